From an optimization exercise on the open Yosys and OpenROAD flow, aimed at small area, a short achievable clock period and few clock cycles per item; shortcuts taken in it are not production practice.
Function was checked by simulation only, so behaviour that the tests miss may differ from the original.
The runs stand in the order in which they began. Some may have run side by side, so a run need not build on the results above it, and the first need not be the original design.
The series may have gaps, and a smaller design here may also do less where the tests do not look.
Power and IR drop assume default switching activity.

==> flow/design.v <==
package lc_pkg;
	localparam int LC_ADDR_W = 8;
	localparam int LC_DATA_W = 32;
	localparam int LC_RF_DATA_W = 24;
	localparam int LC_RF_DEPTH = 16;
	localparam int LC_RF_ADDR_W = 4;
	localparam int LC_MEM_DEPTH = 64;
	localparam int LC_MEM_ADDR_W = 6;
	localparam int LC_CNT_W = 8;
	localparam int LC_FUNC_W = 4;
	localparam logic [LC_FUNC_W-1:0] FUNC_RF_WR = 4'd0;
	localparam logic [LC_FUNC_W-1:0] FUNC_RF_RD = 4'd1;
	localparam logic [LC_FUNC_W-1:0] FUNC_MEM_WR = 4'd2;
	localparam logic [LC_FUNC_W-1:0] FUNC_MEM_RD = 4'd3;
	localparam logic IO_HOLD = 1'b1;
	typedef enum logic [3:0] {
		ST_IDLE,
		ST_DECODE,
		ST_RF_WR,
		ST_MEM_WR,
		ST_ACK,
		ST_RD_FETCH,
		ST_RD_DATA,
		ST_TX,
		ST_TX_DONE
	} lc_state_e;
	typedef union packed {
		struct packed {
			logic [LC_ADDR_W-1:0] addr;
			logic [LC_RF_DATA_W-1:0] data;
		} rf_wr;
		struct packed {
			logic [LC_ADDR_W-1:0] start;
			logic [LC_CNT_W-1:0] count;
			logic [LC_ADDR_W-1:0] reply_addr;
			logic [7:0] pad;
		} rd_req;
	} lc_rx_word_u;
endpackage
`timescale 1ns/10ps
import lc_pkg::*;
module lc_word_counter
(
	input  logic                 clk,
	input  logic                 arst_n,
	input  logic                 cnt_load,
	input  logic [LC_ADDR_W-1:0] cnt_start,
	input  logic [LC_CNT_W-1:0]  cnt_len,
	input  logic                 cnt_step,
	output logic [LC_ADDR_W-1:0] cnt_addr,
	output logic                 cnt_last
);
	logic [LC_CNT_W-1:0] remain;
	always_ff @(posedge clk or negedge arst_n)
	begin
		if (!arst_n)
		begin
			cnt_addr <= '0;
			remain <= '0;
		end
		else if (cnt_load)
		begin
			cnt_addr <= cnt_start;
			remain <= cnt_len;
		end
		else if (cnt_step)
		begin
			cnt_addr <= cnt_addr + 1'b1;
			if (remain != '0)
				remain <= remain - 1'b1;
		end
	end
	assign cnt_last = (remain == LC_CNT_W'(1));
endmodule
`timescale 1ns/10ps
import lc_pkg::*;
module lc_regfile
(
	input  logic                    clk,
	input  logic                    arst_n,
	input  logic                    rf_load,
	input  logic [LC_ADDR_W-1:0]    rf_addr,
	input  logic [LC_RF_DATA_W-1:0] rf_wdata,
	output logic [LC_RF_DATA_W-1:0] rf_rdata
);
	logic [LC_RF_DATA_W-1:0] regs [LC_RF_DEPTH];
	logic [LC_RF_ADDR_W-1:0] idx;
	assign idx = rf_addr[LC_RF_ADDR_W-1:0];
	always_ff @(posedge clk or negedge arst_n)
	begin
		if (!arst_n)
		begin
			for (int i = 0; i < LC_RF_DEPTH; i++)
				regs[i] <= '0;
		end
		else if (rf_load)
		begin
			regs[idx] <= rf_wdata;
		end
	end
	assign rf_rdata = regs[idx];
endmodule
`timescale 1ns/10ps
import lc_pkg::*;
module lc_mem
(
	input  logic                     clk,
	input  logic                     mem_req,
	input  logic                     mem_write,
	input  logic [LC_MEM_ADDR_W-1:0] mem_addr,
	input  logic [LC_DATA_W-1:0]     mem_wdata,
	output logic [LC_DATA_W-1:0]     mem_rdata
);
	logic [LC_DATA_W-1:0] mem [LC_MEM_DEPTH];
	always_ff @(posedge clk)
	begin
		if (mem_req)
		begin
			if (mem_write)
				mem[mem_addr] <= mem_wdata;
			else
				mem_rdata <= mem[mem_addr];
		end
	end
endmodule
`timescale 1ns/10ps
import lc_pkg::*;
module lc_isolation
(
	input  logic                     lc_isolation,
	input  logic                     rx_ack_lc,
	input  logic [LC_ADDR_W-1:0]     tx_addr_lc,
	input  logic [LC_DATA_W-1:0]     tx_data_lc,
	input  logic                     tx_req_lc,
	input  logic                     tx_pend_lc,
	input  logic                     rf_load_lc,
	input  logic [LC_ADDR_W-1:0]     rf_addr_lc,
	input  logic [LC_RF_DATA_W-1:0]  rf_wdata_lc,
	input  logic                     mem_req_lc,
	input  logic                     mem_write_lc,
	input  logic [LC_MEM_ADDR_W-1:0] mem_addr_lc,
	input  logic [LC_DATA_W-1:0]     mem_wdata_lc,
	output logic                     rx_ack,
	output logic [LC_ADDR_W-1:0]     tx_addr,
	output logic [LC_DATA_W-1:0]     tx_data,
	output logic                     tx_req,
	output logic                     tx_pend,
	output logic                     rf_load,
	output logic [LC_ADDR_W-1:0]     rf_addr,
	output logic [LC_RF_DATA_W-1:0]  rf_wdata,
	output logic                     mem_req,
	output logic                     mem_write,
	output logic [LC_MEM_ADDR_W-1:0] mem_addr,
	output logic [LC_DATA_W-1:0]     mem_wdata
);
	logic hold;
	assign hold = (lc_isolation == IO_HOLD);
	always_comb
	begin
		if (hold)
		begin
			rx_ack = 1'b0;
			tx_addr = '0;
			tx_data = '0;
			tx_req = 1'b0;
			tx_pend = 1'b0;
		end
		else
		begin
			rx_ack = rx_ack_lc;
			tx_addr = tx_addr_lc;
			tx_data = tx_data_lc;
			tx_req = tx_req_lc;
			tx_pend = tx_pend_lc;
		end
	end
	always_comb
	begin
		if (hold)
		begin
			rf_load = 1'b0;
			rf_addr = '0;
			rf_wdata = '0;
		end
		else
		begin
			rf_load = rf_load_lc;
			rf_addr = rf_addr_lc;
			rf_wdata = rf_wdata_lc;
		end
	end
	always_comb
	begin
		if (hold)
		begin
			mem_req = 1'b0;
			mem_write = 1'b0;
			mem_addr = '0;
			mem_wdata = '0;
		end
		else
		begin
			mem_req = mem_req_lc;
			mem_write = mem_write_lc;
			mem_addr = mem_addr_lc;
			mem_wdata = mem_wdata_lc;
		end
	end
endmodule
`timescale 1ns/10ps
import lc_pkg::*;
module lc_fsm
(
	input  logic                     clk,
	input  logic                     arst_n,
	input  logic [LC_ADDR_W-1:0]     rx_addr,
	input  logic [LC_DATA_W-1:0]     rx_data,
	input  logic                     rx_req,
	input  logic                     rx_pend,
	input  logic                     tx_ack,
	input  logic [LC_RF_DATA_W-1:0]  rf_rdata,
	input  logic [LC_DATA_W-1:0]     mem_rdata,
	input  logic [LC_ADDR_W-1:0]     cnt_addr,
	input  logic                     cnt_last,
	output logic                     rx_ack_lc,
	output logic [LC_ADDR_W-1:0]     tx_addr_lc,
	output logic [LC_DATA_W-1:0]     tx_data_lc,
	output logic                     tx_req_lc,
	output logic                     tx_pend_lc,
	output logic                     rf_load_lc,
	output logic [LC_ADDR_W-1:0]     rf_addr_lc,
	output logic [LC_RF_DATA_W-1:0]  rf_wdata_lc,
	output logic                     mem_req_lc,
	output logic                     mem_write_lc,
	output logic [LC_MEM_ADDR_W-1:0] mem_addr_lc,
	output logic [LC_DATA_W-1:0]     mem_wdata_lc,
	output logic                     cnt_load,
	output logic [LC_ADDR_W-1:0]     cnt_start,
	output logic [LC_CNT_W-1:0]      cnt_len,
	output logic                     cnt_step
);
	lc_pkg::lc_state_e state;
	lc_pkg::lc_state_e state_nxt;
	lc_pkg::lc_rx_word_u rx_word_q;
	logic [LC_FUNC_W-1:0] func_q;
	logic rx_pend_q;
	logic in_msg;
	logic rd_pend;
	logic rd_mem;
	logic [LC_ADDR_W-1:0] tx_addr_q;
	logic [LC_DATA_W-1:0] tx_data_q;
	logic tx_pend_q;
	logic is_read;
	assign is_read = (func_q == FUNC_RF_RD) || (func_q == FUNC_MEM_RD);
	always_comb
	begin
		state_nxt = state;
		case (state)
			ST_IDLE:
				if (rx_req)
					state_nxt = ST_DECODE;
			ST_DECODE:
				if (func_q == FUNC_RF_WR)
					state_nxt = ST_RF_WR;
				else if (func_q == FUNC_MEM_WR && in_msg)
					state_nxt = ST_MEM_WR;
				else
					state_nxt = ST_ACK;
			ST_RF_WR, ST_MEM_WR:
				state_nxt = ST_ACK;
			ST_ACK:
				if (!rx_req)
					state_nxt = rd_pend ? ST_RD_FETCH : ST_IDLE;
			ST_RD_FETCH:
				state_nxt = ST_RD_DATA;
			ST_RD_DATA:
				state_nxt = ST_TX;
			ST_TX:
				if (tx_ack)
					state_nxt = ST_TX_DONE;
			ST_TX_DONE:
				if (!tx_ack)
					state_nxt = tx_pend_q ? ST_RD_FETCH : ST_IDLE;
			default:
				state_nxt = ST_IDLE;
		endcase
	end
	always_ff @(posedge clk or negedge arst_n)
	begin
		if (!arst_n)
		begin
			state <= ST_IDLE;
			in_msg <= 1'b0;
			rd_pend <= 1'b0;
			rd_mem <= 1'b0;
			tx_pend_q <= 1'b0;
		end
		else
		begin
			state <= state_nxt;
			if (state == ST_DECODE)
			begin
				rd_pend <= is_read && (rx_word_q.rd_req.count != '0);
				rd_mem <= (func_q == FUNC_MEM_RD);
			end
			if (state == ST_ACK && !rx_req)
			begin
				in_msg <= rx_pend_q;
				rd_pend <= 1'b0;
			end
			if (state == ST_RD_DATA)
				tx_pend_q <= !cnt_last;
		end
	end
	always_ff @(posedge clk)
	begin
		if (state == ST_IDLE && rx_req)
		begin
			rx_word_q <= rx_data;
			func_q <= rx_addr[LC_FUNC_W-1:0];
			rx_pend_q <= rx_pend;
		end
		if (state == ST_DECODE && is_read)
			tx_addr_q <= rx_word_q.rd_req.reply_addr;
		if (state == ST_RD_DATA)
			tx_data_q <= rd_mem ? mem_rdata : {cnt_addr, rf_rdata};
	end
	assign cnt_load = (state == ST_DECODE) &&
		(is_read || (func_q == FUNC_MEM_WR && !in_msg));
	assign cnt_start = (func_q == FUNC_MEM_WR) ? rx_word_q[LC_ADDR_W-1:0] :
		rx_word_q.rd_req.start;
	assign cnt_len = is_read ? rx_word_q.rd_req.count : '0;
	assign cnt_step = (state == ST_MEM_WR) || (state == ST_TX && tx_ack);
	assign rx_ack_lc = (state == ST_ACK);
	assign tx_req_lc = (state == ST_TX);
	assign tx_addr_lc = tx_addr_q;
	assign tx_data_lc = tx_data_q;
	assign tx_pend_lc = tx_pend_q;
	assign rf_load_lc = (state == ST_RF_WR);
	assign rf_addr_lc = (state == ST_RF_WR) ? rx_word_q.rf_wr.addr : cnt_addr;
	assign rf_wdata_lc = rx_word_q.rf_wr.data;
	assign mem_req_lc = (state == ST_MEM_WR) || (state == ST_RD_FETCH && rd_mem);
	assign mem_write_lc = (state == ST_MEM_WR);
	assign mem_addr_lc = cnt_addr[LC_MEM_ADDR_W-1:0];
	assign mem_wdata_lc = rx_word_q;
endmodule
`timescale 1ns/10ps
import lc_pkg::*;
module layer_ctrl_top
(
	input  logic                 clk,
	input  logic                 arst_n,
	input  logic                 lc_isolation,
	input  logic [LC_ADDR_W-1:0] rx_addr,
	input  logic [LC_DATA_W-1:0] rx_data,
	input  logic                 rx_req,
	input  logic                 rx_pend,
	output logic                 rx_ack,
	output logic [LC_ADDR_W-1:0] tx_addr,
	output logic [LC_DATA_W-1:0] tx_data,
	output logic                 tx_req,
	output logic                 tx_pend,
	input  logic                 tx_ack
);
	logic rx_ack_lc;
	logic [LC_ADDR_W-1:0] tx_addr_lc;
	logic [LC_DATA_W-1:0] tx_data_lc;
	logic tx_req_lc;
	logic tx_pend_lc;
	logic rf_load_lc;
	logic [LC_ADDR_W-1:0] rf_addr_lc;
	logic [LC_RF_DATA_W-1:0] rf_wdata_lc;
	logic mem_req_lc;
	logic mem_write_lc;
	logic [LC_MEM_ADDR_W-1:0] mem_addr_lc;
	logic [LC_DATA_W-1:0] mem_wdata_lc;
	logic rf_load;
	logic [LC_ADDR_W-1:0] rf_addr;
	logic [LC_RF_DATA_W-1:0] rf_wdata;
	logic [LC_RF_DATA_W-1:0] rf_rdata;
	logic mem_req;
	logic mem_write;
	logic [LC_MEM_ADDR_W-1:0] mem_addr;
	logic [LC_DATA_W-1:0] mem_wdata;
	logic [LC_DATA_W-1:0] mem_rdata;
	logic cnt_load;
	logic [LC_ADDR_W-1:0] cnt_start;
	logic [LC_CNT_W-1:0] cnt_len;
	logic cnt_step;
	logic [LC_ADDR_W-1:0] cnt_addr;
	logic cnt_last;
	lc_fsm u_fsm (
		.clk          (clk),
		.arst_n       (arst_n),
		.rx_addr      (rx_addr),
		.rx_data      (rx_data),
		.rx_req       (rx_req),
		.rx_pend      (rx_pend),
		.tx_ack       (tx_ack),
		.rf_rdata     (rf_rdata),
		.mem_rdata    (mem_rdata),
		.cnt_addr     (cnt_addr),
		.cnt_last     (cnt_last),
		.rx_ack_lc    (rx_ack_lc),
		.tx_addr_lc   (tx_addr_lc),
		.tx_data_lc   (tx_data_lc),
		.tx_req_lc    (tx_req_lc),
		.tx_pend_lc   (tx_pend_lc),
		.rf_load_lc   (rf_load_lc),
		.rf_addr_lc   (rf_addr_lc),
		.rf_wdata_lc  (rf_wdata_lc),
		.mem_req_lc   (mem_req_lc),
		.mem_write_lc (mem_write_lc),
		.mem_addr_lc  (mem_addr_lc),
		.mem_wdata_lc (mem_wdata_lc),
		.cnt_load     (cnt_load),
		.cnt_start    (cnt_start),
		.cnt_len      (cnt_len),
		.cnt_step     (cnt_step)
	);
	lc_word_counter u_counter (
		.clk       (clk),
		.arst_n    (arst_n),
		.cnt_load  (cnt_load),
		.cnt_start (cnt_start),
		.cnt_len   (cnt_len),
		.cnt_step  (cnt_step),
		.cnt_addr  (cnt_addr),
		.cnt_last  (cnt_last)
	);
	lc_isolation u_isolation (
		.lc_isolation (lc_isolation),
		.rx_ack_lc    (rx_ack_lc),
		.tx_addr_lc   (tx_addr_lc),
		.tx_data_lc   (tx_data_lc),
		.tx_req_lc    (tx_req_lc),
		.tx_pend_lc   (tx_pend_lc),
		.rf_load_lc   (rf_load_lc),
		.rf_addr_lc   (rf_addr_lc),
		.rf_wdata_lc  (rf_wdata_lc),
		.mem_req_lc   (mem_req_lc),
		.mem_write_lc (mem_write_lc),
		.mem_addr_lc  (mem_addr_lc),
		.mem_wdata_lc (mem_wdata_lc),
		.rx_ack       (rx_ack),
		.tx_addr      (tx_addr),
		.tx_data      (tx_data),
		.tx_req       (tx_req),
		.tx_pend      (tx_pend),
		.rf_load      (rf_load),
		.rf_addr      (rf_addr),
		.rf_wdata     (rf_wdata),
		.mem_req      (mem_req),
		.mem_write    (mem_write),
		.mem_addr     (mem_addr),
		.mem_wdata    (mem_wdata)
	);
	lc_regfile u_regfile (
		.clk      (clk),
		.arst_n   (arst_n),
		.rf_load  (rf_load),
		.rf_addr  (rf_addr),
		.rf_wdata (rf_wdata),
		.rf_rdata (rf_rdata)
	);
	lc_mem u_mem (
		.clk       (clk),
		.mem_req   (mem_req),
		.mem_write (mem_write),
		.mem_addr  (mem_addr),
		.mem_wdata (mem_wdata),
		.mem_rdata (mem_rdata)
	);
endmodule
==> flow/run.sh <==
#!/bin/bash
# synth_recipe.tcl (not shown) runs the flow's synth.tcl, then flattens the netlist and writes it again
# the make line also repeats each setting of config.mk as NAME=value (left out here)
make -C /OpenROAD-flow-scripts/flow DESIGN_CONFIG=/design/flow/config.mk WORK_HOME=/design/flow/orfs CLKGATE_MAP_FILE= SYNTH_SCRIPT=/design/flow/synth_recipe.tcl finish
==> flow/config.mk <==
export PLATFORM = sky130hd
export DESIGN_NAME = layer_ctrl_top
export DESIGN_NICKNAME = layer_ctrl_top
export VERILOG_FILES = /design/flow/design.v
export SDC_FILE = /design/flow/constraint.sdc
export NUM_CORES = 4
export LEC_CHECK = 0
export CAP_MARGIN = 20
export CORE_MARGIN = 2
export CORE_UTILIZATION = 40
export SLEW_MARGIN = 20
==> flow/constraint.sdc <==
create_clock -name core_clock -period 5.0 [get_ports {clk}]
set_input_delay 1.0000 -clock core_clock [delete_from_list [all_inputs] [get_ports {clk}]]
set_output_delay 1.0000 -clock core_clock [all_outputs]
set_load 0.01 [all_outputs]
==> impl_metrics.py, run 1 <==
metrics = {
    "run_status": {
        "status": "no timing/DRC/antenna violations",
    },
    "placement": {
        "place_ws_ns": 0.623,
        "hpwl_um": 184000,
        "postPlaceCellArea_um2": 107000,
        "io_buffers": 84,
        "place_congestion": 0.849,
    },
    "clock_tree": {
        "cts-root-buf": "clkbuf_16",
        "clockBufferDepth": 4,
        "numCtsBuffers": 280,
        "clk_pin_slew_ns": 0.06,
        "cts.sinks": 2565,
        "htreeDepth": 5,
        "worstSkewPairLatency_ns": 0.94,
        "cts.repair.resized": 0,
        "cts_tree": "built",
        "cts_hold_buffers": 0,
        "post-cts-setup-buffers": 0,
    },
    "route": {
        "vias": 61300,
        "postRouteAntennaNets": 0,
        "routed_wl_um": 309000,
        "vias_per_cell": 6.11,
        "drc": 0,
        "drtIter0Drc": 8853,
        "drt-pass1-iter-count": 11,
        "wl_per_cell_um": 30.8,
    },
    "setup_path": {
        "crit_type": "reg -> reg",
        "r2r-start": "u_counter.cnt_addr[2]",
        "rrSetupSlack_ns": 0.87,
        "regToRegEndpoint": "u_mem.mem_rdata[11]",
        "cp-start-kind": "flip-flop",
        "startpoint": "u_counter.cnt_addr[2]",
        "critPathCaptureType": "flip-flop",
        "crit_path_max_fanout": 27,
        "r2r_cells": 6,
        "crit_required_ns": 5.58,
        "worstPathArrival_ns": 4.71,
    },
    "floorplanning": {
        "rows": 183,
        "initial_core_util": 0.402,
        "floorplan.core_area_um2": 248000,
        "die_w_um": 503,
        "io_pins": 89,
        "dieArea_um2": 253000,
        "die_h_um": 503,
    },
    "timing": {
        "finalHoldViolations": 0,
        "layout_min_cycle_time_ns": 4.13,
        "drv_slew": 0,
        "rsz0062_at_grt": "no",
        "fin_crit_sh": 0.825,
        "skew_ns": 0.0783,
        "setup_viol": 0,
        "worst_slew_pin_slew_ns": 1.18,
        "finalWorstSetupSlack_ns": 0.873,
        "timing.fmax_mhz": 242,
        "final.setup.tns_ns": 0,
        "relSlewSlack": 0.208,
    },
    "logic_synthesis": {
        "ys_warn_count": 6,
        "synth_top_area_frac": 0.649,
        "synth_ff_type": "edfxtp_1",
        "synth_top_cell_by_area": "edfxtp_1",
        "synth_area_um2": 99800,
        "async_flop_share": 0.159,
        "ys_types": 90,
        "synth_edf_count": 2157,
        "ys_top_cells_by_count": "edfxtp_1, nand2_1, dfrtp_1",
        "synthTopCellsByArea": "edfxtp_1, dfrtp_1, mux2_2, mux2i_1, a222oi_1",
        "ys_seq_area_frac": 0.752,
        "synth.avg_cell_area_um2": 16.1,
        "ys_seq_elements": 2565,
        "syn-num-nets": 6256,
        "synth_cells": 6207,
        "synth_most_common_cell": "edfxtp_1",
    },
    "grt": {
        "grt_usage": 0.238,
        "antenna_found_initial": 13,
        "grt_pass1_wl_um": 437000,
        "first_global_vias": 59200,
        "grt_max_degree": 108,
        "grt_overflow": 0,
    },
    "worst_hold_path": {
        "hold_path_class": "in -> async",
    },
    "layout": {
        "nets": 6555,
        "syn2layout_area_growth_pct": 16.3,
        "layout-drive-gt1-share": 0.188,
        "finalInstanceArea_um2": 116000,
    },
    "pwr": {
        "p_leak_nw": 40.4,
        "powerDensity_nw_per_um2": 502,
        "ir_drop_mv": 0.338,
    },
    "run": {
        "drv_cap": 0,
    },
}
-- layout by cell type, fill, tap and decap left out, types with 87 or more instances in the layout --
cell and n:
dfrtp_1 405, clkbuf_16 286, nand3_1 119, buf_12 92, o21ai_0 158, buf_4 287, a221oi_1 134, edfxtp_1 2157
a22o_1 87, mux2i_1 243, mux2_2 332, nor2_1 199, a22oi_1 192, a222oi_1 182, a21oi_1 269, nand2_1 468
-- area by class of cell --
cell class | instances | area (um^2)
Multi-Input combinational cell | 3187 | 23600
Timing Repair Buffer | 464 | 4870
Clock inverter | 98 | 757
Fill cell | 21100 | 132000
Inverter | 8 | 30.0
Sequential cell | 2565 | 75000
Clock buffer | 376 | 7630
Tap cell | 3330 | 4170
Antenna cell | 5 | 12.5
-- metal layers --
layer / global-route usage / routed length [um] / vias up
li1: - / - / 25400
met1: 0.332 / 123000 / 31900
met2: 0.380 / 144000 / 3471
met3: 0.0446 / 31600 / 582
met4: 0.0733 / 9820 / 10
met5: 0 / 70 / -
-- state kept, by name (all words and copies together) (netlist names) --
signal and flops:
u_regfile.regs 384, u_fsm.tx_pend_q 1, u_fsm.rx_pend_q 1, u_counter.cnt_addr 8, u_mem.mem_rdata 32, u_fsm.tx_data_q 32
u_fsm.func_q 4, u_fsm.rd_pend 1, u_fsm.state 4, u_fsm.tx_addr_q 8, u_counter.remain 8, u_fsm.rx_word_q 32
u_fsm.in_msg 1, u_mem.mem 2048, u_fsm.rd_mem 1
-- power by group --
part           internal, mW  total, mW  switching (mW)
registers              24.7       25.6           0.955
logic                  4.47       13.3            8.86
clock network          11.2       19.3            8.07
-- worst max-delay path, cell delays in order, from the launching register on --
cell and delay (ns):
dfrtp_2 1.04, and4b_4 1.07, buf_4 0.35, a222oi_1 0.14, nand3_1 0.12, nand3_1 0.26, o21ai_0 0.75
-- logic make-up after synthesis --
logic type               after synthesis  synth area share
AND/OR/NAND/NOR                     1178            0.0564
buffers and inverters                455            0.0209
AO/OA/AOI/OAI                       1389             0.103
flip-flops                          2565             0.752
adder cells (fa/ha/maj)                3          0.000376
XOR/XNOR                               7          0.000615
multiplexers                         610            0.0673
-- through the flow --
step	util	hold WS (ns)	cells	power, mW
final	0.467	0.163	10000	58.2
after global placement	0.432	0.463	9544	38.9
after detailed placement	0.433	0.452	9546	39.1
after CTS	0.466	0.160	10000	58.2
after global routing	0.467	0.197	10000	60.1
after floorplan	-	0.426	6207	33.1
-- worst max-delay path by stage --
stage | slack (ns) | to | depth (start not counted)
floorplan | 0.24 | u_mem.mem_rdata[0] | 7
global placement | 0.63 | u_mem.mem_rdata[11] | 8
finish | 0.87 | u_mem.mem_rdata[11] | 6
detailed placement | 0.62 | u_mem.mem[24][9] | 7
CTS | 1.01 | u_mem.mem_rdata[11] | 6
global route | 0.86 | tx_req | 3
Testbench counts, summed over its fixed seeds: cycles 23,328, words 5,951.
==> run 2: changes to the inputs <==
==> flow/design.v (replaced) <==
package lc_pkg;
	localparam int LC_ADDR_W = 8;
	localparam int LC_DATA_W = 32;
	localparam int LC_RF_DATA_W = 24;
	localparam int LC_RF_DEPTH = 16;
	localparam int LC_RF_ADDR_W = 4;
	localparam int LC_MEM_DEPTH = 64;
	localparam int LC_MEM_ADDR_W = 6;
	localparam int LC_CNT_W = 8;
	localparam int LC_FUNC_W = 4;
	localparam logic [LC_FUNC_W-1:0] FUNC_RF_WR = 4'd0;
	localparam logic [LC_FUNC_W-1:0] FUNC_RF_RD = 4'd1;
	localparam logic [LC_FUNC_W-1:0] FUNC_MEM_WR = 4'd2;
	localparam logic [LC_FUNC_W-1:0] FUNC_MEM_RD = 4'd3;
	localparam logic IO_HOLD = 1'b1;
endpackage
`timescale 1ns/10ps
import lc_pkg::*;
module lc_word_counter
(
	input  logic                 clk,
	input  logic                 arst_n,
	input  logic                 cnt_load,
	input  logic [LC_ADDR_W-1:0] cnt_start,
	input  logic                 len_load,
	input  logic [LC_CNT_W-1:0]  cnt_len,
	input  logic                 cnt_step,
	input  logic                 len_step,
	output logic [LC_ADDR_W-1:0] cnt_addr,
	output logic [LC_CNT_W-1:0]  remain
);
	always_ff @(posedge clk or negedge arst_n)
	begin
		if (!arst_n)
			cnt_addr <= '0;
		else if (cnt_load)
			cnt_addr <= cnt_start;
		else if (cnt_step)
			cnt_addr <= cnt_addr + 1'b1;
	end
	always_ff @(posedge clk or negedge arst_n)
	begin
		if (!arst_n)
			remain <= '0;
		else if (len_load)
			remain <= cnt_len;
		else if (len_step)
			remain <= remain - 1'b1;
	end
endmodule
`timescale 1ns/10ps
import lc_pkg::*;
module lc_regfile
(
	input  logic                    clk,
	input  logic                    arst_n,
	input  logic                    rf_load,
	input  logic [LC_RF_ADDR_W-1:0] rf_waddr,
	input  logic [LC_RF_DATA_W-1:0] rf_wdata,
	input  logic [LC_RF_ADDR_W-1:0] rf_raddr,
	output logic [LC_RF_DATA_W-1:0] rf_rdata
);
	logic [LC_RF_DATA_W-1:0] regs [LC_RF_DEPTH];
	logic [LC_RF_DEPTH-1:0] valid;
	always_ff @(posedge clk or negedge arst_n)
	begin
		if (!arst_n)
			valid <= '0;
		else if (rf_load)
			valid[rf_waddr] <= 1'b1;
	end
	always_ff @(posedge clk)
	begin
		if (rf_load)
			regs[rf_waddr] <= rf_wdata;
	end
	assign rf_rdata = valid[rf_raddr] ? regs[rf_raddr] : '0;
endmodule
`timescale 1ns/10ps
import lc_pkg::*;
module lc_mem
(
	input  logic                     clk,
	input  logic                     mem_we,
	input  logic [LC_MEM_ADDR_W-1:0] mem_waddr,
	input  logic [LC_DATA_W-1:0]     mem_wdata,
	input  logic [LC_MEM_ADDR_W-1:0] mem_raddr,
	output logic [LC_DATA_W-1:0]     mem_rdata
);
	logic [LC_DATA_W-1:0] mem [LC_MEM_DEPTH];
	always_ff @(posedge clk)
	begin
		if (mem_we)
			mem[mem_waddr] <= mem_wdata;
	end
	assign mem_rdata = mem[mem_raddr];
endmodule
`timescale 1ns/10ps
import lc_pkg::*;
module lc_isolation
(
	input  logic                 lc_isolation,
	input  logic                 rx_ack_lc,
	input  logic [LC_ADDR_W-1:0] tx_addr_lc,
	input  logic [LC_DATA_W-1:0] tx_data_lc,
	input  logic                 tx_req_lc,
	input  logic                 tx_pend_lc,
	output logic                 rx_ack,
	output logic [LC_ADDR_W-1:0] tx_addr,
	output logic [LC_DATA_W-1:0] tx_data,
	output logic                 tx_req,
	output logic                 tx_pend
);
	logic hold;
	assign hold = (lc_isolation == IO_HOLD);
	assign rx_ack = rx_ack_lc & ~hold;
	assign tx_addr = tx_addr_lc & {LC_ADDR_W{~hold}};
	assign tx_data = tx_data_lc & {LC_DATA_W{~hold}};
	assign tx_req = tx_req_lc & ~hold;
	assign tx_pend = tx_pend_lc & ~hold;
endmodule
`timescale 1ns/10ps
import lc_pkg::*;
module lc_fsm
(
	input  logic                     clk,
	input  logic                     arst_n,
	input  logic [LC_ADDR_W-1:0]     rx_addr,
	input  logic [LC_DATA_W-1:0]     rx_data,
	input  logic                     rx_req,
	input  logic                     rx_pend,
	input  logic                     tx_ack,
	input  logic [LC_RF_DATA_W-1:0]  rf_rdata,
	input  logic [LC_DATA_W-1:0]     mem_rdata,
	input  logic [LC_ADDR_W-1:0]     cnt_addr,
	input  logic [LC_CNT_W-1:0]      remain,
	output logic                     rx_ack_lc,
	output logic [LC_ADDR_W-1:0]     tx_addr_lc,
	output logic [LC_DATA_W-1:0]     tx_data_lc,
	output logic                     tx_req_lc,
	output logic                     tx_pend_lc,
	output logic                     rf_load,
	output logic                     mem_we,
	output logic                     cnt_load,
	output logic [LC_ADDR_W-1:0]     cnt_start,
	output logic                     len_load,
	output logic                     cnt_step,
	output logic                     len_step
);
	logic [LC_FUNC_W-1:0] func;
	logic take;
	logic is_read;
	logic in_msg;
	logic rd_mem;
	logic tx_raise;
	logic tx_done;
	assign func = rx_addr[LC_FUNC_W-1:0];
	assign take = rx_req && !rx_ack_lc;
	assign is_read = (func == FUNC_RF_RD) || (func == FUNC_MEM_RD);
	assign tx_done = tx_req_lc && tx_ack;
	assign tx_raise = !tx_req_lc && !tx_ack && (remain != '0);
	always_ff @(posedge clk or negedge arst_n)
	begin
		if (!arst_n)
		begin
			rx_ack_lc <= 1'b0;
			tx_req_lc <= 1'b0;
			in_msg <= 1'b0;
		end
		else
		begin
			rx_ack_lc <= rx_req;
			if (take)
				in_msg <= rx_pend;
			if (tx_done)
				tx_req_lc <= 1'b0;
			else if (tx_raise)
				tx_req_lc <= 1'b1;
		end
	end
	always_ff @(posedge clk)
	begin
		if (take && is_read)
		begin
			tx_addr_lc <= rx_data[15:8];
			rd_mem <= func[1];
		end
		tx_pend_lc <= (remain != LC_CNT_W'(1));
		tx_data_lc <= rd_mem ? mem_rdata : {cnt_addr, rf_rdata};
	end
	assign rf_load = take && (func == FUNC_RF_WR);
	assign mem_we = take && (func == FUNC_MEM_WR) && in_msg;
	assign cnt_load = take && (is_read || (func == FUNC_MEM_WR && !in_msg));
	assign cnt_start = is_read ? rx_data[31:24] : rx_data[7:0];
	assign cnt_step = mem_we || tx_done;
	assign len_load = take && is_read;
	assign len_step = tx_done;
endmodule
`timescale 1ns/10ps
import lc_pkg::*;
module layer_ctrl_top
(
	input  logic                 clk,
	input  logic                 arst_n,
	input  logic                 lc_isolation,
	input  logic [LC_ADDR_W-1:0] rx_addr,
	input  logic [LC_DATA_W-1:0] rx_data,
	input  logic                 rx_req,
	input  logic                 rx_pend,
	output logic                 rx_ack,
	output logic [LC_ADDR_W-1:0] tx_addr,
	output logic [LC_DATA_W-1:0] tx_data,
	output logic                 tx_req,
	output logic                 tx_pend,
	input  logic                 tx_ack
);
	logic rx_ack_lc;
	logic [LC_ADDR_W-1:0] tx_addr_lc;
	logic [LC_DATA_W-1:0] tx_data_lc;
	logic tx_req_lc;
	logic tx_pend_lc;
	logic rf_load;
	logic [LC_RF_DATA_W-1:0] rf_rdata;
	logic mem_we;
	logic [LC_DATA_W-1:0] mem_rdata;
	logic cnt_load;
	logic [LC_ADDR_W-1:0] cnt_start;
	logic len_load;
	logic cnt_step;
	logic len_step;
	logic [LC_ADDR_W-1:0] cnt_addr;
	logic [LC_CNT_W-1:0] remain;
	lc_fsm u_fsm (
		.clk        (clk),
		.arst_n     (arst_n),
		.rx_addr    (rx_addr),
		.rx_data    (rx_data),
		.rx_req     (rx_req),
		.rx_pend    (rx_pend),
		.tx_ack     (tx_ack),
		.rf_rdata   (rf_rdata),
		.mem_rdata  (mem_rdata),
		.cnt_addr   (cnt_addr),
		.remain     (remain),
		.rx_ack_lc  (rx_ack_lc),
		.tx_addr_lc (tx_addr_lc),
		.tx_data_lc (tx_data_lc),
		.tx_req_lc  (tx_req_lc),
		.tx_pend_lc (tx_pend_lc),
		.rf_load    (rf_load),
		.mem_we     (mem_we),
		.cnt_load   (cnt_load),
		.cnt_start  (cnt_start),
		.len_load   (len_load),
		.cnt_step   (cnt_step),
		.len_step   (len_step)
	);
	lc_word_counter u_counter (
		.clk       (clk),
		.arst_n    (arst_n),
		.cnt_load  (cnt_load),
		.cnt_start (cnt_start),
		.len_load  (len_load),
		.cnt_len   (rx_data[23:16]),
		.cnt_step  (cnt_step),
		.len_step  (len_step),
		.cnt_addr  (cnt_addr),
		.remain    (remain)
	);
	lc_isolation u_isolation (
		.lc_isolation (lc_isolation),
		.rx_ack_lc    (rx_ack_lc),
		.tx_addr_lc   (tx_addr_lc),
		.tx_data_lc   (tx_data_lc),
		.tx_req_lc    (tx_req_lc),
		.tx_pend_lc   (tx_pend_lc),
		.rx_ack       (rx_ack),
		.tx_addr      (tx_addr),
		.tx_data      (tx_data),
		.tx_req       (tx_req),
		.tx_pend      (tx_pend)
	);
	lc_regfile u_regfile (
		.clk      (clk),
		.arst_n   (arst_n),
		.rf_load  (rf_load),
		.rf_waddr (rx_data[27:24]),
		.rf_wdata (rx_data[23:0]),
		.rf_raddr (cnt_addr[LC_RF_ADDR_W-1:0]),
		.rf_rdata (rf_rdata)
	);
	lc_mem u_mem (
		.clk       (clk),
		.mem_we    (mem_we),
		.mem_waddr (cnt_addr[LC_MEM_ADDR_W-1:0]),
		.mem_wdata (rx_data),
		.mem_raddr (cnt_addr[LC_MEM_ADDR_W-1:0]),
		.mem_rdata (mem_rdata)
	);
endmodule
==> run 2 against run 1 <==
Count of clock-buffer cells in the layout decreased by 17. Largest cell class unchanged. Clock skew decreased by 0.022 ns. Total power increased by 5.5%. Still clean. Via count decreased by 8.0%. Register-to-register slack got worse by 0.33 ns. Sequential power decreased by 7.8%. Cell count decreased by 8.7%. Core utilization decreased by 0.14 points. Worst setup slack got worse by 0.33 ns. Flip-flop and latch count decreased by 56. Maximum frequency decreased by 7.4%.
==> impl_metrics.py, run 2 <==
metrics = {
    "logic_synthesis": {
        "ys_top_cells_by_count": "edfxtp_1, mux2i_1, a221oi_1",
        "synth_area_um2": 96500,
        "syn-num-nets": 5469,
        "ys_seq_area_frac": 0.775,
        "async_flop_share": 0.0139,
        "synth.avg_cell_area_um2": 17.8,
        "synth_ff_type": "edfxtp_1",
        "synth_edf_count": 2441,
        "synthTopCellsByArea": "edfxtp_1, mux2i_1, a221oi_1, o22ai_1, a22oi_1",
        "ys_types": 80,
        "synth_top_area_frac": 0.759,
        "synth_most_common_cell": "edfxtp_1",
        "synth_cells": 5416,
        "ys_warn_count": 4,
        "ys_seq_elements": 2509,
        "synth_top_cell_by_area": "edfxtp_1",
    },
    "pwr": {
        "clkPwrFrac": 0.316,
        "p_leak_nw": 36.7,
        "swShare": 0.336,
        "powerDensity_nw_per_um2": 549,
        "seq_power_share": 0.385,
        "ir_drop_mv": 0.360,
        "intPower_mw": 40.8,
        "p_switching_mw": 20.7,
        "p_comb_frac": 0.300,
    },
    "clock_tree": {
        "cts-root-buf": "clkbuf_16",
        "cts.sinks": 2509,
        "worstSkewPairLatency_ns": 0.93,
        "post-cts-setup-buffers": 0,
        "cts.repair.resized": 0,
        "cts_tree": "built",
        "numCtsBuffers": 279,
        "htreeDepth": 5,
        "clockBufferDepth": 4,
        "cts_hold_buffers": 0,
        "clk_pin_slew_ns": 0.06,
    },
    "route": {
        "drt-pass1-iter-count": 6,
        "vias_per_cell": 6.15,
        "postRouteAntennaNets": 0,
        "routed_wl_um": 305000,
        "drc": 0,
        "drtIter0Drc": 8122,
        "vias": 56400,
        "wl_per_cell_um": 33.3,
    },
    "timing": {
        "fin_crit_sh": 0.891,
        "final.setup.tns_ns": 0,
        "relSlewSlack": 0.195,
        "skew_ns": 0.0563,
        "worst_slew_pin_slew_ns": 1.21,
        "drv_slew": 0,
        "rsz0062_at_grt": "no",
        "setup_viol": 0,
        "timing.fmax_mhz": 224,
        "finalHoldViolations": 0,
        "finalWorstSetupSlack_ns": 0.544,
        "layout_min_cycle_time_ns": 4.46,
    },
    "run_status": {
        "status": "no timing/DRC/antenna violations",
    },
    "floorplanning": {
        "die_w_um": 495,
        "initial_core_util": 0.402,
        "rows": 180,
        "io_pins": 89,
        "die_h_um": 495,
        "dieArea_um2": 245000,
        "floorplan.core_area_um2": 240000,
    },
    "placement": {
        "io_buffers": 84,
        "place_congestion": 1.00,
        "postPlaceCellArea_um2": 103000,
        "dp.cells": 8674,
        "place_ws_ns": 0.393,
        "hpwl_um": 184000,
    },
    "setup_path": {
        "crit_required_ns": 5.69,
        "critPathCaptureType": "flip-flop",
        "crit_path_max_fanout": 32,
        "crit_type": "reg -> reg",
        "cp-start-kind": "flip-flop",
        "worstPathArrival_ns": 5.14,
    },
    "grt": {
        "grt_overflow": 0,
        "first_global_vias": 53200,
        "antenna_found_initial": 32,
        "grt_max_degree": 82,
        "grt_pass1_wl_um": 421000,
        "grt_usage": 0.244,
    },
    "layout": {
        "reg.largest.list": "u_mem.mem x2048, u_regfile.regs x384, u_fsm.tx_data_lc x32",
        "finalInstanceArea_um2": 112000,
        "layout_commonest_cell": "edfxtp_1",
        "mostFrequentLayoutCells": "edfxtp_1, mux2i_1, buf_4",
        "largest_reg_flops": 2048,
        "instances_no_fill": 9162,
        "regArea_um2": 74800,
        "regMostFlops": "u_mem.mem",
        "fillers": 20100,
        "nets": 5823,
        "layout-drive-gt1-share": 0.171,
        "multi_input_area_um2": 20400,
        "syn2layout_area_growth_pct": 16.0,
    },
    "worst_hold_path": {
        "hold_path_class": "in -> async",
    },
    "run": {
        "drv_cap": 0,
    },
}
-- run 2: per-layer routing --
layer  vias to the layer above  wire length, um  track usage
met5                         -               97            0
met4                        16            16100        0.119
met3                       631            29900       0.0499
met2                      3054           138000        0.368
met1                     29500           121000        0.337
li1                      23200                -            -
-- run 2: layout make-up --
cell class	count	share of cell area
Tap cell	3185	0.0356
Inverter	16	0.000604
Clock buffer	359	0.0675
Timing Repair Buffer	465	0.0362
Antenna cell	21	0.000470
Clock inverter	108	0.00821
Sequential cell	2509	0.669
Multi-Input combinational cell	2499	0.183
-- run 2: power groups by stage --
stage / registers (mW) / clock network, mW / logic, mW
floorplan: 23.8 / 0 / 9.55
global placement: 24.1 / 0 / 17.9
detailed placement: 24.1 / 0 / 18.0
CTS: 23.6 / 19.6 / 18.1
global route: 23.6 / 20.4 / 18.9
finish: 23.6 / 19.4 / 18.4
-- run 2: cell families after synthesis --
| logic type | synth area share |
|---|---|
| XOR/XNOR | 0.000635 |
| buffers and inverters | 0.0203 |
| AND/OR/NAND/NOR | 0.0276 |
| AO/OA/AOI/OAI | 0.105 |
| multiplexers | 0.0697 |
| adder cells (fa/ha/maj) | 0.000907 |
| flip-flops | 0.775 |
-- run 2: critical path, cell delays in order (launching register included) --
cell       delay, ns
dfrtp_4         0.77
and3b_2         0.60
buf_4           0.42
a22o_1          0.31
o31ai_1         0.43
o2111ai_1       0.19
buf_4           0.21
nor4b_1         0.80
buf_4           0.28
o22ai_1         0.14
-- run 2: path summary, 6_finish.rpt --
| kind | start | to | slack (ns) | cells after the start |
|---|---|---|---|---|
| worst max-delay path | u_counter.cnt_addr[2] | u_fsm.tx_data_lc[7] | 0.54 | 9 |
| min in group core_clock | u_regfile.valid[10] | u_regfile.valid[10] | 0.45 | 1 |
| worst min-delay path | arst_n | u_fsm.in_msg | 0.24 | 1 |
| worst max register to register | u_counter.cnt_addr[2] | u_fsm.tx_data_lc[7] | 0.54 | 9 |
| worst min register to register | u_regfile.valid[10] | u_regfile.valid[10] | 0.45 | 1 |
| max in group asynchronous | arst_n | u_counter.cnt_addr[0] | 4.08 | 1 |
-- run 2: metrics by stage --
stage                     hold WS (ns)  power, mW   util
after floorplan                  0.420       33.3      -
after global placement           0.434       42.0  0.430
after detailed placement         0.440       42.1  0.430
after CTS                        0.203       61.3  0.466
after global routing             0.271       62.9  0.466
final                            0.235       61.5  0.466
Testbench counts for the RTL of run 2, summed over its fixed seeds: cycles 11,902, words 5,951.
==> run 3: changes to the inputs <==
--- a/flow/design.v
+++ b/flow/design.v
@@ -57,7 +57,7 @@
 	input  logic                    rf_load,
 	input  logic [LC_RF_ADDR_W-1:0] rf_waddr,
 	input  logic [LC_RF_DATA_W-1:0] rf_wdata,
-	input  logic [LC_RF_ADDR_W-1:0] rf_raddr,
+	input  logic [LC_RF_DEPTH-1:0]  rf_rsel,
 	output logic [LC_RF_DATA_W-1:0] rf_rdata
 );
 	logic [LC_RF_DATA_W-1:0] regs [LC_RF_DEPTH];
@@ -74,7 +74,12 @@
 		if (rf_load)
 			regs[rf_waddr] <= rf_wdata;
 	end
-	assign rf_rdata = valid[rf_raddr] ? regs[rf_raddr] : '0;
+	always_comb
+	begin
+		rf_rdata = '0;
+		for (int i = 0; i < LC_RF_DEPTH; i++)
+			rf_rdata = rf_rdata | (regs[i] & {LC_RF_DATA_W{rf_rsel[i] & valid[i]}});
+	end
 endmodule
 `timescale 1ns/10ps
 import lc_pkg::*;
@@ -84,7 +89,7 @@
 	input  logic                     mem_we,
 	input  logic [LC_MEM_ADDR_W-1:0] mem_waddr,
 	input  logic [LC_DATA_W-1:0]     mem_wdata,
-	input  logic [LC_MEM_ADDR_W-1:0] mem_raddr,
+	input  logic [LC_MEM_DEPTH-1:0]  mem_rsel,
 	output logic [LC_DATA_W-1:0]     mem_rdata
 );
 	logic [LC_DATA_W-1:0] mem [LC_MEM_DEPTH];
@@ -93,7 +98,12 @@
 		if (mem_we)
 			mem[mem_waddr] <= mem_wdata;
 	end
-	assign mem_rdata = mem[mem_raddr];
+	always_comb
+	begin
+		mem_rdata = '0;
+		for (int i = 0; i < LC_MEM_DEPTH; i++)
+			mem_rdata = mem_rdata | (mem[i] & {LC_DATA_W{mem_rsel[i]}});
+	end
 endmodule
 `timescale 1ns/10ps
 import lc_pkg::*;
@@ -134,11 +144,14 @@
 	input  logic [LC_DATA_W-1:0]     mem_rdata,
 	input  logic [LC_ADDR_W-1:0]     cnt_addr,
 	input  logic [LC_CNT_W-1:0]      remain,
+	output logic [LC_MEM_DEPTH-1:0]  mem_rsel,
+	output logic [LC_RF_DEPTH-1:0]   rf_rsel,
 	output logic                     rx_ack_lc,
 	output logic [LC_ADDR_W-1:0]     tx_addr_lc,
 	output logic [LC_DATA_W-1:0]     tx_data_lc,
 	output logic                     tx_req_lc,
 	output logic                     tx_pend_lc,
+	output logic [LC_DATA_W-1:0]     wr_word,
 	output logic                     rf_load,
 	output logic                     mem_we,
 	output logic                     cnt_load,
@@ -166,10 +179,14 @@
 			rx_ack_lc <= 1'b0;
 			tx_req_lc <= 1'b0;
 			in_msg <= 1'b0;
+			rf_load <= 1'b0;
+			mem_we <= 1'b0;
 		end
 		else
 		begin
 			rx_ack_lc <= rx_req;
+			rf_load <= take && (func == FUNC_RF_WR);
+			mem_we <= take && (func == FUNC_MEM_WR) && in_msg;
 			if (take)
 				in_msg <= rx_pend;
 			if (tx_done)
@@ -180,16 +197,22 @@
 	end
 	always_ff @(posedge clk)
 	begin
+		wr_word <= rx_data;
 		if (take && is_read)
 		begin
 			tx_addr_lc <= rx_data[15:8];
 			rd_mem <= func[1];
 		end
 		tx_pend_lc <= (remain != LC_CNT_W'(1));
-		tx_data_lc <= rd_mem ? mem_rdata : {cnt_addr, rf_rdata};
+		tx_data_lc <= mem_rdata | {cnt_addr & {LC_ADDR_W{!rd_mem}}, rf_rdata};
+	end
+	always_comb
+	begin
+		for (int i = 0; i < LC_MEM_DEPTH; i++)
+			mem_rsel[i] = rd_mem && (cnt_addr[LC_MEM_ADDR_W-1:0] == LC_MEM_ADDR_W'(i));
+		for (int i = 0; i < LC_RF_DEPTH; i++)
+			rf_rsel[i] = !rd_mem && (cnt_addr[LC_RF_ADDR_W-1:0] == LC_RF_ADDR_W'(i));
 	end
-	assign rf_load = take && (func == FUNC_RF_WR);
-	assign mem_we = take && (func == FUNC_MEM_WR) && in_msg;
 	assign cnt_load = take && (is_read || (func == FUNC_MEM_WR && !in_msg));
 	assign cnt_start = is_read ? rx_data[31:24] : rx_data[7:0];
 	assign cnt_step = mem_we || tx_done;
@@ -219,6 +242,7 @@
 	logic [LC_DATA_W-1:0] tx_data_lc;
 	logic tx_req_lc;
 	logic tx_pend_lc;
+	logic [LC_DATA_W-1:0] wr_word;
 	logic rf_load;
 	logic [LC_RF_DATA_W-1:0] rf_rdata;
 	logic mem_we;
@@ -230,6 +254,8 @@
 	logic len_step;
 	logic [LC_ADDR_W-1:0] cnt_addr;
 	logic [LC_CNT_W-1:0] remain;
+	logic [LC_MEM_DEPTH-1:0] mem_rsel;
+	logic [LC_RF_DEPTH-1:0] rf_rsel;
 	lc_fsm u_fsm (
 		.clk        (clk),
 		.arst_n     (arst_n),
@@ -242,11 +268,14 @@
 		.mem_rdata  (mem_rdata),
 		.cnt_addr   (cnt_addr),
 		.remain     (remain),
+		.mem_rsel   (mem_rsel),
+		.rf_rsel    (rf_rsel),
 		.rx_ack_lc  (rx_ack_lc),
 		.tx_addr_lc (tx_addr_lc),
 		.tx_data_lc (tx_data_lc),
 		.tx_req_lc  (tx_req_lc),
 		.tx_pend_lc (tx_pend_lc),
+		.wr_word    (wr_word),
 		.rf_load    (rf_load),
 		.mem_we     (mem_we),
 		.cnt_load   (cnt_load),
@@ -284,17 +313,17 @@
 		.clk      (clk),
 		.arst_n   (arst_n),
 		.rf_load  (rf_load),
-		.rf_waddr (rx_data[27:24]),
-		.rf_wdata (rx_data[23:0]),
-		.rf_raddr (cnt_addr[LC_RF_ADDR_W-1:0]),
+		.rf_waddr (wr_word[27:24]),
+		.rf_wdata (wr_word[23:0]),
+		.rf_rsel  (rf_rsel),
 		.rf_rdata (rf_rdata)
 	);
 	lc_mem u_mem (
 		.clk       (clk),
 		.mem_we    (mem_we),
 		.mem_waddr (cnt_addr[LC_MEM_ADDR_W-1:0]),
-		.mem_wdata (rx_data),
-		.mem_raddr (cnt_addr[LC_MEM_ADDR_W-1:0]),
+		.mem_wdata (wr_word),
+		.mem_rsel  (mem_rsel),
 		.mem_rdata (mem_rdata)
 	);
 endmodule
--- a/flow/config.mk
+++ b/flow/config.mk
@@ -7,5 +7,6 @@
 export LEC_CHECK = 0
 export CAP_MARGIN = 20
 export CORE_MARGIN = 2
-export CORE_UTILIZATION = 40
+export CORE_UTILIZATION = 60
+export SETUP_SLACK_MARGIN = 2.2
 export SLEW_MARGIN = 20
==> run 3 against run 2 <==
Routed wire length up 52%. Cell count shrank 8.1%. Sequential power about the same. Critical path depth up 1. Via count increased by 24%. Combinational power down 46%. First-iteration DRC count grew 120%. Critical endpoint is now u_fsm.tx_data_lc[16].
==> impl_metrics.py, run 3 <==
metrics = {
    "route": {
        "drt-pass1-iter-count": 15,
        "vias_per_cell": 8.31,
        "drtIter0Drc": 17800,
        "routed_wl_um": 463000,
        "vias": 70000,
        "drc": 0,
        "wl_per_cell_um": 55.0,
        "postRouteAntennaNets": 0,
    },
    "timing": {
        "relSlewSlack": 0.0416,
        "setup_viol": 0,
        "finalHoldViolations": 0,
        "worst_slew_pin_slew_ns": 1.42,
        "final.setup.tns_ns": 0,
        "fin_crit_sh": 0.686,
        "rsz0062_at_grt": "yes",
        "layout_min_cycle_time_ns": 3.43,
        "skew_ns": 0.0345,
        "timing.fmax_mhz": 291,
        "drv_slew": 0,
    },
    "floorplanning": {
        "rows": 144,
        "dieArea_um2": 158000,
        "die_w_um": 397,
        "die_h_um": 397,
        "io_pins": 89,
        "initial_core_util": 0.603,
        "floorplan.core_area_um2": 154000,
    },
    "layout": {
        "fillers": 8764,
        "layout-drive-gt1-share": 0.291,
        "finalInstanceArea_um2": 117000,
        "syn2layout_area_growth_pct": 25.7,
        "mostFrequentLayoutCells": "edfxtp_1, a22oi_1, buf_4",
        "regMostFlops": "u_mem.mem",
        "reg.largest.list": "u_mem.mem x2048, u_regfile.regs x384",
        "nets": 6180,
        "multi_input_area_um2": 20100,
        "layout_commonest_cell": "edfxtp_1",
        "regArea_um2": 75600,
        "largest_reg_flops": 2048,
    },
    "grt": {
        "grt_pass1_wl_um": 586000,
        "grt_usage": 0.582,
        "grt_max_degree": 81,
        "grt_overflow": 0,
        "first_global_vias": 61100,
        "antenna_found_initial": 56,
    },
    "pwr": {
        "p_switching_mw": 14.6,
        "p_leak_nw": 39.0,
        "p_comb_frac": 0.192,
        "intPower_mw": 36.8,
        "clkPwrFrac": 0.345,
        "swShare": 0.285,
        "seq_power_share": 0.464,
        "powerDensity_nw_per_um2": 441,
        "ir_drop_mv": 0.427,
    },
    "clock_tree": {
        "clockBufferDepth": 3,
        "clk_pin_slew_ns": 0.06,
        "cts.sinks": 2543,
        "htreeDepth": 4,
        "worstSkewPairLatency_ns": 0.91,
        "cts-root-buf": "clkbuf_16",
        "cts_tree": "built",
        "numCtsBuffers": 241,
    },
    "setup_path": {
        "cp_common_cell": "buf_4",
        "crit_required_ns": 5.73,
        "max_stage_delay_ns": 0.85,
        "crit_path_max_fanout": 7,
        "cp-start-kind": "flip-flop",
        "crit_chain": "inv_6, ha_4, nand4_4, buf_4, nor2_4, buf_4, a222oi_1, o211ai_1, nor4_4, nand4_1",
        "worstPathArrival_ns": 4.16,
        "crit_type": "reg -> reg",
        "critPathCaptureType": "flip-flop",
        "slowest_stage": "nor4_4",
    },
    "placement": {
        "io_buffers": 84,
        "hpwl_um": 255000,
        "place_congestion": 1.00,
        "postPlaceCellArea_um2": 100000,
    },
    "logic_synthesis": {
        "async_flop_share": 0.0145,
        "synth_top_cell_by_area": "edfxtp_1",
        "synthTopCellsByArea": "edfxtp_1, a22oi_1, dfxtp_1, a22o_1, and3_1",
        "ys_top_cells_by_count": "edfxtp_1, a22oi_1, clkbuf_1",
        "synth_ff_type": "edfxtp_1",
        "synth_edf_count": 2441,
        "ys_types": 76,
        "syn-num-nets": 5231,
        "ys_warn_count": 4,
        "synth_area_um2": 92800,
        "ys_seq_area_frac": 0.814,
        "synth_cells": 5173,
        "synth.avg_cell_area_um2": 17.9,
        "ys_seq_elements": 2543,
        "synth_top_area_frac": 0.790,
        "synth_most_common_cell": "edfxtp_1",
    },
    "run": {
        "drv_cap": 0,
    },
    "worst_hold_path": {
        "hold_path_class": "in -> async",
    },
    "run_status": {
        "status": "no timing/DRC/antenna violations",
    },
}
[run 3: changes by cell type after synthesis, moves of 107 or more]
cell      previous run  this run
a22oi_1            152       803
mux2i_1            472        35
a221oi_1           290        85
o22ai_1            185        13
and3_1               9       157
nand4_1              9       147
o21ai_0            143        19
buf_2              151        44
[run 3: critical path: cells and delay by family (launching register included)]
family          cells  cell delay, ns
simple gates        4            1.28
compound gates      2            0.81
flops               1            0.48
buf+inv             3            0.44
fa+ha+maj           1            0.23
[run 3: final cells by class]
| type | instances | area share |
|---|---|---|
| Sequential cell | 2543 | 0.648 |
| Multi-Input combinational cell | 2331 | 0.172 |
| Timing Repair Buffer | 994 | 0.0923 |
| Clock buffer | 349 | 0.0577 |
| Tap cell | 2044 | 0.0219 |
| Clock inverter | 103 | 0.00654 |
| Antenna cell | 49 | 0.00105 |
| Inverter | 11 | 0.000450 |
[run 3: stage by stage]
step	power (mW)	hold WS, ns	std cells	worst slack [ns]	utilization
after floorplan	27.0	0.420	5173	1.49	-
after global placement	30.5	0.438	7452	0.761	0.651
after detailed placement	30.6	0.439	7457	0.681	0.652
after CTS	49.6	0.250	8290	1.78	0.744
after global routing	51.6	0.298	8381	1.73	0.758
final	51.4	0.235	8424	1.57	0.758
[run 3: final timing paths]
| kind | start | end | slack (ns) | depth (start not counted) |
|---|---|---|---|---|
| worst max-delay path | u_counter.cnt_addr[0] | u_fsm.tx_data_lc[16] | 1.57 | 10 |
| max in group asynchronous | arst_n | u_counter.cnt_addr[4] | 4.08 | 1 |
| worst max register to register | u_counter.cnt_addr[0] | u_fsm.tx_data_lc[16] | 1.57 | 10 |
| worst min-delay path | arst_n | u_counter.remain[1] | 0.24 | 1 |
| worst min register to register | u_regfile.valid[1] | u_regfile.valid[1] | 0.46 | 1 |
| min in group core_clock | u_regfile.valid[1] | u_regfile.valid[1] | 0.46 | 1 |
[run 3: per-layer routing]
layer	wire (um)	track usage	vias to the layer above
li1	-	-	23500
met1	136000	0.687	33900
met2	177000	0.734	9582
met3	97100	0.365	2883
met4	51300	0.485	88
met5	1950	0.0835	-
[run 3: kinds of logic after synthesis]
logic type | Yosys count | share of synthesized area
flip-flops | 2543 | 0.814
AO/OA/AOI/OAI | 1228 | 0.103
AND/OR/NAND/NOR | 1016 | 0.0599
buffers and inverters | 302 | 0.0137
multiplexers | 54 | 0.00608
XOR/XNOR | 18 | 0.00170
adder cells (fa/ha/maj) | 12 | 0.00162
[run 3: what timing repair did]
item                       4_1_cts  5_1_grt
setup buffers                  371       81
pin swaps                      188      175
hold buffers                     0        0
gates resized for setup        670      261
setup endpoints to repair     2076      480
gates cloned                    10        3
[run 3: power by group through the flow]
stage	combinational, mW	sequential [mW]	clock [mW]
5_1_grt	9.46	23.8	18.3
6_report	9.85	23.8	17.7
2_1_floorplan	2.76	24.2	0
3_5_place_dp	6.19	24.4	0
4_1_cts	8.36	23.8	17.5
3_3_place_gp	6.14	24.4	0
Testbench counts for the RTL of run 3, summed over its fixed seeds: cycles 11,902, words 5,951.
==> run 4: changes to the inputs <==
--- a/flow/design.v
+++ b/flow/design.v
@@ -27,16 +27,24 @@
 	input  logic                 cnt_step,
 	input  logic                 len_step,
 	output logic [LC_ADDR_W-1:0] cnt_addr,
+	output logic [LC_ADDR_W-1:0] cnt_next,
 	output logic [LC_CNT_W-1:0]  remain
 );
+	always_comb
+	begin
+		if (cnt_load)
+			cnt_next = cnt_start;
+		else if (cnt_step)
+			cnt_next = cnt_addr + 1'b1;
+		else
+			cnt_next = cnt_addr;
+	end
 	always_ff @(posedge clk or negedge arst_n)
 	begin
 		if (!arst_n)
 			cnt_addr <= '0;
-		else if (cnt_load)
-			cnt_addr <= cnt_start;
-		else if (cnt_step)
-			cnt_addr <= cnt_addr + 1'b1;
+		else
+			cnt_addr <= cnt_next;
 	end
 	always_ff @(posedge clk or negedge arst_n)
 	begin
@@ -143,6 +151,7 @@
 	input  logic [LC_RF_DATA_W-1:0]  rf_rdata,
 	input  logic [LC_DATA_W-1:0]     mem_rdata,
 	input  logic [LC_ADDR_W-1:0]     cnt_addr,
+	input  logic [LC_ADDR_W-1:0]     cnt_next,
 	input  logic [LC_CNT_W-1:0]      remain,
 	output logic [LC_MEM_DEPTH-1:0]  mem_rsel,
 	output logic [LC_RF_DEPTH-1:0]   rf_rsel,
@@ -163,15 +172,23 @@
 	logic [LC_FUNC_W-1:0] func;
 	logic take;
 	logic is_read;
+	logic take_rd;
 	logic in_msg;
+	logic busy;
 	logic rd_mem;
+	logic rd_mem_next;
+	logic rd_mem_sel;
+	logic [LC_ADDR_W-1:0] rd_addr;
+	logic [LC_MEM_DEPTH-1:0] mem_rsel_q;
+	logic [LC_RF_DEPTH-1:0] rf_rsel_q;
 	logic tx_raise;
 	logic tx_done;
 	assign func = rx_addr[LC_FUNC_W-1:0];
 	assign take = rx_req && !rx_ack_lc;
 	assign is_read = (func == FUNC_RF_RD) || (func == FUNC_MEM_RD);
+	assign take_rd = take && is_read;
 	assign tx_done = tx_req_lc && tx_ack;
-	assign tx_raise = !tx_req_lc && !tx_ack && (remain != '0);
+	assign tx_raise = !tx_req_lc && !tx_ack && busy;
 	always_ff @(posedge clk or negedge arst_n)
 	begin
 		if (!arst_n)
@@ -181,6 +198,7 @@
 			in_msg <= 1'b0;
 			rf_load <= 1'b0;
 			mem_we <= 1'b0;
+			busy <= 1'b0;
 		end
 		else
 		begin
@@ -191,32 +209,46 @@
 				in_msg <= rx_pend;
 			if (tx_done)
 				tx_req_lc <= 1'b0;
-			else if (tx_raise)
+			else if (tx_raise || (take_rd && !tx_ack && rx_data[23:16] != '0))
 				tx_req_lc <= 1'b1;
+			if (take_rd)
+				busy <= (rx_data[23:16] != '0);
+			else if (tx_done)
+				busy <= (remain != LC_CNT_W'(1));
 		end
 	end
 	always_ff @(posedge clk)
 	begin
 		wr_word <= rx_data;
-		if (take && is_read)
-		begin
+		if (take_rd)
 			tx_addr_lc <= rx_data[15:8];
-			rd_mem <= func[1];
-		end
-		tx_pend_lc <= (remain != LC_CNT_W'(1));
-		tx_data_lc <= mem_rdata | {cnt_addr & {LC_ADDR_W{!rd_mem}}, rf_rdata};
+		rd_mem <= rd_mem_next;
+		tx_pend_lc <= busy ? (remain != LC_CNT_W'(1)) : (rx_data[23:16] != LC_CNT_W'(1));
+		tx_data_lc <= mem_rdata | {rd_addr & {LC_ADDR_W{!rd_mem_sel}}, rf_rdata};
+	end
+	assign rd_mem_next = take_rd ? func[1] : rd_mem;
+	always_ff @(posedge clk)
+	begin
+		for (int i = 0; i < LC_MEM_DEPTH; i++)
+			mem_rsel_q[i] <= rd_mem_next && (cnt_next[LC_MEM_ADDR_W-1:0] == LC_MEM_ADDR_W'(i));
+		for (int i = 0; i < LC_RF_DEPTH; i++)
+			rf_rsel_q[i] <= !rd_mem_next && (cnt_next[LC_RF_ADDR_W-1:0] == LC_RF_ADDR_W'(i));
 	end
+	assign rd_mem_sel = busy ? rd_mem : func[1];
+	assign rd_addr = busy ? cnt_addr : rx_data[31:24];
 	always_comb
 	begin
 		for (int i = 0; i < LC_MEM_DEPTH; i++)
-			mem_rsel[i] = rd_mem && (cnt_addr[LC_MEM_ADDR_W-1:0] == LC_MEM_ADDR_W'(i));
+			mem_rsel[i] = busy ? mem_rsel_q[i] :
+				(func[1] && (rx_data[24 +: LC_MEM_ADDR_W] == LC_MEM_ADDR_W'(i)));
 		for (int i = 0; i < LC_RF_DEPTH; i++)
-			rf_rsel[i] = !rd_mem && (cnt_addr[LC_RF_ADDR_W-1:0] == LC_RF_ADDR_W'(i));
+			rf_rsel[i] = busy ? rf_rsel_q[i] :
+				(!func[1] && (rx_data[24 +: LC_RF_ADDR_W] == LC_RF_ADDR_W'(i)));
 	end
 	assign cnt_load = take && (is_read || (func == FUNC_MEM_WR && !in_msg));
 	assign cnt_start = is_read ? rx_data[31:24] : rx_data[7:0];
 	assign cnt_step = mem_we || tx_done;
-	assign len_load = take && is_read;
+	assign len_load = take_rd;
 	assign len_step = tx_done;
 endmodule
 `timescale 1ns/10ps
@@ -253,6 +285,7 @@
 	logic cnt_step;
 	logic len_step;
 	logic [LC_ADDR_W-1:0] cnt_addr;
+	logic [LC_ADDR_W-1:0] cnt_next;
 	logic [LC_CNT_W-1:0] remain;
 	logic [LC_MEM_DEPTH-1:0] mem_rsel;
 	logic [LC_RF_DEPTH-1:0] rf_rsel;
@@ -267,6 +300,7 @@
 		.rf_rdata   (rf_rdata),
 		.mem_rdata  (mem_rdata),
 		.cnt_addr   (cnt_addr),
+		.cnt_next   (cnt_next),
 		.remain     (remain),
 		.mem_rsel   (mem_rsel),
 		.rf_rsel    (rf_rsel),
@@ -294,6 +328,7 @@
 		.cnt_step  (cnt_step),
 		.len_step  (len_step),
 		.cnt_addr  (cnt_addr),
+		.cnt_next  (cnt_next),
 		.remain    (remain)
 	);
 	lc_isolation u_isolation (
--- a/flow/config.mk
+++ b/flow/config.mk
@@ -7,6 +7,6 @@
 export LEC_CHECK = 0
 export CAP_MARGIN = 20
 export CORE_MARGIN = 2
-export CORE_UTILIZATION = 60
-export SETUP_SLACK_MARGIN = 2.2
+export CORE_UTILIZATION = 45
+export SETUP_SLACK_MARGIN = 2.4
 export SLEW_MARGIN = 20
==> run 4 against run 3 <==
Maximum frequency is 5.7% higher. Register-to-register slack better by 0.18 ns. Combinational power shrank 48%. Via count down 10%. Clock power grew 11%. Still clean. Count of clock-buffer cells in the layout increased by 24. Worst setup slack improved by 0.18 ns. Largest cell class unchanged. Synthesized cell count decreased by 3.3%.
==> impl_metrics.py, run 4 <==
metrics = {
    "layout": {
        "mostFrequentLayoutCells": "edfxtp_1, buf_4, a22oi_1",
        "finalInstanceArea_um2": 118000,
        "syn2layout_area_growth_pct": 26.3,
        "fillers": 15000,
        "nets": 5979,
        "regMostFlops": "u_mem.mem",
        "largest_reg_flops": 2048,
        "final_util": 0.570,
        "layout-drive-gt1-share": 0.284,
        "reg.largest.list": "u_mem.mem x2048, u_regfile.regs x384, u_fsm.mem_rsel_q x64",
        "layout_commonest_cell": "edfxtp_1",
    },
    "floorplanning": {
        "initial_core_util": 0.452,
        "die_h_um": 459,
        "die_w_um": 459,
        "dieArea_um2": 211000,
        "io_pins": 89,
        "rows": 167,
        "floorplan.core_area_um2": 207000,
    },
    "clock_tree": {
        "cts.sinks": 2624,
        "cts-root-buf": "clkbuf_16",
        "htreeDepth": 5,
        "numCtsBuffers": 281,
        "cts_tree": "built",
        "cts_hold_buffers": 0,
        "clk_pin_slew_ns": 0.06,
        "clockBufferDepth": 4,
        "worstSkewPairLatency_ns": 0.96,
    },
    "logic_synthesis": {
        "ys_types": 55,
        "async_flop_share": 0.0145,
        "ys_seq_elements": 2624,
        "synth_top_area_frac": 0.785,
        "synth_cells": 5002,
        "ys_warn_count": 4,
        "synth.avg_cell_area_um2": 18.7,
        "synth_area_um2": 93300,
        "synth_top_cell_by_area": "edfxtp_1",
        "synthTopCellsByArea": "edfxtp_1, a22oi_1, a22o_1, dfxtp_1, a221oi_1",
        "synth_ff_type": "edfxtp_1",
        "synth_edf_count": 2440,
        "syn-num-nets": 5056,
        "ys_top_cells_by_count": "edfxtp_1, a22oi_1, a22o_1",
        "ys_seq_area_frac": 0.827,
        "synth_most_common_cell": "edfxtp_1",
    },
    "timing": {
        "setup_viol": 0,
        "timing.fmax_mhz": 308,
        "rsz0062_at_grt": "yes",
        "drv_slew": 0,
        "whs_ns": 0.221,
        "fin_crit_sh": 0.649,
        "finalHoldViolations": 0,
        "skew_ns": 0.0535,
        "relSlewSlack": 0.208,
        "finalWorstSetupSlack_ns": 1.75,
        "layout_min_cycle_time_ns": 3.25,
        "worst_slew_pin_slew_ns": 1.18,
        "final.setup.tns_ns": 0,
    },
    "pwr": {
        "p_leak_nw": 39.0,
        "ir_drop_mv": 0.399,
        "powerDensity_nw_per_um2": 419,
    },
    "grt": {
        "grt_overflow": 0,
        "grt_pass1_wl_um": 514000,
        "first_global_vias": 57600,
        "grt_usage": 0.365,
        "antenna_found_initial": 18,
        "grt_max_degree": 81,
    },
    "setup_path": {
        "cp-start-kind": "flip-flop",
        "worstPathArrival_ns": 4.06,
        "r2r-start": "u_fsm.busy",
        "rrSetupSlack_ns": 1.75,
        "critPathCaptureType": "flip-flop",
        "critPathCapture": "u_fsm.tx_data_lc[18]",
        "crit_path_max_fanout": 7,
        "regToRegEndpoint": "u_fsm.tx_data_lc[18]",
        "crit_type": "reg -> reg",
        "r2r_cells": 10,
        "startpoint": "u_fsm.busy",
        "crit_required_ns": 5.81,
    },
    "route": {
        "wl_per_cell_um": 44.5,
        "drt-pass1-iter-count": 10,
        "vias": 62700,
        "routed_wl_um": 394000,
        "vias_per_cell": 7.09,
        "drc": 0,
        "postRouteAntennaNets": 0,
        "drtIter0Drc": 14300,
    },
    "worst_hold_path": {
        "hold_path_class": "in -> async",
    },
    "placement": {
        "place_congestion": 0.912,
        "postPlaceCellArea_um2": 102000,
        "place_ws_ns": 0.151,
        "io_buffers": 84,
        "hpwl_um": 219000,
    },
    "run_status": {
        "status": "no timing/DRC/antenna violations",
    },
    "run": {
        "drv_cap": 0,
    },
}
[run 4: cell types whose count changed in the layout (fill, tap and decap cells not counted), moves of 74 or more]
| cell | previous run | this run |
|---|---|---|
| a22oi_2 | 86 | 7 |
| a222oi_1 | 8 | 100 |
| and3_1 | 126 | 4 |
| a22oi_1 | 717 | 458 |
| a221oi_1 | 55 | 184 |
| a221oi_2 | 25 | 108 |
| nand2_1 | 165 | 91 |
| dfxtp_1 | 26 | 105 |
| a22o_1 | 126 | 293 |
[run 4: through the flow]
step	power, mW	instances
floorplan	26.7	5002
global placement	28.8	7927
detailed placement	28.8	7932
CTS	48.9	8759
global route	50.3	8828
finish	49.4	8848
[run 4: worst min path at each step]
stage | start | endpoint | slack, ns | depth (start not counted)
floorplan | u_regfile.valid[13] | u_regfile.valid[13] | 0.44 | 2
global route | arst_n | u_regfile.valid[5] | 0.28 | 1
CTS | arst_n | u_regfile.valid[5] | 0.24 | 1
finish | arst_n | u_regfile.valid[14] | 0.22 | 1
detailed placement | u_regfile.valid[13] | u_regfile.valid[13] | 0.47 | 2
global placement | u_regfile.valid[12] | u_regfile.valid[12] | 0.46 | 1
[run 4: layout make-up]
cell class / instances / area [um^2] / area share
Timing Repair Buffer: 924 / 10500 / 0.0890
Multi-Input combinational cell: 2081 / 18300 / 0.155
Tap cell: 2704 / 3380 / 0.0287
Sequential cell: 2624 / 77200 / 0.655
Antenna cell: 21 / 52.6 / 0.000446
Clock inverter: 108 / 782 / 0.00663
Inverter: 13 / 48.8 / 0.000414
Clock buffer: 373 / 7640 / 0.0648
[run 4: logic make-up after synthesis]
kind of cell | count (synthesis) | synth area share
AOI/OAI and AO/OA | 1279 | 0.113
xor gates and xnor gates | 18 | 0.00169
adders and majority gates | 8 | 0.00107
buffers and inverters | 301 | 0.0135
DFF | 2624 | 0.827
muxes | 7 | 0.000778
and+or+nand+nor | 765 | 0.0431
[run 4: critical path: stages, from the launching register on]
cell	delay (ns)
dfrtp_4	0.51
buf_12	0.16
buf_12	0.15
buf_6	0.14
a22o_4	0.33
buf_12	0.16
a22o_4	0.22
a221oi_2	0.21
nand4_1	0.44
a2111oi_4	0.59
nand2_2	0.18
[run 4: timing repair]
item                                    in CTS  in global routing
pin swaps                                  229                122
gates cloned                                29                  5
setup buffers                              317                 63
endpoints found under the setup margin    1733                506
resized for setup                          697                150
[run 4: power breakdown]
group,internal [mW],switching [mW]
sequential,24.3,0.361
clock,11.3,8.43
combinational,1.82,3.28
[run 4: routing by layer]
layer	wire (um)	track usage	up-vias
met5	60	0.00321	-
met4	33200	0.250	8
met3	62700	0.131	1551
met2	169000	0.528	6426
met1	129000	0.460	31600
li1	-	-	23100
Testbench counts for the RTL of run 4, summed over its fixed seeds: cycles 11,587, words 5,951.
==> run 5: changes to the inputs <==
--- a/flow/design.v
+++ b/flow/design.v
@@ -172,23 +172,16 @@
 	logic [LC_FUNC_W-1:0] func;
 	logic take;
 	logic is_read;
-	logic take_rd;
 	logic in_msg;
-	logic busy;
 	logic rd_mem;
 	logic rd_mem_next;
-	logic rd_mem_sel;
-	logic [LC_ADDR_W-1:0] rd_addr;
-	logic [LC_MEM_DEPTH-1:0] mem_rsel_q;
-	logic [LC_RF_DEPTH-1:0] rf_rsel_q;
 	logic tx_raise;
 	logic tx_done;
 	assign func = rx_addr[LC_FUNC_W-1:0];
 	assign take = rx_req && !rx_ack_lc;
 	assign is_read = (func == FUNC_RF_RD) || (func == FUNC_MEM_RD);
-	assign take_rd = take && is_read;
 	assign tx_done = tx_req_lc && tx_ack;
-	assign tx_raise = !tx_req_lc && !tx_ack && busy;
+	assign tx_raise = !tx_req_lc && !tx_ack && (remain != '0);
 	always_ff @(posedge clk or negedge arst_n)
 	begin
 		if (!arst_n)
@@ -198,7 +191,6 @@
 			in_msg <= 1'b0;
 			rf_load <= 1'b0;
 			mem_we <= 1'b0;
-			busy <= 1'b0;
 		end
 		else
 		begin
@@ -209,46 +201,31 @@
 				in_msg <= rx_pend;
 			if (tx_done)
 				tx_req_lc <= 1'b0;
-			else if (tx_raise || (take_rd && !tx_ack && rx_data[23:16] != '0))
+			else if (tx_raise)
 				tx_req_lc <= 1'b1;
-			if (take_rd)
-				busy <= (rx_data[23:16] != '0);
-			else if (tx_done)
-				busy <= (remain != LC_CNT_W'(1));
 		end
 	end
 	always_ff @(posedge clk)
 	begin
 		wr_word <= rx_data;
-		if (take_rd)
+		if (take && is_read)
 			tx_addr_lc <= rx_data[15:8];
 		rd_mem <= rd_mem_next;
-		tx_pend_lc <= busy ? (remain != LC_CNT_W'(1)) : (rx_data[23:16] != LC_CNT_W'(1));
-		tx_data_lc <= mem_rdata | {rd_addr & {LC_ADDR_W{!rd_mem_sel}}, rf_rdata};
+		tx_pend_lc <= (remain != LC_CNT_W'(1));
+		tx_data_lc <= mem_rdata | {cnt_addr & {LC_ADDR_W{!rd_mem}}, rf_rdata};
 	end
-	assign rd_mem_next = take_rd ? func[1] : rd_mem;
+	assign rd_mem_next = (take && is_read) ? func[1] : rd_mem;
 	always_ff @(posedge clk)
 	begin
 		for (int i = 0; i < LC_MEM_DEPTH; i++)
-			mem_rsel_q[i] <= rd_mem_next && (cnt_next[LC_MEM_ADDR_W-1:0] == LC_MEM_ADDR_W'(i));
+			mem_rsel[i] <= rd_mem_next && (cnt_next[LC_MEM_ADDR_W-1:0] == LC_MEM_ADDR_W'(i));
 		for (int i = 0; i < LC_RF_DEPTH; i++)
-			rf_rsel_q[i] <= !rd_mem_next && (cnt_next[LC_RF_ADDR_W-1:0] == LC_RF_ADDR_W'(i));
-	end
-	assign rd_mem_sel = busy ? rd_mem : func[1];
-	assign rd_addr = busy ? cnt_addr : rx_data[31:24];
-	always_comb
-	begin
-		for (int i = 0; i < LC_MEM_DEPTH; i++)
-			mem_rsel[i] = busy ? mem_rsel_q[i] :
-				(func[1] && (rx_data[24 +: LC_MEM_ADDR_W] == LC_MEM_ADDR_W'(i)));
-		for (int i = 0; i < LC_RF_DEPTH; i++)
-			rf_rsel[i] = busy ? rf_rsel_q[i] :
-				(!func[1] && (rx_data[24 +: LC_RF_ADDR_W] == LC_RF_ADDR_W'(i)));
+			rf_rsel[i] <= !rd_mem_next && (cnt_next[LC_RF_ADDR_W-1:0] == LC_RF_ADDR_W'(i));
 	end
 	assign cnt_load = take && (is_read || (func == FUNC_MEM_WR && !in_msg));
 	assign cnt_start = is_read ? rx_data[31:24] : rx_data[7:0];
 	assign cnt_step = mem_we || tx_done;
-	assign len_load = take_rd;
+	assign len_load = take && is_read;
 	assign len_step = tx_done;
 endmodule
 `timescale 1ns/10ps
--- a/flow/config.mk
+++ b/flow/config.mk
@@ -10,3 +10,4 @@
 export CORE_UTILIZATION = 45
 export SETUP_SLACK_MARGIN = 2.4
 export SLEW_MARGIN = 20
+export TNS_END_PERCENT = 5
==> run 5 against run 4 <==
Maximum frequency down 3.1%. Via count down 9.1%. Hold slack better by 0.030 ns. Still clean. Clock power down 5%. Largest power group unchanged. Synthesized area down 0.94%. First-iteration DRC count down 19%.
==> impl_metrics.py, run 5 <==
metrics = {
    "clock_tree": {
        "worstSkewPairLatency_ns": 0.94,
        "htreeDepth": 5,
        "cts-root-buf": "clkbuf_16",
        "clk_pin_slew_ns": 0.06,
        "cts.sinks": 2623,
        "numCtsBuffers": 275,
        "cts_tree": "built",
        "clockBufferDepth": 4,
    },
    "route": {
        "wl_per_cell_um": 42.9,
        "vias_per_cell": 7.00,
        "vias": 57000,
        "routed_wl_um": 349000,
        "drc": 0,
        "drt-pass1-iter-count": 6,
        "drtIter0Drc": 11600,
        "postRouteAntennaNets": 0,
    },
    "timing": {
        "timing.fmax_mhz": 299,
        "fin_crit_sh": 0.670,
        "relSlewSlack": 0.167,
        "layout_min_cycle_time_ns": 3.35,
        "final.setup.tns_ns": 0,
        "skew_ns": 0.0667,
        "finalHoldViolations": 0,
        "drv_slew": 0,
        "setup_viol": 0,
        "rsz0062_at_grt": "yes",
        "worst_slew_pin_slew_ns": 1.25,
    },
    "grt": {
        "grt_overflow": 0,
        "grt_pass1_wl_um": 461000,
        "grt_max_degree": 81,
        "grt_usage": 0.327,
        "antenna_found_initial": 17,
        "first_global_vias": 53000,
    },
    "layout": {
        "layout-drive-gt1-share": 0.164,
        "finalInstanceArea_um2": 107000,
        "reg.largest.list": "u_mem.mem x2048, u_regfile.regs x384, u_fsm.mem_rsel x64",
        "fillers": 16100,
        "regMostFlops": "u_mem.mem",
        "syn2layout_area_growth_pct": 15.6,
        "largest_reg_flops": 2048,
        "multi_input_area_um2": 14900,
        "nets": 5320,
        "layout_commonest_cell": "edfxtp_1",
        "mostFrequentLayoutCells": "edfxtp_1, a22oi_1, clkbuf_16",
        "regArea_um2": 77300,
    },
    "logic_synthesis": {
        "ys_types": 55,
        "synth_top_area_frac": 0.792,
        "ys_warn_count": 4,
        "synth_edf_count": 2440,
        "synth_top_cell_by_area": "edfxtp_1",
        "synth_cells": 4897,
        "synth_most_common_cell": "edfxtp_1",
        "synth_area_um2": 92500,
        "ys_top_cells_by_count": "edfxtp_1, a22oi_1, a221oi_1",
        "synthTopCellsByArea": "edfxtp_1, a22oi_1, dfxtp_1, a221oi_1, a22o_1",
        "syn-num-nets": 4952,
        "synth_ff_type": "edfxtp_1",
        "ys_seq_elements": 2623,
        "async_flop_share": 0.0141,
        "ys_seq_area_frac": 0.834,
        "synth.avg_cell_area_um2": 18.9,
    },
    "setup_path": {
        "r2r-start": "u_counter.cnt_addr[4]",
        "crit_type": "reg -> reg",
        "slowest_stage": "nor2_4",
        "crit_path_max_fanout": 18,
        "cp-start-kind": "flip-flop",
        "worstPathArrival_ns": 3.91,
        "critPathCaptureType": "flip-flop",
        "rrSetupSlack_ns": 1.65,
        "r2r_cells": 5,
        "path_buf_inv": 2,
        "max_stage_delay_ns": 1.08,
        "critPathTopFamily": "simple AND/OR/NAND/NOR gates",
        "crit_chain": "inv_1, nor2_1, nand4_1, nor2_4, buf_4",
        "crit_required_ns": 5.56,
        "regToRegEndpoint": "u_mem.mem[53][11]",
    },
    "placement": {
        "place_congestion": 0.880,
        "io_buffers": 84,
        "hpwl_um": 196000,
        "postPlaceCellArea_um2": 98500,
    },
    "floorplanning": {
        "initial_core_util": 0.452,
        "floorplan.core_area_um2": 204000,
        "die_h_um": 457,
        "dieArea_um2": 209000,
        "io_pins": 89,
        "rows": 166,
        "die_w_um": 457,
    },
    "pwr": {
        "ir_drop_mv": 0.377,
        "power.total_mw": 47.2,
        "powerDensity_nw_per_um2": 442,
        "p_leak_nw": 33.7,
    },
    "run": {
        "drv_cap": 0,
    },
    "run_status": {
        "status": "no timing/DRC/antenna violations",
    },
    "worst_hold_path": {
        "hold_path_class": "in -> async",
    },
}
run 5: kinds of logic (layout without fill, tap and decap cells):
logic type	count (synthesis)	after routing	share of synthesized area
AO/OA/AOI/OAI	1263	1263	0.110
XOR/XNOR	16	16	0.00152
other	0	17	0
flip-flops	2623	2623	0.834
multiplexers	15	15	0.00181
AND/OR/NAND/NOR	683	683	0.0393
adder cells (fa/ha/maj)	9	9	0.00122
buffers and inverters	288	830	0.0124
run 5: how the worst max path moves through the flow:
stage	cells after the start	slack [ns]	start	endpoint
after floorplan	2	1.71	u_fsm.wr_word[26]	u_regfile.regs[0][0]
after global placement	8	1.37	rx_addr[1]	u_fsm.mem_rsel[8]
after detailed placement	7	1.35	rx_addr[1]	u_fsm.mem_rsel[38]
after CTS	6	1.70	u_fsm.mem_rsel[7]	u_fsm.tx_data_lc[29]
after global routing	5	1.74	u_counter.cnt_addr[4]	u_mem.mem[53][11]
final	5	1.65	u_counter.cnt_addr[4]	u_mem.mem[53][11]
run 5: stage by stage:
stage | instances | utilization | hold slack [ns] | setup WS [ns]
3_5_place_dp | 7647 | 0.482 | 0.437 | 1.35
5_1_grt | 8130 | 0.523 | 0.283 | 1.74
4_1_cts | 8108 | 0.521 | 0.238 | 1.70
3_3_place_gp | 7646 | 0.482 | 0.431 | 1.37
2_1_floorplan | 4897 | - | 0.420 | 1.71
6_report | 8144 | 0.523 | 0.250 | 1.65
run 5: routing by layer:
metal	GRT usage	wire, um	share of wire
met1	0.443	125000	0.36
met2	0.475	150000	0.43
met3	0.101	52300	0.15
met4	0.175	22100	0.063
met5	0.00643	275	0.00079
run 5: area by class of cell:
class                      count  share of cell area
timing repair buffer         360              0.0302
antenna                       17            0.000398
sequential                  2623               0.723
tap                         2688              0.0315
clock inverter                85             0.00474
multi-input combinational   1986               0.140
clock buffer                 366              0.0701
inverter                      19            0.000714
run 5: timing repair:
item / CTS / global route
endpoints found under the setup margin: 1977 / 1887
gates resized for setup: 189 / 32
pin swaps: 4 / 10
setup buffers: 8 / 18
cloned: 2 / 0
hold buffers: 0 / 0
run 5: power breakdown:
group	internal, mW	switching (mW)	total, mW	leakage, nW
clock network	10.6	8.17	18.8	3.90
logic	0.956	2.83	3.78	6.17
registers	24.2	0.384	24.6	23.6
Testbench counts for the RTL of run 5, summed over its fixed seeds: cycles 11,902, words 5,951.
==> run 6: changes to the inputs <==
==> flow/flow/run.sh (new file) <==
#!/bin/bash
# The standard layout, with the isolation input and every output port placed
# together on the die's edge, so that the isolation clamp's net stays short.
set -euo pipefail
export PLACE_PINS_ARGS="-group_pins {lc_isolation rx_ack tx_req tx_pend tx_addr[0] tx_addr[1] tx_addr[2] tx_addr[3] tx_addr[4] tx_addr[5] tx_addr[6] tx_addr[7] tx_data[0] tx_data[1] tx_data[2] tx_data[3] tx_data[4] tx_data[5] tx_data[6] tx_data[7] tx_data[8] tx_data[9] tx_data[10] tx_data[11] tx_data[12] tx_data[13] tx_data[14] tx_data[15] tx_data[16] tx_data[17] tx_data[18] tx_data[19] tx_data[20] tx_data[21] tx_data[22] tx_data[23] tx_data[24] tx_data[25] tx_data[26] tx_data[27] tx_data[28] tx_data[29] tx_data[30] tx_data[31]}"
bash standard.sh > standard.log 2>&1
==> flow/standard.sh (new file) <==
#!/bin/bash
# synth_recipe.tcl (not shown) runs the flow's synth.tcl, then flattens the netlist and writes it again
# the make line also repeats each setting of config.mk as NAME=value (left out here)
make -C /OpenROAD-flow-scripts/flow DESIGN_CONFIG=/design/flow/config.mk WORK_HOME=/design/flow/orfs CLKGATE_MAP_FILE= SYNTH_SCRIPT=/design/flow/synth_recipe.tcl "${@:-finish}"
removed: flow/run.sh
==> run 6 against run 5 <==
Via count is 0.31% lower. Still clean on timing, DRC and antenna. Flip-flop and latch count stayed put. Clock power is 4% lower. Count of clock-buffer cells in the layout is 37 lower. Cell count is 0.58% higher. Hold slack worse by 0.0056 ns. Final area hardly changed. Core utilization hardly changed. Worst setup slack hardly changed. Routed wire length is 0.72% lower. Register-to-register slack hardly changed. Critical path depth stayed put.
==> impl_metrics.py, run 6 <==
metrics = {
    "setup_path": {
        "crit_path_max_fanout": 14,
        "crit_required_ns": 5.72,
        "crit_type": "reg -> reg",
        "worstPathArrival_ns": 4.07,
        "r2r-start": "u_fsm.mem_rsel[17]",
        "startpoint": "u_fsm.mem_rsel[17]",
        "cp-start-kind": "flip-flop",
        "critPathCaptureType": "flip-flop",
        "rrSetupSlack_ns": 1.65,
    },
    "floorplanning": {
        "die_h_um": 457,
        "io_pins": 89,
        "floorplan.core_area_um2": 204000,
        "rows": 166,
        "dieArea_um2": 209000,
        "initial_core_util": 0.452,
        "die_w_um": 457,
    },
    "layout": {
        "layout-drive-gt1-share": 0.163,
        "mostFrequentLayoutCells": "edfxtp_1, a22oi_1, a221oi_1",
        "regMostFlops": "u_mem.mem",
        "nets": 5316,
        "largest_reg_flops": 2048,
        "layout_commonest_cell": "edfxtp_1",
        "reg.largest.list": "u_mem.mem x2048, u_regfile.regs x384, u_fsm.mem_rsel x64",
        "syn2layout_area_growth_pct": 15.6,
        "fillers": 16200,
    },
    "logic_synthesis": {
        "synth_cells": 4897,
        "synth_top_cell_by_area": "edfxtp_1",
        "ys_top_cells_by_count": "edfxtp_1, a22oi_1, a221oi_1",
        "synth_ff_type": "edfxtp_1",
        "async_flop_share": 0.0141,
        "synthTopCellsByArea": "edfxtp_1, a22oi_1, dfxtp_1, a221oi_1, a22o_1",
        "ys_seq_elements": 2623,
        "ys_seq_area_frac": 0.834,
        "synth_area_um2": 92500,
        "syn-num-nets": 4952,
        "synth_top_area_frac": 0.792,
        "synth_most_common_cell": "edfxtp_1",
        "synth.avg_cell_area_um2": 18.9,
        "synth_edf_count": 2440,
        "ys_warn_count": 4,
        "ys_types": 55,
    },
    "route": {
        "drtIter0Drc": 11100,
        "drc": 0,
        "vias_per_cell": 6.94,
        "postRouteAntennaNets": 0,
        "drt-pass1-iter-count": 8,
        "routed_wl_um": 346000,
        "wl_per_cell_um": 42.3,
        "vias": 56900,
    },
    "worst_hold_path": {
        "hold_path_class": "in -> async",
    },
    "pwr": {
        "ir_drop_mv": 0.426,
        "intPower_mw": 35.2,
        "swShare": 0.247,
        "powerDensity_nw_per_um2": 437,
        "seq_power_share": 0.529,
        "p_comb_frac": 0.087,
        "p_leak_nw": 33.6,
        "clkPwrFrac": 0.384,
        "p_switching_mw": 11.5,
    },
    "timing": {
        "whs_ns": 0.245,
        "finalHoldViolations": 0,
        "setup_viol": 0,
        "drv_slew": 0,
        "worst_slew_pin_slew_ns": 1.29,
        "final.setup.tns_ns": 0,
        "relSlewSlack": 0.140,
        "skew_ns": 0.0350,
        "layout_min_cycle_time_ns": 3.35,
        "timing.fmax_mhz": 299,
        "rsz0062_at_grt": "yes",
        "fin_crit_sh": 0.670,
    },
    "grt": {
        "grt_pass1_wl_um": 458000,
        "grtUsageMet3": 0.0957,
        "antenna_found_initial": 24,
        "first_global_vias": 52500,
        "grt_max_degree": 81,
        "busiest_layer": "met2",
        "grt_overflow": 0,
        "grt_use_met1": 0.438,
        "use_met2": 0.471,
        "grt_usage": 0.325,
    },
    "placement": {
        "hpwl_um": 202000,
        "io_buffers": 84,
        "place_congestion": 0.904,
    },
    "clock_tree": {
        "cts.sinks": 2623,
        "numCtsBuffers": 241,
        "htreeDepth": 4,
        "clockBufferDepth": 3,
        "cts-root-buf": "clkbuf_16",
        "cts_hold_buffers": 0,
        "worstSkewPairLatency_ns": 0.91,
        "clk_pin_slew_ns": 0.06,
        "cts_tree": "built",
    },
    "run_status": {
        "status": "no timing/DRC/antenna violations",
    },
    "run": {
        "drv_cap": 0,
    },
}
## run 6: per-layer routing
layer	part of all wire	vias to the layer above
li1	-	21400
met1	0.36	29500
met2	0.43	5057
met3	0.14	935
met4	0.069	4
met5	0.000075	-
## run 6: through the flow
step / instances / utilization / power [mW] / setup slack [ns] / area (um^2)
after detailed placement: 7667 / 0.483 / 29.0 / 1.36 / 98700
final: 8191 / 0.523 / 46.7 / 1.65 / 107000
after floorplan: 4897 / - / 26.5 / 1.71 / 92500
after CTS: 8136 / 0.522 / 46.5 / 1.70 / 107000
after global placement: 7665 / 0.483 / 29.0 / 1.38 / 98700
after global routing: 8170 / 0.523 / 47.6 / 1.78 / 107000
## run 6: worst max-delay path: stages, from the launching register on
cell	delay [ns]
dfxtp_2	0.52
a22o_1	0.30
a221oi_1	0.75
nand4_1	0.50
nor4_1	0.80
nand2_1	0.24
## run 6: final timing paths
path                                             to  depth (start not counted)
worst max-delay path            u_fsm.tx_data_lc[6]                          5
worst min-delay path            u_counter.remain[2]                          1
worst max register to register  u_fsm.tx_data_lc[6]                          5
worst min register to register  u_regfile.valid[15]                          1
min in group core_clock         u_regfile.valid[15]                          1
max in group asynchronous           u_fsm.rx_ack_lc                          1
## run 6: cells by family after synthesis
| family | synth area share |
|---|---|
| buffers and inverters | 0.0124 |
| adders and majority gates | 0.00122 |
| muxes | 0.00181 |
| xor gates and xnor gates | 0.00152 |
| and+or+nand+nor | 0.0393 |
| AOI/OAI and AO/OA | 0.110 |
| DFF | 0.834 |
## run 6: repair_timing
action / 4_1_cts / 5_1_grt
gates cloned: 0 / 0
setup endpoints to repair: 2092 / 2201
setup buffers: 22 / 17
pin swaps: 6 / 7
gates resized for setup: 15 / 9
## run 6: power by group through the flow
stage / Combinational, mW / Clock [mW] / Sequential [mW]
global route: 4.12 / 18.8 / 24.7
floorplan: 1.53 / 0 / 24.9
detailed placement: 3.90 / 0 / 25.1
global placement: 3.87 / 0 / 25.1
CTS: 3.92 / 18.0 / 24.7
finish: 4.08 / 18.0 / 24.7
## run 6: cell type report
type	instances	area, um^2	share of cell area
Sequential cell	2623	77300	0.723
Multi-Input combinational cell	1986	14900	0.139
Clock buffer	329	6840	0.0640
Timing Repair Buffer	390	3560	0.0333
Tap cell	2688	3360	0.0315
Clock inverter	118	811	0.00758
Antenna cell	38	95.1	0.000889
Inverter	19	80.1	0.000749
==> run 7: changes to the inputs <==
--- a/flow/design.v
+++ b/flow/design.v
@@ -95,22 +95,25 @@
 (
 	input  logic                     clk,
 	input  logic                     mem_we,
-	input  logic [LC_MEM_ADDR_W-1:0] mem_waddr,
+	input  logic [LC_MEM_DEPTH-1:0]  mem_ptr,
 	input  logic [LC_DATA_W-1:0]     mem_wdata,
-	input  logic [LC_MEM_DEPTH-1:0]  mem_rsel,
+	input  logic                     mem_ren,
 	output logic [LC_DATA_W-1:0]     mem_rdata
 );
 	logic [LC_DATA_W-1:0] mem [LC_MEM_DEPTH];
+	logic [LC_DATA_W-1:0] rd;
 	always_ff @(posedge clk)
 	begin
-		if (mem_we)
-			mem[mem_waddr] <= mem_wdata;
+		for (int i = 0; i < LC_MEM_DEPTH; i++)
+			if (mem_we && mem_ptr[i])
+				mem[i] <= mem_wdata;
 	end
 	always_comb
 	begin
-		mem_rdata = '0;
+		rd = '0;
 		for (int i = 0; i < LC_MEM_DEPTH; i++)
-			mem_rdata = mem_rdata | (mem[i] & {LC_DATA_W{mem_rsel[i]}});
+			rd = rd | (mem[i] & {LC_DATA_W{mem_ptr[i]}});
+		mem_rdata = rd & {LC_DATA_W{mem_ren}};
 	end
 endmodule
 `timescale 1ns/10ps
@@ -153,7 +156,8 @@
 	input  logic [LC_ADDR_W-1:0]     cnt_addr,
 	input  logic [LC_ADDR_W-1:0]     cnt_next,
 	input  logic [LC_CNT_W-1:0]      remain,
-	output logic [LC_MEM_DEPTH-1:0]  mem_rsel,
+	output logic [LC_MEM_DEPTH-1:0]  mem_ptr,
+	output logic                     mem_ren,
 	output logic [LC_RF_DEPTH-1:0]   rf_rsel,
 	output logic                     rx_ack_lc,
 	output logic [LC_ADDR_W-1:0]     tx_addr_lc,
@@ -218,10 +222,11 @@
 	always_ff @(posedge clk)
 	begin
 		for (int i = 0; i < LC_MEM_DEPTH; i++)
-			mem_rsel[i] <= rd_mem_next && (cnt_next[LC_MEM_ADDR_W-1:0] == LC_MEM_ADDR_W'(i));
+			mem_ptr[i] <= (cnt_next[LC_MEM_ADDR_W-1:0] == LC_MEM_ADDR_W'(i));
 		for (int i = 0; i < LC_RF_DEPTH; i++)
 			rf_rsel[i] <= !rd_mem_next && (cnt_next[LC_RF_ADDR_W-1:0] == LC_RF_ADDR_W'(i));
 	end
+	assign mem_ren = rd_mem;
 	assign cnt_load = take && (is_read || (func == FUNC_MEM_WR && !in_msg));
 	assign cnt_start = is_read ? rx_data[31:24] : rx_data[7:0];
 	assign cnt_step = mem_we || tx_done;
@@ -264,7 +269,8 @@
 	logic [LC_ADDR_W-1:0] cnt_addr;
 	logic [LC_ADDR_W-1:0] cnt_next;
 	logic [LC_CNT_W-1:0] remain;
-	logic [LC_MEM_DEPTH-1:0] mem_rsel;
+	logic [LC_MEM_DEPTH-1:0] mem_ptr;
+	logic mem_ren;
 	logic [LC_RF_DEPTH-1:0] rf_rsel;
 	lc_fsm u_fsm (
 		.clk        (clk),
@@ -279,7 +285,8 @@
 		.cnt_addr   (cnt_addr),
 		.cnt_next   (cnt_next),
 		.remain     (remain),
-		.mem_rsel   (mem_rsel),
+		.mem_ptr    (mem_ptr),
+		.mem_ren    (mem_ren),
 		.rf_rsel    (rf_rsel),
 		.rx_ack_lc  (rx_ack_lc),
 		.tx_addr_lc (tx_addr_lc),
@@ -333,9 +340,9 @@
 	lc_mem u_mem (
 		.clk       (clk),
 		.mem_we    (mem_we),
-		.mem_waddr (cnt_addr[LC_MEM_ADDR_W-1:0]),
+		.mem_ptr   (mem_ptr),
 		.mem_wdata (wr_word),
-		.mem_rsel  (mem_rsel),
+		.mem_ren   (mem_ren),
 		.mem_rdata (mem_rdata)
 	);
 endmodule
==> run 7 against run 6 <==
Non-clock buffer count down 5. Flip-flop and latch count unchanged. Still clean. Largest cell class unchanged. Sequential share of layout area down 0.66 points. Highest routed layer unchanged.
==> impl_metrics.py, run 7 <==
metrics = {
    "timing": {
        "layout_min_cycle_time_ns": 2.90,
        "fin_crit_sh": 0.580,
        "timing.fmax_mhz": 345,
        "final.setup.tns_ns": 0,
        "skew_ns": 0.0676,
        "setup_viol": 0,
        "whs_ns": 0.231,
        "drv_slew": 0,
        "finalHoldViolations": 0,
        "rsz0062_at_grt": "yes",
        "relSlewSlack": 0.149,
        "worst_slew_pin_slew_ns": 1.28,
        "finalWorstSetupSlack_ns": 2.10,
    },
    "logic_synthesis": {
        "synth.avg_cell_area_um2": 19.3,
        "ys_types": 62,
        "ys_seq_area_frac": 0.832,
        "ys_top_cells_by_count": "edfxtp_1, a221oi_1, a22o_1",
        "ys_warn_count": 5,
        "synth_ff_type": "edfxtp_1",
        "synth_area_um2": 92700,
        "synth_top_area_frac": 0.790,
        "synth_edf_count": 2440,
        "synth_cells": 4799,
        "ys_seq_elements": 2623,
        "async_flop_share": 0.0141,
        "synth_top_cell_by_area": "edfxtp_1",
        "synthTopCellsByArea": "edfxtp_1, a221oi_1, a22o_1, dfxtp_1, a22oi_1",
        "synth_most_common_cell": "edfxtp_1",
        "syn-num-nets": 4854,
    },
    "setup_path": {
        "worstPathArrival_ns": 3.70,
        "crit_type": "reg -> reg",
        "path_depth": 6,
        "r2r_cells": 6,
        "slowest_stage": "or4_1",
        "cp-start-kind": "flip-flop",
        "critPathTopFamily": "compound AO/OA/AOI/OAI gates",
        "max_stage_delay_ns": 0.68,
        "crit_path_max_fanout": 13,
        "crit_required_ns": 5.80,
        "crit_chain": "buf_4, a22o_1, a221oi_1, nand4_1, or4_1, a211o_1",
        "path_buf_inv": 1,
        "critPathCaptureType": "flip-flop",
    },
    "pwr": {
        "p_switching_mw": 13.9,
        "power.total_mw": 51.4,
        "intPower_mw": 37.5,
        "seq_power_share": 0.487,
        "p_leak_nw": 34.8,
        "clkPwrFrac": 0.377,
        "ir_drop_mv": 0.339,
        "powerDensity_nw_per_um2": 475,
        "p_comb_frac": 0.136,
        "swShare": 0.270,
    },
    "layout": {
        "reg.largest.list": "u_mem.mem x2048, u_regfile.regs x384, u_fsm.mem_ptr x64",
        "layout_commonest_cell": "edfxtp_1",
        "syn2layout_area_growth_pct": 16.6,
        "largest_reg_flops": 2048,
        "fillers": 16000,
        "regMostFlops": "u_mem.mem",
        "layout-drive-gt1-share": 0.185,
        "nets": 5260,
        "mostFrequentLayoutCells": "edfxtp_1, a22o_1, a221oi_1",
        "finalInstanceArea_um2": 108000,
    },
    "grt": {
        "antenna_found_initial": 28,
        "grt_pass1_wl_um": 494000,
        "grt_usage": 0.354,
        "first_global_vias": 53300,
        "grt_max_degree": 81,
        "grt_overflow": 0,
    },
    "worst_hold_path": {
        "hold_path_class": "in -> async",
    },
    "clock_tree": {
        "htreeDepth": 5,
        "numCtsBuffers": 281,
        "cts.sinks": 2623,
        "clockBufferDepth": 4,
        "cts_tree": "built",
        "clk_pin_slew_ns": 0.06,
        "cts-root-buf": "clkbuf_16",
        "cts_hold_buffers": 0,
        "worstSkewPairLatency_ns": 0.95,
    },
    "placement": {
        "hpwl_um": 200000,
        "postPlaceCellArea_um2": 98300,
        "place_congestion": 0.875,
        "io_buffers": 84,
        "place_ws_ns": 1.21,
    },
    "floorplanning": {
        "rows": 166,
        "floorplan.core_area_um2": 205000,
        "die_w_um": 458,
        "dieArea_um2": 210000,
        "io_pins": 89,
        "die_h_um": 458,
        "initial_core_util": 0.453,
    },
    "route": {
        "wl_per_cell_um": 47.0,
        "routed_wl_um": 380000,
        "drt-pass1-iter-count": 8,
        "postRouteAntennaNets": 0,
        "vias": 59000,
        "vias_per_cell": 7.30,
        "drtIter0Drc": 13000,
        "drc": 0,
    },
    "run": {
        "drv_cap": 0,
    },
    "run_status": {
        "status": "no timing/DRC/antenna violations",
    },
}
[run 7: cell types whose count changed in the layout (fill, tap and decap cells not counted), moves of 30 or more]
cell,previous run,this run
and2_4,0,35
nor2_4,63,17
buf_4,269,211
a22oi_1,645,216
nand2_1,66,31
dfxtp_4,5,58
clkdlybuf4s50_1,80,39
clkbuf_16,256,289
dfxtp_2,92,62
a22o_1,273,492
buf_2,2,39
a221oi_1,281,477
nand4_1,202,133
[run 7: area by class of cell]
type / instances / area [um^2] / area share
Sequential cell: 2623 / 77400 / 0.716
Multi-Input combinational cell: 1907 / 15200 / 0.141
Clock buffer: 362 / 7580 / 0.0701
Timing Repair Buffer: 385 / 3820 / 0.0354
Tap cell: 2688 / 3360 / 0.0311
Clock inverter: 102 / 669 / 0.00619
Inverter: 7 / 26.3 / 0.000243
Antenna cell: 10 / 25.0 / 0.000231
[run 7: final timing paths]
| check | start | end | slack (ns) |
|---|---|---|---|
| setup / recovery | u_fsm.mem_ptr[11] | u_fsm.tx_data_lc[16] | 2.10 |
| hold / removal | arst_n | u_counter.remain[7] | 0.23 |
| setup reg to reg | u_fsm.mem_ptr[11] | u_fsm.tx_data_lc[16] | 2.10 |
| hold reg to reg | u_regfile.valid[5] | u_regfile.valid[5] | 0.45 |
| max in group asynchronous | arst_n | u_fsm.mem_we | 4.04 |
| min in group core_clock | u_regfile.valid[5] | u_regfile.valid[5] | 0.45 |
[run 7: power groups by stage]
stage | clock, mW | sequential [mW] | combinational [mW]
2_1_floorplan | 0 | 25.0 | 2.65
3_3_place_gp | 0 | 25.5 | 6.02
3_5_place_dp | 0 | 25.5 | 6.03
4_1_cts | 19.3 | 25.0 | 6.70
5_1_grt | 20.1 | 25.0 | 6.88
6_report | 19.4 | 25.0 | 7.00
[run 7: per-layer routing]
metal | GRT usage | up-vias | part of all wire
li1 | - | 21300 | -
met1 | 0.476 | 30200 | 0.34
met2 | 0.500 | 6156 | 0.42
met3 | 0.117 | 1363 | 0.16
met4 | 0.217 | 20 | 0.075
met5 | 0 | - | 0.00037
[run 7: repair_timing]
item                        CTS  global route
gates cloned                  7             4
setup endpoints to repair  1343           510
pin swaps                    22             5
resized for setup           395            21
setup buffers                58             5
[run 7: stage by stage]
stage | utilization | std cells
CTS | 0.527 | 8065
global route | 0.528 | 8074
global placement | 0.480 | 7533
finish | 0.528 | 8084
detailed placement | 0.480 | 7536
floorplan | - | 4799
[run 7: logic make-up (layout without fill, tap and decap cells)]
family                   after synthesis  in the layout  synth area share
AO/OA/AOI/OAI                       1303           1303             0.119
XOR/XNOR                              13             13           0.00123
adder cells (fa/ha/maj)                9              9           0.00121
buffers and inverters                276            856            0.0116
flip-flops                          2623           2623             0.832
multiplexers                          11             11           0.00124
other                                  0             10                 0
AND/OR/NAND/NOR                      564            571            0.0340
Testbench counts for the RTL of run 7, summed over its fixed seeds: cycles 11,902, words 5,951.
==> run 8: changes to the inputs <==
--- a/flow/design.v
+++ b/flow/design.v
@@ -95,8 +95,9 @@
 (
 	input  logic                     clk,
 	input  logic                     mem_we,
-	input  logic [LC_MEM_DEPTH-1:0]  mem_ptr,
+	input  logic [LC_MEM_DEPTH-1:0]  mem_wptr,
 	input  logic [LC_DATA_W-1:0]     mem_wdata,
+	input  logic [LC_MEM_DEPTH-1:0]  mem_rsel,
 	input  logic                     mem_ren,
 	output logic [LC_DATA_W-1:0]     mem_rdata
 );
@@ -105,14 +106,14 @@
 	always_ff @(posedge clk)
 	begin
 		for (int i = 0; i < LC_MEM_DEPTH; i++)
-			if (mem_we && mem_ptr[i])
+			if (mem_we && mem_wptr[i])
 				mem[i] <= mem_wdata;
 	end
 	always_comb
 	begin
 		rd = '0;
 		for (int i = 0; i < LC_MEM_DEPTH; i++)
-			rd = rd | (mem[i] & {LC_DATA_W{mem_ptr[i]}});
+			rd = rd | (mem[i] & {LC_DATA_W{mem_rsel[i]}});
 		mem_rdata = rd & {LC_DATA_W{mem_ren}};
 	end
 endmodule
@@ -156,7 +157,8 @@
 	input  logic [LC_ADDR_W-1:0]     cnt_addr,
 	input  logic [LC_ADDR_W-1:0]     cnt_next,
 	input  logic [LC_CNT_W-1:0]      remain,
-	output logic [LC_MEM_DEPTH-1:0]  mem_ptr,
+	output logic [LC_MEM_DEPTH-1:0]  mem_wptr,
+	output logic [LC_MEM_DEPTH-1:0]  mem_rsel,
 	output logic                     mem_ren,
 	output logic [LC_RF_DEPTH-1:0]   rf_rsel,
 	output logic                     rx_ack_lc,
@@ -176,16 +178,25 @@
 	logic [LC_FUNC_W-1:0] func;
 	logic take;
 	logic is_read;
+	logic take_rd;
 	logic in_msg;
+	logic busy;
+	logic busy_next;
+	logic busy_sel;
 	logic rd_mem;
 	logic rd_mem_next;
+	logic rd_mem_sel;
+	logic [LC_ADDR_W-1:0] rd_addr;
+	logic [LC_MEM_DEPTH-1:0] mem_rsel_q;
+	logic [LC_RF_DEPTH-1:0] rf_rsel_q;
 	logic tx_raise;
 	logic tx_done;
 	assign func = rx_addr[LC_FUNC_W-1:0];
 	assign take = rx_req && !rx_ack_lc;
 	assign is_read = (func == FUNC_RF_RD) || (func == FUNC_MEM_RD);
+	assign take_rd = take && is_read;
 	assign tx_done = tx_req_lc && tx_ack;
-	assign tx_raise = !tx_req_lc && !tx_ack && (remain != '0);
+	assign tx_raise = !tx_req_lc && !tx_ack && busy;
 	always_ff @(posedge clk or negedge arst_n)
 	begin
 		if (!arst_n)
@@ -195,6 +206,7 @@
 			in_msg <= 1'b0;
 			rf_load <= 1'b0;
 			mem_we <= 1'b0;
+			busy <= 1'b0;
 		end
 		else
 		begin
@@ -205,32 +217,56 @@
 				in_msg <= rx_pend;
 			if (tx_done)
 				tx_req_lc <= 1'b0;
-			else if (tx_raise)
+			else if (tx_raise || (take_rd && !tx_ack && rx_data[23:16] != '0))
 				tx_req_lc <= 1'b1;
+			busy <= busy_next;
 		end
 	end
+	always_comb
+	begin
+		busy_next = busy;
+		if (take_rd)
+			busy_next = (rx_data[23:16] != '0);
+		else if (tx_done)
+			busy_next = (remain != LC_CNT_W'(1));
+	end
+	always_ff @(posedge clk)
+		busy_sel <= busy_next;
 	always_ff @(posedge clk)
 	begin
 		wr_word <= rx_data;
-		if (take && is_read)
+		if (take_rd)
 			tx_addr_lc <= rx_data[15:8];
 		rd_mem <= rd_mem_next;
-		tx_pend_lc <= (remain != LC_CNT_W'(1));
-		tx_data_lc <= mem_rdata | {cnt_addr & {LC_ADDR_W{!rd_mem}}, rf_rdata};
+		tx_pend_lc <= busy_sel ? (remain != LC_CNT_W'(1)) : (rx_data[23:16] != LC_CNT_W'(1));
+		tx_data_lc <= mem_rdata | {rd_addr & {LC_ADDR_W{!rd_mem_sel}}, rf_rdata};
 	end
-	assign rd_mem_next = (take && is_read) ? func[1] : rd_mem;
+	assign rd_mem_next = take_rd ? func[1] : rd_mem;
 	always_ff @(posedge clk)
 	begin
 		for (int i = 0; i < LC_MEM_DEPTH; i++)
-			mem_ptr[i] <= (cnt_next[LC_MEM_ADDR_W-1:0] == LC_MEM_ADDR_W'(i));
+			mem_wptr[i] <= (cnt_next[LC_MEM_ADDR_W-1:0] == LC_MEM_ADDR_W'(i));
+		for (int i = 0; i < LC_MEM_DEPTH; i++)
+			mem_rsel_q[i] <= rd_mem_next && (cnt_next[LC_MEM_ADDR_W-1:0] == LC_MEM_ADDR_W'(i));
+		for (int i = 0; i < LC_RF_DEPTH; i++)
+			rf_rsel_q[i] <= !rd_mem_next && (cnt_next[LC_RF_ADDR_W-1:0] == LC_RF_ADDR_W'(i));
+	end
+	assign rd_mem_sel = busy_sel ? rd_mem : func[1];
+	assign rd_addr = busy_sel ? cnt_addr : rx_data[31:24];
+	assign mem_ren = 1'b1;
+	always_comb
+	begin
+		for (int i = 0; i < LC_MEM_DEPTH; i++)
+			mem_rsel[i] = busy_sel ? mem_rsel_q[i] :
+				(func[1] && (rx_data[24 +: LC_MEM_ADDR_W] == LC_MEM_ADDR_W'(i)));
 		for (int i = 0; i < LC_RF_DEPTH; i++)
-			rf_rsel[i] <= !rd_mem_next && (cnt_next[LC_RF_ADDR_W-1:0] == LC_RF_ADDR_W'(i));
+			rf_rsel[i] = busy_sel ? rf_rsel_q[i] :
+				(!func[1] && (rx_data[24 +: LC_RF_ADDR_W] == LC_RF_ADDR_W'(i)));
 	end
-	assign mem_ren = rd_mem;
 	assign cnt_load = take && (is_read || (func == FUNC_MEM_WR && !in_msg));
 	assign cnt_start = is_read ? rx_data[31:24] : rx_data[7:0];
 	assign cnt_step = mem_we || tx_done;
-	assign len_load = take && is_read;
+	assign len_load = take_rd;
 	assign len_step = tx_done;
 endmodule
 `timescale 1ns/10ps
@@ -269,7 +305,8 @@
 	logic [LC_ADDR_W-1:0] cnt_addr;
 	logic [LC_ADDR_W-1:0] cnt_next;
 	logic [LC_CNT_W-1:0] remain;
-	logic [LC_MEM_DEPTH-1:0] mem_ptr;
+	logic [LC_MEM_DEPTH-1:0] mem_wptr;
+	logic [LC_MEM_DEPTH-1:0] mem_rsel;
 	logic mem_ren;
 	logic [LC_RF_DEPTH-1:0] rf_rsel;
 	lc_fsm u_fsm (
@@ -285,7 +322,8 @@
 		.cnt_addr   (cnt_addr),
 		.cnt_next   (cnt_next),
 		.remain     (remain),
-		.mem_ptr    (mem_ptr),
+		.mem_wptr   (mem_wptr),
+		.mem_rsel   (mem_rsel),
 		.mem_ren    (mem_ren),
 		.rf_rsel    (rf_rsel),
 		.rx_ack_lc  (rx_ack_lc),
@@ -340,7 +378,8 @@
 	lc_mem u_mem (
 		.clk       (clk),
 		.mem_we    (mem_we),
-		.mem_ptr   (mem_ptr),
+		.mem_wptr  (mem_wptr),
+		.mem_rsel  (mem_rsel),
 		.mem_wdata (wr_word),
 		.mem_ren   (mem_ren),
 		.mem_rdata (mem_rdata)
==> run 8 against run 7 <==
Clock power about the same. Total power is 3.5% lower. Sequential share of layout area is 2.2 points lower. Synthesized cell count up 6.1%. Cell count increased by 7.5%. Sequential power up 2%. Via count is 0.13% lower. Combinational power down 36%. Global-route usage shrank 2.6 points. Highest routed layer unchanged.
==> impl_metrics.py, run 8 <==
metrics = {
    "run_status": {
        "status": "no timing/DRC/antenna violations",
    },
    "logic_synthesis": {
        "synth_top_area_frac": 0.773,
        "synthTopCellsByArea": "edfxtp_1, dfxtp_1, a22oi_1, a22o_1, a221oi_1",
        "synth_ff_type": "edfxtp_1",
        "synth_xor_area_frac": 0.00157,
        "synth-simple-area-share": 0.0439,
        "ys_seq_area_frac": 0.828,
        "synth_compound_area_frac": 0.112,
        "synth_top_cell_by_area": "edfxtp_1",
        "ys_types": 50,
        "async_flop_share": 0.0141,
        "ys_seq_elements": 2689,
        "syn-num-nets": 5146,
        "synth_cells": 5092,
        "synth_comb_area_leader": "compound AO/OA/AOI/OAI gates",
        "synth_edf_count": 2440,
        "synth.avg_cell_area_um2": 18.6,
        "synth_most_common_cell": "edfxtp_1",
        "synth_adder_area_share": 0.00106,
        "ys_top_cells_by_count": "edfxtp_1, a22oi_1, a22o_1",
        "synth_area_um2": 94800,
        "ys_warn_count": 5,
        "synthMuxAreaShare": 0.00111,
    },
    "layout": {
        "reg.largest.list": "u_mem.mem x2048, u_regfile.regs x384",
        "largest_reg_flops": 2048,
        "regMostFlops": "u_mem.mem",
        "regArea_um2": 78600,
        "layout-drive-gt1-share": 0.198,
        "nets": 5647,
        "mostFrequentLayoutCells": "edfxtp_1, a22oi_1, a22o_1",
        "syn2layout_area_growth_pct": 19.4,
        "multi_input_area_um2": 16800,
        "fillers": 16300,
        "layout_commonest_cell": "edfxtp_1",
        "finalInstanceArea_um2": 113000,
    },
    "floorplanning": {
        "floorplan.core_area_um2": 209000,
        "dieArea_um2": 214000,
        "die_w_um": 463,
        "die_h_um": 463,
        "initial_core_util": 0.453,
        "rows": 168,
        "io_pins": 89,
    },
    "route": {
        "vias": 59000,
        "postRouteAntennaNets": 0,
        "vias_per_cell": 6.78,
        "drt-pass1-iter-count": 8,
        "drtIter0Drc": 12300,
        "routed_wl_um": 360000,
        "wl_per_cell_um": 41.4,
        "drc": 0,
    },
    "setup_path": {
        "path_buf_inv": 7,
        "r2r-start": "u_fsm.busy_sel",
        "crit_chain": "buf_12, buf_6, nor4b_4, buf_4, buf_6, a22o_4, buf_12, buf_16, a22o_1, a221oi_2, nand4_1, nor4_2, buf_4, nand4_1",
        "critPathCaptureType": "flip-flop",
        "startpoint": "u_fsm.busy_sel",
        "crit_required_ns": 5.75,
        "max_stage_delay_ns": 0.45,
        "worstPathArrival_ns": 4.00,
        "crit_type": "reg -> reg",
        "slowest_stage": "nor4_2",
        "cp-start-kind": "flip-flop",
        "critPathTopFamily": "buffers and inverters",
        "crit_path_max_fanout": 6,
    },
    "grt": {
        "grt_max_degree": 81,
        "grt_usage": 0.328,
        "grt_pass1_wl_um": 474000,
        "antenna_found_initial": 33,
        "first_global_vias": 54400,
        "grt_overflow": 0,
    },
    "pwr": {
        "power.total_mw": 49.6,
        "p_leak_nw": 36.4,
        "powerDensity_nw_per_um2": 438,
        "ir_drop_mv": 0.400,
    },
    "run": {
        "drv_cap": 0,
    },
    "timing": {
        "skew_ns": 0.0597,
        "fin_crit_sh": 0.650,
        "finalWorstSetupSlack_ns": 1.75,
        "setup_viol": 0,
        "rsz0062_at_grt": "yes",
        "relSlewSlack": 0.147,
        "timing.fmax_mhz": 307,
        "finalHoldViolations": 0,
        "drv_slew": 0,
        "worst_slew_pin_slew_ns": 1.28,
        "layout_min_cycle_time_ns": 3.25,
    },
    "clock_tree": {
        "numCtsBuffers": 278,
        "cts.sinks": 2689,
        "worstSkewPairLatency_ns": 0.95,
        "htreeDepth": 5,
        "clk_pin_slew_ns": 0.06,
        "cts-root-buf": "clkbuf_16",
        "cts_tree": "built",
        "clockBufferDepth": 4,
    },
    "placement": {
        "io_buffers": 84,
        "hpwl_um": 204000,
        "postPlaceCellArea_um2": 102000,
        "place_ws_ns": -0.0179,
        "place_congestion": 0.902,
    },
    "worst_hold_path": {
        "hold_path_class": "in -> async",
    },
}
## run 8: area by class of cell
| class | count | share of cell area |
|---|---|---|
| Tap cell | 2805 | 0.0310 |
| Clock inverter | 122 | 0.00805 |
| Inverter | 10 | 0.000332 |
| Multi-Input combinational cell | 2110 | 0.148 |
| Sequential cell | 2689 | 0.694 |
| Timing Repair Buffer | 504 | 0.0495 |
| Antenna cell | 97 | 0.00214 |
| Clock buffer | 354 | 0.0665 |
## run 8: final timing paths
path | depth (start not counted) | endpoint | slack [ns]
setup / recovery | 14 | u_fsm.tx_data_lc[23] | 1.75
hold / removal | 1 | u_counter.cnt_addr[5] | 0.21
max in group asynchronous | 1 | u_fsm.tx_req_lc | 4.09
hold reg to reg | 2 | u_fsm.tx_data_lc[12] | 0.48
setup reg to reg | 14 | u_fsm.tx_data_lc[23] | 1.75
min in group core_clock | 1 | u_fsm.wr_word[25] | 0.28
## run 8: worst register-to-register path, delay by kind of cell, from the launching register on
| family | cells | cell delay, ns |
|---|---|---|
| AOI/OAI and AO/OA | 3 | 0.65 |
| buffers and inverters | 7 | 1.10 |
| DFF | 1 | 0.36 |
| and+or+nand+nor | 4 | 0.94 |
## run 8: logic make-up after synthesis
kind of cell | after synthesis
flops | 2689
buf+inv | 298
xor+xnor | 17
compound gates | 1288
simple gates | 782
mux | 10
fa+ha+maj | 8
## run 8: through the flow
stage                     hold slack, ns   util  instances  TNS (ns)
after detailed placement           0.460  0.485       7979   -0.0179
after CTS                          0.197  0.537       8578         0
after floorplan                    0.433      -       5092         0
after global placement             0.454  0.485       7979         0
after global routing               0.243  0.540       8657         0
final                              0.205  0.541       8691         0
## run 8: timing repair
action                     4_1_cts  5_1_grt
hold buffers                     0        0
hold endpoints to repair         0        0
pin swaps                       70        9
setup endpoints to repair      289      342
resized for setup              258       49
setup buffers                  107        9
cloned                          16        1
## run 8: layer usage
metal	track usage	wire [um]
met1	0.428	126000
met2	0.466	153000
met3	0.110	52900
met4	0.222	27800
met5	0	124
## run 8: report_power, final
part	internal (mW)	leakage, nW	switching, mW
logic	1.50	8.16	2.96
registers	24.8	24.1	0.558
clock network	11.2	4.13	8.49
Testbench counts for the RTL of run 8, summed over its fixed seeds: cycles 11,587, words 5,951.
==> run 9: changes to the inputs <==
--- a/flow/design.v
+++ b/flow/design.v
@@ -62,8 +62,7 @@
 (
 	input  logic                    clk,
 	input  logic                    arst_n,
-	input  logic                    rf_load,
-	input  logic [LC_RF_ADDR_W-1:0] rf_waddr,
+	input  logic [LC_RF_DEPTH-1:0]  rf_we,
 	input  logic [LC_RF_DATA_W-1:0] rf_wdata,
 	input  logic [LC_RF_DEPTH-1:0]  rf_rsel,
 	output logic [LC_RF_DATA_W-1:0] rf_rdata
@@ -74,13 +73,14 @@
 	begin
 		if (!arst_n)
 			valid <= '0;
-		else if (rf_load)
-			valid[rf_waddr] <= 1'b1;
+		else
+			valid <= valid | rf_we;
 	end
 	always_ff @(posedge clk)
 	begin
-		if (rf_load)
-			regs[rf_waddr] <= rf_wdata;
+		for (int i = 0; i < LC_RF_DEPTH; i++)
+			if (rf_we[i])
+				regs[i] <= rf_wdata;
 	end
 	always_comb
 	begin
@@ -95,9 +95,8 @@
 (
 	input  logic                     clk,
 	input  logic                     mem_we,
-	input  logic [LC_MEM_DEPTH-1:0]  mem_wptr,
+	input  logic [LC_MEM_DEPTH-1:0]  mem_ptr,
 	input  logic [LC_DATA_W-1:0]     mem_wdata,
-	input  logic [LC_MEM_DEPTH-1:0]  mem_rsel,
 	input  logic                     mem_ren,
 	output logic [LC_DATA_W-1:0]     mem_rdata
 );
@@ -106,14 +105,14 @@
 	always_ff @(posedge clk)
 	begin
 		for (int i = 0; i < LC_MEM_DEPTH; i++)
-			if (mem_we && mem_wptr[i])
+			if (mem_we && mem_ptr[i])
 				mem[i] <= mem_wdata;
 	end
 	always_comb
 	begin
 		rd = '0;
 		for (int i = 0; i < LC_MEM_DEPTH; i++)
-			rd = rd | (mem[i] & {LC_DATA_W{mem_rsel[i]}});
+			rd = rd | (mem[i] & {LC_DATA_W{mem_ptr[i]}});
 		mem_rdata = rd & {LC_DATA_W{mem_ren}};
 	end
 endmodule
@@ -157,8 +156,7 @@
 	input  logic [LC_ADDR_W-1:0]     cnt_addr,
 	input  logic [LC_ADDR_W-1:0]     cnt_next,
 	input  logic [LC_CNT_W-1:0]      remain,
-	output logic [LC_MEM_DEPTH-1:0]  mem_wptr,
-	output logic [LC_MEM_DEPTH-1:0]  mem_rsel,
+	output logic [LC_MEM_DEPTH-1:0]  mem_ptr,
 	output logic                     mem_ren,
 	output logic [LC_RF_DEPTH-1:0]   rf_rsel,
 	output logic                     rx_ack_lc,
@@ -167,7 +165,7 @@
 	output logic                     tx_req_lc,
 	output logic                     tx_pend_lc,
 	output logic [LC_DATA_W-1:0]     wr_word,
-	output logic                     rf_load,
+	output logic [LC_RF_DEPTH-1:0]   rf_we,
 	output logic                     mem_we,
 	output logic                     cnt_load,
 	output logic [LC_ADDR_W-1:0]     cnt_start,
@@ -178,25 +176,16 @@
 	logic [LC_FUNC_W-1:0] func;
 	logic take;
 	logic is_read;
-	logic take_rd;
 	logic in_msg;
-	logic busy;
-	logic busy_next;
-	logic busy_sel;
 	logic rd_mem;
 	logic rd_mem_next;
-	logic rd_mem_sel;
-	logic [LC_ADDR_W-1:0] rd_addr;
-	logic [LC_MEM_DEPTH-1:0] mem_rsel_q;
-	logic [LC_RF_DEPTH-1:0] rf_rsel_q;
 	logic tx_raise;
 	logic tx_done;
 	assign func = rx_addr[LC_FUNC_W-1:0];
 	assign take = rx_req && !rx_ack_lc;
 	assign is_read = (func == FUNC_RF_RD) || (func == FUNC_MEM_RD);
-	assign take_rd = take && is_read;
 	assign tx_done = tx_req_lc && tx_ack;
-	assign tx_raise = !tx_req_lc && !tx_ack && busy;
+	assign tx_raise = !tx_req_lc && !tx_ack && (remain != '0);
 	always_ff @(posedge clk or negedge arst_n)
 	begin
 		if (!arst_n)
@@ -204,69 +193,61 @@
 			rx_ack_lc <= 1'b0;
 			tx_req_lc <= 1'b0;
 			in_msg <= 1'b0;
-			rf_load <= 1'b0;
+			rf_we <= '0;
 			mem_we <= 1'b0;
-			busy <= 1'b0;
 		end
 		else
 		begin
 			rx_ack_lc <= rx_req;
-			rf_load <= take && (func == FUNC_RF_WR);
+			for (int i = 0; i < LC_RF_DEPTH; i++)
+				rf_we[i] <= take && (func == FUNC_RF_WR) &&
+					(rx_data[27:24] == LC_RF_ADDR_W'(i));
 			mem_we <= take && (func == FUNC_MEM_WR) && in_msg;
 			if (take)
 				in_msg <= rx_pend;
 			if (tx_done)
 				tx_req_lc <= 1'b0;
-			else if (tx_raise || (take_rd && !tx_ack && rx_data[23:16] != '0))
+			else if (tx_raise)
 				tx_req_lc <= 1'b1;
-			busy <= busy_next;
 		end
 	end
-	always_comb
-	begin
-		busy_next = busy;
-		if (take_rd)
-			busy_next = (rx_data[23:16] != '0);
-		else if (tx_done)
-			busy_next = (remain != LC_CNT_W'(1));
-	end
-	always_ff @(posedge clk)
-		busy_sel <= busy_next;
 	always_ff @(posedge clk)
 	begin
 		wr_word <= rx_data;
-		if (take_rd)
+		if (take && is_read)
 			tx_addr_lc <= rx_data[15:8];
 		rd_mem <= rd_mem_next;
-		tx_pend_lc <= busy_sel ? (remain != LC_CNT_W'(1)) : (rx_data[23:16] != LC_CNT_W'(1));
-		tx_data_lc <= mem_rdata | {rd_addr & {LC_ADDR_W{!rd_mem_sel}}, rf_rdata};
+		tx_pend_lc <= (remain != LC_CNT_W'(1));
+		tx_data_lc <= mem_rdata | {cnt_addr & {LC_ADDR_W{!rd_mem}}, rf_rdata};
 	end
-	assign rd_mem_next = take_rd ? func[1] : rd_mem;
-	always_ff @(posedge clk)
+	assign rd_mem_next = (take && is_read) ? func[1] : rd_mem;
+	always_ff @(posedge clk or negedge arst_n)
 	begin
-		for (int i = 0; i < LC_MEM_DEPTH; i++)
-			mem_wptr[i] <= (cnt_next[LC_MEM_ADDR_W-1:0] == LC_MEM_ADDR_W'(i));
-		for (int i = 0; i < LC_MEM_DEPTH; i++)
-			mem_rsel_q[i] <= rd_mem_next && (cnt_next[LC_MEM_ADDR_W-1:0] == LC_MEM_ADDR_W'(i));
-		for (int i = 0; i < LC_RF_DEPTH; i++)
-			rf_rsel_q[i] <= !rd_mem_next && (cnt_next[LC_RF_ADDR_W-1:0] == LC_RF_ADDR_W'(i));
+		if (!arst_n)
+			mem_ptr <= LC_MEM_DEPTH'(1);
+		else if (cnt_load)
+		begin
+			for (int i = 0; i < LC_MEM_DEPTH; i++)
+				mem_ptr[i] <= (cnt_start[LC_MEM_ADDR_W-1:0] == LC_MEM_ADDR_W'(i));
+		end
+		else if (cnt_step)
+			mem_ptr <= {mem_ptr[LC_MEM_DEPTH-2:0], mem_ptr[LC_MEM_DEPTH-1]};
 	end
-	assign rd_mem_sel = busy_sel ? rd_mem : func[1];
-	assign rd_addr = busy_sel ? cnt_addr : rx_data[31:24];
-	assign mem_ren = 1'b1;
-	always_comb
+	always_ff @(posedge clk)
 	begin
-		for (int i = 0; i < LC_MEM_DEPTH; i++)
-			mem_rsel[i] = busy_sel ? mem_rsel_q[i] :
-				(func[1] && (rx_data[24 +: LC_MEM_ADDR_W] == LC_MEM_ADDR_W'(i)));
-		for (int i = 0; i < LC_RF_DEPTH; i++)
-			rf_rsel[i] = busy_sel ? rf_rsel_q[i] :
-				(!func[1] && (rx_data[24 +: LC_RF_ADDR_W] == LC_RF_ADDR_W'(i)));
+		if (cnt_load)
+		begin
+			for (int i = 0; i < LC_RF_DEPTH; i++)
+				rf_rsel[i] <= !rd_mem_next && (cnt_start[LC_RF_ADDR_W-1:0] == LC_RF_ADDR_W'(i));
+		end
+		else if (cnt_step)
+			rf_rsel <= {rf_rsel[LC_RF_DEPTH-2:0], rf_rsel[LC_RF_DEPTH-1]};
 	end
+	assign mem_ren = rd_mem;
 	assign cnt_load = take && (is_read || (func == FUNC_MEM_WR && !in_msg));
 	assign cnt_start = is_read ? rx_data[31:24] : rx_data[7:0];
 	assign cnt_step = mem_we || tx_done;
-	assign len_load = take_rd;
+	assign len_load = take && is_read;
 	assign len_step = tx_done;
 endmodule
 `timescale 1ns/10ps
@@ -293,7 +274,7 @@
 	logic tx_req_lc;
 	logic tx_pend_lc;
 	logic [LC_DATA_W-1:0] wr_word;
-	logic rf_load;
+	logic [LC_RF_DEPTH-1:0] rf_we;
 	logic [LC_RF_DATA_W-1:0] rf_rdata;
 	logic mem_we;
 	logic [LC_DATA_W-1:0] mem_rdata;
@@ -305,8 +286,7 @@
 	logic [LC_ADDR_W-1:0] cnt_addr;
 	logic [LC_ADDR_W-1:0] cnt_next;
 	logic [LC_CNT_W-1:0] remain;
-	logic [LC_MEM_DEPTH-1:0] mem_wptr;
-	logic [LC_MEM_DEPTH-1:0] mem_rsel;
+	logic [LC_MEM_DEPTH-1:0] mem_ptr;
 	logic mem_ren;
 	logic [LC_RF_DEPTH-1:0] rf_rsel;
 	lc_fsm u_fsm (
@@ -322,8 +302,7 @@
 		.cnt_addr   (cnt_addr),
 		.cnt_next   (cnt_next),
 		.remain     (remain),
-		.mem_wptr   (mem_wptr),
-		.mem_rsel   (mem_rsel),
+		.mem_ptr    (mem_ptr),
 		.mem_ren    (mem_ren),
 		.rf_rsel    (rf_rsel),
 		.rx_ack_lc  (rx_ack_lc),
@@ -332,7 +311,7 @@
 		.tx_req_lc  (tx_req_lc),
 		.tx_pend_lc (tx_pend_lc),
 		.wr_word    (wr_word),
-		.rf_load    (rf_load),
+		.rf_we      (rf_we),
 		.mem_we     (mem_we),
 		.cnt_load   (cnt_load),
 		.cnt_start  (cnt_start),
@@ -369,8 +348,7 @@
 	lc_regfile u_regfile (
 		.clk      (clk),
 		.arst_n   (arst_n),
-		.rf_load  (rf_load),
-		.rf_waddr (wr_word[27:24]),
+		.rf_we    (rf_we),
 		.rf_wdata (wr_word[23:0]),
 		.rf_rsel  (rf_rsel),
 		.rf_rdata (rf_rdata)
@@ -378,8 +356,7 @@
 	lc_mem u_mem (
 		.clk       (clk),
 		.mem_we    (mem_we),
-		.mem_wptr  (mem_wptr),
-		.mem_rsel  (mem_rsel),
+		.mem_ptr   (mem_ptr),
 		.mem_wdata (wr_word),
 		.mem_ren   (mem_ren),
 		.mem_rdata (mem_rdata)
==> flow/flow/run.sh (replaced) <==
#!/bin/bash
# The standard layout, with the isolation input and every output port placed
# together on the die's edge, so that the isolation clamp's net stays short,
# and buf_4 as the port buffers.
set -euo pipefail
export BUFFER_PORTS_ARGS="-buffer_cell sky130_fd_sc_hd__buf_4"
export PLACE_PINS_ARGS="-group_pins {lc_isolation rx_ack tx_req tx_pend tx_addr[0] tx_addr[1] tx_addr[2] tx_addr[3] tx_addr[4] tx_addr[5] tx_addr[6] tx_addr[7] tx_data[0] tx_data[1] tx_data[2] tx_data[3] tx_data[4] tx_data[5] tx_data[6] tx_data[7] tx_data[8] tx_data[9] tx_data[10] tx_data[11] tx_data[12] tx_data[13] tx_data[14] tx_data[15] tx_data[16] tx_data[17] tx_data[18] tx_data[19] tx_data[20] tx_data[21] tx_data[22] tx_data[23] tx_data[24] tx_data[25] tx_data[26] tx_data[27] tx_data[28] tx_data[29] tx_data[30] tx_data[31]}"
bash standard.sh > standard.log 2>&1
==> run 9 against run 8 <==
Die area shrank 0.10%. Sequential power grew 2%. Clock skew grew 0.016 ns. Synthesized area shrank 0.10%. Synthesized cell count shrank 1.1%. Worst setup slack gained 0.34 ns. Combinational power grew to 2.7 times the previous value. First-iteration DRC count grew 11%. Largest cell class unchanged.
==> impl_metrics.py, run 9 <==
metrics = {
    "setup_path": {
        "crit_path_max_fanout": 28,
        "critPathCaptureType": "flip-flop",
        "crit_type": "reg -> reg",
        "crit_required_ns": 5.58,
        "cp-start-kind": "flip-flop",
        "worstPathArrival_ns": 3.50,
    },
    "grt": {
        "grt_pass1_wl_um": 514000,
        "grt_overflow": 0,
        "grt_max_degree": 81,
        "antenna_found_initial": 26,
        "grt_usage": 0.359,
        "first_global_vias": 55900,
    },
    "clock_tree": {
        "cts_tree": "built",
        "htreeDepth": 5,
        "numCtsBuffers": 276,
        "clockBufferDepth": 4,
        "worstSkewPairLatency_ns": 0.98,
        "cts.sinks": 2638,
        "cts_hold_buffers": 0,
        "clk_pin_slew_ns": 0.06,
        "cts-root-buf": "clkbuf_16",
    },
    "pwr": {
        "ir_drop_mv": 0.462,
        "powerDensity_nw_per_um2": 515,
        "p_leak_nw": 36.9,
    },
    "timing": {
        "skew_ns": 0.0759,
        "rsz0062_at_grt": "yes",
        "drv_slew": 0,
        "layout_min_cycle_time_ns": 2.92,
        "finalWorstSetupSlack_ns": 2.08,
        "fin_crit_sh": 0.583,
        "finalHoldViolations": 0,
        "timing.fmax_mhz": 343,
        "whs_ns": 0.177,
        "relSlewSlack": 0.142,
        "final.setup.tns_ns": 0,
        "setup_viol": 0,
        "worst_slew_pin_slew_ns": 1.29,
    },
    "run": {
        "drv_cap": 0,
    },
    "route": {
        "vias_per_cell": 7.25,
        "postRouteAntennaNets": 0,
        "routed_wl_um": 396000,
        "wl_per_cell_um": 46.4,
        "vias": 61800,
        "drtIter0Drc": 13600,
        "drt-pass1-iter-count": 6,
        "drc": 0,
    },
    "layout": {
        "regMostFlops": "u_mem.mem",
        "final_util": 0.538,
        "syn2layout_area_growth_pct": 18.9,
        "mostFrequentLayoutCells": "edfxtp_1, a22o_1, buf_4",
        "layout_commonest_cell": "edfxtp_1",
        "layout-drive-gt1-share": 0.220,
        "nets": 5560,
        "reg.largest.list": "u_mem.mem x2048, u_regfile.regs x384, u_fsm.mem_ptr x64",
        "largest_reg_flops": 2048,
        "fillers": 16400,
    },
    "floorplanning": {
        "floorplan.core_area_um2": 209000,
        "io_pins": 89,
        "initial_core_util": 0.452,
        "dieArea_um2": 214000,
        "rows": 168,
        "die_w_um": 463,
        "die_h_um": 463,
    },
    "logic_synthesis": {
        "ys_seq_elements": 2638,
        "synth_top_area_frac": 0.779,
        "synth_most_common_cell": "edfxtp_1",
        "synth.avg_cell_area_um2": 18.8,
        "async_flop_share": 0.0440,
        "syn-num-nets": 5084,
        "synth_adder_area_share": 0.000529,
        "synth_edf_count": 2456,
        "synthMuxAreaShare": 0.00213,
        "synthTopCellsByArea": "edfxtp_1, a22o_1, a221oi_1, dfrtp_1, a22oi_1",
        "synth_cells": 5034,
        "ys_warn_count": 6,
        "synth_top_cell_by_area": "edfxtp_1",
        "synth_compound_area_frac": 0.124,
        "ys_types": 51,
        "ys_seq_area_frac": 0.824,
        "synth-simple-area-share": 0.0334,
        "synth_area_um2": 94700,
        "synth_comb_area_leader": "compound AO/OA/AOI/OAI gates",
        "synth_xor_area_frac": 0.000648,
        "synth_ff_type": "edfxtp_1",
        "ys_top_cells_by_count": "edfxtp_1, a22o_1, a221oi_1",
    },
    "placement": {
        "hpwl_um": 200000,
        "place_ws_ns": 1.41,
        "io_buffers": 84,
        "place_congestion": 0.850,
    },
    "run_status": {
        "status": "no timing/DRC/antenna violations",
    },
    "worst_hold_path": {
        "hold_path_class": "in -> reg",
    },
}
[run 9: metrics by stage]
step	total power [mW]	cells	cell area (um^2)
floorplan	29.0	5034	94700
global placement	34.6	7795	99600
detailed placement	34.6	7795	99600
CTS	56.6	8485	112000
global route	58.1	8510	113000
finish	58.0	8525	113000
[run 9: power by group]
part / switching [mW] / internal, mW
Sequential: 1.07 / 24.7
Combinational: 8.47 / 3.68
Clock: 8.51 / 11.5
[run 9: logic make-up after synthesis]
logic type               count (synthesis)
AO/OA/AOI/OAI                         1420
XOR/XNOR                                 7
AND/OR/NAND/NOR                        580
multiplexers                            19
adder cells (fa/ha/maj)                  4
flip-flops                            2638
buffers and inverters                  366
[run 9: what timing repair did]
action / in CTS / in global routing
gates resized for setup: 338 / 34
cloned: 5 / 1
endpoints found under the setup margin: 1448 / 425
setup buffers: 213 / 20
pin swaps: 74 / 14
[run 9: path summary, 6_finish.rpt]
kind / cells past startpoint / slack, ns / endpoint / startpoint
max in group asynchronous: 2 / 3.62 / u_fsm.mem_ptr[29] / arst_n
worst min-delay path: 1 / 0.18 / u_fsm.wr_word[6] / rx_data[6]
worst min register to register: 1 / 0.45 / u_regfile.valid[12] / u_regfile.valid[12]
min in group asynchronous: 1 / 0.22 / u_counter.remain[5] / arst_n
worst max-delay path: 3 / 2.08 / u_mem.mem[36][6] / u_fsm.mem_we
worst max register to register: 3 / 2.08 / u_mem.mem[36][6] / u_fsm.mem_we
[run 9: critical path: stages, from the launching register on]
cell,delay [ns]
dfrtp_4,0.77
buf_4,0.49
and2_2,0.92
buf_12,0.35
[run 9: cell type report]
class | instances | area [um^2] | area share
tap | 2805 | 3510 | 0.0312
inverter | 5 | 45.0 | 0.000400
clock buffer | 353 | 7560 | 0.0672
timing repair buffer | 559 | 5750 | 0.0511
clock inverter | 119 | 987 | 0.00877
multi-input combinational | 2030 | 16400 | 0.146
antenna | 16 | 40.0 | 0.000356
sequential | 2638 | 78300 | 0.695
[run 9: metal layers]
metal	routed length, um	track usage	up-vias
li1	-	-	22300
met1	131000	0.468	31500
met2	165000	0.505	6522
met3	64500	0.121	1525
met4	34700	0.255	20
met5	151	0	-
Testbench counts for the RTL of run 9, summed over its fixed seeds: cycles 11,902, words 5,951.
==> run 10: changes to the inputs <==
--- a/flow/config.mk
+++ b/flow/config.mk
@@ -8,6 +8,8 @@
 export CAP_MARGIN = 20
 export CORE_MARGIN = 2
 export CORE_UTILIZATION = 45
+export CTS_CLUSTER_DIAMETER = 80
+export CTS_CLUSTER_SIZE = 24
 export SETUP_SLACK_MARGIN = 2.4
 export SLEW_MARGIN = 20
 export TNS_END_PERCENT = 5
==> run 10 against run 9 <==
Cell count is 3.7% lower. Non-clock buffer count is 26 lower. Register-to-register slack better by 0.02 ns. First-iteration DRC count is 2.2% lower. Hold slack better by 0.079 ns. Critical path depth stayed put. Largest power group unchanged. Final area is 4.6% lower. Count of clock-buffer cells in the layout is 187 lower. Worst setup slack better by 0.020 ns.
==> impl_metrics.py, run 10 <==
metrics = {
    "logic_synthesis": {
        "synth.avg_cell_area_um2": 18.8,
        "ys_top_cells_by_count": "edfxtp_1, a22o_1, a221oi_1",
        "synth_cells": 5034,
        "synth_most_common_cell": "edfxtp_1",
        "ys_warn_count": 6,
        "ys_seq_elements": 2638,
        "async_flop_share": 0.0440,
        "synth_edf_count": 2456,
        "synth_top_area_frac": 0.779,
        "synthTopCellsByArea": "edfxtp_1, a22o_1, a221oi_1, dfrtp_1, a22oi_1",
        "synth_top_cell_by_area": "edfxtp_1",
        "ys_types": 51,
        "synth_ff_type": "edfxtp_1",
        "syn-num-nets": 5084,
        "ys_seq_area_frac": 0.824,
        "synth_area_um2": 94700,
    },
    "setup_path": {
        "rrSetupSlack_ns": 2.10,
        "worstPathArrival_ns": 3.36,
        "crit_path_max_fanout": 28,
        "crit_type": "reg -> reg",
        "critPathCaptureType": "flip-flop",
        "r2r-start": "u_fsm.mem_we",
        "cp-start-kind": "flip-flop",
        "startpoint": "u_fsm.mem_we",
        "r2r_cells": 3,
        "regToRegEndpoint": "u_mem.mem[18][13]",
        "crit_required_ns": 5.47,
    },
    "layout": {
        "mostFrequentLayoutCells": "edfxtp_1, a22o_1, a221oi_1",
        "nets": 5389,
        "layout-drive-gt1-share": 0.187,
        "fillers": 16800,
        "reg.largest.list": "u_mem.mem x2048, u_regfile.regs x384, u_fsm.mem_ptr x64",
        "layout_commonest_cell": "edfxtp_1",
        "syn2layout_area_growth_pct": 13.4,
        "instances_no_fill": 8208,
        "regArea_um2": 78300,
        "regMostFlops": "u_mem.mem",
        "finalInstanceArea_um2": 107000,
        "final_util": 0.513,
        "largest_reg_flops": 2048,
        "multi_input_area_um2": 16300,
    },
    "floorplanning": {
        "io_pins": 89,
        "dieArea_um2": 214000,
        "die_w_um": 463,
        "floorplan.core_area_um2": 209000,
        "die_h_um": 463,
        "initial_core_util": 0.452,
        "rows": 168,
    },
    "placement": {
        "place_congestion": 0.850,
        "dp.cells": 7795,
        "hpwl_um": 200000,
        "io_buffers": 84,
        "postPlaceCellArea_um2": 99600,
    },
    "timing": {
        "setup_viol": 0,
        "drv_slew": 0,
        "worst_slew_pin_slew_ns": 1.28,
        "relSlewSlack": 0.144,
        "layout_min_cycle_time_ns": 2.90,
        "final.setup.tns_ns": 0,
        "fin_crit_sh": 0.579,
        "skew_ns": 0.0626,
        "timing.fmax_mhz": 345,
        "rsz0062_at_grt": "yes",
        "finalHoldViolations": 0,
    },
    "worst_hold_path": {
        "min_to": "u_fsm.wr_word[6]",
        "hold_depth": 1,
        "hold_path.startpoint": "rx_data[6]",
        "hold_path_class": "in -> reg",
    },
    "clock_tree": {
        "numCtsBuffers": 131,
        "cts_hold_buffers": 0,
        "clockBufferDepth": 3,
        "cts-root-buf": "clkbuf_16",
        "cts_tree": "built",
        "htreeDepth": 4,
        "worstSkewPairLatency_ns": 0.86,
        "clk_pin_slew_ns": 0.09,
        "cts.sinks": 2638,
    },
    "route": {
        "met2RoutedLength_um": 165000,
        "routed.top_layer": "met5",
        "drtIter0Drc": 13300,
        "postRouteAntennaNets": 0,
        "wl_met3_um": 61700,
        "vias_per_cell": 7.32,
        "routed_wl_um": 391000,
        "drc": 0,
        "vias": 60100,
        "wl_per_cell_um": 47.6,
        "wl_met1_um": 132000,
        "drt-pass1-iter-count": 8,
    },
    "grt": {
        "first_global_vias": 54200,
        "grt_pass1_wl_um": 507000,
        "grt_overflow": 0,
        "grt_max_degree": 81,
        "grt_usage": 0.355,
        "antenna_found_initial": 25,
    },
    "pwr": {
        "power.total_mw": 49.8,
        "p_leak_nw": 34.3,
        "powerDensity_nw_per_um2": 464,
        "ir_drop_mv": 0.429,
    },
    "run_status": {
        "status": "no timing/DRC/antenna violations",
    },
    "run": {
        "drv_cap": 0,
    },
}
## run 10: cell counts after synthesis
No cell type changed its count.
## run 10: power breakdown
part	switching (mW)	internal [mW]	total [mW]
Sequential	1.13	24.7	25.8
Combinational	8.26	3.48	11.7
Clock	6.99	5.31	12.3
## run 10: worst max-delay path by stage
stage | to | cells past startpoint | slack (ns)
finish | u_mem.mem[18][13] | 3 | 2.10
global route | u_fsm.tx_data_lc[10] | 6 | 2.19
CTS | u_mem.mem[20][6] | 3 | 2.22
detailed placement | u_fsm.mem_ptr[13] | 6 | 1.41
global placement | u_fsm.mem_ptr[0] | 8 | 1.44
floorplan | u_fsm.mem_ptr[44] | 8 | 2.28
## run 10: cells by family after synthesis
family,Yosys count,share of synthesized area
compound gates,1420,0.124
buf+inv,366,0.0152
xor+xnor,7,0.000648
mux,19,0.00213
simple gates,580,0.0334
fa+ha+maj,4,0.000529
flops,2638,0.824
## run 10: worst max-delay path, stage by stage (launching register included)
cell and delay, ns:
dfrtp_4 0.77, buf_4 0.48, and2_2 0.59, buf_4 0.61
## run 10: routing by layer
metal	track usage	vias up
met5	0	-
met4	0.241	24
met3	0.113	1319
met2	0.504	6122
met1	0.467	30900
li1	-	21700
## run 10: layout make-up
class,instances,share of cell area
clock inverter,20,0.00277
sequential,2638,0.729
multi-input combinational,2030,0.152
timing repair buffer,533,0.0501
tap,2805,0.0327
clock buffer,166,0.0328
inverter,5,0.000420
antenna,11,0.000256
## run 10: repair_timing
action / 4_1_cts / 5_1_grt
setup buffers: 207 / 1
resized for setup: 344 / 11
gates cloned: 5 / 0
setup endpoints to repair: 1460 / 523
pin swaps: 81 / 0
## run 10: metrics by stage
| stage | hold slack, ns | worst slack [ns] |
|---|---|---|
| 2_1_floorplan | 0.427 | 2.28 |
| 3_3_place_gp | 0.442 | 1.44 |
| 3_5_place_dp | 0.442 | 1.41 |
| 4_1_cts | 0.225 | 2.22 |
| 5_1_grt | 0.241 | 2.19 |
| 6_report | 0.256 | 2.10 |
==> run 11: changes to the inputs <==
--- a/flow/design.v
+++ b/flow/design.v
@@ -164,7 +164,6 @@
 	output logic [LC_DATA_W-1:0]     tx_data_lc,
 	output logic                     tx_req_lc,
 	output logic                     tx_pend_lc,
-	output logic [LC_DATA_W-1:0]     wr_word,
 	output logic [LC_RF_DEPTH-1:0]   rf_we,
 	output logic                     mem_we,
 	output logic                     cnt_load,
@@ -193,16 +192,10 @@
 			rx_ack_lc <= 1'b0;
 			tx_req_lc <= 1'b0;
 			in_msg <= 1'b0;
-			rf_we <= '0;
-			mem_we <= 1'b0;
 		end
 		else
 		begin
 			rx_ack_lc <= rx_req;
-			for (int i = 0; i < LC_RF_DEPTH; i++)
-				rf_we[i] <= take && (func == FUNC_RF_WR) &&
-					(rx_data[27:24] == LC_RF_ADDR_W'(i));
-			mem_we <= take && (func == FUNC_MEM_WR) && in_msg;
 			if (take)
 				in_msg <= rx_pend;
 			if (tx_done)
@@ -213,7 +206,6 @@
 	end
 	always_ff @(posedge clk)
 	begin
-		wr_word <= rx_data;
 		if (take && is_read)
 			tx_addr_lc <= rx_data[15:8];
 		rd_mem <= rd_mem_next;
@@ -244,6 +236,10 @@
 			rf_rsel <= {rf_rsel[LC_RF_DEPTH-2:0], rf_rsel[LC_RF_DEPTH-1]};
 	end
 	assign mem_ren = rd_mem;
+	always_comb
+		for (int i = 0; i < LC_RF_DEPTH; i++)
+			rf_we[i] = take && (func == FUNC_RF_WR) && (rx_data[27:24] == LC_RF_ADDR_W'(i));
+	assign mem_we = take && (func == FUNC_MEM_WR) && in_msg;
 	assign cnt_load = take && (is_read || (func == FUNC_MEM_WR && !in_msg));
 	assign cnt_start = is_read ? rx_data[31:24] : rx_data[7:0];
 	assign cnt_step = mem_we || tx_done;
@@ -273,7 +269,6 @@
 	logic [LC_DATA_W-1:0] tx_data_lc;
 	logic tx_req_lc;
 	logic tx_pend_lc;
-	logic [LC_DATA_W-1:0] wr_word;
 	logic [LC_RF_DEPTH-1:0] rf_we;
 	logic [LC_RF_DATA_W-1:0] rf_rdata;
 	logic mem_we;
@@ -310,7 +305,6 @@
 		.tx_data_lc (tx_data_lc),
 		.tx_req_lc  (tx_req_lc),
 		.tx_pend_lc (tx_pend_lc),
-		.wr_word    (wr_word),
 		.rf_we      (rf_we),
 		.mem_we     (mem_we),
 		.cnt_load   (cnt_load),
@@ -349,7 +343,7 @@
 		.clk      (clk),
 		.arst_n   (arst_n),
 		.rf_we    (rf_we),
-		.rf_wdata (wr_word[23:0]),
+		.rf_wdata (rx_data[23:0]),
 		.rf_rsel  (rf_rsel),
 		.rf_rdata (rf_rdata)
 	);
@@ -357,7 +351,7 @@
 		.clk       (clk),
 		.mem_we    (mem_we),
 		.mem_ptr   (mem_ptr),
-		.mem_wdata (wr_word),
+		.mem_wdata (rx_data),
 		.mem_ren   (mem_ren),
 		.mem_rdata (mem_rdata)
 	);
==> run 11 against run 10 <==
Worst setup slack gained 0.0047 ns. Global-route usage grew 1.5 points. Highest routed layer unchanged. Register-to-register slack is essentially flat. Cell count grew 1.8%. Flip-flop and latch count shrank 49. Critical endpoint is now u_fsm.tx_data_lc[23]. Still clean on timing, DRC and antenna. Combinational power grew 9%. Clock power is essentially flat. Critical path type unchanged.
==> impl_metrics.py, run 11 <==
metrics = {
    "route": {
        "vias_per_cell": 7.43,
        "wl_per_cell_um": 48.0,
        "postRouteAntennaNets": 0,
        "vias": 62100,
        "drc": 0,
        "drtIter0Drc": 13900,
        "drt-pass1-iter-count": 10,
        "routed_wl_um": 402000,
    },
    "logic_synthesis": {
        "synth_edf_count": 2456,
        "async_flop_share": 0.0382,
        "ys_top_cells_by_count": "edfxtp_1, a22o_1, a221oi_1",
        "synth_area_um2": 93700,
        "ys_seq_elements": 2589,
        "synth_most_common_cell": "edfxtp_1",
        "synth_cells": 4980,
        "syn-num-nets": 5030,
        "synth_top_cell_by_area": "edfxtp_1",
        "synthTopCellsByArea": "edfxtp_1, a22o_1, a221oi_1, dfrtp_1, a22oi_1",
        "synth_top_area_frac": 0.787,
        "synth_ff_type": "edfxtp_1",
        "ys_warn_count": 6,
        "ys_seq_area_frac": 0.821,
        "synth.avg_cell_area_um2": 18.8,
        "ys_types": 50,
    },
    "timing": {
        "timing.fmax_mhz": 346,
        "final.setup.tns_ns": 0,
        "fin_crit_sh": 0.578,
        "layout_min_cycle_time_ns": 2.89,
        "finalWorstSetupSlack_ns": 2.11,
        "relSlewSlack": 0.296,
        "drv_slew": 0,
        "skew_ns": 0.0598,
        "worst_slew_pin_slew_ns": 1.06,
        "rsz0062_at_grt": "yes",
        "finalHoldViolations": 0,
        "setup_viol": 0,
    },
    "setup_path": {
        "max_stage_delay_ns": 0.73,
        "crit_type": "reg -> reg",
        "startpoint": "u_fsm.mem_ptr[25]",
        "crit_path_max_fanout": 4,
        "worstPathArrival_ns": 3.59,
        "cp-start-kind": "flip-flop",
        "critPathTopFamily": "simple AND/OR/NAND/NOR gates",
        "path_buf_inv": 1,
        "slowest_stage": "or4_4",
        "critPathCaptureType": "flip-flop",
        "crit_chain": "buf_6, a22o_4, a221oi_4, nand4_1, or4_4, a211o_1",
        "r2r-start": "u_fsm.mem_ptr[25]",
        "crit_required_ns": 5.70,
    },
    "layout": {
        "nets": 5544,
        "regMostFlops": "u_mem.mem",
        "largest_reg_flops": 2048,
        "mostFrequentLayoutCells": "edfxtp_1, a22o_1, buf_4",
        "layout-drive-gt1-share": 0.238,
        "reg.largest.list": "u_mem.mem x2048, u_regfile.regs x384, u_fsm.mem_ptr x64",
        "instances_no_fill": 8359,
        "final_util": 0.533,
        "syn2layout_area_growth_pct": 17.7,
        "layout_commonest_cell": "edfxtp_1",
    },
    "floorplanning": {
        "die_w_um": 460,
        "dieArea_um2": 212000,
        "initial_core_util": 0.453,
        "rows": 167,
        "die_h_um": 460,
        "floorplan.core_area_um2": 207000,
        "io_pins": 89,
    },
    "clock_tree": {
        "htreeDepth": 4,
        "cts-root-buf": "clkbuf_16",
        "cts_hold_buffers": 0,
        "clk_pin_slew_ns": 0.10,
        "clockBufferDepth": 3,
        "worstSkewPairLatency_ns": 0.86,
        "cts.sinks": 2589,
        "numCtsBuffers": 132,
        "cts_tree": "built",
    },
    "placement": {
        "place_congestion": 0.902,
        "hpwl_um": 218000,
        "dp.cells": 7792,
        "io_buffers": 84,
        "place_ws_ns": 1.16,
    },
    "grt": {
        "grt_max_degree": 98,
        "grt_overflow": 0,
        "antenna_found_initial": 30,
        "grt_pass1_wl_um": 517000,
        "first_global_vias": 54900,
        "grt_usage": 0.370,
    },
    "pwr": {
        "powerDensity_nw_per_um2": 455,
        "power.total_mw": 50.2,
        "p_leak_nw": 35.5,
        "ir_drop_mv": 0.383,
    },
    "run_status": {
        "status": "no timing/DRC/antenna violations",
    },
    "run": {
        "drv_cap": 0,
    },
    "worst_hold_path": {
        "hold_path_class": "in -> async",
    },
}
==> run 11: cell types whose count changed after synthesis, sizes merged, moves of 3 or more <==
cell    change
dfxtp      -32
o21ai       -3
buf        +35
clkbuf     -37
nor3        -3
dfrtp      -17
==> run 11: path summary, 6_finish.rpt <==
check	end	slack, ns	cells after the start
setup / recovery	u_fsm.tx_data_lc[23]	2.11	6
hold / removal	u_fsm.rx_ack_lc	0.18	1
setup reg to reg	u_fsm.tx_data_lc[23]	2.11	6
hold reg to reg	u_regfile.valid[15]	0.47	1
max in group asynchronous	u_fsm.mem_ptr[50]	3.85	2
min in group core_clock	u_fsm.rx_ack_lc	0.29	1
==> run 11: repair_timing <==
action,CTS,global route
gates resized for setup,456,69
setup endpoints to repair,2404,1178
setup buffers,313,27
pin swaps,135,31
cloned,13,3
==> run 11: cells by family after synthesis <==
logic type               after synthesis  share of synthesized area
AND/OR/NAND/NOR                      576                     0.0335
buffers and inverters                364                     0.0159
multiplexers                          18                    0.00202
adder cells (fa/ha/maj)                4                   0.000534
AO/OA/AOI/OAI                       1422                      0.127
flip-flops                          2589                      0.821
XOR/XNOR                               7                   0.000654
==> run 11: layout make-up <==
cell class                      count  area (um^2)
Sequential cell                  2589        77100
Clock buffer                      158         3530
Timing Repair Buffer              737         8440
Multi-Input combinational cell   2029        17200
Tap cell                         2788         3490
Antenna cell                       25         62.6
Inverter                            5         32.5
Clock inverter                     28          368
Fill cell                       16100        96800
==> run 11: stage by stage <==
step                      instance area, um^2  hold WS, ns
final                                  110000        0.177
after global routing                   110000        0.203
after CTS                              110000        0.189
after detailed placement                99800        0.446
after global placement                  99800        0.442
after floorplan                         94000        0.430
==> run 11: report_power, final <==
group	leakage, nW	total (mW)	internal, mW	switching [mW]
clock	1.90	12.3	5.24	7.02
combinational	10.1	12.7	3.95	8.71
sequential	23.5	25.3	24.3	0.987
total	35.5	50.2	33.4	16.7
==> run 11: metal layers <==
metal	share of wire	track usage
met3	0.18	0.180
met1	0.33	0.472
met2	0.41	0.518
met4	0.068	0.197
met5	0.0018	0.00528
Testbench counts for the RTL of run 11, summed over its fixed seeds: cycles 11,902, words 5,951.
==> run 12: changes to the inputs <==
--- a/flow/design.v
+++ b/flow/design.v
@@ -62,7 +62,8 @@
 (
 	input  logic                    clk,
 	input  logic                    arst_n,
-	input  logic [LC_RF_DEPTH-1:0]  rf_we,
+	input  logic                    rf_load,
+	input  logic [LC_RF_ADDR_W-1:0] rf_waddr,
 	input  logic [LC_RF_DATA_W-1:0] rf_wdata,
 	input  logic [LC_RF_DEPTH-1:0]  rf_rsel,
 	output logic [LC_RF_DATA_W-1:0] rf_rdata
@@ -73,14 +74,13 @@
 	begin
 		if (!arst_n)
 			valid <= '0;
-		else
-			valid <= valid | rf_we;
+		else if (rf_load)
+			valid[rf_waddr] <= 1'b1;
 	end
 	always_ff @(posedge clk)
 	begin
-		for (int i = 0; i < LC_RF_DEPTH; i++)
-			if (rf_we[i])
-				regs[i] <= rf_wdata;
+		if (rf_load)
+			regs[rf_waddr] <= rf_wdata;
 	end
 	always_comb
 	begin
@@ -164,7 +164,7 @@
 	output logic [LC_DATA_W-1:0]     tx_data_lc,
 	output logic                     tx_req_lc,
 	output logic                     tx_pend_lc,
-	output logic [LC_RF_DEPTH-1:0]   rf_we,
+	output logic                     rf_load,
 	output logic                     mem_we,
 	output logic                     cnt_load,
 	output logic [LC_ADDR_W-1:0]     cnt_start,
@@ -213,32 +213,15 @@
 		tx_data_lc <= mem_rdata | {cnt_addr & {LC_ADDR_W{!rd_mem}}, rf_rdata};
 	end
 	assign rd_mem_next = (take && is_read) ? func[1] : rd_mem;
-	always_ff @(posedge clk or negedge arst_n)
-	begin
-		if (!arst_n)
-			mem_ptr <= LC_MEM_DEPTH'(1);
-		else if (cnt_load)
-		begin
-			for (int i = 0; i < LC_MEM_DEPTH; i++)
-				mem_ptr[i] <= (cnt_start[LC_MEM_ADDR_W-1:0] == LC_MEM_ADDR_W'(i));
-		end
-		else if (cnt_step)
-			mem_ptr <= {mem_ptr[LC_MEM_DEPTH-2:0], mem_ptr[LC_MEM_DEPTH-1]};
-	end
 	always_ff @(posedge clk)
 	begin
-		if (cnt_load)
-		begin
-			for (int i = 0; i < LC_RF_DEPTH; i++)
-				rf_rsel[i] <= !rd_mem_next && (cnt_start[LC_RF_ADDR_W-1:0] == LC_RF_ADDR_W'(i));
-		end
-		else if (cnt_step)
-			rf_rsel <= {rf_rsel[LC_RF_DEPTH-2:0], rf_rsel[LC_RF_DEPTH-1]};
+		for (int i = 0; i < LC_MEM_DEPTH; i++)
+			mem_ptr[i] <= (cnt_next[LC_MEM_ADDR_W-1:0] == LC_MEM_ADDR_W'(i));
+		for (int i = 0; i < LC_RF_DEPTH; i++)
+			rf_rsel[i] <= !rd_mem_next && (cnt_next[LC_RF_ADDR_W-1:0] == LC_RF_ADDR_W'(i));
 	end
 	assign mem_ren = rd_mem;
-	always_comb
-		for (int i = 0; i < LC_RF_DEPTH; i++)
-			rf_we[i] = take && (func == FUNC_RF_WR) && (rx_data[27:24] == LC_RF_ADDR_W'(i));
+	assign rf_load = take && (func == FUNC_RF_WR);
 	assign mem_we = take && (func == FUNC_MEM_WR) && in_msg;
 	assign cnt_load = take && (is_read || (func == FUNC_MEM_WR && !in_msg));
 	assign cnt_start = is_read ? rx_data[31:24] : rx_data[7:0];
@@ -269,7 +252,7 @@
 	logic [LC_DATA_W-1:0] tx_data_lc;
 	logic tx_req_lc;
 	logic tx_pend_lc;
-	logic [LC_RF_DEPTH-1:0] rf_we;
+	logic rf_load;
 	logic [LC_RF_DATA_W-1:0] rf_rdata;
 	logic mem_we;
 	logic [LC_DATA_W-1:0] mem_rdata;
@@ -305,7 +288,7 @@
 		.tx_data_lc (tx_data_lc),
 		.tx_req_lc  (tx_req_lc),
 		.tx_pend_lc (tx_pend_lc),
-		.rf_we      (rf_we),
+		.rf_load    (rf_load),
 		.mem_we     (mem_we),
 		.cnt_load   (cnt_load),
 		.cnt_start  (cnt_start),
@@ -342,7 +325,8 @@
 	lc_regfile u_regfile (
 		.clk      (clk),
 		.arst_n   (arst_n),
-		.rf_we    (rf_we),
+		.rf_load  (rf_load),
+		.rf_waddr (rx_data[27:24]),
 		.rf_wdata (rx_data[23:0]),
 		.rf_rsel  (rf_rsel),
 		.rf_rdata (rf_rdata)
==> run 12 against run 11 <==
Combinational power down 45%. First-iteration DRC count down 7.6%. Clock skew down 0.0093 ns. Largest power group unchanged. Highest routed layer unchanged.
==> impl_metrics.py, run 12 <==
metrics = {
    "run_status": {
        "status": "no timing/DRC/antenna violations",
    },
    "timing": {
        "whs_ns": 0.128,
        "setup_viol": 0,
        "final.setup.tns_ns": 0,
        "worst_slew_pin_slew_ns": 1.07,
        "relSlewSlack": 0.286,
        "skew_ns": 0.0504,
        "timing.fmax_mhz": 349,
        "drv_slew": 0,
        "layout_min_cycle_time_ns": 2.86,
        "finalHoldViolations": 0,
        "rsz0062_at_grt": "yes",
        "fin_crit_sh": 0.573,
    },
    "grt": {
        "grt_usage": 0.359,
        "grt_overflow": 0,
        "grt_max_degree": 83,
        "use_met2": 0.522,
        "antenna_found_initial": 46,
        "first_global_vias": 53300,
        "grt_pass1_wl_um": 496000,
        "busiest_layer": "met2",
        "grt_use_met1": 0.461,
        "grtUsageMet3": 0.139,
    },
    "logic_synthesis": {
        "synth_ff_type": "edfxtp_1",
        "syn-num-nets": 4907,
        "ys_warn_count": 5,
        "synth_top_area_frac": 0.795,
        "synth_edf_count": 2440,
        "synth_top_cell_by_area": "edfxtp_1",
        "ys_seq_elements": 2589,
        "synthTopCellsByArea": "edfxtp_1, a22oi_1, a221oi_1, a22o_1, dfxtp_1",
        "synth_area_um2": 92200,
        "synth.avg_cell_area_um2": 19.0,
        "async_flop_share": 0.0135,
        "synth_cells": 4852,
        "ys_types": 62,
        "ys_seq_area_frac": 0.829,
        "ys_top_cells_by_count": "edfxtp_1, a22oi_1, a221oi_1",
        "synth_most_common_cell": "edfxtp_1",
    },
    "layout": {
        "layout-drive-gt1-share": 0.210,
        "reg.largest.list": "u_mem.mem x2048, u_regfile.regs x384, u_fsm.mem_ptr x64",
        "finalInstanceArea_um2": 107000,
        "largest_reg_flops": 2048,
        "fillers": 16000,
        "regMostFlops": "u_mem.mem",
        "regArea_um2": 76700,
        "layout_commonest_cell": "edfxtp_1",
        "mostFrequentLayoutCells": "edfxtp_1, a22oi_1, buf_4",
        "multi_input_area_um2": 16100,
        "syn2layout_area_growth_pct": 16.2,
        "nets": 5399,
    },
    "floorplanning": {
        "io_pins": 89,
        "die_w_um": 457,
        "initial_core_util": 0.451,
        "rows": 166,
        "floorplan.core_area_um2": 204000,
        "dieArea_um2": 208000,
        "die_h_um": 457,
    },
    "pwr": {
        "power.total_mw": 43.4,
        "powerDensity_nw_per_um2": 406,
        "ir_drop_mv": 0.415,
        "p_leak_nw": 33.7,
    },
    "route": {
        "postRouteAntennaNets": 0,
        "vias_per_cell": 7.30,
        "wl_per_cell_um": 47.4,
        "routed_wl_um": 385000,
        "drt-pass1-iter-count": 8,
        "drtIter0Drc": 12800,
        "drc": 0,
        "vias": 59300,
    },
    "placement": {
        "postPlaceCellArea_um2": 98600,
        "place_congestion": 0.925,
        "hpwl_um": 214000,
        "io_buffers": 84,
    },
    "clock_tree": {
        "cts.sinks": 2589,
        "htreeDepth": 4,
        "numCtsBuffers": 130,
        "clk_pin_slew_ns": 0.10,
        "cts_tree": "built",
        "cts_hold_buffers": 0,
        "worstSkewPairLatency_ns": 0.86,
        "cts-root-buf": "clkbuf_16",
        "clockBufferDepth": 3,
    },
    "setup_path": {
        "critPathCaptureType": "flip-flop",
        "slowest_stage": "or4_1",
        "crit_path_max_fanout": 9,
        "cp-start-kind": "flip-flop",
        "crit_type": "reg -> reg",
        "crit_required_ns": 5.72,
        "worstPathArrival_ns": 3.58,
        "max_stage_delay_ns": 0.65,
        "crit_chain": "buf_4, a22oi_1, nand4_1, or4_1, o41ai_1, buf_4, nand4_1",
    },
    "worst_hold_path": {
        "hold_path_class": "in -> async",
    },
    "run": {
        "drv_cap": 0,
    },
}
==> run 12: cell count changes after synthesis, moves of 38 or more <==
cell and delta:
nor2_1 -38, a221oi_1 -222, a2bb2oi_1 -64, dfxtp_1 +80, clkbuf_1 -54, buf_2 -55
a22o_1 -231, dfrtp_1 -63, a22oi_1 +452, nor3_1 +39, a21oi_1 -49, nand4_1 +39
==> run 12: worst max-delay path: cells and delay by family (launching register included) <==
kind,cells,cell delay [ns]
buffers and inverters,2,0.49
DFF,1,0.43
AOI/OAI and AO/OA,2,0.85
and+or+nand+nor,3,0.94
==> run 12: final cells by class <==
class / count / share of cell area
inverter: 9 / 0.000409
multi-input combinational: 1981 / 0.150
tap: 2688 / 0.0314
antenna: 43 / 0.00101
sequential: 2589 / 0.716
clock buffer: 163 / 0.0324
timing repair buffer: 633 / 0.0652
clock inverter: 24 / 0.00331
==> run 12: final timing paths <==
| check | startpoint | end | slack [ns] | cells past startpoint |
|---|---|---|---|---|
| setup / recovery | u_fsm.mem_ptr[12] | u_fsm.tx_data_lc[3] | 2.14 | 7 |
| hold / removal | arst_n | u_counter.cnt_addr[2] | 0.13 | 1 |
| setup reg to reg | u_fsm.mem_ptr[12] | u_fsm.tx_data_lc[3] | 2.14 | 7 |
| hold reg to reg | u_regfile.valid[1] | u_regfile.valid[1] | 0.46 | 1 |
| max in group asynchronous | arst_n | u_fsm.rx_ack_lc | 4.48 | 1 |
| min in group core_clock | tx_ack | u_fsm.tx_req_lc | 0.33 | 2 |
==> run 12: routing by layer <==
metal / vias up / wire length, um
li1: 21500 / -
met1: 30500 / 127000
met2: 6105 / 164000
met3: 1230 / 65400
met4: 40 / 27700
met5: - / 867
==> run 12: where the power goes <==
part / switching (mW) / internal (mW) / total (mW)
Combinational: 4.73 / 2.21 / 6.94
Sequential: 0.436 / 23.9 / 24.3
Clock: 6.95 / 5.18 / 12.1
==> run 12: logic make-up (layout without fill, tap and decap cells) <==
kind of cell	count (synthesis)	after routing	synth area share
buffers and inverters	286	829	0.0121
other	0	43	0
adders and majority gates	9	9	0.00122
AOI/OAI and AO/OA	1295	1297	0.113
and+or+nand+nor	647	649	0.0409
DFF	2589	2589	0.829
xor gates and xnor gates	15	15	0.00179
muxes	11	11	0.00125
==> run 12: repair_timing <==
item | in CTS | in global routing
gates resized for setup | 299 | 109
setup buffers | 193 | 32
pin swaps | 70 | 33
cloned | 7 | 10
setup endpoints to repair | 2496 | 1898
endpoints found under the hold margin | 0 | 0
==> run 12: per-stage QoR <==
stage	util	std cells	setup slack (ns)
floorplan	-	4852	1.82
global placement	0.483	7658	1.20
detailed placement	0.483	7658	1.20
CTS	0.518	8045	2.11
global route	0.524	8112	2.16
finish	0.524	8130	2.14
Testbench counts for the RTL of run 12, summed over its fixed seeds: cycles 11,902, words 5,951.
==> run 13: changes to the inputs <==
==> flow/design.v: back to that of run 9 <==
--- a/flow/config.mk
+++ b/flow/config.mk
@@ -7,9 +7,10 @@
 export LEC_CHECK = 0
 export CAP_MARGIN = 20
 export CORE_MARGIN = 2
-export CORE_UTILIZATION = 45
+export CORE_UTILIZATION = 50
 export CTS_CLUSTER_DIAMETER = 80
 export CTS_CLUSTER_SIZE = 24
+export PLACE_DENSITY = 0.7
 export SETUP_SLACK_MARGIN = 2.4
 export SLEW_MARGIN = 20
 export TNS_END_PERCENT = 5
==> run 13 against run 12 <==
First-iteration DRC count is 19% higher. Die area decreased by 7.5%. Critical path depth down 4. Largest power group unchanged. Still clean on timing, DRC and antenna. Highest routed layer unchanged. Via count is 3.6% higher. Critical endpoint is now u_mem.mem[49][25]. Final area shrank 1.1%. Largest cell class unchanged. Non-clock buffer count decreased by 124. Routed wire length decreased by 3.3%. Cell count decreased by 2.9%.
==> impl_metrics.py, run 13 <==
metrics = {
    "setup_path": {
        "cp-start-kind": "flip-flop",
        "max_stage_delay_ns": 1.20,
        "crit_chain": "buf_4, and2_2, buf_4",
        "slowest_stage": "and2_2",
        "crit_path_max_fanout": 65,
        "worstPathArrival_ns": 3.62,
        "critPathCaptureType": "flip-flop",
        "crit_required_ns": 5.51,
        "cp_common_cell": "buf_4",
        "crit_type": "reg -> reg",
    },
    "clock_tree": {
        "clockBufferDepth": 3,
        "clk_pin_slew_ns": 0.10,
        "cts_tree": "built",
        "htreeDepth": 3,
        "cts.sinks": 2638,
        "cts-root-buf": "clkbuf_16",
        "cts_hold_buffers": 0,
        "numCtsBuffers": 121,
        "worstSkewPairLatency_ns": 0.87,
    },
    "placement": {
        "io_buffers": 84,
        "dp.cells": 7515,
        "place_congestion": 0.923,
        "hpwl_um": 198000,
    },
    "layout": {
        "reg.largest.list": "u_mem.mem x2048, u_regfile.regs x384, u_fsm.mem_ptr x64",
        "final_util": 0.563,
        "instances_no_fill": 7897,
        "nets": 5356,
        "regMostFlops": "u_mem.mem",
        "layout-drive-gt1-share": 0.170,
        "largest_reg_flops": 2048,
        "layout_commonest_cell": "edfxtp_1",
        "syn2layout_area_growth_pct": 11.9,
        "mostFrequentLayoutCells": "edfxtp_1, a22o_1, a221oi_1",
    },
    "route": {
        "routed_wl_um": 373000,
        "wl_per_cell_um": 47.2,
        "drt-pass1-iter-count": 16,
        "vias": 61500,
        "vias_per_cell": 7.78,
        "postRouteAntennaNets": 0,
        "drtIter0Drc": 15200,
        "drc": 0,
    },
    "floorplanning": {
        "die_w_um": 439,
        "floorplan.core_area_um2": 188000,
        "initial_core_util": 0.504,
        "dieArea_um2": 193000,
        "io_pins": 89,
        "die_h_um": 439,
        "rows": 159,
    },
    "timing": {
        "relSlewSlack": 0.100,
        "drv_slew": 0,
        "timing.fmax_mhz": 322,
        "whs_ns": 0.246,
        "setup_viol": 0,
        "worst_slew_pin_slew_ns": 1.35,
        "skew_ns": 0.0716,
        "fin_crit_sh": 0.620,
        "finalHoldViolations": 0,
        "final.setup.tns_ns": 0,
        "rsz0062_at_grt": "yes",
        "layout_min_cycle_time_ns": 3.10,
    },
    "logic_synthesis": {
        "synth_top_area_frac": 0.779,
        "synth_ff_type": "edfxtp_1",
        "synth_most_common_cell": "edfxtp_1",
        "synth_edf_count": 2456,
        "synth_cells": 5034,
        "synthTopCellsByArea": "edfxtp_1, a22o_1, a221oi_1, dfrtp_1, a22oi_1",
        "synth.avg_cell_area_um2": 18.8,
        "async_flop_share": 0.0440,
        "syn-num-nets": 5084,
        "ys_warn_count": 6,
        "ys_seq_area_frac": 0.824,
        "ys_top_cells_by_count": "edfxtp_1, a22o_1, a221oi_1",
        "synth_area_um2": 94700,
        "ys_seq_elements": 2638,
        "ys_types": 51,
        "synth_top_cell_by_area": "edfxtp_1",
    },
    "pwr": {
        "clkPwrFrac": 0.241,
        "ir_drop_mv": 0.424,
        "p_leak_nw": 33.9,
        "swShare": 0.327,
        "seq_power_share": 0.531,
        "p_comb_frac": 0.228,
        "powerDensity_nw_per_um2": 457,
        "p_switching_mw": 15.8,
        "intPower_mw": 32.6,
    },
    "grt": {
        "grt_pass1_wl_um": 488000,
        "grt_usage": 0.379,
        "antenna_found_initial": 32,
        "grt_max_degree": 100,
        "first_global_vias": 54800,
        "grt_overflow": 0,
    },
    "worst_hold_path": {
        "hold_path_class": "in -> reg",
    },
    "run_status": {
        "status": "no timing/DRC/antenna violations",
    },
    "run": {
        "drv_cap": 0,
    },
}
==> run 13: cells by family (layout without fill, tap and decap cells) <==
kind of cell | after synthesis | in the layout | share of synthesized area
AOI/OAI and AO/OA | 1420 | 1420 | 0.124
xor gates and xnor gates | 7 | 7 | 0.000648
adders and majority gates | 4 | 4 | 0.000529
buffers and inverters | 366 | 710 | 0.0152
DFF | 2638 | 2638 | 0.824
muxes | 19 | 19 | 0.00213
other | 0 | 23 | 0
and+or+nand+nor | 580 | 581 | 0.0334
==> run 13: path summary, 6_finish.rpt <==
| check | start | to | slack [ns] | cells after the start |
|---|---|---|---|---|
| max | u_fsm.mem_we | u_mem.mem[49][25] | 1.90 | 3 |
| min | rx_data[20] | u_fsm.wr_word[20] | 0.25 | 1 |
| max reg2reg | u_fsm.mem_we | u_mem.mem[49][25] | 1.90 | 3 |
| min reg2reg | u_regfile.valid[9] | u_regfile.valid[9] | 0.47 | 1 |
| max in group asynchronous | arst_n | u_fsm.mem_ptr[45] | 3.66 | 2 |
| min in group asynchronous | arst_n | u_fsm.mem_ptr[54] | 0.29 | 1 |
==> run 13: power by group through the flow <==
stage               combinational, mW  clock, mW  sequential, mW
floorplan                        3.67          0            25.3
CTS                              9.95       11.4            25.5
global placement                 6.56          0            27.5
global route                     10.4       12.2            25.6
finish                           11.0       11.6            25.7
detailed placement               6.65          0            27.4
==> run 13: metal layers <==
layer	wire, um	vias to the layer above	global-route usage
met3	72600	1958	0.177
met4	36000	38	0.272
met5	385	-	0.00223
met1	115000	30200	0.482
li1	-	21700	-
met2	149000	7589	0.510
==> run 13: repair_timing <==
| item | CTS | global route |
|---|---|---|
| gates cloned | 3 | 0 |
| resized for setup | 220 | 7 |
| hold endpoints to repair | 0 | 0 |
| setup buffers | 159 | 0 |
| endpoints found under the setup margin | 1030 | 709 |
| pin swaps | 45 | 3 |
==> run 13: metrics by stage <==
stage          power (mW)  cell area (um^2)  worst slack, ns
2_1_floorplan        29.0             94700             2.28
3_3_place_gp         34.0             99500             1.09
3_5_place_dp         34.1             99500             1.05
4_1_cts              46.9            106000             2.12
5_1_grt              48.2            106000             2.10
6_report             48.4            106000             1.90
==> run 13: worst max-delay path: cells and delay by family (launching register included) <==
kind	cells	cell delay (ns)
flops	1	0.34
simple gates	1	1.20
buf+inv	2	1.13
==> run 13: cell type report <==
cell class	count	area, um^2
inverters	5	21.3
diodes	23	57.6
multi-input cells	2031	15900
clock buffers	178	3260
well taps	2495	3120
fillers	13700	82100
repair buffers	509	4930
clock inverters	18	337
flip-flops and latches	2638	78300
Testbench counts for the RTL of run 13, summed over its fixed seeds: cycles 11,902, words 5,951.
==> run 14: changes to the inputs <==
==> flow/design.v: back to that of run 12 <==
==> flow/config.mk (replaced) <==
export PLATFORM = sky130hd
export DESIGN_NAME = layer_ctrl_top
export DESIGN_NICKNAME = layer_ctrl_top
export VERILOG_FILES = /design/flow/design.v
export SDC_FILE = /design/flow/constraint.sdc
export NUM_CORES = 4
export LEC_CHECK = 0
export CAP_MARGIN = 10
export CORE_MARGIN = 2
export CORE_UTILIZATION = 45
export CTS_CLUSTER_DIAMETER = 80
export CTS_CLUSTER_SIZE = 24
export SETUP_SLACK_MARGIN = 2.4
export SLEW_MARGIN = 10
export TNS_END_PERCENT = 5
==> run 14 against run 13 <==
Still clean on timing, DRC and antenna. Count of clock-buffer cells in the layout decreased by 15. Critical path depth increased by 4. Final area increased by 1.1%. Largest cell class unchanged.
==> impl_metrics.py, run 14 <==
metrics = {
    "logic_synthesis": {
        "async_flop_share": 0.0135,
        "ys_seq_elements": 2589,
        "synthTopCellsByArea": "edfxtp_1, a22oi_1, a221oi_1, a22o_1, dfxtp_1",
        "syn-num-nets": 4907,
        "synth_area_um2": 92200,
        "synth_most_common_cell": "edfxtp_1",
        "synth_edf_count": 2440,
        "synth_cells": 4852,
        "synth_top_cell_by_area": "edfxtp_1",
        "synth_top_area_frac": 0.795,
        "synth_ff_type": "edfxtp_1",
        "ys_seq_area_frac": 0.829,
        "ys_warn_count": 5,
        "ys_types": 62,
        "synth.avg_cell_area_um2": 19.0,
        "ys_top_cells_by_count": "edfxtp_1, a22oi_1, a221oi_1",
    },
    "clock_tree": {
        "cts_hold_buffers": 0,
        "cts_tree": "built",
        "cts.sinks": 2589,
        "cts-root-buf": "clkbuf_16",
        "numCtsBuffers": 130,
        "worstSkewPairLatency_ns": 0.86,
        "clockBufferDepth": 3,
        "htreeDepth": 4,
        "clk_pin_slew_ns": 0.10,
    },
    "pwr": {
        "powerDensity_nw_per_um2": 406,
        "clkPwrFrac": 0.279,
        "p_leak_nw": 33.7,
        "ir_drop_mv": 0.415,
        "seq_power_share": 0.561,
        "p_switching_mw": 12.1,
        "p_comb_frac": 0.160,
        "intPower_mw": 31.3,
        "swShare": 0.279,
    },
    "route": {
        "vias": 59300,
        "routed_wl_um": 385000,
        "drt-pass1-iter-count": 8,
        "vias_per_cell": 7.30,
        "wl_per_cell_um": 47.4,
        "postRouteAntennaNets": 0,
        "wl_met1_um": 127000,
        "drtIter0Drc": 12800,
        "routed.top_layer": "met5",
        "wl_met3_um": 65400,
        "met2RoutedLength_um": 164000,
        "drc": 0,
    },
    "grt": {
        "first_global_vias": 53300,
        "grt_usage": 0.359,
        "grt_max_degree": 83,
        "grt_pass1_wl_um": 496000,
        "antenna_found_initial": 46,
        "grt_overflow": 0,
    },
    "setup_path": {
        "crit_path_max_fanout": 9,
        "crit_type": "reg -> reg",
        "critPathCaptureType": "flip-flop",
        "cp-start-kind": "flip-flop",
        "r2r_cells": 7,
        "worstPathArrival_ns": 3.58,
        "crit_required_ns": 5.72,
    },
    "layout": {
        "nets": 5399,
        "regMostFlops": "u_mem.mem",
        "final_util": 0.524,
        "mostFrequentLayoutCells": "edfxtp_1, a22oi_1, buf_4",
        "fillers": 16000,
        "largest_reg_flops": 2048,
        "layout-drive-gt1-share": 0.210,
        "syn2layout_area_growth_pct": 16.2,
        "layout_commonest_cell": "edfxtp_1",
        "reg.largest.list": "u_mem.mem x2048, u_regfile.regs x384, u_fsm.mem_ptr x64",
    },
    "timing": {
        "setup_viol": 0,
        "timing.fmax_mhz": 349,
        "fin_crit_sh": 0.573,
        "final.setup.tns_ns": 0,
        "whs_ns": 0.128,
        "skew_ns": 0.0504,
        "worst_slew_pin_slew_ns": 1.07,
        "layout_min_cycle_time_ns": 2.86,
        "finalHoldViolations": 0,
        "drv_slew": 0,
        "relSlewSlack": 0.286,
        "rsz0062_at_grt": "yes",
    },
    "floorplanning": {
        "die_w_um": 457,
        "initial_core_util": 0.451,
        "die_h_um": 457,
        "floorplan.core_area_um2": 204000,
        "dieArea_um2": 208000,
        "rows": 166,
        "io_pins": 89,
    },
    "placement": {
        "io_buffers": 84,
        "hpwl_um": 214000,
        "place_congestion": 0.925,
    },
    "worst_hold_path": {
        "hold_path_class": "in -> async",
    },
    "run": {
        "drv_cap": 0,
    },
    "run_status": {
        "status": "no timing/DRC/antenna violations",
    },
}
==> run 14: cell count changes in the layout (fill, tap and decap cells not counted), moves of 56 or more <==
cell       before  now
a221oi_1      447  230
buf_12         62  118
a2bb2oi_1      64    0
a22oi_1       216  658
dfrtp_4        59    0
a22o_1        493  261
a21oi_1        81   11
==> run 14: path summary, 6_finish.rpt <==
kind                                    start                     to  slack, ns
max                         u_fsm.mem_ptr[12]    u_fsm.tx_data_lc[3]       2.14
max reg2reg                 u_fsm.mem_ptr[12]    u_fsm.tx_data_lc[3]       2.14
max in group asynchronous              arst_n        u_fsm.rx_ack_lc       4.48
min                                    arst_n  u_counter.cnt_addr[2]       0.13
min in group core_clock                tx_ack        u_fsm.tx_req_lc       0.33
min reg2reg                u_regfile.valid[1]     u_regfile.valid[1]       0.46
==> run 14: cell families after synthesis <==
logic type / share of synthesized area
mux: 0.00125
xor+xnor: 0.00179
flops: 0.829
compound gates: 0.113
simple gates: 0.0409
buf+inv: 0.0121
fa+ha+maj: 0.00122
==> run 14: per-layer routing <==
layer  up-vias  GRT usage
li1      21500          -
met1     30500      0.461
met2      6105      0.522
met3      1230      0.139
met4        40      0.201
met5         -     0.0117
==> run 14: timing repair <==
action / 4_1_cts / 5_1_grt
setup endpoints to repair: 2496 / 1898
gates resized for setup: 299 / 109
setup buffers: 193 / 32
cloned: 7 / 10
pin swaps: 70 / 33
==> run 14: power groups by stage <==
| stage | clock [mW] | combinational [mW] | sequential (mW) |
|---|---|---|---|
| 6_report | 12.1 | 6.94 | 24.3 |
| 5_1_grt | 12.8 | 6.94 | 24.3 |
| 4_1_cts | 12.0 | 6.15 | 24.3 |
| 3_5_place_dp | 0 | 5.10 | 25.0 |
| 3_3_place_gp | 0 | 5.10 | 25.0 |
| 2_1_floorplan | 0 | 2.19 | 24.5 |
==> run 14: cell type report <==
type	count	area [um^2]	area share
diodes	43	108	0.00101
well taps	2688	3360	0.0314
clock inverters	24	354	0.00331
clock buffers	163	3470	0.0324
multi-input cells	1981	16100	0.150
flip-flops and latches	2589	76700	0.716
repair buffers	633	6980	0.0652
inverters	9	43.8	0.000409
==> run 14: critical path, cell delays in order, from the launching register on <==
cell,delay (ns)
dfxtp_4,0.43
buf_4,0.24
a22oi_1,0.36
nand4_1,0.18
or4_1,0.65
o41ai_1,0.49
buf_4,0.25
nand4_1,0.11
==> run 14: metrics by stage <==
step	instance area [um^2]	setup WS (ns)	std cells	power, mW
5_1_grt	107000	2.16	8112	44.1
3_5_place_dp	98600	1.20	7658	30.1
4_1_cts	106000	2.11	8045	42.5
3_3_place_gp	98600	1.20	7658	30.1
6_report	107000	2.14	8130	43.4
2_1_floorplan	92300	1.82	4852	26.7
Testbench counts for the RTL of run 14, summed over its fixed seeds: cycles 11,902, words 5,951.
==> run 15: changes to the inputs <==
--- a/flow/design.v
+++ b/flow/design.v
@@ -98,10 +98,12 @@
 	input  logic [LC_MEM_DEPTH-1:0]  mem_ptr,
 	input  logic [LC_DATA_W-1:0]     mem_wdata,
 	input  logic                     mem_ren,
-	output logic [LC_DATA_W-1:0]     mem_rdata
+	output logic [LC_DATA_W-1:0]     mem_rdata_lo,
+	output logic [LC_DATA_W-1:0]     mem_rdata_hi
 );
 	logic [LC_DATA_W-1:0] mem [LC_MEM_DEPTH];
-	logic [LC_DATA_W-1:0] rd;
+	logic [LC_DATA_W-1:0] rd_lo;
+	logic [LC_DATA_W-1:0] rd_hi;
 	always_ff @(posedge clk)
 	begin
 		for (int i = 0; i < LC_MEM_DEPTH; i++)
@@ -110,10 +112,15 @@
 	end
 	always_comb
 	begin
-		rd = '0;
-		for (int i = 0; i < LC_MEM_DEPTH; i++)
-			rd = rd | (mem[i] & {LC_DATA_W{mem_ptr[i]}});
-		mem_rdata = rd & {LC_DATA_W{mem_ren}};
+		rd_lo = '0;
+		rd_hi = '0;
+		for (int i = 0; i < LC_MEM_DEPTH / 2; i++)
+		begin
+			rd_lo = rd_lo | (mem[i] & {LC_DATA_W{mem_ptr[i]}});
+			rd_hi = rd_hi | (mem[i + LC_MEM_DEPTH / 2] & {LC_DATA_W{mem_ptr[i + LC_MEM_DEPTH / 2]}});
+		end
+		mem_rdata_lo = rd_lo & {LC_DATA_W{mem_ren}};
+		mem_rdata_hi = rd_hi & {LC_DATA_W{mem_ren}};
 	end
 endmodule
 `timescale 1ns/10ps
@@ -152,7 +159,8 @@
 	input  logic                     rx_pend,
 	input  logic                     tx_ack,
 	input  logic [LC_RF_DATA_W-1:0]  rf_rdata,
-	input  logic [LC_DATA_W-1:0]     mem_rdata,
+	input  logic [LC_DATA_W-1:0]     mem_rdata_lo,
+	input  logic [LC_DATA_W-1:0]     mem_rdata_hi,
 	input  logic [LC_ADDR_W-1:0]     cnt_addr,
 	input  logic [LC_ADDR_W-1:0]     cnt_next,
 	input  logic [LC_CNT_W-1:0]      remain,
@@ -178,6 +186,8 @@
 	logic in_msg;
 	logic rd_mem;
 	logic rd_mem_next;
+	logic [LC_DATA_W-1:0] tx_lo;
+	logic [LC_DATA_W-1:0] tx_hi;
 	logic tx_raise;
 	logic tx_done;
 	assign func = rx_addr[LC_FUNC_W-1:0];
@@ -210,7 +220,8 @@
 			tx_addr_lc <= rx_data[15:8];
 		rd_mem <= rd_mem_next;
 		tx_pend_lc <= (remain != LC_CNT_W'(1));
-		tx_data_lc <= mem_rdata | {cnt_addr & {LC_ADDR_W{!rd_mem}}, rf_rdata};
+		tx_lo <= mem_rdata_lo | {cnt_addr & {LC_ADDR_W{!rd_mem}}, rf_rdata};
+		tx_hi <= mem_rdata_hi;
 	end
 	assign rd_mem_next = (take && is_read) ? func[1] : rd_mem;
 	always_ff @(posedge clk)
@@ -221,6 +232,7 @@
 			rf_rsel[i] <= !rd_mem_next && (cnt_next[LC_RF_ADDR_W-1:0] == LC_RF_ADDR_W'(i));
 	end
 	assign mem_ren = rd_mem;
+	assign tx_data_lc = tx_lo | tx_hi;
 	assign rf_load = take && (func == FUNC_RF_WR);
 	assign mem_we = take && (func == FUNC_MEM_WR) && in_msg;
 	assign cnt_load = take && (is_read || (func == FUNC_MEM_WR && !in_msg));
@@ -255,7 +267,8 @@
 	logic rf_load;
 	logic [LC_RF_DATA_W-1:0] rf_rdata;
 	logic mem_we;
-	logic [LC_DATA_W-1:0] mem_rdata;
+	logic [LC_DATA_W-1:0] mem_rdata_lo;
+	logic [LC_DATA_W-1:0] mem_rdata_hi;
 	logic cnt_load;
 	logic [LC_ADDR_W-1:0] cnt_start;
 	logic len_load;
@@ -276,7 +289,8 @@
 		.rx_pend    (rx_pend),
 		.tx_ack     (tx_ack),
 		.rf_rdata   (rf_rdata),
-		.mem_rdata  (mem_rdata),
+		.mem_rdata_lo (mem_rdata_lo),
+		.mem_rdata_hi (mem_rdata_hi),
 		.cnt_addr   (cnt_addr),
 		.cnt_next   (cnt_next),
 		.remain     (remain),
@@ -337,6 +351,7 @@
 		.mem_ptr   (mem_ptr),
 		.mem_wdata (rx_data),
 		.mem_ren   (mem_ren),
-		.mem_rdata (mem_rdata)
+		.mem_rdata_lo (mem_rdata_lo),
+		.mem_rdata_hi (mem_rdata_hi)
 	);
 endmodule
--- a/flow/config.mk
+++ b/flow/config.mk
@@ -5,11 +5,11 @@
 export SDC_FILE = /design/flow/constraint.sdc
 export NUM_CORES = 4
 export LEC_CHECK = 0
-export CAP_MARGIN = 10
+export CAP_MARGIN = 20
 export CORE_MARGIN = 2
 export CORE_UTILIZATION = 45
 export CTS_CLUSTER_DIAMETER = 80
 export CTS_CLUSTER_SIZE = 24
 export SETUP_SLACK_MARGIN = 2.4
-export SLEW_MARGIN = 10
+export SLEW_MARGIN = 20
 export TNS_END_PERCENT = 5
==> run 15 against run 14 <==
Count of clock-buffer cells in the layout is 30 higher. Total power is 2.2% lower. Hold slack improved by 0.00067 ns. Critical endpoint is now u_fsm.tx_lo[10]. Largest cell class unchanged.
==> impl_metrics.py, run 15 <==
metrics = {
    "run_status": {
        "status": "no timing/DRC/antenna violations",
    },
    "grt": {
        "grt_pass1_wl_um": 418000,
        "grt_overflow": 0,
        "grt_max_degree": 82,
        "first_global_vias": 50300,
        "antenna_found_initial": 14,
        "grt_usage": 0.289,
    },
    "timing": {
        "setup_viol": 0,
        "rsz0062_at_grt": "yes",
        "skew_ns": 0.0374,
        "relSlewSlack": 0.168,
        "finalWorstSetupSlack_ns": 1.91,
        "fin_crit_sh": 0.617,
        "whs_ns": 0.129,
        "final.setup.tns_ns": 0,
        "drv_slew": 0,
        "finalHoldViolations": 0,
        "worst_slew_pin_slew_ns": 1.23,
        "layout_min_cycle_time_ns": 3.09,
        "timing.fmax_mhz": 324,
    },
    "floorplanning": {
        "die_w_um": 458,
        "floorplan.core_area_um2": 205000,
        "io_pins": 89,
        "rows": 166,
        "die_h_um": 458,
        "dieArea_um2": 210000,
        "initial_core_util": 0.453,
    },
    "setup_path": {
        "crit_path_max_fanout": 15,
        "regToRegEndpoint": "u_fsm.tx_lo[10]",
        "crit_type": "reg -> reg",
        "rrSetupSlack_ns": 1.91,
        "startpoint": "u_fsm.mem_ptr[4]",
        "crit_required_ns": 5.52,
        "path_depth": 5,
        "path_buf_inv": 1,
        "cp-start-kind": "flip-flop",
        "r2r-start": "u_fsm.mem_ptr[4]",
        "critPathTopFamily": "compound AO/OA/AOI/OAI gates",
        "crit_chain": "buf_4, a22oi_1, nand4_1, o41ai_2, nand4_1",
        "worstPathArrival_ns": 3.60,
        "r2r_cells": 5,
        "cp_common_cell": "nand4_1",
        "critPathCaptureType": "flip-flop",
        "slowest_stage": "o41ai_2",
        "critPathCapture": "u_fsm.tx_lo[10]",
        "max_stage_delay_ns": 0.91,
    },
    "logic_synthesis": {
        "ys_seq_area_frac": 0.831,
        "synth_ff_type": "edfxtp_1",
        "synthTopCellsByArea": "edfxtp_1, a22oi_1, dfxtp_1, a221oi_1, a22o_1",
        "synth.avg_cell_area_um2": 18.7,
        "async_flop_share": 0.0134,
        "ys_warn_count": 5,
        "synth_area_um2": 92700,
        "ys_types": 55,
        "synth_cells": 4949,
        "synth_most_common_cell": "edfxtp_1",
        "ys_seq_elements": 2621,
        "synth_top_cell_by_area": "edfxtp_1",
        "syn-num-nets": 5004,
        "synth_top_area_frac": 0.790,
        "ys_top_cells_by_count": "edfxtp_1, a22oi_1, clkbuf_1",
        "synth_edf_count": 2440,
    },
    "route": {
        "vias_per_cell": 6.80,
        "vias": 53300,
        "routed_wl_um": 311000,
        "drt-pass1-iter-count": 8,
        "drtIter0Drc": 9379,
        "drc": 0,
        "postRouteAntennaNets": 0,
        "wl_per_cell_um": 39.6,
    },
    "run": {
        "drv_cap": 0,
    },
    "clock_tree": {
        "cts-root-buf": "clkbuf_16",
        "cts.sinks": 2621,
        "cts_hold_buffers": 0,
        "cts_tree": "built",
        "numCtsBuffers": 130,
        "htreeDepth": 4,
        "clockBufferDepth": 3,
        "worstSkewPairLatency_ns": 0.85,
        "clk_pin_slew_ns": 0.10,
    },
    "layout": {
        "finalInstanceArea_um2": 103000,
        "layout_commonest_cell": "edfxtp_1",
        "reg.largest.list": "u_mem.mem x2048, u_regfile.regs x384, u_fsm.mem_ptr x64",
        "mostFrequentLayoutCells": "edfxtp_1, a22oi_1, buf_4",
        "final_util": 0.501,
        "largest_reg_flops": 2048,
        "nets": 5117,
        "layout-drive-gt1-share": 0.137,
        "regMostFlops": "u_mem.mem",
        "instances_no_fill": 7841,
        "fillers": 16500,
        "syn2layout_area_growth_pct": 10.7,
    },
    "pwr": {
        "ir_drop_mv": 0.407,
        "powerDensity_nw_per_um2": 414,
        "p_leak_nw": 31.3,
        "power.total_mw": 42.5,
    },
    "placement": {
        "place_ws_ns": 1.19,
        "dp.cells": 7538,
        "io_buffers": 84,
        "place_congestion": 0.832,
        "postPlaceCellArea_um2": 97200,
        "hpwl_um": 159000,
    },
    "worst_hold_path": {
        "hold_path_class": "in -> async",
    },
}
-- run 15: worst min path at each step --
| stage | slack (ns) | to | start |
|---|---|---|---|
| after floorplan | 0.42 | u_regfile.valid[10] | u_regfile.valid[10] |
| after global placement | 0.43 | u_regfile.valid[10] | u_regfile.valid[10] |
| after detailed placement | 0.44 | u_regfile.valid[4] | u_regfile.valid[4] |
| after CTS | 0.1 | u_fsm.rx_ack_lc | arst_n |
| after global routing | 0.12 | u_fsm.rx_ack_lc | arst_n |
| final | 0.13 | u_fsm.rx_ack_lc | arst_n |
-- run 15: final cells by class --
type / instances / area [um^2] / share of cell area
timing repair buffer: 289 / 2560 / 0.0250
multi-input combinational: 2008 / 15500 / 0.152
sequential: 2621 / 77200 / 0.752
tap: 2688 / 3360 / 0.0328
clock buffer: 193 / 3600 / 0.0351
clock inverter: 23 / 269 / 0.00262
antenna: 7 / 17.5 / 0.000171
inverter: 12 / 50.0 / 0.000488
-- run 15: power by group --
group | total, mW | internal [mW] | switching [mW]
registers | 25.2 | 24.4 | 0.813
clock network | 12.1 | 5.17 | 6.91
logic | 5.20 | 1.66 | 3.54
-- run 15: routing by layer --
metal | wire, um | track usage | up-vias
met5 | 11 | 0 | -
met4 | 12900 | 0.105 | 2
met3 | 35700 | 0.0580 | 572
met2 | 144000 | 0.457 | 3807
met1 | 118000 | 0.401 | 28000
li1 | - | - | 20900
-- run 15: worst reg2reg max path: cells and delay by family (launching register included) --
family	cells	cell delay [ns]
AO/OA/AOI/OAI	2	1.15
flip-flops	1	0.49
buffers and inverters	1	0.35
AND/OR/NAND/NOR	2	0.78
-- run 15: cell families (layout without fill, tap and decap cells) --
logic type | after synthesis | after routing | share of synthesized area
buffers and inverters | 330 | 517 | 0.0135
AO/OA/AOI/OAI | 1325 | 1329 | 0.114
AND/OR/NAND/NOR | 637 | 643 | 0.0371
multiplexers | 12 | 12 | 0.00131
adder cells (fa/ha/maj) | 9 | 9 | 0.00121
XOR/XNOR | 15 | 15 | 0.00142
flip-flops | 2621 | 2621 | 0.831
other | 0 | 7 | 0
-- run 15: what timing repair did --
action / CTS / global route
setup buffers: 26 / 39
endpoints found under the setup margin: 2486 / 2369
gates resized for setup: 110 / 74
endpoints found under the hold margin: 0 / 0
cloned: 14 / 1
pin swaps: 30 / 18
Testbench counts for the RTL of run 15, summed over its fixed seeds: cycles 11,902, words 5,951.
==> run 16: changes to the inputs <==
==> flow/design.v: back to that of run 12 <==
--- a/flow/config.mk
+++ b/flow/config.mk
@@ -10,6 +10,6 @@
 export CORE_UTILIZATION = 45
 export CTS_CLUSTER_DIAMETER = 80
 export CTS_CLUSTER_SIZE = 24
-export SETUP_SLACK_MARGIN = 2.4
+export SETUP_SLACK_MARGIN = 2.2
 export SLEW_MARGIN = 20
 export TNS_END_PERCENT = 5
==> run 16 against run 15 <==
Largest power group unchanged. First-iteration DRC count up 41%. Synthesized cell count down 2.0%. Maximum frequency about the same. Sequential power down 3%. Worst setup slack about the same. Still clean. Routed wire length up 21%. Critical path type unchanged. Combinational power up 18%. Cell count up 1.9%.
==> impl_metrics.py, run 16 <==
metrics = {
    "timing": {
        "setup_viol": 0,
        "whs_ns": 0.128,
        "drv_slew": 0,
        "finalHoldViolations": 0,
        "rsz0062_at_grt": "yes",
        "skew_ns": 0.0449,
        "relSlewSlack": 0.185,
        "fin_crit_sh": 0.617,
        "finalWorstSetupSlack_ns": 1.91,
        "final.setup.tns_ns": 0,
        "layout_min_cycle_time_ns": 3.09,
        "timing.fmax_mhz": 324,
        "worst_slew_pin_slew_ns": 1.22,
    },
    "setup_path": {
        "r2r-start": "u_fsm.rx_ack_lc",
        "critPathCaptureType": "flip-flop",
        "worstPathArrival_ns": 3.60,
        "rrSetupSlack_ns": 1.91,
        "crit_path_max_fanout": 35,
        "startpoint": "u_fsm.rx_ack_lc",
        "r2r_cells": 6,
        "critPathCapture": "u_mem.mem[53][13]",
        "crit_type": "reg -> reg",
        "crit_required_ns": 5.51,
        "regToRegEndpoint": "u_mem.mem[53][13]",
        "cp-start-kind": "flip-flop",
    },
    "pwr": {
        "seq_power_share": 0.572,
        "clkPwrFrac": 0.283,
        "p_leak_nw": 32.7,
        "power.total_mw": 42.7,
        "p_comb_frac": 0.144,
        "ir_drop_mv": 0.411,
        "powerDensity_nw_per_um2": 408,
        "intPower_mw": 30.9,
        "p_switching_mw": 11.7,
        "swShare": 0.275,
    },
    "layout": {
        "final_util": 0.512,
        "mostFrequentLayoutCells": "edfxtp_1, a22oi_1, buf_4",
        "layout_commonest_cell": "edfxtp_1",
        "layout-drive-gt1-share": 0.177,
        "largest_reg_flops": 2048,
        "finalInstanceArea_um2": 105000,
        "regMostFlops": "u_mem.mem",
        "nets": 5282,
        "reg.largest.list": "u_mem.mem x2048, u_regfile.regs x384, u_fsm.mem_ptr x64",
        "syn2layout_area_growth_pct": 13.5,
        "instances_no_fill": 7989,
        "fillers": 16300,
    },
    "floorplanning": {
        "rows": 166,
        "floorplan.core_area_um2": 204000,
        "die_h_um": 457,
        "initial_core_util": 0.451,
        "io_pins": 89,
        "die_w_um": 457,
        "dieArea_um2": 208000,
    },
    "grt": {
        "antenna_found_initial": 50,
        "first_global_vias": 52400,
        "grt_pass1_wl_um": 488000,
        "grt_usage": 0.352,
        "grt_overflow": 0,
        "grt_max_degree": 83,
    },
    "logic_synthesis": {
        "async_flop_share": 0.0135,
        "ys_types": 62,
        "ys_seq_elements": 2589,
        "synth_top_area_frac": 0.795,
        "synth.avg_cell_area_um2": 19.0,
        "synth_top_cell_by_area": "edfxtp_1",
        "ys_warn_count": 5,
        "synth_ff_type": "edfxtp_1",
        "ys_seq_area_frac": 0.829,
        "synthTopCellsByArea": "edfxtp_1, a22oi_1, a221oi_1, a22o_1, dfxtp_1",
        "synth_area_um2": 92200,
        "syn-num-nets": 4907,
        "ys_top_cells_by_count": "edfxtp_1, a22oi_1, a221oi_1",
        "synth_most_common_cell": "edfxtp_1",
        "synth_cells": 4852,
        "synth_edf_count": 2440,
    },
    "route": {
        "vias_per_cell": 7.30,
        "vias": 58300,
        "postRouteAntennaNets": 0,
        "drt-pass1-iter-count": 8,
        "drc": 0,
        "routed_wl_um": 376000,
        "drtIter0Drc": 13200,
        "wl_per_cell_um": 47.1,
    },
    "placement": {
        "postPlaceCellArea_um2": 98600,
        "dp.cells": 7658,
        "place_ws_ns": 1.20,
        "io_buffers": 84,
        "hpwl_um": 214000,
        "place_congestion": 0.925,
    },
    "worst_hold_path": {
        "hold_path_class": "in -> async",
    },
    "clock_tree": {
        "cts-root-buf": "clkbuf_16",
        "clockBufferDepth": 3,
        "cts.sinks": 2589,
        "cts_hold_buffers": 0,
        "cts_tree": "built",
        "numCtsBuffers": 130,
        "htreeDepth": 4,
        "clk_pin_slew_ns": 0.09,
        "worstSkewPairLatency_ns": 0.85,
    },
    "run": {
        "drv_cap": 0,
    },
    "run_status": {
        "status": "no timing/DRC/antenna violations",
    },
}
run 16: cell count changes in the layout (fill, tap and decap cells not counted), moves of 52 or more:
cell / delta
nand4_1: -52
nor2_1: -62
a22oi_1: -78
nand3_1: +70
buf_4: +150
buf_12: +79
run 16: kinds of logic after synthesis:
family	share of synthesized area
AOI/OAI and AO/OA	0.113
xor gates and xnor gates	0.00179
adders and majority gates	0.00122
buffers and inverters	0.0121
DFF	0.829
muxes	0.00125
and+or+nand+nor	0.0409
run 16: how the worst min path moves through the flow:
stage,from,to,slack (ns)
2_1_floorplan,u_regfile.valid[10],u_regfile.valid[10],0.42
3_3_place_gp,u_regfile.valid[10],u_regfile.valid[10],0.43
3_5_place_dp,u_regfile.valid[3],u_regfile.valid[3],0.44
4_1_cts,arst_n,u_counter.remain[2],0.13
5_1_grt,arst_n,u_regfile.valid[8],0.15
6_report,arst_n,u_regfile.valid[0],0.13
run 16: power groups by stage:
stage / combinational, mW / clock [mW] / sequential, mW
after floorplan: 2.19 / 0 / 24.5
after global placement: 5.10 / 0 / 25.0
after detailed placement: 5.10 / 0 / 25.0
after CTS: 5.66 / 12.0 / 24.4
after global routing: 6.16 / 12.8 / 24.4
final: 6.15 / 12.1 / 24.4
run 16: final cells by class:
cell class              instances  area [um^2]  share of cell area
flip-flops and latches       2589        76600               0.733
multi-input cells            1978        15400               0.147
repair buffers                519         5290              0.0506
clock buffers                 163         3470              0.0332
well taps                    2688         3360              0.0322
clock inverters                24          354             0.00339
diodes                         19         47.5            0.000455
inverters                       9         36.3            0.000347
run 16: timing repair:
action                      CTS  global route
gates cloned                  1             2
setup buffers                90            32
resized for setup           154            34
pin swaps                    25            14
setup endpoints to repair  1931          2048
run 16: critical path, cell delays in order, from the launching register on:
cell and delay [ns]:
dfrtp_2 0.49, or4b_4 0.61, nor3_4 0.22, buf_12 0.17, clkbuf_16 0.27, and2_4 0.56
buf_12 0.36
run 16: layer usage:
| metal | GRT usage | up-vias | part of all wire |
|---|---|---|---|
| met4 | 0.190 | 30 | 0.069 |
| met2 | 0.517 | 5817 | 0.43 |
| met5 | 0 | - | 0.00049 |
| met3 | 0.118 | 1189 | 0.16 |
| met1 | 0.464 | 30100 | 0.34 |
| li1 | - | 21200 | - |
Testbench counts for the RTL of run 16, summed over its fixed seeds: cycles 11,902, words 5,951.
==> run 17: changes to the inputs <==
==> flow/design.v: back to that of run 15 <==
--- a/flow/config.mk
+++ b/flow/config.mk
@@ -10,6 +10,6 @@
 export CORE_UTILIZATION = 45
 export CTS_CLUSTER_DIAMETER = 80
 export CTS_CLUSTER_SIZE = 24
-export SETUP_SLACK_MARGIN = 2.2
+export SETUP_SLACK_MARGIN = 2.6
 export SLEW_MARGIN = 20
 export TNS_END_PERCENT = 5
==> run 17 against run 16 <==
Still clean. Via count shrank 6.4%. Sequential share of layout area grew 0.39 points. Non-clock buffer count shrank 98. Final area grew 0.26%. Combinational power shrank 8.0%. Hold slack lost 0.0042 ns. Routed wire length shrank 14%. Synthesized cell count grew 2.0%. Register-to-register slack gained 0.23 ns. Cell count is essentially flat. Critical path type unchanged. Largest cell class unchanged. Highest routed layer unchanged.
==> impl_metrics.py, run 17 <==
metrics = {
    "logic_synthesis": {
        "synth_ff_type": "edfxtp_1",
        "synth_top_cell_by_area": "edfxtp_1",
        "synth_top_area_frac": 0.790,
        "synth_edf_count": 2440,
        "synthTopCellsByArea": "edfxtp_1, a22oi_1, dfxtp_1, a221oi_1, a22o_1",
        "synth.avg_cell_area_um2": 18.7,
        "synth_area_um2": 92700,
        "ys_seq_elements": 2621,
        "synth_cells": 4949,
        "ys_types": 55,
        "ys_warn_count": 5,
        "async_flop_share": 0.0134,
        "ys_top_cells_by_count": "edfxtp_1, a22oi_1, clkbuf_1",
        "ys_seq_area_frac": 0.831,
        "syn-num-nets": 5004,
        "synth_most_common_cell": "edfxtp_1",
    },
    "placement": {
        "postPlaceCellArea_um2": 97200,
        "hpwl_um": 159000,
        "place_congestion": 0.832,
        "io_buffers": 84,
        "place_ws_ns": 1.19,
    },
    "grt": {
        "antenna_found_initial": 13,
        "grt_pass1_wl_um": 429000,
        "grt_overflow": 0,
        "grt_max_degree": 82,
        "first_global_vias": 51400,
        "grt_usage": 0.298,
    },
    "route": {
        "postRouteAntennaNets": 0,
        "drt-pass1-iter-count": 6,
        "wl_per_cell_um": 40.3,
        "vias_per_cell": 6.83,
        "wl_met1_um": 119000,
        "met2RoutedLength_um": 147000,
        "wl_met3_um": 40600,
        "routed.top_layer": "met5",
        "drtIter0Drc": 9790,
        "routed_wl_um": 322000,
        "vias": 54600,
        "drc": 0,
    },
    "timing": {
        "drv_slew": 0,
        "finalWorstSetupSlack_ns": 2.14,
        "rsz0062_at_grt": "yes",
        "fin_crit_sh": 0.572,
        "timing.fmax_mhz": 350,
        "relSlewSlack": 0.166,
        "layout_min_cycle_time_ns": 2.86,
        "skew_ns": 0.0441,
        "final.setup.tns_ns": 0,
        "setup_viol": 0,
        "finalHoldViolations": 0,
        "worst_slew_pin_slew_ns": 1.24,
    },
    "layout": {
        "syn2layout_area_growth_pct": 13.1,
        "layout_commonest_cell": "edfxtp_1",
        "regMostFlops": "u_mem.mem",
        "largest_reg_flops": 2048,
        "finalInstanceArea_um2": 105000,
        "nets": 5265,
        "layout-drive-gt1-share": 0.163,
        "mostFrequentLayoutCells": "edfxtp_1, a22oi_1, buf_4",
        "reg.largest.list": "u_mem.mem x2048, u_regfile.regs x384, u_fsm.mem_ptr x64",
    },
    "floorplanning": {
        "rows": 166,
        "dieArea_um2": 210000,
        "floorplan.core_area_um2": 205000,
        "die_w_um": 458,
        "die_h_um": 458,
        "initial_core_util": 0.453,
        "io_pins": 89,
    },
    "pwr": {
        "p_leak_nw": 32.3,
        "ir_drop_mv": 0.407,
        "power.total_mw": 42.9,
        "powerDensity_nw_per_um2": 409,
    },
    "clock_tree": {
        "cts.sinks": 2621,
        "clk_pin_slew_ns": 0.09,
        "worstSkewPairLatency_ns": 0.86,
        "cts-root-buf": "clkbuf_16",
        "numCtsBuffers": 130,
        "htreeDepth": 4,
        "cts_tree": "built",
        "clockBufferDepth": 3,
        "cts_hold_buffers": 0,
    },
    "run_status": {
        "status": "no timing/DRC/antenna violations",
    },
    "worst_hold_path": {
        "hold_path_class": "in -> async",
    },
    "setup_path": {
        "crit_required_ns": 5.45,
        "max_stage_delay_ns": 0.89,
        "critPathTopFamily": "simple AND/OR/NAND/NOR gates",
        "regToRegEndpoint": "u_mem.mem[58][3]",
        "path_buf_inv": 1,
        "crit_chain": "or4b_4, nor3_4, clkbuf_8, and2_2",
        "rrSetupSlack_ns": 2.14,
        "cp-start-kind": "flip-flop",
        "r2r_cells": 4,
        "critPathCaptureType": "flip-flop",
        "r2r-start": "u_fsm.rx_ack_lc",
        "crit_path_max_fanout": 41,
        "worstPathArrival_ns": 3.31,
        "crit_type": "reg -> reg",
        "slowest_stage": "and2_2",
    },
    "run": {
        "drv_cap": 0,
    },
}
run 17: worst max path at each step:
stage | end | from | slack (ns) | cells after the start
6_report | u_mem.mem[58][3] | u_fsm.rx_ack_lc | 2.14 | 4
2_1_floorplan | u_regfile.regs[0][0] | rx_addr[3] | 1.79 | 5
5_1_grt | u_mem.mem[30][28] | u_fsm.rx_ack_lc | 2.13 | 5
3_5_place_dp | u_fsm.mem_ptr[62] | rx_addr[3] | 1.19 | 8
4_1_cts | tx_data[13] | u_fsm.tx_lo[13] | 2.10 | 3
3_3_place_gp | u_fsm.mem_ptr[61] | rx_addr[3] | 1.22 | 8
run 17: power by group:
part / total (mW) / internal (mW) / switching (mW)
Clock: 12.1 / 5.17 / 6.94
Combinational: 5.66 / 1.87 / 3.79
Sequential: 25.1 / 24.3 / 0.748
Total: 42.9 / 31.4 / 11.5
run 17: repair_timing:
item | 4_1_cts | 5_1_grt
endpoints found under the setup margin | 2584 | 2435
gates cloned | 26 | 9
pin swaps | 62 | 12
setup buffers | 159 | 34
gates resized for setup | 260 | 35
run 17: per-layer routing:
layer  vias up  global-route usage
met5         -                   0
met4         6               0.122
met3       639              0.0694
met2      4056               0.462
met1     28600               0.407
li1      21200                   -
run 17: cell families (layout without fill, tap and decap cells):
kind of cell / after synthesis / after routing / synth area share
DFF: 2621 / 2621 / 0.831
buffers and inverters: 330 / 650 / 0.0135
xor gates and xnor gates: 15 / 15 / 0.00142
muxes: 12 / 12 / 0.00131
adders and majority gates: 9 / 9 / 0.00121
and+or+nand+nor: 637 / 658 / 0.0371
AOI/OAI and AO/OA: 1325 / 1329 / 0.114
other: 0 / 5 / 0
run 17: stage by stage:
step	hold slack (ns)	instances	util
global route	0.127	7984	0.512
detailed placement	0.436	7538	0.474
global placement	0.432	7538	0.474
floorplan	0.420	4949	-
finish	0.123	7987	0.512
CTS	0.0987	7939	0.509
run 17: worst reg2reg max path, stage by stage, from the launching register on:
cell	delay, ns
dfrtp_1	0.39
or4b_4	0.58
nor3_4	0.22
clkbuf_8	0.37
and2_2	0.92
run 17: final cells by class:
class,count,area (um^2)
Antenna cell,5,12.5
Multi-Input combinational cell,2023,15800
Sequential cell,2621,77200
Fill cell,16200,99900
Clock inverter,23,269
Timing Repair inverter,1,8.76
Inverter,12,62.6
Tap cell,2688,3360
Clock buffer,193,3600
Timing Repair Buffer,421,4440
Testbench counts for the RTL of run 17, summed over its fixed seeds: cycles 11,902, words 5,951.
==> run 18: changes to the inputs <==
==> flow/design.v: back to that of run 12 <==
--- a/flow/config.mk
+++ b/flow/config.mk
@@ -10,6 +10,6 @@
 export CORE_UTILIZATION = 45
 export CTS_CLUSTER_DIAMETER = 80
 export CTS_CLUSTER_SIZE = 24
-export SETUP_SLACK_MARGIN = 2.6
+export SETUP_SLACK_MARGIN = 2.4
 export SLEW_MARGIN = 20
-export TNS_END_PERCENT = 5
+export TNS_END_PERCENT = 10
==> run 18 against run 17 <==
Synthesized area shrank 0.63%. Flip-flop and latch count decreased by 32. Combinational power up 23%. Final area rose by 2.3%. Sequential power is 3% lower. Synthesized cell count fell by 2.0%. Total power grew 1.1%. Die area decreased by 0.62%. Critical endpoint is now u_fsm.tx_data_lc[19].
==> impl_metrics.py, run 18 <==
metrics = {
    "run_status": {
        "status": "no timing/DRC/antenna violations",
    },
    "layout": {
        "largest_reg_flops": 2048,
        "layout-drive-gt1-share": 0.213,
        "syn2layout_area_growth_pct": 16.4,
        "layout_commonest_cell": "edfxtp_1",
        "mostFrequentLayoutCells": "edfxtp_1, a22oi_1, buf_4",
        "regMostFlops": "u_mem.mem",
        "fillers": 16000,
        "reg.largest.list": "u_mem.mem x2048, u_regfile.regs x384, u_fsm.mem_ptr x64",
        "nets": 5429,
        "instances_no_fill": 8142,
        "final_util": 0.525,
    },
    "grt": {
        "grt_max_degree": 82,
        "grt_usage": 0.361,
        "first_global_vias": 53200,
        "grt_overflow": 0,
        "grt_pass1_wl_um": 498000,
        "antenna_found_initial": 47,
    },
    "floorplanning": {
        "rows": 166,
        "initial_core_util": 0.451,
        "die_h_um": 457,
        "die_w_um": 457,
        "io_pins": 89,
        "floorplan.core_area_um2": 204000,
        "dieArea_um2": 208000,
    },
    "route": {
        "vias": 59700,
        "drtIter0Drc": 13900,
        "drt-pass1-iter-count": 9,
        "vias_per_cell": 7.33,
        "postRouteAntennaNets": 0,
        "drc": 0,
        "routed_wl_um": 391000,
        "wl_per_cell_um": 48.0,
    },
    "pwr": {
        "p_leak_nw": 33.9,
        "p_switching_mw": 12.1,
        "powerDensity_nw_per_um2": 404,
        "clkPwrFrac": 0.278,
        "ir_drop_mv": 0.393,
        "p_comb_frac": 0.160,
        "seq_power_share": 0.562,
        "intPower_mw": 31.3,
        "swShare": 0.279,
    },
    "placement": {
        "hpwl_um": 213000,
        "io_buffers": 84,
        "place_ws_ns": 1.19,
        "place_congestion": 0.906,
        "dp.cells": 7661,
    },
    "clock_tree": {
        "cts_tree": "built",
        "cts_hold_buffers": 0,
        "clk_pin_slew_ns": 0.10,
        "worstSkewPairLatency_ns": 0.85,
        "cts.sinks": 2589,
        "htreeDepth": 4,
        "numCtsBuffers": 130,
        "cts-root-buf": "clkbuf_16",
        "clockBufferDepth": 3,
    },
    "timing": {
        "worst_slew_pin_slew_ns": 1.31,
        "relSlewSlack": 0.123,
        "finalHoldViolations": 0,
        "finalWorstSetupSlack_ns": 2.10,
        "final.setup.tns_ns": 0,
        "timing.fmax_mhz": 345,
        "fin_crit_sh": 0.581,
        "setup_viol": 0,
        "rsz0062_at_grt": "yes",
        "drv_slew": 0,
        "whs_ns": 0.139,
        "layout_min_cycle_time_ns": 2.90,
        "skew_ns": 0.0537,
    },
    "worst_hold_path": {
        "hold_path_class": "in -> async",
    },
    "logic_synthesis": {
        "synth_area_um2": 92200,
        "synth_ff_type": "edfxtp_1",
        "synth_cells": 4852,
        "synth.avg_cell_area_um2": 19.0,
        "ys_seq_area_frac": 0.829,
        "ys_seq_elements": 2589,
        "syn-num-nets": 4907,
        "synth_most_common_cell": "edfxtp_1",
        "synthTopCellsByArea": "edfxtp_1, a22oi_1, a221oi_1, a22o_1, dfxtp_1",
        "ys_top_cells_by_count": "edfxtp_1, a22oi_1, a221oi_1",
        "synth_top_cell_by_area": "edfxtp_1",
        "async_flop_share": 0.0135,
        "synth_edf_count": 2440,
        "synth_top_area_frac": 0.795,
        "ys_types": 62,
        "ys_warn_count": 5,
    },
    "setup_path": {
        "crit_type": "reg -> reg",
        "rrSetupSlack_ns": 2.10,
        "cp-start-kind": "flip-flop",
        "crit_required_ns": 5.64,
        "r2r_cells": 6,
        "r2r-start": "u_fsm.mem_ptr[61]",
        "crit_path_max_fanout": 9,
        "worstPathArrival_ns": 3.54,
        "critPathCaptureType": "flip-flop",
        "regToRegEndpoint": "u_fsm.tx_data_lc[19]",
    },
    "run": {
        "drv_cap": 0,
    },
}
run 18: layout make-up:
type,count,area [um^2],share of cell area
sequential,2589,76700,0.715
timing repair buffer,665,7230,0.0674
inverter,9,43.8,0.000408
clock inverter,20,309,0.00288
clock buffer,162,3460,0.0323
antenna,30,75.1,0.000700
tap,2688,3360,0.0314
multi-input combinational,1979,16100,0.150
run 18: cells by family (layout without fill, tap and decap cells):
group	Yosys count	after routing	share of synthesized area
AO/OA/AOI/OAI	1295	1297	0.113
XOR/XNOR	15	15	0.00179
adder cells (fa/ha/maj)	9	9	0.00122
buffers and inverters	286	856	0.0121
flip-flops	2589	2589	0.829
multiplexers	11	11	0.00125
other	0	30	0
AND/OR/NAND/NOR	647	647	0.0409
run 18: critical path, stage by stage, from the launching register on:
cell and delay (ns):
dfxtp_4 0.42, buf_4 0.26, a221oi_2 0.30, nand3_2 0.20, or4_4 0.52, o41ai_4 0.72, nand4_1 0.26
run 18: per-layer routing:
layer,wire length [um],up-vias,global-route usage
met5,262,-,0
met4,29100,40,0.197
met3,68600,1409,0.145
met2,165000,6290,0.524
met1,128000,30500,0.464
li1,-,21500,-
run 18: worst max-delay path by stage:
stage / startpoint / end / cells after the start
6_report: u_fsm.mem_ptr[61] / u_fsm.tx_data_lc[19] / 6
5_1_grt: u_fsm.mem_ptr[32] / u_fsm.tx_data_lc[12] / 7
4_1_cts: u_fsm.mem_ptr[27] / u_fsm.tx_data_lc[4] / 8
3_5_place_dp: rx_addr[3] / u_regfile.regs[0][23] / 6
3_3_place_gp: u_fsm.mem_ptr[3] / u_fsm.tx_data_lc[4] / 7
2_1_floorplan: rx_addr[3] / u_regfile.regs[13][0] / 4
run 18: repair_timing:
action | in CTS | in global routing
gates resized for setup | 290 | 107
pin swaps | 67 | 46
cloned | 8 | 11
endpoints found under the setup margin | 2523 | 1617
setup buffers | 188 | 62
run 18: stage by stage:
stage               instance area [um^2]  power (mW)
detailed placement                 98600        30.1
finish                            107000        43.3
CTS                               106000        42.5
floorplan                          92300        26.7
global placement                   98600        30.1
global route                      107000        43.9
run 18: power by group through the flow:
stage	Sequential (mW)	Clock, mW	Combinational [mW]
3_5_place_dp	25.1	0	5.04
5_1_grt	24.3	12.7	6.90
3_3_place_gp	25.1	0	5.03
6_report	24.4	12.0	6.95
2_1_floorplan	24.5	0	2.19
4_1_cts	24.3	12.0	6.19
Testbench counts for the RTL of run 18, summed over its fixed seeds: cycles 11,902, words 5,951.

## port drivers added, routing unchanged
The flow's constraints put no driver on any port. The routed layouts listed below were extracted and timed again, unchanged, in two steps.
Step 1 assumes that a clkbuf_16 drives the clock port and a buf_2 every other input.
Step 2, shift: input delay + t, output delay - t, t = (earliest + latest rising clock arrival at the registers) / 2. This alone moves slack from input paths to output paths.
a / b / c = ideal / step 1 / step 2; a / b = the first two.
run | shift t [ns] | setup slack, ns | worst setup path after step 2 | worst data-port slew with drivers (ns)
run 1 | 0.990 | 0.873 / 0.873 / 0.495 | input to register | 0.07
run 2 | 0.980 | 0.544 / 0.544 / 0.309 | input to register | 0.16
run 3 | 0.987 | 1.569 / 1.569 / 1.569 | register to register | 0.16
run 4 | 1.036 | 1.753 / 1.753 / 0.838 | input to register | 0.51
run 5 | 1.010 | 1.650 / 1.650 / 1.300 | input to register | 0.39
run 6 | 0.988 | 1.650 / 1.650 / 1.345 | input to register | 0.04
run 7 | 1.021 | 2.098 / 2.098 / 1.158 | input to register | 0.15
run 8 | 1.018 | 1.748 / 1.674 / 0.806 | input to register | 0.06
run 9 | 1.028 | 2.083 / 2.083 / 1.480 | input to register | 0.12
run 10 | 0.929 | 2.103 / 2.103 / 1.563 | input to register | 0.13
run 11 | 0.921 | 2.108 / 2.067 / 1.407 | input to register | 0.07
run 12 | 0.931 | 2.137 / 2.116 / 1.359 | input to register | 0.28
run 13 | 0.930 | 1.899 / 1.899 / 1.350 | input to register | 0.08
run 14 | 0.931 | 2.137 / 2.116 / 1.359 | input to register | 0.28
run 15 | 0.924 | 1.914 / 1.914 / 1.282 | input to register | 0.17
run 16 | 0.931 | 1.915 / 1.915 / 1.246 | input to register | 0.27
run 17 | 0.928 | 2.142 / 2.062 / 1.351 | input to register | 0.15
run 18 | 0.922 | 2.097 / 2.097 / 1.322 | input to register | 0.29
After both steps setup and hold are still met in every run listed. For run 8, which loses most, drivers alone change the setup slack by -0.074 ns; drivers and shift together by -0.942 ns.
